Background: an optimization exercise with open tools, aiming at small area and a short achievable clock period. Do not read the settings as production practice. Where RTL was checked, it was by simulation tests only, not by an equivalence proof against the original. Order is by start time. A run may have started before the one above it ended, and the first run may already hold edits. The series may have gaps, and a smaller design here may also do less where the tests do not look. No functional check of the RTL was part of runs 2 to 6, 8, 9, 11 to 16, 21, 23 and 24.

[flow/run.sh]
#!/bin/bash
# synth_recipe.tcl (not shown) runs the flow's synth.tcl, then flattens the netlist and writes it again
# the make line also repeats each setting of config.mk as NAME=value (left out here)
make -C /OpenROAD-flow-scripts/flow DESIGN_CONFIG=/design/flow/config.mk WORK_HOME=/design/flow/orfs CLKGATE_MAP_FILE= SYNTH_SCRIPT=/design/flow/synth_recipe.tcl finish
[flow/config.mk]
export PLATFORM = sky130hd
export DESIGN_NAME = eth_switch_2p
export DESIGN_NICKNAME = eth_switch_2p
export VERILOG_FILES = /design/flow/design.v
export SDC_FILE = /design/flow/constraint.sdc
export NUM_CORES = 4
export LEC_CHECK = 0
export CAP_MARGIN = 20
export CORE_MARGIN = 2
export CORE_UTILIZATION = 40
export SLEW_MARGIN = 20
[flow/constraint.sdc]
create_clock -name core_clock -period 6.5 [get_ports {clk}]
set_input_delay 1.3000 -clock core_clock [delete_from_list [all_inputs] [get_ports {clk}]]
set_output_delay 1.3000 -clock core_clock [all_outputs]
set_load 0.01 [all_outputs]
[flow/design.v]
package eth_sw_pkg;
    typedef logic [31:0] eth_word_t;
    typedef struct packed {
        logic      eop;
        eth_word_t data;
    } fifo_entry_t;
    typedef enum logic [1:0] {IDLE, SEND, GAP} egress_state_e;
    typedef enum logic {PORT_A, PORT_B} port_sel_e;
    localparam eth_word_t ADDR_A_DEF        = 32'hA0A0_A0A0;
    localparam eth_word_t ADDR_B_DEF        = 32'hB0B0_B0B0;
    localparam int        FIFO_DEPTH_DEF    = 32;
    localparam int        MAX_PKT_WORDS_DEF = 16;
endpackage
module eth_pkt_fifo
#(
    parameter eth_sw_pkg::eth_word_t ADDR_A        = eth_sw_pkg::ADDR_A_DEF,
    parameter eth_sw_pkg::eth_word_t ADDR_B        = eth_sw_pkg::ADDR_B_DEF,
    parameter int        FIFO_DEPTH    = eth_sw_pkg::FIFO_DEPTH_DEF,
    parameter int        MAX_PKT_WORDS = eth_sw_pkg::MAX_PKT_WORDS_DEF
) (
    input  logic        clk,
    input  logic        rst_n,
    input  logic        in_valid,
    input  logic [31:0] in_data,
    input  logic        pop,
    output logic [32:0] head_entry,
    output logic [31:0] head_dest,
    output logic        pkt_avail,
    output logic        drop
);
    localparam int AW = $clog2(FIFO_DEPTH);
    localparam int WW = $clog2(MAX_PKT_WORDS + 1);
    localparam logic [AW:0]   DEPTH_C = FIFO_DEPTH;
    localparam logic [AW:0]   MAX_C   = MAX_PKT_WORDS;
    localparam logic [WW-1:0] MAX_W   = MAX_PKT_WORDS;
    eth_sw_pkg::eth_word_t     mem_data [0:FIFO_DEPTH-1];
    logic          mem_eop  [0:FIFO_DEPTH-1];
    logic [AW:0]   wr_ptr, rd_ptr, pkt_cnt, used, free;
    logic [WW-1:0] wcnt;
    logic          prev_valid, storing;
    logic          sop, admit, wr_en, wr_eop, commit, pop_eop;
    assign used = wr_ptr - rd_ptr;
    assign free = DEPTH_C - used;
    always_comb begin
        sop     = in_valid & ~prev_valid;
        admit   = sop & ((in_data == ADDR_A) | (in_data == ADDR_B)) & (free >= MAX_C);
        wr_en   = admit | (in_valid & prev_valid & storing & (wcnt < MAX_W));
        wr_eop  = admit ? (MAX_PKT_WORDS == 1) : (wcnt == MAX_W - 1'b1);
        commit  = ~in_valid & prev_valid & storing;
        pop_eop = pop & mem_eop[rd_ptr[AW-1:0]];
        drop    = sop & ~admit;
    end
    always_ff @(posedge clk) begin
        if (wr_en) begin
            mem_data[wr_ptr[AW-1:0]] <= in_data;
            mem_eop[wr_ptr[AW-1:0]]  <= wr_eop;
        end else if (commit) begin
            mem_eop[wr_ptr[AW-1:0] - 1'b1] <= 1'b1;
        end
    end
    always_ff @(posedge clk or negedge rst_n) begin
        if (!rst_n) begin
            wr_ptr     <= '0;
            rd_ptr     <= '0;
            pkt_cnt    <= '0;
            wcnt       <= '0;
            prev_valid <= 1'b1;
            storing    <= 1'b0;
        end else begin
            prev_valid <= in_valid;
            if (wr_en) wr_ptr <= wr_ptr + 1'b1;
            if (pop)   rd_ptr <= rd_ptr + 1'b1;
            if (admit) begin
                storing <= 1'b1;
                wcnt    <= WW'(1);
            end else if (wr_en) begin
                wcnt <= wcnt + 1'b1;
            end
            if (commit) storing <= 1'b0;
            case ({commit, pop_eop})
                2'b10:   pkt_cnt <= pkt_cnt + 1'b1;
                2'b01:   pkt_cnt <= pkt_cnt - 1'b1;
                default: pkt_cnt <= pkt_cnt;
            endcase
        end
    end
    assign head_entry = {mem_eop[rd_ptr[AW-1:0]], mem_data[rd_ptr[AW-1:0]]};
    assign head_dest  = mem_data[rd_ptr[AW-1:0]];
    assign pkt_avail  = (pkt_cnt != '0);
endmodule
module eth_switch_2p
#(
    parameter eth_sw_pkg::eth_word_t ADDR_A        = eth_sw_pkg::ADDR_A_DEF,
    parameter eth_sw_pkg::eth_word_t ADDR_B        = eth_sw_pkg::ADDR_B_DEF,
    parameter int        FIFO_DEPTH    = eth_sw_pkg::FIFO_DEPTH_DEF,
    parameter int        MAX_PKT_WORDS = eth_sw_pkg::MAX_PKT_WORDS_DEF
) (
    input  logic        clk,
    input  logic        rst_n,
    input  logic        Ain,
    input  logic [31:0] inDataA,
    input  logic        Bin,
    input  logic [31:0] inDataB,
    output logic        Aout,
    output logic [31:0] outDataA,
    output logic        Bout,
    output logic [31:0] outDataB,
    output logic [15:0] drop_cnt_a,
    output logic [15:0] drop_cnt_b
);
    logic [1:0]       pop, pkt_avail, drop, head_eop, busy, gnt_v, contend, load;
    logic [1:0][31:0] head_data;
    logic [1:0][31:0] head_dest;
    logic [1:0][31:0] port_addr;
    logic [1:0][1:0]  cand;
    logic [1:0][1:0]  state_q;
    logic [1:0][1:0]  state_d;
    logic [1:0]       sel_q;
    logic [1:0]       rr_q;
    logic [1:0]       gnt;
    logic [1:0]       src;
    logic [1:0]       out_v;
    logic [1:0][31:0] out_d;
    logic [1:0][15:0] dcnt;
    assign port_addr[0] = ADDR_A;
    assign port_addr[1] = ADDR_B;
    for (genvar f = 0; f < 2; f++) begin : g_ing
        eth_sw_pkg::fifo_entry_t entry;
        eth_pkt_fifo #(
            .ADDR_A(ADDR_A), .ADDR_B(ADDR_B),
            .FIFO_DEPTH(FIFO_DEPTH), .MAX_PKT_WORDS(MAX_PKT_WORDS)
        ) u_fifo (
            .clk(clk), .rst_n(rst_n),
            .in_valid((f == 0) ? Ain : Bin),
            .in_data((f == 0) ? inDataA : inDataB),
            .pop(pop[f]), .head_entry(entry), .head_dest(head_dest[f]),
            .pkt_avail(pkt_avail[f]), .drop(drop[f])
        );
        assign head_eop[f]  = entry.eop;
        assign head_data[f] = entry.data;
    end
    always_comb begin
        busy = '0;
        for (int p = 0; p < 2; p++) begin
            if (state_q[p] == eth_sw_pkg::SEND) busy[sel_q[p]] = 1'b1;
        end
        for (int p = 0; p < 2; p++) begin
            for (int f = 0; f < 2; f++) begin
                cand[p][f] = pkt_avail[f] & ~busy[f] & (head_dest[f] == port_addr[p]);
            end
            contend[p] = &cand[p];
            gnt_v[p]   = |cand[p];
            gnt[p]     = contend[p] ? rr_q[p] : (cand[p][0] ? 1'b0 : 1'b1);
        end
    end
    always_comb begin
        for (int p = 0; p < 2; p++) begin
            state_d[p] = state_q[p];
            case (state_q[p])
                eth_sw_pkg::IDLE:    if (gnt_v[p]) state_d[p] = head_eop[gnt[p]] ? eth_sw_pkg::GAP : eth_sw_pkg::SEND;
                eth_sw_pkg::SEND:    if (head_eop[sel_q[p]]) state_d[p] = eth_sw_pkg::GAP;
                eth_sw_pkg::GAP:     state_d[p] = eth_sw_pkg::IDLE;
                default: state_d[p] = eth_sw_pkg::IDLE;
            endcase
        end
    end
    always_comb begin
        pop = '0;
        for (int p = 0; p < 2; p++) begin
            src[p]  = (state_q[p] == eth_sw_pkg::IDLE) ? gnt[p] : sel_q[p];
            load[p] = ((state_q[p] == eth_sw_pkg::IDLE) & gnt_v[p]) | (state_q[p] == eth_sw_pkg::SEND);
            if (load[p]) pop[src[p]] = 1'b1;
        end
    end
    always_ff @(posedge clk or negedge rst_n) begin
        if (!rst_n) begin
            for (int p = 0; p < 2; p++) begin
                state_q[p] <= eth_sw_pkg::IDLE;
                sel_q[p]   <= 1'b0;
                rr_q[p]    <= 1'b0;
            end
        end else begin
            for (int p = 0; p < 2; p++) begin
                state_q[p] <= state_d[p];
                if ((state_q[p] == eth_sw_pkg::IDLE) && gnt_v[p]) sel_q[p] <= gnt[p];
                if ((state_q[p] == eth_sw_pkg::IDLE) && contend[p]) rr_q[p] <= ~gnt[p];
            end
        end
    end
    always_ff @(posedge clk or negedge rst_n) begin
        if (!rst_n) begin
            for (int p = 0; p < 2; p++) begin
                out_v[p] <= 1'b0;
                out_d[p] <= '0;
                dcnt[p]  <= '0;
            end
        end else begin
            for (int p = 0; p < 2; p++) begin
                out_v[p] <= load[p];
                out_d[p] <= load[p] ? head_data[src[p]] : '0;
                if (drop[p] && (dcnt[p] != 16'hFFFF)) dcnt[p] <= dcnt[p] + 1'b1;
            end
        end
    end
    assign Aout       = out_v[0];
    assign outDataA   = out_d[0];
    assign Bout       = out_v[1];
    assign outDataB   = out_d[1];
    assign drop_cnt_a = dcnt[0];
    assign drop_cnt_b = dcnt[1];
endmodule
==> flow_summary_export.csv, run 1 <==
group,metric,value,unit
synthesis,syn_area,89300,um2
timing,grt_setup_unrepaired,"false",
critical_path,cp_cell_sequence,"buf_12 -> mux4_2 -> a22oi_1 -> nand4_1 -> a222oi_1 -> nand4_1 -> nor4_4 -> nand3_2 -> o31a_2 -> and2_4 -> nor2_1 -> ha_1 -> ha_1 -> a21o_1 -> a21oi_1 -> o21bai_1 -> a21oi_1 -> xnor2_1 -> nor2_1 -> xor2_1",
synthesis,syn_nets,4645,
detailed_routing,drc,0,
synthesis,avgSynthCellArea,19.7,um2
synthesis,async_flop_share,6.88,%
detailed_routing,wl_per_cell,32.0,um
die,coreArea,222000,um2
synthesis,synth-seq-cells,2268,
final_layout,fillers,18500,
critical_path,cp_slowest_cell,"dfrtp_4",
hold_path,worstHoldPathType,"reg -> reg",
clock_tree,cts_resized,0,
synthesis,seq_area_frac_synth,75.4,%
job,maxCapViolCount,0,
clock_tree,cts_root_buffer,"clkbuf_16",
timing,post-route-min-period,6070,ps
grt,first_global_vias,47800,
detailed_routing,dr.pass1.iters,5,
detailed_routing,vias,47900,
outcome,status,"complete, no violations",
die,dieHeight,476,um
critical_path,arrival,6840,ps
synthesis,synth-edff-count,2112,
timing,tightest_slew,1220,ps
die,initial_core_util,40.2,%
final_layout,multi_input_area,20900,um2
detailed_routing,drt-vias-per-instance,5.84,
critical_path,cp-end-kind,"flop",
timing,fin_crit_sh,93.3,%
timing,slew_violations,0,
clock_tree,clockBufferDepth,3,
synthesis,yosysUniqueCellTypes,89,
clock_tree,cts.sinks,2268,
grt,track_usage,22.8,%
critical_path,crit_path_max_fanout,31,
clock_tree,post_cts_buffers,0,
timing,max_freq,165,MHz
clock_tree,htree_levels,4,
timing,slew_headroom,17.5,%
clock_tree,cts_buffers,225,
final_layout,nNetsFinal,5145,
timing,setup_viol,0,
die,dieArea,227000,um2
detailed_routing,first_iter_violations,6153,
timing,skew,83.3,ps
timing,tns,0,ps
die,io-pin-count,166,
critical_path,path_buf_inv,1,
detailed_routing,drt_wl_total,262,mm
grt,antenna_found_initial,8,
final_layout,drive_gt1_share,23.3,%
critical_path,crit_family,"compound AO/OA/AOI/OAI gates",
die,rows,173,
clock_tree,hold_buffers,0,
clock_tree,cts_tree,"done",
clock_tree,clk_latency,890,ps
synthesis,synth_top_area_share,71.0,%
grt,grt_max_degree,94,
clock_tree,clk_pin_slew,60,ps
synthesis,synth.top_cells.by_area,"edfxtp_1 (71%), mux4_2 (10%), dfrtp_1 (4.3%)",
synthesis,synth_top_area_cell,"edfxtp_1",
critical_path,crit_path_max_incr_delay,880,ps
placed_design,portBuffers,165,
synthesis,yosysWarnings,2,
timing,hold_violations,0,
grt,grt_pass1_wl,367,mm
synthesis,syn_inst,4533,
final_layout,syn2layout_area_growth,17.4,%
critical_path,crit_path_start_kind,"flop",
critical_path,crit_required,7270,ps
critical_path,worstSetupPathType,"reg -> reg",
synthesis,synthFlopType,"edfxtp_1",
placed_design,dp_hpwl,155,mm
placed_design,gp_congestion,0.815,
detailed_routing,antenna_left,0,
die,die_x,476,um
final_layout,regArea,67400,um2
grt,grt-ovfl-total,0,
cells in the final DEF (no fill, tap or decap), types with 20 or more instances in the layout:
cell	n
edfxtp_1	2112
mux4_2	395
mux2i_1	281
buf_4	246
clkbuf_16	225
clkdlybuf4s50_1	164
nand2_1	146
dfrtp_1	144
nor2_1	140
o22ai_1	97
buf_12	95
a21oi_1	71
nor2_4	66
o221ai_1	62
a22oi_1	61
clkinv_1	56
clkbuf_1	55
nand3_1	53
o21ai_0	49
mux2_2	47
xnor2_1	45
ha_1	42
clkinv_2	42
nand4_1	40
a22o_1	39
inv_1	37
xor2_1	34
a221oi_1	24
and3_1	21
nor3_1	20
per-layer routing:
metal | up-vias | global-route usage, % | wire, um
li1 | 19700 | - | -
met1 | 25600 | 30.1 | 102000
met2 | 2238 | 37.8 | 129000
met3 | 434 | 3.86 | 20200
met4 | 4 | 8.86 | 10700
met5 | - | 0 | 23
through the flow:
stage,utilization [%],area (um2),cells,worst slack (ps),hold WS (ps)
floorplan,-,89300,4533,1450,442
global route,47.2,105000,8210,143,475
global placement,43.9,97600,7781,452,472
detailed placement,43.9,97600,7781,539,461
CTS,47.2,105000,8204,547,467
finish,47.2,105000,8211,434,474
Yosys cell counts (42+ instances only):
master    number
nand3_1       55
dfrtp_1      154
xnor2_1       45
mux2_2        47
a21oi_1       71
a22oi_1       61
ha_1          42
edfxtp_1    2112
o21ai_0       49
mux2i_1      281
nor2_1       206
buf_4         47
o22ai_1       97
nand2_1      146
buf_2         73
mux4_2       395
clkbuf_1      65
o221ai_1      62
sequential cells by signal, indices dropped and copies added, names as in the netlist, 4 cells and up:
register               flops
g_ing.u_fifo.mem_eop      64
g_ing.u_fifo.mem_data   2048
state_q                    4
g_ing.u_fifo.rd_ptr       12
g_ing.u_fifo.wr_ptr       12
g_ing.u_fifo.wcnt         10
out_d                     64
g_ing.u_fifo.pkt_cnt      12
dcnt                      32
cells by family (layout without fill, tap and decap cells):
group                      after synthesis  count (layout)  share of synthesized area (%)
muxes                                  725             725                           13.7
and+or+nand+nor                        620             620                           3.47
AOI/OAI and AO/OA                      521             521                           4.21
DFF                                   2268            2268                           75.4
other                                    0               7                              0
buffers and inverters                  276             972                           1.78
xor gates and xnor gates                79              79                          0.775
adders and majority gates               44              44                          0.633
path summary, 6_finish.rpt:
kind,start,end,slack (ps),cells after the start
hold / removal,g_ing[1].u_fifo.pkt_cnt[5]$_DFFE_PN0P_,g_ing[1].u_fifo.pkt_cnt[5]$_DFFE_PN0P_,470,1
setup / recovery,g_ing[0].u_fifo.rd_ptr[0]$_DFFE_PN0P_,g_ing[0].u_fifo.pkt_cnt[5]$_DFFE_PN0P_,430,20
min in group asynchronous,rst_n,dcnt[22]$_DFFE_PN0P_,500,1
setup reg to reg,g_ing[0].u_fifo.rd_ptr[0]$_DFFE_PN0P_,g_ing[0].u_fifo.pkt_cnt[5]$_DFFE_PN0P_,430,20
hold reg to reg,g_ing[1].u_fifo.pkt_cnt[5]$_DFFE_PN0P_,g_ing[1].u_fifo.pkt_cnt[5]$_DFFE_PN0P_,470,1
max in group asynchronous,rst_n,g_ing[0].u_fifo.rd_ptr[1]$_DFFE_PN0P_,4780,2
cell type report:
cell class,instances,share of cell area (%)
Sequential cell,2268,64.2
Multi-Input combinational cell,1989,19.9
Clock buffer,284,5.62
Timing Repair Buffer,506,5.15
Tap cell,2975,3.55
Clock inverter,139,1.33
Inverter,43,0.154
Antenna cell,7,0.0167
Power of run 1 is not shown: the default activity estimate is doubtful for this run.
==> inputs of run 2 (changes only) <==
==> flow/design.v (replaced) <==
package eth_sw_pkg;
    typedef logic [31:0] eth_word_t;
    typedef struct packed {
        logic      eop;
        eth_word_t data;
    } fifo_entry_t;
    typedef enum logic [1:0] {IDLE, SEND, GAP} egress_state_e;
    typedef enum logic {PORT_A, PORT_B} port_sel_e;
    localparam eth_word_t ADDR_A_DEF        = 32'hA0A0_A0A0;
    localparam eth_word_t ADDR_B_DEF        = 32'hB0B0_B0B0;
    localparam int        FIFO_DEPTH_DEF    = 32;
    localparam int        MAX_PKT_WORDS_DEF = 16;
endpackage
module eth_pkt_fifo
#(
    parameter eth_sw_pkg::eth_word_t ADDR_A        = eth_sw_pkg::ADDR_A_DEF,
    parameter eth_sw_pkg::eth_word_t ADDR_B        = eth_sw_pkg::ADDR_B_DEF,
    parameter int        FIFO_DEPTH    = eth_sw_pkg::FIFO_DEPTH_DEF,
    parameter int        MAX_PKT_WORDS = eth_sw_pkg::MAX_PKT_WORDS_DEF
) (
    input  logic        clk,
    input  logic        rst_n,
    input  logic        in_valid,
    input  logic [31:0] in_data,
    input  logic        pop,         
    input  logic        pop_last,    
    output logic [31:0] rd_data,     
    output logic        h_dest,      
    output logic        h_single,    
    output logic        pkt_avail,
    output logic        drop
);
    localparam int AW = $clog2(FIFO_DEPTH);
    localparam int WW = $clog2(MAX_PKT_WORDS + 1);
    localparam logic [AW:0]   MAX_USED = FIFO_DEPTH - MAX_PKT_WORDS;
    localparam logic [WW-1:0] MAX_W    = MAX_PKT_WORDS;
    logic [31:0]   mem [0:FIFO_DEPTH-1];
    logic [AW:0]   wr_ptr, rd_ptr, pkt_cnt, used;
    logic [AW-1:0] hdr_ptr, rd_inc, rd_nxt;
    logic [WW-1:0] wcnt;
    logic          prev_valid, storing, hdr_dest;
    logic          sop, match_a, match_b, admit, pay, commit;
    logic          we;
    logic [AW-1:0] waddr;
    logic [31:0]   wdata;
    logic [5:0]    hrec;
    logic [1:0]    nxt_rec;
    assign used = wr_ptr - rd_ptr;
    always_comb begin
        match_a = (in_data == ADDR_A);
        match_b = (in_data == ADDR_B);
        sop     = in_valid & ~prev_valid;
        admit   = sop & (match_a | match_b) & (used <= MAX_USED);
        pay     = in_valid & prev_valid & storing & (wcnt < MAX_W);
        commit  = ~in_valid & prev_valid & storing;
        drop    = sop & ~admit;
        hrec    = {4'(wcnt - 2'd2), (wcnt == WW'(1)), hdr_dest};
        we      = prev_valid & storing & (~in_valid | (wcnt < MAX_W));
        waddr   = in_valid ? wr_ptr[AW-1:0] : hdr_ptr;
        wdata   = {in_data[31:6], in_valid ? in_data[5:0] : hrec};
    end
    always_ff @(posedge clk) begin
        if (we) mem[waddr] <= wdata;
    end
    always_ff @(posedge clk) begin
        if (admit) begin
            hdr_ptr  <= wr_ptr[AW-1:0];
            hdr_dest <= match_b;
            wcnt     <= WW'(1);
        end else if (pay) begin
            wcnt <= wcnt + 1'b1;
        end
    end
    assign rd_inc = rd_ptr[AW-1:0] + 1'b1;
    assign rd_nxt = pop ? rd_inc : rd_ptr[AW-1:0];
    always_ff @(posedge clk) begin
        if (commit && (hdr_ptr == rd_nxt)) begin
            h_dest   <= hdr_dest;
            h_single <= (wcnt == WW'(1));
        end else if (pop) begin
            h_dest   <= nxt_rec[0];
            h_single <= nxt_rec[1];
        end
    end
    always_ff @(posedge clk or negedge rst_n) begin
        if (!rst_n) begin
            wr_ptr     <= '0;
            rd_ptr     <= '0;
            pkt_cnt    <= '0;
            prev_valid <= 1'b1;
            storing    <= 1'b0;
        end else begin
            prev_valid <= in_valid;
            if (admit | pay) wr_ptr <= wr_ptr + 1'b1;
            if (pop)         rd_ptr <= rd_ptr + 1'b1;
            if (admit)       storing <= 1'b1;
            else if (commit) storing <= 1'b0;
            case ({commit, pop & pop_last})
                2'b10:   pkt_cnt <= pkt_cnt + 1'b1;
                2'b01:   pkt_cnt <= pkt_cnt - 1'b1;
                default: pkt_cnt <= pkt_cnt;
            endcase
        end
    end
    logic [FIFO_DEPTH-1:0] rd_dec;
    always_comb begin
        rd_data = '0;
        nxt_rec = '0;
        for (int i = 0; i < FIFO_DEPTH; i++) begin
            rd_dec[i] = (rd_ptr[AW-1:0] == AW'(i));
            rd_data   = rd_data | ({32{rd_dec[i]}} & mem[i]);
            nxt_rec   = nxt_rec | ({2{rd_dec[i]}} & mem[(i + 1) % FIFO_DEPTH][1:0]);
        end
    end
    assign pkt_avail = (pkt_cnt != '0);
endmodule
module eth_switch_2p
#(
    parameter eth_sw_pkg::eth_word_t ADDR_A        = eth_sw_pkg::ADDR_A_DEF,
    parameter eth_sw_pkg::eth_word_t ADDR_B        = eth_sw_pkg::ADDR_B_DEF,
    parameter int        FIFO_DEPTH    = eth_sw_pkg::FIFO_DEPTH_DEF,
    parameter int        MAX_PKT_WORDS = eth_sw_pkg::MAX_PKT_WORDS_DEF
) (
    input  logic        clk,
    input  logic        rst_n,
    input  logic        Ain,
    input  logic [31:0] inDataA,
    input  logic        Bin,
    input  logic [31:0] inDataB,
    output logic        Aout,
    output logic [31:0] outDataA,
    output logic        Bout,
    output logic [31:0] outDataB,
    output logic [15:0] drop_cnt_a,
    output logic [15:0] drop_cnt_b
);
    logic [1:0]       pop, pop_last, pkt_avail, drop, h_dest, h_single, busy;
    logic [1:0][31:0] rd_data;
    logic [1:0][31:0] port_addr;
    logic [1:0][1:0]  cand;
    logic [1:0]       contend, gnt_v, gnt, grant, idle, send, last, src, load;
    logic [1:0][1:0]  state_q;
    logic [1:0][3:0]  rem_q;
    logic [1:0]       sel_q;
    logic [1:0]       rr_q;
    logic [1:0]       out_v;
    logic [1:0][31:0] out_d;
    logic [1:0][15:0] dcnt;
    assign port_addr[0] = ADDR_A;
    assign port_addr[1] = ADDR_B;
    for (genvar f = 0; f < 2; f++) begin : g_ing
        eth_pkt_fifo #(
            .ADDR_A(ADDR_A), .ADDR_B(ADDR_B),
            .FIFO_DEPTH(FIFO_DEPTH), .MAX_PKT_WORDS(MAX_PKT_WORDS)
        ) u_fifo (
            .clk(clk), .rst_n(rst_n),
            .in_valid((f == 0) ? Ain : Bin),
            .in_data((f == 0) ? inDataA : inDataB),
            .pop(pop[f]), .pop_last(pop_last[f]),
            .rd_data(rd_data[f]), .h_dest(h_dest[f]), .h_single(h_single[f]),
            .pkt_avail(pkt_avail[f]), .drop(drop[f])
        );
    end
    always_comb begin
        busy = '0;
        for (int p = 0; p < 2; p++) begin
            if (state_q[p] == eth_sw_pkg::SEND) busy[sel_q[p]] = 1'b1;
        end
        for (int p = 0; p < 2; p++) begin
            for (int f = 0; f < 2; f++) begin
                cand[p][f] = pkt_avail[f] & ~busy[f] & (h_dest[f] == p[0]);
            end
            contend[p] = &cand[p];
            gnt_v[p]   = |cand[p];
            gnt[p]     = contend[p] ? rr_q[p] : (cand[p][0] ? 1'b0 : 1'b1);
            idle[p]    = (state_q[p] == eth_sw_pkg::IDLE);
            send[p]    = (state_q[p] == eth_sw_pkg::SEND);
            grant[p]   = idle[p] & gnt_v[p];
            last[p]    = idle[p] ? h_single[gnt[p]] : (rem_q[p] == 4'd0);
            src[p]     = idle[p] ? gnt[p] : sel_q[p];
            load[p]    = grant[p] | send[p];
        end
        pop      = '0;
        pop_last = '0;
        for (int p = 0; p < 2; p++) begin
            if (load[p]) begin
                pop[src[p]]      = 1'b1;
                pop_last[src[p]] = last[p];
            end
        end
    end
    always_ff @(posedge clk or negedge rst_n) begin
        if (!rst_n) begin
            for (int p = 0; p < 2; p++) begin
                state_q[p] <= eth_sw_pkg::IDLE;
                sel_q[p]   <= 1'b0;
                rr_q[p]    <= 1'b0;
            end
        end else begin
            for (int p = 0; p < 2; p++) begin
                case (state_q[p])
                    eth_sw_pkg::IDLE: if (gnt_v[p]) state_q[p] <= last[p] ? eth_sw_pkg::GAP : eth_sw_pkg::SEND;
                    eth_sw_pkg::SEND: if (last[p])  state_q[p] <= eth_sw_pkg::GAP;
                    default:          state_q[p] <= eth_sw_pkg::IDLE;
                endcase
                if (grant[p]) sel_q[p] <= gnt[p];
                if (idle[p] && contend[p]) rr_q[p] <= ~gnt[p];
            end
        end
    end
    always_ff @(posedge clk) begin
        for (int p = 0; p < 2; p++) begin
            if (grant[p])     rem_q[p] <= rd_data[gnt[p]][5:2];
            else if (send[p]) rem_q[p] <= rem_q[p] - 1'b1;
        end
    end
    always_ff @(posedge clk or negedge rst_n) begin
        if (!rst_n) begin
            for (int p = 0; p < 2; p++) begin
                out_v[p] <= 1'b0;
                out_d[p] <= '0;
                dcnt[p]  <= '0;
            end
        end else begin
            for (int p = 0; p < 2; p++) begin
                out_v[p] <= load[p];
                out_d[p] <= grant[p] ? port_addr[p] : (send[p] ? rd_data[sel_q[p]] : '0);
                if (drop[p] && (dcnt[p] != 16'hFFFF)) dcnt[p] <= dcnt[p] + 1'b1;
            end
        end
    end
    assign Aout       = out_v[0];
    assign outDataA   = out_d[0];
    assign Bout       = out_v[1];
    assign outDataB   = out_d[1];
    assign drop_cnt_a = dcnt[0];
    assign drop_cnt_b = dcnt[1];
endmodule
==> flow_summary_export.csv, run 2 <==
group,metric,value,unit
timing,tns,0,ps
clock_tree,clk_latency,890,ps
synthesis,synth_top_area_share,75.0,%
outcome,status,"complete, no violations",
grt,grt-ovfl-total,0,
clock_tree,cts_buffers,220,
die,initial_core_util,40.1,%
job,maxCapViolCount,0,
final_layout,multi_input_area,16700,um2
synthesis,async_flop_share,6.55,%
synthesis,synth_most_common_cell,"edfxtp_1",
timing,grt_setup_unrepaired,"false",
synthesis,yosysWarnings,2,
synthesis,syn_nets,4805,
grt,antenna_found_initial,16,
synthesis,syn_area,82900,um2
synthesis,synth-edff-count,2072,
final_layout,syn2layout_area_growth,17.3,%
final_layout,fillers,17200,
clock_tree,cts_resized,0,
critical_path,reg2reg_depth,9,
synthesis,syn_inst,4689,
die,rows,167,
detailed_routing,drt-vias-per-instance,6.53,
synthesis,avgSynthCellArea,17.7,um2
synthesis,synth.top_cells.by_area,"edfxtp_1 (75%), a22oi_1 (5.3%), dfrtp_1 (4.3%)",
die,io-pin-count,166,
clock_tree,cts_root_buffer,"clkbuf_16",
final_layout,drive_gt1_share,15.0,%
placed_design,portBuffers,165,
detailed_routing,wl_per_cell,36.9,um
synthesis,synth_common_cells,"edfxtp_1 (2072), a22oi_1 (589), clkbuf_1 (251)",
timing,skew,79.2,ps
clock_tree,clockBufferDepth,3,
detailed_routing,drc,0,
critical_path,arrival,5070,ps
critical_path,cp-end-kind,"flop",
die,dieArea,211000,um2
hold_path,worstHoldPathType,"in -> async",
clock_tree,cts_tree,"done",
timing,fin_crit_sh,69.0,%
critical_path,crit_required,7090,ps
critical_path,crit_path_max_fanout,27,
detailed_routing,first_iter_violations,9676,
grt,track_usage,27.3,%
grt,first_global_vias,49300,
clock_tree,post_cts_buffers,0,
detailed_routing,vias,52000,
timing,setup_viol,0,
detailed_routing,antenna_left,0,
clock_tree,hold_buffers,0,
final_layout,nNetsFinal,5186,
critical_path,crit_path_start_kind,"flop",
detailed_routing,dr.pass1.iters,10,
die,dieHeight,459,um
timing,post-route-min-period,4480,ps
timing,hold_violations,0,
final_layout,final_common_cell,"edfxtp_1",
grt,grt_max_degree,66,
final_layout,regArea,66100,um2
critical_path,reg2reg_to,"rem_q[0]$_DFFE_PN_",
final_layout,final_cell_mix,"edfxtp_1 (2072), a22oi_1 (589), buf_4 (254), clkbuf_16 (221), nand4_1 (206)",
grt,grt_pass1_wl,402,mm
timing,slew_headroom,16.5,%
die,die_x,459,um
synthesis,synth_top_area_cell,"edfxtp_1",
final_layout,largest_register_ff_count,2048,
placed_design,dp_hpwl,165,mm
clock_tree,clk_pin_slew,60,ps
clock_tree,htree_levels,4,
synthesis,synth-seq-cells,2228,
synthesis,seq_area_frac_synth,79.7,%
synthesis,synthFlopType,"edfxtp_1",
critical_path,reg2reg_slack,2020,ps
synthesis,yosysUniqueCellTypes,77,
die,coreArea,207000,um2
detailed_routing,drt_wl_total,294,mm
critical_path,worstSetupPathType,"reg -> reg",
timing,tightest_slew,1240,ps
placed_design,gp_congestion,0.885,
timing,max_freq,223,MHz
timing,slew_violations,0,
critical_path,rr_startpoint,"g_ing[1].u_fifo.rd_ptr[2]$_DFFE_PN0N_",
clock_tree,cts.sinks,2228,
## run 2: cells by family (layout without fill, tap and decap cells)
kind of cell / after synthesis / count (layout) / synth area share [%]
DFF: 2228 / 2228 / 79.7
AOI/OAI and AO/OA: 1212 / 1212 / 11.6
adders and majority gates: 48 / 48 / 0.742
xor gates and xnor gates: 82 / 82 / 0.884
muxes: 28 / 28 / 0.371
and+or+nand+nor: 769 / 769 / 5.17
buffers and inverters: 322 / 889 / 1.50
other: 0 / 11 / 0
## run 2: metrics by stage
stage               cell area (um2)  setup slack (ps)  utilization [%]  cells  hold slack [ps]
floorplan                     82900              2380                -   4689              434
global placement              90100              1210             43.6   7551              448
detailed placement            90200              1280             43.6   7551              469
CTS                           97300              2120             47.1   7959              397
global route                  97300              1750             47.1   7961              430
finish                        97300              2020             47.1   7971              407
## run 2: worst max path at each step
stage	start	endpoint	slack, ps	depth (start not counted)
3_3_place_gp	inDataA[29]	g_ing[0].u_fifo.wr_ptr[1]$_DFFE_PN0P_	1210	11
2_1_floorplan	Bin	g_ing[1].u_fifo.mem[10][0]$_DFFE_PP_	2380	5
4_1_cts	g_ing[0].u_fifo.pkt_cnt[5]$_DFFE_PN0P_	g_ing[0].u_fifo.pkt_cnt[5]$_DFFE_PN0P_	2120	17
3_5_place_dp	inDataA[29]	g_ing[0].u_fifo.wr_ptr[1]$_DFFE_PN0P_	1280	11
6_report	g_ing[1].u_fifo.rd_ptr[2]$_DFFE_PN0N_	rem_q[0]$_DFFE_PN_	2020	9
5_1_grt	g_ing[0].u_fifo.pkt_cnt[5]$_DFFE_PN0P_	g_ing[0].u_fifo.pkt_cnt[5]$_DFFE_PN0P_	1750	17
## run 2: final cells by class
class,instances,share of cell area (%)
multi-input combinational,2139,17.1
tap,2704,3.48
timing repair buffer,436,3.99
clock buffer,271,5.94
inverter,45,0.174
clock inverter,137,1.36
sequential,2228,67.9
antenna,11,0.0283
## run 2: routing by layer
layer	vias to the layer above	part of all wire [%]	wire [um]	global-route usage, %
met3	740	13	37100	6.87
met4	14	4.4	13000	11.1
met5	-	0.030	87	0
met2	4058	47	137000	43.2
li1	20600	-	-	-
met1	26700	36	107000	36.0
## run 2: critical path: stages, from the launching register on
cell      delay (ps)
dfrtp_1          790
and4b_2          730
buf_12           300
a22o_1           270
a221oi_1         610
nand4_1          200
nor3_2           890
o22ai_1          190
nand2_1          130
o21ai_0           70
Power of run 2 is not shown: the default activity estimate is doubtful for this run.
==> inputs of run 3 (changes only) <==
--- a/flow/design.v
+++ b/flow/design.v
@@ -33,9 +33,12 @@
     localparam int AW = $clog2(FIFO_DEPTH);
     localparam int WW = $clog2(MAX_PKT_WORDS + 1);
-    localparam logic [AW:0]   MAX_USED = FIFO_DEPTH - MAX_PKT_WORDS;
+    localparam logic [AW:0]   MAX_USED = FIFO_DEPTH - MAX_PKT_WORDS;   
     localparam logic [WW-1:0] MAX_W    = MAX_PKT_WORDS;
     logic [31:0]   mem [0:FIFO_DEPTH-1];
-    logic [AW:0]   wr_ptr, rd_ptr, pkt_cnt, used;
-    logic [AW-1:0] hdr_ptr, rd_inc, rd_nxt;
+    logic [AW-1:0] wr_ptr, rd_ptr;
+    logic [AW:0]   pkt_cnt, used;
+    logic          room, avail;
+    logic          wr_en, pop_eop;
+    logic [AW-1:0] hdr_ptr, rd_inc;
     logic [WW-1:0] wcnt;
     logic          prev_valid, storing, hdr_dest;
@@ -46,16 +49,17 @@
     logic [5:0]    hrec;
     logic [1:0]    nxt_rec;
-    assign used = wr_ptr - rd_ptr;
     always_comb begin
         match_a = (in_data == ADDR_A);
         match_b = (in_data == ADDR_B);
         sop     = in_valid & ~prev_valid;
-        admit   = sop & (match_a | match_b) & (used <= MAX_USED);
+        admit   = sop & (match_a | match_b) & room;
         pay     = in_valid & prev_valid & storing & (wcnt < MAX_W);
         commit  = ~in_valid & prev_valid & storing;
         drop    = sop & ~admit;
+        wr_en   = admit | pay;
+        pop_eop = pop & pop_last;
         hrec    = {4'(wcnt - 2'd2), (wcnt == WW'(1)), hdr_dest};
         we      = prev_valid & storing & (~in_valid | (wcnt < MAX_W));
-        waddr   = in_valid ? wr_ptr[AW-1:0] : hdr_ptr;
+        waddr   = in_valid ? wr_ptr : hdr_ptr;
         wdata   = {in_data[31:6], in_valid ? in_data[5:0] : hrec};
     end
@@ -65,5 +69,5 @@
     always_ff @(posedge clk) begin
         if (admit) begin
-            hdr_ptr  <= wr_ptr[AW-1:0];
+            hdr_ptr  <= wr_ptr;
             hdr_dest <= match_b;
             wcnt     <= WW'(1);
@@ -72,8 +76,7 @@
         end
     end
-    assign rd_inc = rd_ptr[AW-1:0] + 1'b1;
-    assign rd_nxt = pop ? rd_inc : rd_ptr[AW-1:0];
-    always_ff @(posedge clk) begin
-        if (commit && (hdr_ptr == rd_nxt)) begin
+    assign rd_inc = rd_ptr + 1'b1;
+    always_ff @(posedge clk) begin
+        if (commit && (pop ? (hdr_ptr == rd_inc) : (hdr_ptr == rd_ptr))) begin
             h_dest   <= hdr_dest;
             h_single <= (wcnt == WW'(1));
@@ -87,17 +90,37 @@
             wr_ptr     <= '0;
             rd_ptr     <= '0;
+            used       <= '0;
+            room       <= 1'b1;
             pkt_cnt    <= '0;
+            avail      <= 1'b0;
             prev_valid <= 1'b1;
             storing    <= 1'b0;
         end else begin
             prev_valid <= in_valid;
-            if (admit | pay) wr_ptr <= wr_ptr + 1'b1;
-            if (pop)         rd_ptr <= rd_ptr + 1'b1;
+            if (wr_en) wr_ptr <= wr_ptr + 1'b1;
+            if (pop)   rd_ptr <= rd_ptr + 1'b1;
             if (admit)       storing <= 1'b1;
             else if (commit) storing <= 1'b0;
-            case ({commit, pop & pop_last})
-                2'b10:   pkt_cnt <= pkt_cnt + 1'b1;
-                2'b01:   pkt_cnt <= pkt_cnt - 1'b1;
-                default: pkt_cnt <= pkt_cnt;
+            case ({wr_en, pop})
+                2'b10: begin
+                    used <= used + 1'b1;
+                    room <= (used < MAX_USED);
+                end
+                2'b01: begin
+                    used <= used - 1'b1;
+                    room <= (used <= MAX_USED + 1'b1);
+                end
+                default: ;
+            endcase
+            case ({commit, pop_eop})
+                2'b10: begin
+                    pkt_cnt <= pkt_cnt + 1'b1;
+                    avail   <= 1'b1;
+                end
+                2'b01: begin
+                    pkt_cnt <= pkt_cnt - 1'b1;
+                    avail   <= (pkt_cnt != (AW+1)'(1));
+                end
+                default: ;
             endcase
         end
@@ -108,10 +131,10 @@
         nxt_rec = '0;
         for (int i = 0; i < FIFO_DEPTH; i++) begin
-            rd_dec[i] = (rd_ptr[AW-1:0] == AW'(i));
+            rd_dec[i] = (rd_ptr == AW'(i));
             rd_data   = rd_data | ({32{rd_dec[i]}} & mem[i]);
             nxt_rec   = nxt_rec | ({2{rd_dec[i]}} & mem[(i + 1) % FIFO_DEPTH][1:0]);
         end
     end
-    assign pkt_avail = (pkt_cnt != '0);
+    assign pkt_avail = avail;
 endmodule
 module eth_switch_2p
@@ -215,4 +238,14 @@
         end
     end
+    logic [1:0][15:0] dcnt_inc;
+    logic [1:0]       dcnt_full;
+    always_comb begin
+        for (int p = 0; p < 2; p++) begin
+            dcnt_full[p] = &dcnt[p];
+            for (int i = 0; i < 16; i++) begin
+                dcnt_inc[p][i] = dcnt[p][i] ^ ((dcnt[p] & ((16'd1 << i) - 16'd1)) == ((16'd1 << i) - 16'd1));
+            end
+        end
+    end
     always_ff @(posedge clk or negedge rst_n) begin
         if (!rst_n) begin
@@ -226,5 +259,5 @@
                 out_v[p] <= load[p];
                 out_d[p] <= grant[p] ? port_addr[p] : (send[p] ? rd_data[sel_q[p]] : '0);
-                if (drop[p] && (dcnt[p] != 16'hFFFF)) dcnt[p] <= dcnt[p] + 1'b1;
+                if (drop[p] && !dcnt_full[p]) dcnt[p] <= dcnt_inc[p];
             end
         end
--- a/flow/config.mk
+++ b/flow/config.mk
@@ -9,3 +9,4 @@
 export CORE_MARGIN = 2
 export CORE_UTILIZATION = 40
+export SETUP_SLACK_MARGIN = 3.5
 export SLEW_MARGIN = 20
==> flow_summary_export.csv, run 3 <==
group,metric,value,unit
die,initial_core_util,40.1,%
timing,skew,46.9,ps
die,die_x,459,um
final_layout,final_cell_mix,"edfxtp_1 (2072), a22oi_1 (655), buf_4 (438), clkbuf_16 (228), nand4_1 (213)",
synthesis,avgSynthCellArea,17.7,um2
die,dieArea,211000,um2
synthesis,synth_compound_area_share,11.5,%
detailed_routing,dr.pass1.iters,6,
timing,tightest_slew,1180,ps
grt,grt_max_degree,111,
critical_path,crit_required,7230,ps
clock_tree,cts_buffers,223,
clock_tree,cts_tree,"done",
timing,slew_violations,0,
clock_tree,clockBufferDepth,3,
clock_tree,clk_pin_slew,60,ps
synthesis,synth_mux_area_share,0.353,%
placed_design,gp_congestion,0.871,
clock_tree,htree_levels,4,
critical_path,crit_path_start_kind,"input pin",
timing,slew_headroom,21.3,%
timing,fin_crit_sh,52.9,%
timing,max_freq,291,MHz
placed_design,place_ws,1030,ps
placed_design,portBuffers,165,
job,maxCapViolCount,0,
final_layout,nNetsFinal,5544,
clock_tree,cts.sinks,2240,
final_layout,regArea,66400,um2
timing,post-route-min-period,3440,ps
timing,setup_viol,0,
detailed_routing,drt_wl_total,315,mm
clock_tree,clk_latency,860,ps
synthesis,synth_xor_area_share,0.926,%
placed_design,dp_hpwl,171,mm
detailed_routing,antenna_left,0,
synthesis,seq_area_frac_synth,80.1,%
synthesis,yosysWarnings,2,
clock_tree,cts_root_buffer,"clkbuf_16",
grt,grt_pass1_wl,427,mm
synthesis,syn_area,82800,um2
critical_path,arrival,4160,ps
critical_path,worstSetupPathType,"in -> reg",
synthesis,synth_simple_gate_area_share,4.88,%
synthesis,synth.top_cells.by_area,"edfxtp_1 (75%), a22oi_1 (5.9%), dfrtp_1 (4.7%)",
grt,antenna_found_initial,12,
final_layout,final_cells,8333,
final_layout,final_common_cell,"edfxtp_1",
final_layout,multi_input_area,18200,um2
synthesis,syn_nets,4790,
detailed_routing,first_iter_violations,9615,
synthesis,synth_comb_area_leader,"compound AO/OA/AOI/OAI gates",
detailed_routing,vias,54500,
synthesis,synth-seq-cells,2240,
final_layout,fillers,16800,
synthesis,syn_inst,4670,
detailed_routing,drt-vias-per-instance,6.54,
synthesis,async_flop_share,7.05,%
synthesis,synth_common_cells,"edfxtp_1 (2072), a22oi_1 (656), clkbuf_1 (214)",
timing,tns,0,ps
synthesis,synth_adder_area_share,0.803,%
critical_path,cp-end-kind,"flop",
synthesis,synth_most_common_cell,"edfxtp_1",
placed_design,dpl-instance-area,90600,um2
die,dieHeight,459,um
synthesis,yosysUniqueCellTypes,79,
detailed_routing,wl_per_cell,37.8,um
timing,setup_ws,3060,ps
final_layout,largest_register_ff_count,2048,
die,rows,167,
critical_path,crit_path_max_fanout,3,
timing,grt_setup_unrepaired,"true",
timing,hold_violations,0,
synthesis,synthFlopType,"edfxtp_1",
die,io-pin-count,166,
synthesis,synth_top_area_share,75.1,%
outcome,status,"complete, no violations",
die,coreArea,206000,um2
placed_design,dp_cells,7562,
synthesis,synth-edff-count,2072,
final_layout,fin_area,103000,um2
hold_path,worstHoldPathType,"reg -> reg",
grt,first_global_vias,52000,
final_layout,syn2layout_area_growth,24.9,%
detailed_routing,drc,0,
grt,grt-ovfl-total,0,
final_layout,drive_gt1_share,24.6,%
grt,track_usage,29.3,%
synthesis,synth_top_area_cell,"edfxtp_1",
[run 3: cell count changes in the layout (fill, tap and decap cells not counted), moves of 26 or more]
cell / previous run / this run
buf_4: 254 / 438
clkdlybuf4s50_1: 162 / 0
dlygate4sd2_1: 0 / 115
buf_12: 16 / 94
a22oi_1: 589 / 655
buf_6: 2 / 50
a221oi_1: 149 / 107
nand2_1: 114 / 78
nor2_4: 78 / 114
nor3_1: 56 / 22
a22o_1: 152 / 119
bufbuf_16: 0 / 29
clkinv_1: 41 / 67
[run 3: worst max-delay path, stage by stage]
cell and delay (ps):
buf_8 100, buf_12 130, nor4b_4 410, buf_4 200
nand4_1 170, a2111oi_4 250, buf_4 220, nor2_4 60
ha_4 210, buf_12 130, ha_4 250, a21oi_4 140
o21bai_1 70, a21oi_1 180, xnor2_1 130, nor2_1 60
xor2_1 130
[run 3: repair_timing]
item | in CTS | in global routing
gates cloned | 33 | 2
setup endpoints to repair | 1546 | 262
pin swaps | 146 | 71
setup buffers | 266 | 40
gates resized for setup | 675 | 100
hold buffers | 0 | 0
[run 3: cell families after synthesis]
| group | count (synthesis) |
|---|---|
| AOI/OAI and AO/OA | 1208 |
| xor gates and xnor gates | 86 |
| muxes | 27 |
| and+or+nand+nor | 756 |
| DFF | 2240 |
| adders and majority gates | 52 |
| buffers and inverters | 301 |
[run 3: layer usage]
layer,GRT usage (%),share of wire (%)
met1,35.9,34
met2,47.4,47
met3,6.84,12
met4,17.1,7.4
met5,0,0.023
[run 3: final timing paths]
path | from | cells after the start | slack (ps) | to
min reg2reg | g_ing[1].u_fifo.pkt_cnt[5]$_DFFE_PN0P_ | 1 | 470 | g_ing[1].u_fifo.pkt_cnt[5]$_DFFE_PN0P_
max | inDataB[10] | 17 | 3060 | g_ing[1].u_fifo.used[5]$_DFFE_PN0P_
max in group asynchronous | rst_n | 2 | 4590 | dcnt[9]$_DFFE_PN0P_
min | g_ing[1].u_fifo.pkt_cnt[5]$_DFFE_PN0P_ | 1 | 470 | g_ing[1].u_fifo.pkt_cnt[5]$_DFFE_PN0P_
min in group asynchronous | rst_n | 1 | 600 | out_d[7]$_DFF_PN0_
max reg2reg | state_q[0]$_DFFE_PN0P_ | 11 | 3320 | g_ing[0].u_fifo.h_dest$_DFFE_PP_
[run 3: cell type report]
class / count / area share [%]
clock buffer: 277 / 5.69
tap: 2704 / 3.27
antenna: 11 / 0.0266
timing repair buffer: 777 / 7.92
sequential: 2240 / 64.2
inverter: 49 / 0.185
clock inverter: 142 / 1.18
multi-input combinational: 2133 / 17.6
[run 3: stage by stage]
| step | hold slack, ps | util (%) |
|---|---|---|
| 4_1_cts | 473 | 49.7 |
| 3_5_place_dp | 459 | 43.9 |
| 6_report | 469 | 50.1 |
| 3_3_place_gp | 459 | 43.8 |
| 5_1_grt | 483 | 50.1 |
| 2_1_floorplan | 436 | - |
Power of run 3 is not shown: the default activity estimate is doubtful for this run.
==> inputs of run 4 (changes only) <==
--- a/flow/config.mk
+++ b/flow/config.mk
@@ -8,5 +8,5 @@
 export CAP_MARGIN = 20
 export CORE_MARGIN = 2
-export CORE_UTILIZATION = 40
+export CORE_UTILIZATION = 60
 export SETUP_SLACK_MARGIN = 3.5
 export SLEW_MARGIN = 20
==> flow_summary_export.csv, run 4 <==
group,metric,value,unit
final_layout,nNetsFinal,5635,
placed_design,gp_congestion,0.900,
die,rows,136,
clock_tree,clk_pin_slew,60,ps
placed_design,dp_hpwl,167,mm
clock_tree,cts.sinks,2240,
detailed_routing,antenna_left,0,
synthesis,synth.top_cells.by_area,"edfxtp_1 (75%), a22oi_1 (5.9%), dfrtp_1 (4.7%)",
critical_path,arrival,4410,ps
job,maxCapViolCount,0,
die,dieHeight,376,um
die,io-pin-count,166,
synthesis,synthFlopType,"edfxtp_1",
timing,post-route-min-period,3690,ps
grt,antenna_found_initial,12,
grt,first_global_vias,51800,
synthesis,synth_top_area_cell,"edfxtp_1",
clock_tree,cts_tree,"done",
clock_tree,hold_buffers,0,
hold_path,worstHoldPathType,"reg -> reg",
critical_path,crit_path_max_fanout,4,
final_layout,final_cells,7490,
timing,slew_violations,0,
timing,slew_headroom,10.6,%
detailed_routing,drt_wl_total,315,mm
timing,fin_crit_sh,56.8,%
detailed_routing,dr.pass1.iters,10,
grt,track_usage,43.9,%
critical_path,crit_path_start_kind,"input pin",
detailed_routing,wl_per_cell,42.0,um
timing,tns,0,ps
synthesis,async_flop_share,7.05,%
die,initial_core_util,60.3,%
grt,grt_max_degree,104,
detailed_routing,drt-vias-per-instance,7.45,
final_layout,syn2layout_area_growth,24.4,%
placed_design,dp_cells,6660,
synthesis,syn_nets,4790,
final_layout,drive_gt1_share,26.0,%
clock_tree,htree_levels,4,
final_layout,fin_area,103000,um2
clock_tree,clockBufferDepth,3,
synthesis,synth_common_cells,"edfxtp_1 (2072), a22oi_1 (656), clkbuf_1 (214)",
die,die_x,376,um
critical_path,crit_required,7220,ps
timing,setup_viol,0,
die,coreArea,137000,um2
timing,tightest_slew,1340,ps
synthesis,synth_most_common_cell,"edfxtp_1",
final_layout,largest_register_ff_count,2048,
clock_tree,cts_root_buffer,"clkbuf_16",
timing,hold_violations,0,
clock_tree,cts_buffers,213,
critical_path,cp-end-kind,"flop",
placed_design,dpl-instance-area,89500,um2
final_layout,final_common_cell,"edfxtp_1",
placed_design,portBuffers,165,
synthesis,yosysUniqueCellTypes,79,
synthesis,syn_inst,4670,
grt,grt-ovfl-total,0,
final_layout,fillers,8126,
synthesis,synth_top_area_share,75.1,%
final_layout,fin_util,75.1,%
timing,max_freq,271,MHz
outcome,status,"complete, no violations",
die,dieArea,141000,um2
synthesis,seq_area_frac_synth,80.1,%
detailed_routing,drc,0,
synthesis,synth-seq-cells,2240,
synthesis,avgSynthCellArea,17.7,um2
timing,grt_setup_unrepaired,"true",
timing,skew,30.6,ps
synthesis,synth-edff-count,2072,
synthesis,syn_area,82800,um2
final_layout,final_cell_mix,"edfxtp_1 (2072), a22oi_1 (654), buf_4 (493), clkbuf_16 (227), nand4_1 (213)",
grt,grt_pass1_wl,422,mm
clock_tree,clk_latency,840,ps
detailed_routing,vias,55800,
critical_path,worstSetupPathType,"in -> reg",
detailed_routing,first_iter_violations,10600,
synthesis,yosysWarnings,2,
## run 4: layout make-up
class,instances,area (um2),share of cell area [%]
sequential,2240,66400,64.4
multi-input combinational,2136,18200,17.7
timing repair buffer,875,9440,9.16
clock buffer,289,5840,5.67
tap,1794,2240,2.18
clock inverter,102,714,0.693
inverter,49,205,0.199
antenna,5,12.5,0.0121
## run 4: logic make-up after synthesis
| kind of cell | share of synthesized area, % |
|---|---|
| fa+ha+maj | 0.803 |
| compound gates | 11.5 |
| buf+inv | 1.40 |
| flops | 80.1 |
| mux | 0.353 |
| simple gates | 4.88 |
| xor+xnor | 0.926 |
## run 4: through the flow
stage,hold WS [ps],setup slack (ps)
after global routing,495,2750
final,476,2810
after global placement,453,570
after CTS,474,2990
after detailed placement,461,661
after floorplan,436,2350
## run 4: path summary, 6_finish.rpt
check | startpoint | to | slack [ps] | depth (start not counted)
hold / removal | g_ing[1].u_fifo.used[5]$_DFFE_PN0P_ | g_ing[1].u_fifo.used[5]$_DFFE_PN0P_ | 480 | 1
min in group asynchronous | rst_n | out_v[0]$_DFF_PN0_ | 580 | 1
max in group asynchronous | rst_n | g_ing[0].u_fifo.rd_ptr[4]$_DFFE_PN0N_ | 4510 | 2
setup / recovery | inDataA[21] | g_ing[0].u_fifo.used[5]$_DFFE_PN0P_ | 2810 | 17
hold reg to reg | g_ing[1].u_fifo.used[5]$_DFFE_PN0P_ | g_ing[1].u_fifo.used[5]$_DFFE_PN0P_ | 480 | 1
setup reg to reg | g_ing[0].u_fifo.room$_DFFE_PN1P_ | g_ing[0].u_fifo.used[5]$_DFFE_PN0P_ | 3310 | 14
## run 4: critical path, cell delays in order
cell and delay, ps:
clkdlybuf4s15_2 240, buf_12 120, nor4bb_4 510, nand3_2 180
a2111oi_4 310, buf_6 180, or2_4 140, inv_4 50
ha_4 170, ha_4 200, a21o_1 160, a21oi_2 170
o21bai_1 90, a21oi_1 170, xnor2_1 160, nor2_1 90
xor2_1 140
## run 4: routing by layer
metal  track usage [%]  wire length [um]
met4              28.1             25900
met5                 0                83
met2              67.8            143000
met3              11.2             43500
met1              56.1            102000
## run 4: repair_timing
item,CTS,global route
setup buffers,255,129
gates resized for setup,654,188
endpoints found under the setup margin,1924,387
cloned,43,6
pin swaps,151,116
Power of run 4 is not shown: the default activity estimate is doubtful for this run.
==> inputs of run 5 (changes only) <==
--- a/flow/design.v
+++ b/flow/design.v
@@ -36,17 +36,12 @@
     localparam logic [WW-1:0] MAX_W    = MAX_PKT_WORDS;
     logic [31:0]   mem [0:FIFO_DEPTH-1];
-    logic [AW-1:0] wr_ptr, rd_ptr;
+    logic [AW-1:0] wr_ptr, rd_ptr, hdr_ptr;
     logic [AW:0]   pkt_cnt, used;
-    logic          room, avail;
-    logic          wr_en, pop_eop;
-    logic [AW-1:0] hdr_ptr, rd_inc;
     logic [WW-1:0] wcnt;
-    logic          prev_valid, storing, hdr_dest;
-    logic          sop, match_a, match_b, admit, pay, commit;
-    logic          we;
-    logic [AW-1:0] waddr;
+    logic          prev_valid, storing, hdr_dest, room, avail;
+    logic          sop, match_a, match_b, admit, pay_ok, pay, commit, wr_en, pop_eop;
+    logic [5:0]    hrec;
     logic [31:0]   wdata;
-    logic [5:0]    hrec;
-    logic [1:0]    nxt_rec;
+    logic [FIFO_DEPTH-1:0] wr_dec, hdr_dec, rd_dec, we;
     always_comb begin
         match_a = (in_data == ADDR_A);
@@ -54,5 +49,6 @@
         sop     = in_valid & ~prev_valid;
         admit   = sop & (match_a | match_b) & room;
-        pay     = in_valid & prev_valid & storing & (wcnt < MAX_W);
+        pay_ok  = prev_valid & storing & (wcnt < MAX_W);
+        pay     = in_valid & pay_ok;
         commit  = ~in_valid & prev_valid & storing;
         drop    = sop & ~admit;
@@ -60,10 +56,17 @@
         pop_eop = pop & pop_last;
         hrec    = {4'(wcnt - 2'd2), (wcnt == WW'(1)), hdr_dest};
-        we      = prev_valid & storing & (~in_valid | (wcnt < MAX_W));
-        waddr   = in_valid ? wr_ptr : hdr_ptr;
         wdata   = {in_data[31:6], in_valid ? in_data[5:0] : hrec};
     end
-    always_ff @(posedge clk) begin
-        if (we) mem[waddr] <= wdata;
+    always_comb begin
+        for (int i = 0; i < FIFO_DEPTH; i++) begin
+            wr_dec[i]  = pay_ok & (wr_ptr == AW'(i));
+            hdr_dec[i] = prev_valid & storing & (hdr_ptr == AW'(i));
+            we[i]      = in_valid ? wr_dec[i] : hdr_dec[i];
+        end
+    end
+    always_ff @(posedge clk) begin
+        for (int i = 0; i < FIFO_DEPTH; i++) begin
+            if (we[i]) mem[i] <= wdata;
+        end
     end
     always_ff @(posedge clk) begin
@@ -76,7 +79,19 @@
         end
     end
-    assign rd_inc = rd_ptr + 1'b1;
-    always_ff @(posedge clk) begin
-        if (commit && (pop ? (hdr_ptr == rd_inc) : (hdr_ptr == rd_ptr))) begin
+    logic [1:0] nxt_rec;
+    always_comb begin
+        rd_data = '0;
+        nxt_rec = '0;
+        for (int i = 0; i < FIFO_DEPTH; i++) begin
+            rd_dec[i] = (rd_ptr == AW'(i));
+            rd_data   = rd_data | ({32{rd_dec[i]}} & mem[i]);
+            nxt_rec   = nxt_rec | ({2{rd_dec[i]}} & mem[(i + 1) % FIFO_DEPTH][1:0]);
+        end
+    end
+    logic hit_cur, hit_nxt;
+    assign hit_cur = (hdr_ptr == rd_ptr);
+    assign hit_nxt = (hdr_ptr == AW'(rd_ptr + 1'b1));
+    always_ff @(posedge clk) begin
+        if (commit && (pop ? hit_nxt : hit_cur)) begin
             h_dest   <= hdr_dest;
             h_single <= (wcnt == WW'(1));
@@ -86,4 +101,9 @@
         end
     end
+    logic [AW:0] used_up, used_dn, cnt_up, cnt_dn;
+    assign used_up = used + 1'b1;
+    assign used_dn = ~(~used + 1'b1);
+    assign cnt_up  = pkt_cnt + 1'b1;
+    assign cnt_dn  = ~(~pkt_cnt + 1'b1);
     always_ff @(posedge clk or negedge rst_n) begin
         if (!rst_n) begin
@@ -102,36 +122,18 @@
             if (admit)       storing <= 1'b1;
             else if (commit) storing <= 1'b0;
-            case ({wr_en, pop})
-                2'b10: begin
-                    used <= used + 1'b1;
-                    room <= (used < MAX_USED);
-                end
-                2'b01: begin
-                    used <= used - 1'b1;
-                    room <= (used <= MAX_USED + 1'b1);
-                end
-                default: ;
-            endcase
-            case ({commit, pop_eop})
-                2'b10: begin
-                    pkt_cnt <= pkt_cnt + 1'b1;
-                    avail   <= 1'b1;
-                end
-                2'b01: begin
-                    pkt_cnt <= pkt_cnt - 1'b1;
-                    avail   <= (pkt_cnt != (AW+1)'(1));
-                end
-                default: ;
-            endcase
-        end
-    end
-    logic [FIFO_DEPTH-1:0] rd_dec;
-    always_comb begin
-        rd_data = '0;
-        nxt_rec = '0;
-        for (int i = 0; i < FIFO_DEPTH; i++) begin
-            rd_dec[i] = (rd_ptr == AW'(i));
-            rd_data   = rd_data | ({32{rd_dec[i]}} & mem[i]);
-            nxt_rec   = nxt_rec | ({2{rd_dec[i]}} & mem[(i + 1) % FIFO_DEPTH][1:0]);
+            if (wr_en & ~pop) begin
+                used <= used_up;
+                room <= (used < MAX_USED);
+            end else if (pop & ~wr_en) begin
+                used <= used_dn;
+                room <= (used <= MAX_USED + 1'b1);
+            end
+            if (commit & ~pop_eop) begin
+                pkt_cnt <= cnt_up;
+                avail   <= 1'b1;
+            end else if (pop_eop & ~commit) begin
+                pkt_cnt <= cnt_dn;
+                avail   <= (pkt_cnt != (AW+1)'(1));
+            end
         end
     end
--- a/flow/config.mk
+++ b/flow/config.mk
@@ -8,5 +8,5 @@
 export CAP_MARGIN = 20
 export CORE_MARGIN = 2
-export CORE_UTILIZATION = 60
-export SETUP_SLACK_MARGIN = 3.5
+export CORE_UTILIZATION = 40
+export SETUP_SLACK_MARGIN = 3.8
 export SLEW_MARGIN = 20
==> flow_summary_export.csv, run 5 <==
group,metric,value,unit
timing,slew_violations,0,
placed_design,gp_congestion,0.873,
synthesis,synth_top_area_share,74.6,%
critical_path,crit_path_max_fanout,4,
grt,grt_pass1_wl,450,mm
critical_path,cp-startpoint,"g_ing[0].u_fifo.rd_ptr[1]$_DFFE_PN0N_",
detailed_routing,first_iter_violations,11500,
synthesis,yosysUniqueCellTypes,69,
synthesis,synth.top_cells.by_area,"edfxtp_1 (75%), a22oi_1 (6.2%), dfrtp_1 (4.6%)",
synthesis,synth_common_cells,"edfxtp_1 (2072), a22oi_1 (692), clkbuf_1 (288)",
synthesis,avgSynthCellArea,17.6,um2
final_layout,fillers,16100,
critical_path,cp-end-kind,"flop",
grt,antenna_found_initial,20,
critical_path,crit_path_start_kind,"flop",
clock_tree,cts_tree,"done",
grt,track_usage,31.0,%
synthesis,synth-edff-count,2072,
synthesis,seq_area_frac_synth,79.6,%
critical_path,arrival,3800,ps
synthesis,syn_inst,4738,
final_layout,final_cell_mix,"edfxtp_1 (2072), a22oi_1 (676), buf_4 (418), clkbuf_16 (238), nand4_1 (219)",
clock_tree,clk_pin_slew,60,ps
detailed_routing,dr.pass1.iters,7,
die,coreArea,207000,um2
synthesis,async_flop_share,7.05,%
timing,tightest_slew,1150,ps
hold_path,worstHoldPathType,"in -> async",
die,die_x,461,um
final_layout,nNetsFinal,5750,
synthesis,yosysWarnings,3,
clock_tree,htree_levels,4,
timing,fin_crit_sh,47.2,%
synthesis,synthFlopType,"edfxtp_1",
die,rows,167,
timing,setup_viol,0,
critical_path,worstSetupPathType,"reg -> reg",
timing,tns,0,ps
detailed_routing,antenna_left,0,
final_layout,syn2layout_area_growth,31.0,%
placed_design,portBuffers,165,
timing,hold_violations,0,
synthesis,syn_nets,4864,
detailed_routing,wl_per_cell,39.6,um
die,dieHeight,461,um
detailed_routing,drc,0,
critical_path,rr_startpoint,"g_ing[0].u_fifo.rd_ptr[1]$_DFFE_PN0N_",
final_layout,largest_register_ff_count,2048,
clock_tree,clockBufferDepth,3,
synthesis,synth_top_area_cell,"edfxtp_1",
timing,skew,59.6,ps
timing,slew_headroom,23.6,%
timing,max_freq,326,MHz
final_layout,drive_gt1_share,31.5,%
detailed_routing,drt-vias-per-instance,6.69,
clock_tree,cts_root_buffer,"clkbuf_16",
grt,grt_max_degree,127,
die,initial_core_util,40.3,%
outcome,status,"complete, no violations",
grt,first_global_vias,53200,
timing,post-route-min-period,3070,ps
clock_tree,clk_latency,900,ps
synthesis,syn_area,83400,um2
final_layout,final_common_cell,"edfxtp_1",
placed_design,dp_hpwl,163,mm
job,maxCapViolCount,0,
detailed_routing,drt_wl_total,341,mm
synthesis,synth-seq-cells,2240,
synthesis,synth_most_common_cell,"edfxtp_1",
clock_tree,cts_buffers,220,
clock_tree,cts.sinks,2240,
critical_path,crit_required,7230,ps
die,dieArea,212000,um2
timing,grt_setup_unrepaired,"true",
detailed_routing,vias,57600,
die,io-pin-count,166,
grt,grt-ovfl-total,0,
run 5: logic make-up after synthesis:
family	count (synthesis)	synth area share, %
compound gates	1252	11.6
xor+xnor	82	0.861
fa+ha+maj	58	0.870
buf+inv	359	1.63
flops	2240	79.6
mux	23	0.303
simple gates	724	5.14
run 5: path summary, 6_finish.rpt:
kind | end | slack [ps] | cells past startpoint
max | out_d[19]$_DFF_PN0_ | 3430 | 12
min | out_d[5]$_DFF_PN0_ | 300 | 1
max reg2reg | out_d[19]$_DFF_PN0_ | 3430 | 12
min reg2reg | rr_q[0]$_DFFE_PN0P_ | 490 | 1
max in group asynchronous | dcnt[4]$_DFFE_PN0P_ | 5000 | 2
min in group core_clock | rr_q[0]$_DFFE_PN0P_ | 490 | 1
run 5: metrics by stage:
step	hold slack, ps	util (%)	cell area [um2]	worst slack (ps)	instances
floorplan	434	-	85200	3020	4738
CTS	271	51.6	107000	3530	8456
global route	311	52.7	109000	3370	8600
detailed placement	454	44.3	91700	1350	7620
finish	302	52.7	109000	3430	8611
global placement	449	44.2	91700	1370	7617
run 5: layout make-up:
cell class	count	area, um2	area share (%)
Antenna cell	16	40.0	0.0366
Clock buffer	286	5970	5.47
Clock inverter	119	1040	0.956
Inverter	38	160	0.147
Multi-Input combinational cell	2143	20000	18.3
Sequential cell	2240	66400	60.8
Tap cell	2788	3490	3.19
Timing Repair Buffer	981	12200	11.2
run 5: timing repair:
item	CTS	global route
hold buffers	0	0
endpoints found under the setup margin	2367	794
cloned	74	9
pin swaps	298	199
resized for setup	1341	262
setup buffers	357	130
run 5: worst max-delay path, stage by stage, from the launching register on:
cell and delay (ps):
dfrtp_2 440, buf_6 130, ha_4 160, and3_4 160, ha_4 180, buf_16 140, buf_12 140, buf_8 140
a222oi_1 590, nand4_1 270, nor3_2 270, buf_6 200, o22ai_4 80
run 5: per-layer routing:
layer | vias to the layer above | track usage, % | part of all wire [%] | wire length (um)
li1 | 21900 | - | - | -
met1 | 29300 | 41.6 | 35 | 119000
met2 | 5444 | 44.1 | 42 | 143000
met3 | 979 | 11.6 | 17 | 57800
met4 | 18 | 15.3 | 6.1 | 20900
met5 | - | 0.0918 | 0.053 | 181
Power of run 5 is not shown: the default activity estimate is doubtful for this run.
==> inputs of run 6 (changes only) <==
==> flow/flow/run.sh (new file) <==
#!/bin/bash
# The standard layout, with port buffers of a plain buffer cell instead of the flow's default pick.
set -euo pipefail
bash standard.sh "BUFFER_PORTS_ARGS=-buffer_cell sky130_fd_sc_hd__buf_4" finish > make_finish.log 2>&1
==> flow/standard.sh (new file) <==
#!/bin/bash
# synth_recipe.tcl (not shown) runs the flow's synth.tcl, then flattens the netlist and writes it again
# the make line also repeats each setting of config.mk as NAME=value (left out here)
make -C /OpenROAD-flow-scripts/flow DESIGN_CONFIG=/design/flow/config.mk WORK_HOME=/design/flow/orfs CLKGATE_MAP_FILE= SYNTH_SCRIPT=/design/flow/synth_recipe.tcl "${@:-finish}"
removed: flow/run.sh
==> flow_summary_export.csv, run 6 <==
group,metric,value,unit
outcome,status,"complete, no violations",
detailed_routing,drt_wl_total,330,mm
detailed_routing,wl_met2,142,mm
synthesis,synth_most_common_cell,"edfxtp_1",
detailed_routing,dr.pass1.iters,8,
hold_path,worstHoldPathType,"in -> async",
clock_tree,clk_latency,920,ps
final_layout,syn2layout_area_growth,28.7,%
timing,hold_violations,0,
final_layout,drive_gt1_share,29.9,%
detailed_routing,routed.top_layer,"met5",
die,initial_core_util,40.3,%
grt,grt-ovfl-total,0,
synthesis,syn_inst,4738,
grt,antenna_found_initial,19,
critical_path,crit_path_max_fanout,4,
die,coreArea,207000,um2
grt,track_usage,30.3,%
detailed_routing,wl_met1,116,mm
critical_path,cp_cell_sequence,"ha_4 -> and3_4 -> ha_4 -> buf_12 -> buf_12 -> a222oi_1 -> nand4_1 -> or4_4 -> nand2_1 -> o21ai_1",
synthesis,async_flop_share,7.05,%
die,rows,167,
timing,tns,0,ps
detailed_routing,wl_per_cell,39.0,um
critical_path,arrival,4040,ps
synthesis,synth-edff-count,2072,
detailed_routing,vias,56300,
timing,skew,116,ps
clock_tree,cts_tree,"done",
clock_tree,htree_levels,4,
detailed_routing,drc,0,
synthesis,avgSynthCellArea,17.6,um2
final_layout,final_cells,8449,
placed_design,gp_congestion,0.887,
synthesis,synthFlopType,"edfxtp_1",
timing,setup_viol,0,
detailed_routing,dr_wl_met3,52.4,mm
critical_path,worstSetupPathType,"reg -> reg",
final_layout,fillers,16300,
synthesis,synth_common_cells,"edfxtp_1 (2072), a22oi_1 (692), clkbuf_1 (288)",
placed_design,dpl-instance-area,90700,um2
clock_tree,cts.sinks,2240,
final_layout,fin_area,107000,um2
timing,slew_headroom,22.1,%
critical_path,crit_path_max_incr_delay,890,ps
synthesis,synth.top_cells.by_area,"edfxtp_1 (75%), a22oi_1 (6.2%), dfrtp_1 (4.6%)",
synthesis,yosysUniqueCellTypes,69,
clock_tree,cts_root_buffer,"clkbuf_16",
critical_path,crit_required,7220,ps
timing,grt_setup_unrepaired,"true",
grt,grt_max_degree,86,
placed_design,portBuffers,165,
clock_tree,hold_buffers,0,
final_layout,final_cell_mix,"edfxtp_1 (2072), a22oi_1 (673), buf_4 (389), clkbuf_16 (230), nand4_1 (219)",
timing,post-route-min-period,3330,ps
die,io-pin-count,166,
synthesis,syn_area,83400,um2
die,dieArea,212000,um2
timing,fin_crit_sh,51.2,%
grt,grt_pass1_wl,442,mm
detailed_routing,first_iter_violations,11100,
final_layout,regArea,66400,um2
timing,tightest_slew,1170,ps
synthesis,synth-seq-cells,2240,
timing,setup_ws,3170,ps
job,maxCapViolCount,0,
synthesis,yosysWarnings,3,
critical_path,cp_slowest_cell,"a222oi_1",
detailed_routing,antenna_left,0,
synthesis,synth_top_area_cell,"edfxtp_1",
timing,max_freq,301,MHz
synthesis,synth_top_area_share,74.6,%
detailed_routing,drt-vias-per-instance,6.66,
critical_path,crit_path_start_kind,"flop",
final_layout,final_common_cell,"edfxtp_1",
synthesis,seq_area_frac_synth,79.6,%
clock_tree,clockBufferDepth,3,
synthesis,syn_nets,4864,
die,die_x,461,um
critical_path,cp-end-kind,"flop",
grt,first_global_vias,52700,
final_layout,multi_input_area,19900,um2
timing,slew_violations,0,
placed_design,place_ws,1920,ps
die,dieHeight,461,um
clock_tree,cts_buffers,220,
placed_design,dp_cells,7560,
final_layout,largest_register_ff_count,2048,
placed_design,dp_hpwl,163,mm
final_layout,nNetsFinal,5590,
clock_tree,clk_pin_slew,70,ps
==> run 6: cells by family after synthesis <==
family | share of synthesized area, %
buf+inv | 1.63
flops | 79.6
xor+xnor | 0.861
compound gates | 11.6
fa+ha+maj | 0.870
simple gates | 5.14
mux | 0.303
==> run 6: final timing paths <==
check                                                      start                                     end  slack (ps)  cells past startpoint
max                        g_ing[0].u_fifo.rd_ptr[1]$_DFFE_PN0N_                      out_d[9]$_DFF_PN0_        3170                     10
min                                                        rst_n  g_ing[0].u_fifo.pkt_cnt[4]$_DFFE_PN0P_         470                      1
max reg2reg                g_ing[0].u_fifo.rd_ptr[1]$_DFFE_PN0N_                      out_d[9]$_DFF_PN0_        3170                     10
min reg2reg                                  rr_q[0]$_DFFE_PN0P_                     rr_q[0]$_DFFE_PN0P_         470                      1
max in group asynchronous                                  rst_n   g_ing[1].u_fifo.rd_ptr[3]$_DFFE_PN0N_        4520                      2
min in group core_clock                      rr_q[0]$_DFFE_PN0P_                     rr_q[0]$_DFFE_PN0P_         470                      1
==> run 6: routing by layer <==
metal / up-vias / global-route usage [%]
met5: - / 0
met2: 5036 / 44.5
met4: 16 / 14.0
li1: 21500 / -
met3: 960 / 9.78
met1: 28800 / 40.8
==> run 6: final cells by class <==
type                       instances  share of cell area [%]
antenna                           11                  0.0256
tap                             2788                    3.25
clock buffer                     252                    5.30
clock inverter                   156                    1.65
multi-input combinational       2143                    18.5
inverter                          38                   0.147
sequential                      2240                    61.8
timing repair buffer             821                    9.29
==> run 6: per-stage QoR <==
| step | hold slack (ps) | util (%) |
|---|---|---|
| CTS | 465 | 50.9 |
| detailed placement | 451 | 43.7 |
| global placement | 450 | 43.7 |
| global route | 495 | 51.8 |
| floorplan | 434 | - |
| finish | 467 | 51.8 |
==> run 6: what timing repair did <==
action / in CTS / in global routing
setup buffers: 348 / 76
pin swaps: 270 / 173
endpoints found under the setup margin: 2267 / 547
cloned: 38 / 8
resized for setup: 746 / 214
==> run 6: critical path: cells and delay by family, from the launching register on <==
family | cells | cell delay, ps
and+or+nand+nor | 4 | 1110
AOI/OAI and AO/OA | 2 | 950
DFF | 1 | 450
adders and majority gates | 2 | 360
buffers and inverters | 2 | 280
Power of run 6 is not shown: the default activity estimate is doubtful for this run.
==> inputs of run 7 (changes only) <==
--- a/flow/design.v
+++ b/flow/design.v
@@ -84,5 +84,4 @@
         nxt_rec = '0;
         for (int i = 0; i < FIFO_DEPTH; i++) begin
-            rd_dec[i] = (rd_ptr == AW'(i));
             rd_data   = rd_data | ({32{rd_dec[i]}} & mem[i]);
             nxt_rec   = nxt_rec | ({2{rd_dec[i]}} & mem[(i + 1) % FIFO_DEPTH][1:0]);
@@ -110,4 +109,5 @@
             wr_ptr     <= '0;
             rd_ptr     <= '0;
+            rd_dec     <= FIFO_DEPTH'(1);
             used       <= '0;
             room       <= 1'b1;
@@ -119,5 +119,8 @@
             prev_valid <= in_valid;
             if (wr_en) wr_ptr <= wr_ptr + 1'b1;
-            if (pop)   rd_ptr <= rd_ptr + 1'b1;
+            if (pop) begin
+                rd_ptr <= rd_ptr + 1'b1;
+                rd_dec <= {rd_dec[FIFO_DEPTH-2:0], rd_dec[FIFO_DEPTH-1]};
+            end
             if (admit)       storing <= 1'b1;
             else if (commit) storing <= 1'b0;
==> flow/run.sh (new file) <==
#!/bin/bash
# synth_recipe.tcl (not shown) runs the flow's synth.tcl, then flattens the netlist and writes it again
# the make line also repeats each setting of config.mk as NAME=value (left out here)
make -C /OpenROAD-flow-scripts/flow DESIGN_CONFIG=/design/flow/config.mk WORK_HOME=/design/flow/orfs CLKGATE_MAP_FILE= SYNTH_SCRIPT=/design/flow/synth_recipe.tcl finish
removed: flow/flow/run.sh
removed: flow/standard.sh
==> flow_summary_export.csv, run 7 <==
group,metric,value,unit
outcome,status,"complete, no violations",
die,dieHeight,466,um
synthesis,syn_nets,5021,
final_layout,nNetsFinal,5638,
synthesis,avgSynthCellArea,17.4,um2
critical_path,rr_startpoint,"state_q[2]$_DFFE_PN0P_",
synthesis,synth_common_cells,"edfxtp_1 (2072), a22oi_1 (819), clkbuf_1 (271)",
critical_path,crit_path_start_kind,"flop",
die,coreArea,212000,um2
critical_path,cp-end-kind,"flop",
final_layout,final_cells,8546,
clock_tree,clockBufferDepth,3,
final_layout,final_cell_mix,"edfxtp_1 (2072), a22oi_1 (812), buf_4 (337), clkbuf_16 (234), a22o_1 (184)",
critical_path,cp-startpoint,"state_q[2]$_DFFE_PN0P_",
clock_tree,cts_root_buffer,"clkbuf_16",
grt,antenna_found_initial,13,
detailed_routing,drt_wl_total,316,mm
synthesis,syn_area,85500,um2
hold_path,min_path_cells,1,
synthesis,synth.top_cells.by_area,"edfxtp_1 (73%), a22oi_1 (7.2%), dfrtp_1 (6.3%)",
grt,grt_pass1_wl,429,mm
synthesis,synth-edff-count,2072,
timing,hold-worst-slack,456,ps
synthesis,synth_top_area_share,72.8,%
grt,grt_use_met1,36.9,%
detailed_routing,vias,55100,
placed_design,dpl-instance-area,92800,um2
hold_path,worstHoldStart,"g_ing[0].u_fifo.pkt_cnt[5]$_DFFE_PN0P_",
placed_design,dp_hpwl,160,mm
synthesis,synth_top_area_cell,"edfxtp_1",
die,io-pin-count,166,
timing,hold_violations,0,
detailed_routing,drc,0,
grt,grt_max_degree,112,
grt,grt_busiest_layer,"met2",
clock_tree,clk_pin_slew,70,ps
final_layout,final_common_cell,"edfxtp_1",
die,die_x,466,um
final_layout,fin_area,106000,um2
detailed_routing,first_iter_violations,9132,
grt,grtUsageMet2,46.0,%
timing,setup_viol,0,
timing,tightest_slew,1150,ps
grt,first_global_vias,52500,
synthesis,syn_inst,4905,
synthesis,yosysUniqueCellTypes,74,
critical_path,crit_path_max_fanout,5,
synthesis,seq_area_frac_synth,79.5,%
clock_tree,clk_latency,910,ps
synthesis,synth-seq-cells,2304,
timing,slew_headroom,22.7,%
clock_tree,cts_buffers,224,
detailed_routing,dr.pass1.iters,6,
die,initial_core_util,40.3,%
detailed_routing,wl_per_cell,37.0,um
final_layout,largest_register_ff_count,2048,
timing,post-route-min-period,3210,ps
hold_path,hold_path_end,"g_ing[0].u_fifo.pkt_cnt[5]$_DFFE_PN0P_",
critical_path,arrival,3810,ps
detailed_routing,drt-vias-per-instance,6.45,
synthesis,async_flop_share,9.64,%
synthesis,yosysWarnings,3,
clock_tree,htree_levels,4,
timing,grt_setup_unrepaired,"true",
job,maxCapViolCount,0,
grt,grt-ovfl-total,0,
grt,track_usage,28.4,%
clock_tree,cts.sinks,2304,
timing,tns,0,ps
timing,fin_crit_sh,49.3,%
placed_design,portBuffers,165,
timing,skew,71.4,ps
critical_path,worstSetupPathType,"reg -> reg",
final_layout,syn2layout_area_growth,23.5,%
synthesis,synth_most_common_cell,"edfxtp_1",
critical_path,reg2reg_depth,10,
final_layout,drive_gt1_share,24.9,%
placed_design,dp_cells,7779,
die,rows,169,
critical_path,reg2reg_slack,3290,ps
critical_path,crit_required,7110,ps
placed_design,gp_congestion,0.852,
hold_path,worstHoldPathType,"reg -> reg",
timing,max_freq,312,MHz
synthesis,synthFlopType,"edfxtp_1",
critical_path,reg2reg_to,"g_ing[0].u_fifo.h_dest$_DFFE_PP_",
clock_tree,cts_tree,"done",
grt,grt_util_met3,5.60,%
timing,slew_violations,0,
detailed_routing,antenna_left,0,
die,dieArea,218000,um2
[run 7: changes by cell type in the layout (fill, tap and decap cells not counted), sizes merged, moves of 64 or more]
| cell | previous run | this run |
|---|---|---|
| nand2 | 93 | 180 |
| nand3 | 75 | 162 |
| nand4 | 219 | 155 |
| a22o | 97 | 185 |
| a222oi | 134 | 2 |
| or4 | 5 | 70 |
| a22oi | 692 | 819 |
| buf | 792 | 640 |
[run 7: final cells by class]
class                           count  area, um2
Clock buffer                      295       6120
Timing Repair inverter              1       8.76
Inverter                           33        140
Multi-Input combinational cell   2253      18600
Clock inverter                    128       1410
Timing Repair Buffer              705       7630
Tap cell                         2821       3530
Antenna cell                        6       15.0
Fill cell                       17300     107000
Sequential cell                  2304      68200
[run 7: logic make-up after synthesis]
kind of cell | after synthesis | share of synthesized area, %
flip-flops | 2304 | 79.5
AO/OA/AOI/OAI | 1315 | 11.8
AND/OR/NAND/NOR | 736 | 4.69
buffers and inverters | 351 | 1.55
XOR/XNOR | 84 | 0.876
multiplexers | 67 | 0.872
adder cells (fa/ha/maj) | 48 | 0.702
[run 7: worst max path at each step]
stage                                                   endpoint  slack (ps)  cells after the start
final                           g_ing[0].u_fifo.h_dest$_DFFE_PP_        3290                     10
after CTS                 g_ing[1].u_fifo.pkt_cnt[5]$_DFFE_PN0P_        3280                     14
after floorplan              g_ing[1].u_fifo.used[5]$_DFFE_PN0P_        2800                      9
after global routing      g_ing[0].u_fifo.pkt_cnt[5]$_DFFE_PN0P_        3170                     15
after global placement       g_ing[1].u_fifo.used[5]$_DFFE_PN0P_        1240                      9
after detailed placement     g_ing[1].u_fifo.used[5]$_DFFE_PN0P_        1210                      9
[run 7: worst max-delay path: stages, from the launching register on]
cell      delay [ps]
dfrtp_4          480
nor3b_4          170
buf_12           120
or3_4            350
buf_4            160
a2111o_1         420
nand2_8          170
nand4_1          200
mux2i_1          220
nor4_4           320
mux2_1           350
[run 7: per-stage QoR]
step / utilization, % / setup WS (ps)
after floorplan: - / 2800
after global placement: 43.7 / 1240
after detailed placement: 43.7 / 1210
after CTS: 49.3 / 3280
after global routing: 49.7 / 3170
final: 49.7 / 3290
[run 7: layer usage]
layer | share of wire, % | up-vias | wire length (um)
li1 | - | 21600 | -
met1 | 35 | 28600 | 112000
met2 | 47 | 4079 | 150000
met3 | 12 | 820 | 36600
met4 | 5.6 | 12 | 17700
met5 | 0.022 | - | 69
[run 7: timing repair]
item	4_1_cts	5_1_grt
hold buffers	0	0
gates resized for setup	992	226
pin swaps	76	48
setup endpoints to repair	2363	795
setup buffers	221	77
gates cloned	37	3
Power of run 7 is not shown: the default activity estimate is doubtful for this run.
==> inputs of run 8 (changes only) <==
--- a/flow/design.v
+++ b/flow/design.v
@@ -24,5 +24,4 @@
     input  logic [31:0] in_data,
     input  logic        pop,         
-    input  logic        pop_last,    
     output logic [31:0] rd_data,     
     output logic        h_dest,      
@@ -36,9 +35,9 @@
     localparam logic [WW-1:0] MAX_W    = MAX_PKT_WORDS;
     logic [31:0]   mem [0:FIFO_DEPTH-1];
-    logic [AW-1:0] wr_ptr, rd_ptr, hdr_ptr;
-    logic [AW:0]   pkt_cnt, used;
+    logic [AW:0]   wr_ptr, rd_ptr, cmt_ptr, used, wr_inc, rd_inc;
+    logic [AW-1:0] hdr_ptr;
     logic [WW-1:0] wcnt;
     logic          prev_valid, storing, hdr_dest, room, avail;
-    logic          sop, match_a, match_b, admit, pay_ok, pay, commit, wr_en, pop_eop;
+    logic          sop, match_a, match_b, admit, pay_ok, pay, commit, wr_en;
     logic [5:0]    hrec;
     logic [31:0]   wdata;
@@ -54,5 +53,4 @@
         drop    = sop & ~admit;
         wr_en   = admit | pay;
-        pop_eop = pop & pop_last;
         hrec    = {4'(wcnt - 2'd2), (wcnt == WW'(1)), hdr_dest};
         wdata   = {in_data[31:6], in_valid ? in_data[5:0] : hrec};
@@ -60,5 +58,5 @@
     always_comb begin
         for (int i = 0; i < FIFO_DEPTH; i++) begin
-            wr_dec[i]  = pay_ok & (wr_ptr == AW'(i));
+            wr_dec[i]  = pay_ok & (wr_ptr[AW-1:0] == AW'(i));
             hdr_dec[i] = prev_valid & storing & (hdr_ptr == AW'(i));
             we[i]      = in_valid ? wr_dec[i] : hdr_dec[i];
@@ -72,5 +70,5 @@
     always_ff @(posedge clk) begin
         if (admit) begin
-            hdr_ptr  <= wr_ptr;
+            hdr_ptr  <= wr_ptr[AW-1:0];
             hdr_dest <= match_b;
             wcnt     <= WW'(1);
@@ -84,11 +82,13 @@
         nxt_rec = '0;
         for (int i = 0; i < FIFO_DEPTH; i++) begin
-            rd_data   = rd_data | ({32{rd_dec[i]}} & mem[i]);
-            nxt_rec   = nxt_rec | ({2{rd_dec[i]}} & mem[(i + 1) % FIFO_DEPTH][1:0]);
-        end
-    end
+            rd_data = rd_data | ({32{rd_dec[i]}} & mem[i]);
+            nxt_rec = nxt_rec | ({2{rd_dec[i]}} & mem[(i + 1) % FIFO_DEPTH][1:0]);
+        end
+    end
+    assign wr_inc = wr_ptr + 1'b1;
+    assign rd_inc = rd_ptr + 1'b1;
     logic hit_cur, hit_nxt;
-    assign hit_cur = (hdr_ptr == rd_ptr);
-    assign hit_nxt = (hdr_ptr == AW'(rd_ptr + 1'b1));
+    assign hit_cur = (hdr_ptr == rd_ptr[AW-1:0]);
+    assign hit_nxt = (hdr_ptr == rd_inc[AW-1:0]);
     always_ff @(posedge clk) begin
         if (commit && (pop ? hit_nxt : hit_cur)) begin
@@ -100,17 +100,20 @@
         end
     end
-    logic [AW:0] used_up, used_dn, cnt_up, cnt_dn;
-    assign used_up = used + 1'b1;
-    assign used_dn = ~(~used + 1'b1);
-    assign cnt_up  = pkt_cnt + 1'b1;
-    assign cnt_dn  = ~(~pkt_cnt + 1'b1);
+    logic le_dn, le_eq, le_up, ne_cc, ne_ci, ne_wc, ne_wi;
+    assign used  = wr_ptr - rd_ptr;
+    assign le_up = (used <  MAX_USED);            
+    assign le_eq = (used <= MAX_USED);
+    assign le_dn = (used <= MAX_USED + 1'b1);     
+    assign ne_cc = (cmt_ptr != rd_ptr);
+    assign ne_ci = (cmt_ptr != rd_inc);
+    assign ne_wc = (wr_ptr  != rd_ptr);
+    assign ne_wi = (wr_ptr  != rd_inc);
     always_ff @(posedge clk or negedge rst_n) begin
         if (!rst_n) begin
             wr_ptr     <= '0;
             rd_ptr     <= '0;
+            cmt_ptr    <= '0;
             rd_dec     <= FIFO_DEPTH'(1);
-            used       <= '0;
             room       <= 1'b1;
-            pkt_cnt    <= '0;
             avail      <= 1'b0;
             prev_valid <= 1'b1;
@@ -118,25 +121,23 @@
         end else begin
             prev_valid <= in_valid;
-            if (wr_en) wr_ptr <= wr_ptr + 1'b1;
+            if (wr_en) wr_ptr <= wr_inc;
             if (pop) begin
-                rd_ptr <= rd_ptr + 1'b1;
+                rd_ptr <= rd_inc;
                 rd_dec <= {rd_dec[FIFO_DEPTH-2:0], rd_dec[FIFO_DEPTH-1]};
             end
+            if (commit) cmt_ptr <= wr_ptr;
             if (admit)       storing <= 1'b1;
             else if (commit) storing <= 1'b0;
-            if (wr_en & ~pop) begin
-                used <= used_up;
-                room <= (used < MAX_USED);
-            end else if (pop & ~wr_en) begin
-                used <= used_dn;
-                room <= (used <= MAX_USED + 1'b1);
-            end
-            if (commit & ~pop_eop) begin
-                pkt_cnt <= cnt_up;
-                avail   <= 1'b1;
-            end else if (pop_eop & ~commit) begin
-                pkt_cnt <= cnt_dn;
-                avail   <= (pkt_cnt != (AW+1)'(1));
-            end
+            case ({wr_en, pop})
+                2'b10:   room <= le_up;
+                2'b01:   room <= le_dn;
+                default: room <= le_eq;
+            endcase
+            case ({commit, pop})
+                2'b10:   avail <= ne_wc;
+                2'b11:   avail <= ne_wi;
+                2'b01:   avail <= ne_ci;
+                default: avail <= ne_cc;
+            endcase
         end
     end
@@ -163,10 +164,10 @@
     output logic [15:0] drop_cnt_b
 );
-    logic [1:0]       pop, pop_last, pkt_avail, drop, h_dest, h_single, busy;
+    logic [1:0]       pop, pkt_avail, drop, h_dest, h_single, busy;
     logic [1:0][31:0] rd_data;
     logic [1:0][31:0] port_addr;
     logic [1:0][1:0]  cand;
-    logic [1:0]       contend, gnt_v, gnt, grant, idle, send, last, src, load;
-    logic [1:0][1:0]  state_q;
+    logic [1:0]       contend, gnt_v, gnt, grant, idle, last;
+    logic [1:0]       send_q, gap_q;    
     logic [1:0][3:0]  rem_q;
     logic [1:0]       sel_q;
@@ -185,5 +186,5 @@
             .in_valid((f == 0) ? Ain : Bin),
             .in_data((f == 0) ? inDataA : inDataB),
-            .pop(pop[f]), .pop_last(pop_last[f]),
+            .pop(pop[f]),
             .rd_data(rd_data[f]), .h_dest(h_dest[f]), .h_single(h_single[f]),
             .pkt_avail(pkt_avail[f]), .drop(drop[f])
@@ -191,9 +192,9 @@
     end
     always_comb begin
-        busy = '0;
+        for (int f = 0; f < 2; f++) begin
+            busy[f] = (send_q[0] & (sel_q[0] == f[0])) | (send_q[1] & (sel_q[1] == f[0]));
+        end
         for (int p = 0; p < 2; p++) begin
-            if (state_q[p] == eth_sw_pkg::SEND) busy[sel_q[p]] = 1'b1;
-        end
-        for (int p = 0; p < 2; p++) begin
+            idle[p] = ~send_q[p] & ~gap_q[p];
             for (int f = 0; f < 2; f++) begin
                 cand[p][f] = pkt_avail[f] & ~busy[f] & (h_dest[f] == p[0]);
@@ -201,37 +202,24 @@
             contend[p] = &cand[p];
             gnt_v[p]   = |cand[p];
-            gnt[p]     = contend[p] ? rr_q[p] : (cand[p][0] ? 1'b0 : 1'b1);
-            idle[p]    = (state_q[p] == eth_sw_pkg::IDLE);
-            send[p]    = (state_q[p] == eth_sw_pkg::SEND);
+            gnt[p]     = contend[p] ? rr_q[p] : ~cand[p][0];
             grant[p]   = idle[p] & gnt_v[p];
             last[p]    = idle[p] ? h_single[gnt[p]] : (rem_q[p] == 4'd0);
-            src[p]     = idle[p] ? gnt[p] : sel_q[p];
-            load[p]    = grant[p] | send[p];
-        end
-        pop      = '0;
-        pop_last = '0;
-        for (int p = 0; p < 2; p++) begin
-            if (load[p]) begin
-                pop[src[p]]      = 1'b1;
-                pop_last[src[p]] = last[p];
-            end
+        end
+        for (int f = 0; f < 2; f++) begin
+            pop[f] = busy[f] | (grant[0] & (gnt[0] == f[0])) | (grant[1] & (gnt[1] == f[0]));
         end
     end
     always_ff @(posedge clk or negedge rst_n) begin
         if (!rst_n) begin
-            for (int p = 0; p < 2; p++) begin
-                state_q[p] <= eth_sw_pkg::IDLE;
-                sel_q[p]   <= 1'b0;
-                rr_q[p]    <= 1'b0;
-            end
+            send_q <= '0;
+            gap_q  <= '0;
+            sel_q  <= '0;
+            rr_q   <= '0;
         end else begin
             for (int p = 0; p < 2; p++) begin
-                case (state_q[p])
-                    eth_sw_pkg::IDLE: if (gnt_v[p]) state_q[p] <= last[p] ? eth_sw_pkg::GAP : eth_sw_pkg::SEND;
-                    eth_sw_pkg::SEND: if (last[p])  state_q[p] <= eth_sw_pkg::GAP;
-                    default:          state_q[p] <= eth_sw_pkg::IDLE;
-                endcase
+                send_q[p] <= (grant[p] | send_q[p]) & ~last[p];
+                gap_q[p]  <= (grant[p] | send_q[p]) & last[p];
                 if (grant[p]) sel_q[p] <= gnt[p];
-                if (idle[p] && contend[p]) rr_q[p] <= ~gnt[p];
+                if (idle[p] && contend[p]) rr_q[p] <= ~rr_q[p];
             end
         end
@@ -239,6 +227,6 @@
     always_ff @(posedge clk) begin
         for (int p = 0; p < 2; p++) begin
-            if (grant[p])     rem_q[p] <= rd_data[gnt[p]][5:2];
-            else if (send[p]) rem_q[p] <= rem_q[p] - 1'b1;
+            if (grant[p])       rem_q[p] <= rd_data[gnt[p]][5:2];
+            else if (send_q[p]) rem_q[p] <= rem_q[p] - 1'b1;
         end
     end
@@ -255,13 +243,11 @@
     always_ff @(posedge clk or negedge rst_n) begin
         if (!rst_n) begin
-            for (int p = 0; p < 2; p++) begin
-                out_v[p] <= 1'b0;
-                out_d[p] <= '0;
-                dcnt[p]  <= '0;
-            end
+            out_v <= '0;
+            out_d <= '0;
+            dcnt  <= '0;
         end else begin
             for (int p = 0; p < 2; p++) begin
-                out_v[p] <= load[p];
-                out_d[p] <= grant[p] ? port_addr[p] : (send[p] ? rd_data[sel_q[p]] : '0);
+                out_v[p] <= grant[p] | send_q[p];
+                out_d[p] <= grant[p] ? port_addr[p] : (send_q[p] ? rd_data[sel_q[p]] : '0);
                 if (drop[p] && !dcnt_full[p]) dcnt[p] <= dcnt_inc[p];
             end
==> flow_summary_export.csv, run 8 <==
group,metric,value,unit
clock_tree,clk_pin_slew,60,ps
hold_path,worstHoldPathType,"in -> async",
timing,setup_viol,0,
grt,grt-ovfl-total,0,
die,coreArea,214000,um2
die,initial_core_util,40.1,%
grt,grt_pass1_wl,452,mm
timing,max_freq,312,MHz
final_layout,nNetsFinal,5803,
clock_tree,clk_latency,900,ps
critical_path,cp-end-kind,"flop",
synthesis,synth_top_area_share,72.4,%
synthesis,synth-edff-count,2072,
critical_path,crit_family,"compound AO/OA/AOI/OAI gates",
timing,hold_violations,0,
timing,fin_crit_sh,49.4,%
die,rows,170,
timing,setup_ws,3290,ps
critical_path,arrival,4000,ps
timing,slew_violations,0,
synthesis,yosysUniqueCellTypes,77,
synthesis,syn_area,86000,um2
critical_path,crit_path_start_kind,"input pin",
grt,track_usage,30.0,%
synthesis,syn_nets,5125,
synthesis,synth_most_common_cell,"edfxtp_1",
placed_design,dp_hpwl,170,mm
timing,slew_headroom,29.1,%
synthesis,synthFlopType,"edfxtp_1",
timing,skew,72.9,ps
detailed_routing,drt_wl_total,338,mm
critical_path,cp_slowest_cell,"nor4b_4",
final_layout,final_common_cell,"edfxtp_1",
die,io-pin-count,166,
clock_tree,cts_buffers,224,
clock_tree,clockBufferDepth,3,
die,dieArea,219000,um2
grt,antenna_found_initial,14,
timing,grt_setup_unrepaired,"true",
synthesis,synth.top_cells.by_area,"edfxtp_1 (72%), a22oi_1 (6.2%), dfrtp_1 (6.1%)",
final_layout,syn2layout_area_growth,24.5,%
critical_path,crit_required,7290,ps
detailed_routing,wl_per_cell,38.8,um
synthesis,async_flop_share,9.32,%
detailed_routing,vias,57600,
die,die_x,468,um
critical_path,cp_cell_sequence,"buf_8 -> buf_12 -> nor4b_4 -> buf_4 -> nand4_1 -> a2111oi_4 -> buf_4 -> or2_4 -> ha_4 -> o2111ai_4 -> o22ai_2 -> a221oi_2 -> o21ai_1 -> o311a_1",
synthesis,syn_inst,5009,
detailed_routing,dr.pass1.iters,12,
final_layout,largest_register_ff_count,2048,
placed_design,place_ws,1250,ps
synthesis,synth_top_area_cell,"edfxtp_1",
final_layout,final_cell_mix,"edfxtp_1 (2072), a22oi_1 (704), buf_4 (368), clkbuf_16 (232), nand2_1 (202)",
synthesis,seq_area_frac_synth,78.8,%
final_layout,fillers,17300,
detailed_routing,drt-vias-per-instance,6.61,
timing,tightest_slew,1040,ps
timing,post-route-min-period,3210,ps
critical_path,worstSetupPathType,"in -> reg",
grt,first_global_vias,54300,
clock_tree,htree_levels,4,
job,maxCapViolCount,0,
clock_tree,cts_root_buffer,"clkbuf_16",
die,dieHeight,468,um
critical_path,crit_path_max_fanout,3,
clock_tree,cts.sinks,2296,
critical_path,crit_path_frequent_cell,"buf_4",
critical_path,path_buf_inv,4,
synthesis,avgSynthCellArea,17.2,um2
detailed_routing,antenna_left,0,
placed_design,portBuffers,165,
clock_tree,cts_tree,"done",
timing,tns,0,ps
placed_design,gp_congestion,0.864,
synthesis,synth-seq-cells,2296,
critical_path,crit_path_max_incr_delay,460,ps
outcome,status,"complete, no violations",
synthesis,yosysWarnings,3,
synthesis,synth_common_cells,"edfxtp_1 (2072), a22oi_1 (706), clkbuf_1 (260)",
detailed_routing,drc,0,
detailed_routing,first_iter_violations,9648,
clock_tree,hold_buffers,0,
grt,grt_max_degree,112,
final_layout,drive_gt1_share,25.2,%
-- run 8: through the flow --
stage / instance area [um2] / utilization (%) / hold WS, ps / cells
global route: 107000 / 50.0 / 334 / 8711
finish: 107000 / 50.0 / 334 / 8716
global placement: 92900 / 43.4 / 467 / 7892
detailed placement: 93000 / 43.4 / 466 / 7896
floorplan: 87200 / - / 449 / 5009
CTS: 105000 / 49.2 / 300 / 8592
-- run 8: what timing repair did --
action / CTS / global route
cloned: 53 / 7
endpoints found under the hold margin: 0 / 0
setup endpoints to repair: 2472 / 1101
setup buffers: 236 / 107
resized for setup: 1012 / 146
pin swaps: 80 / 62
-- run 8: logic make-up (layout without fill, tap and decap cells) --
logic type	count (synthesis)	after routing	share of synthesized area [%]
flip-flops	2296	2296	78.8
other	0	10	0
buffers and inverters	368	1211	1.67
AO/OA/AOI/OAI	1348	1364	12.1
adder cells (fa/ha/maj)	48	48	0.716
AND/OR/NAND/NOR	794	794	4.90
multiplexers	57	57	0.741
XOR/XNOR	98	98	0.998
-- run 8: final timing paths --
kind	start	end	slack [ps]	depth (start not counted)
max	inDataB[11]	g_ing[1].u_fifo.room$_DFF_PN1_	3290	14
min reg2reg	g_ing[1].u_fifo.storing$_DFFE_PN0P_	g_ing[1].u_fifo.storing$_DFFE_PN0P_	470	1
max reg2reg	g_ing[1].u_fifo.rd_dec[10]$_DFFE_PN0N_	g_ing[1].u_fifo.h_dest$_DFFE_PP_	3720	6
max in group asynchronous	rst_n	g_ing[0].u_fifo.rd_dec[12]$_DFFE_PN0N_	4800	2
min in group core_clock	g_ing[1].u_fifo.storing$_DFFE_PN0P_	g_ing[1].u_fifo.storing$_DFFE_PN0P_	470	1
min	rst_n	dcnt[19]$_DFFE_PN0P_	330	1
-- run 8: final cells by class --
| type | instances | area, um2 | area share, % |
|---|---|---|---|
| diodes | 10 | 25.0 | 0.0234 |
| well taps | 2838 | 3550 | 3.32 |
| clock buffers | 272 | 5880 | 5.49 |
| repair buffers | 763 | 8670 | 8.10 |
| repair inverters | 1 | 11.3 | 0.0105 |
| multi-input cells | 2361 | 19300 | 18.0 |
| flip-flops and latches | 2296 | 68000 | 63.5 |
| clock inverters | 135 | 1470 | 1.37 |
| inverters | 40 | 188 | 0.175 |
-- run 8: worst register-to-register path: cells and delay by family (launching register included) --
family,cells,cell delay [ps]
flops,1,630
mux,1,310
buf+inv,1,390
compound gates,2,520
simple gates,2,700
-- run 8: metal layers --
metal / vias to the layer above / part of all wire, % / track usage [%]
li1: 22100 / - / -
met1: 29400 / 35 / 39.1
met2: 4970 / 45 / 45.6
met3: 1080 / 14 / 7.89
met4: 6 / 6.9 / 17.1
met5: - / 0.013 / 0
Power of run 8 is not shown: the default activity estimate is doubtful for this run.
==> inputs of run 9 (changes only) <==
--- a/flow/design.v
+++ b/flow/design.v
@@ -91,12 +91,10 @@
     assign hit_cur = (hdr_ptr == rd_ptr[AW-1:0]);
     assign hit_nxt = (hdr_ptr == rd_inc[AW-1:0]);
-    always_ff @(posedge clk) begin
-        if (commit && (pop ? hit_nxt : hit_cur)) begin
-            h_dest   <= hdr_dest;
-            h_single <= (wcnt == WW'(1));
-        end else if (pop) begin
-            h_dest   <= nxt_rec[0];
-            h_single <= nxt_rec[1];
-        end
+    logic [1:0] h_stay, h_move, h_new;
+    assign h_new  = {(wcnt == WW'(1)), hdr_dest};
+    assign h_stay = (commit & hit_cur) ? h_new : {h_single, h_dest};
+    assign h_move = (commit & hit_nxt) ? h_new : nxt_rec;
+    always_ff @(posedge clk) begin
+        {h_single, h_dest} <= pop ? h_move : h_stay;
     end
     logic le_dn, le_eq, le_up, ne_cc, ne_ci, ne_wc, ne_wi;
--- a/flow/config.mk
+++ b/flow/config.mk
@@ -11,2 +11,3 @@
 export SETUP_SLACK_MARGIN = 3.8
 export SLEW_MARGIN = 20
+export TNS_END_PERCENT = 10
==> flow_summary_export.csv, run 9 <==
group,metric,value,unit
synthesis,synth-edff-count,2072,
timing,tns,0,ps
timing,hold-worst-slack,444,ps
detailed_routing,first_iter_violations,10000,
timing,skew,56.2,ps
die,coreArea,214000,um2
synthesis,synth_most_common_cell,"edfxtp_1",
final_layout,final_cell_mix,"edfxtp_1 (2072), a22oi_1 (699), nand2_1 (306), buf_4 (263), clkbuf_16 (233)",
die,io-pin-count,166,
final_layout,syn2layout_area_growth,21.7,%
critical_path,cp-end-kind,"flop",
placed_design,dp_hpwl,181,mm
placed_design,portBuffers,165,
die,dieArea,219000,um2
synthesis,synth-seq-cells,2296,
critical_path,cp.depth,13,
detailed_routing,wl_per_cell,37.8,um
timing,fin_crit_sh,51.6,%
placed_design,dp_cells,8024,
die,rows,170,
critical_path,worstSetupPathType,"in -> reg",
synthesis,synthFlopType,"edfxtp_1",
timing,tightest_slew,1070,ps
timing,setup_viol,0,
job,maxCapViolCount,0,
critical_path,crit_path_start_kind,"input pin",
clock_tree,cts_buffers,221,
detailed_routing,drt_wl_total,325,mm
synthesis,async_flop_share,9.32,%
grt,grt_busiest_layer,"met2",
synthesis,synth.top_cells.by_area,"edfxtp_1 (72%), a22oi_1 (6.2%), dfrtp_1 (6.1%)",
synthesis,syn_nets,5198,
synthesis,syn_inst,5082,
synthesis,avgSynthCellArea,16.9,um2
grt,first_global_vias,53500,
clock_tree,cts_tree,"done",
synthesis,synth_top_area_share,72.4,%
critical_path,path_buf_inv,3,
final_layout,nNetsFinal,5691,
critical_path,reg2reg_depth,9,
synthesis,synth_common_cells,"edfxtp_1 (2072), a22oi_1 (706), nand2_1 (308)",
placed_design,gp_congestion,0.887,
die,dieHeight,467,um
final_layout,fillers,17700,
timing,hold_violations,0,
synthesis,syn_area,85900,um2
clock_tree,clockBufferDepth,3,
grt,grt_max_degree,83,
grt,track_usage,29.0,%
detailed_routing,dr.pass1.iters,6,
timing,slew_violations,0,
outcome,status,"complete, no violations",
clock_tree,hold_buffers,0,
clock_tree,clk_pin_slew,60,ps
critical_path,cp_cell_sequence,"buf_8 -> buf_12 -> nor4b_4 -> nand4_1 -> a2111oi_4 -> buf_6 -> or2_4 -> ha_4 -> o2111ai_4 -> o22ai_1 -> a221oi_1 -> o21ai_1 -> o311a_1",
timing,grt_setup_unrepaired,"true",
detailed_routing,drc,0,
critical_path,crit_path_max_fanout,3,
final_layout,final_common_cell,"edfxtp_1",
synthesis,yosysWarnings,3,
clock_tree,clk_latency,860,ps
detailed_routing,drt-vias-per-instance,6.57,
critical_path,crit_family,"compound AO/OA/AOI/OAI gates",
critical_path,crit_path_max_incr_delay,580,ps
grt,grt_util_met3,7.87,%
clock_tree,htree_levels,4,
critical_path,cp_slowest_cell,"nor4b_4",
grt,grt_pass1_wl,438,mm
die,initial_core_util,40.2,%
critical_path,arrival,4120,ps
final_layout,final_cells,8614,
synthesis,seq_area_frac_synth,78.9,%
detailed_routing,vias,56600,
timing,max_freq,298,MHz
grt,grtUsageMet2,44.8,%
grt,grt-ovfl-total,0,
grt,antenna_found_initial,16,
timing,slew_headroom,27.1,%
clock_tree,cts.sinks,2296,
final_layout,largest_register_ff_count,2048,
grt,grt_use_met1,37.9,%
detailed_routing,antenna_left,0,
critical_path,crit_required,7270,ps
synthesis,yosysUniqueCellTypes,68,
synthesis,synth_top_area_cell,"edfxtp_1",
final_layout,drive_gt1_share,18.6,%
timing,post-route-min-period,3350,ps
hold_path,worstHoldPathType,"in -> async",
die,die_x,467,um
clock_tree,cts_root_buffer,"clkbuf_16",
==> run 9: metrics by stage <==
stage / instance area [um2] / worst slack, ps / util, %
finish: 105000 / 3150 / 48.9
global route: 105000 / 3030 / 48.9
CTS: 103000 / 3320 / 48.1
detailed placement: 93300 / 1260 / 43.6
global placement: 93200 / 1140 / 43.5
floorplan: 86500 / 2740 / -
==> run 9: worst paths after layout <==
kind	from	end	slack (ps)
hold / removal	rst_n	out_d[28]$_DFF_PN0_	440
setup / recovery	inDataB[9]	g_ing[1].u_fifo.room$_DFF_PN1_	3150
setup reg to reg	g_ing[1].u_fifo.rd_dec[26]$_DFFE_PN0P_	out_d[55]$_DFF_PN0_	3360
max in group asynchronous	rst_n	g_ing[1].u_fifo.rd_dec[22]$_DFFE_PN0P_	4560
hold reg to reg	dcnt[3]$_DFFE_PN0P_	dcnt[3]$_DFFE_PN0P_	490
min in group core_clock	dcnt[3]$_DFFE_PN0P_	dcnt[3]$_DFFE_PN0P_	490
==> run 9: worst reg2reg max path, stage by stage (launching register included) <==
cell	delay (ps)
dfrtp_2	850
buf_4	560
a22o_1	230
a221oi_1	60
nand4_1	140
nor3_1	70
buf_4	190
nand2_1	90
o21ai_2	110
o21ai_0	640
==> run 9: routing by layer <==
metal  share of wire, %  routed length [um]
met4                5.4               17400
met3                 14               44000
met5              0.036                 118
met2                 45              147000
met1                 36              117000
==> run 9: kinds of logic (layout without fill, tap and decap cells) <==
family	Yosys count	in the layout	share of synthesized area [%]
AOI/OAI and AO/OA	1349	1349	12.0
xor gates and xnor gates	101	101	1.03
adders and majority gates	48	48	0.716
buffers and inverters	376	1059	1.69
DFF	2296	2296	78.9
muxes	31	31	0.384
other	0	11	0
and+or+nand+nor	881	881	5.25
==> run 9: timing repair <==
| action | in CTS | in global routing |
|---|---|---|
| setup endpoints to repair | 2371 | 2128 |
| pin swaps | 48 | 34 |
| resized for setup | 303 | 208 |
| cloned | 19 | 11 |
| setup buffers | 73 | 63 |
==> run 9: final cells by class <==
type	instances	area, um2	share of cell area, %
Sequential cell	2296	67900	65.0
Multi-Input combinational cell	2410	18300	17.5
Timing Repair Buffer	607	7030	6.73
Clock buffer	255	5710	5.46
Tap cell	2838	3550	3.40
Clock inverter	158	1850	1.77
Inverter	39	146	0.140
Antenna cell	11	27.5	0.0263
Power of run 9 is not shown: the default activity estimate is doubtful for this run.
==> inputs of run 10 (changes only) <==
==> flow/design.v: back to that of run 7 <==
==> flow_summary_export.csv, run 10 <==
group,metric,value,unit
clock_tree,cts_root_buffer,"clkbuf_16",
placed_design,dp_hpwl,164,mm
placed_design,gp_congestion,0.869,
die,die_x,466,um
detailed_routing,drc,0,
placed_design,place_ws,1190,ps
grt,grt-ovfl-total,0,
final_layout,final_cell_mix,"edfxtp_1 (2072), a22oi_1 (814), buf_4 (286), clkbuf_16 (229), a22o_1 (185)",
detailed_routing,dr.pass1.iters,9,
critical_path,cp-end-kind,"flop",
synthesis,synth_top_area_cell,"edfxtp_1",
die,dieArea,218000,um2
grt,first_global_vias,52000,
synthesis,syn_nets,5021,
critical_path,worstSetupPathType,"reg -> reg",
final_layout,syn2layout_area_growth,22.2,%
final_layout,fin_area,105000,um2
clock_tree,htree_levels,4,
grt,track_usage,28.0,%
critical_path,arrival,3760,ps
final_layout,drive_gt1_share,23.0,%
outcome,status,"complete, no violations",
synthesis,synth_common_cells,"edfxtp_1 (2072), a22oi_1 (819), clkbuf_1 (271)",
timing,slew_violations,0,
timing,post-route-min-period,3180,ps
synthesis,synth.top_cells.by_area,"edfxtp_1 (73%), a22oi_1 (7.2%), dfrtp_1 (6.3%)",
timing,slew_headroom,26.7,%
clock_tree,clk_latency,890,ps
detailed_routing,drt-vias-per-instance,6.50,
detailed_routing,wl_per_cell,37.2,um
synthesis,syn_area,85500,um2
synthesis,yosysUniqueCellTypes,74,
timing,tns,0,ps
die,coreArea,212000,um2
final_layout,fin_util,49.2,%
synthesis,synthFlopType,"edfxtp_1",
die,initial_core_util,40.3,%
synthesis,synth_most_common_cell,"edfxtp_1",
timing,grt_setup_unrepaired,"true",
final_layout,final_common_cell,"edfxtp_1",
clock_tree,clk_pin_slew,60,ps
clock_tree,cts.sinks,2304,
timing,max_freq,315,MHz
critical_path,reg2reg_depth,9,
detailed_routing,vias,55200,
synthesis,synth-seq-cells,2304,
timing,fin_crit_sh,48.9,%
clock_tree,hold_buffers,0,
detailed_routing,first_iter_violations,9111,
synthesis,yosysWarnings,3,
die,rows,169,
final_layout,largest_register_ff_count,2048,
synthesis,seq_area_frac_synth,79.5,%
die,io-pin-count,166,
synthesis,syn_inst,4905,
job,maxCapViolCount,0,
grt,grt_pass1_wl,425,mm
clock_tree,clockBufferDepth,3,
placed_design,portBuffers,165,
detailed_routing,drt_wl_total,316,mm
synthesis,synth_top_area_share,72.8,%
final_layout,nNetsFinal,5580,
detailed_routing,antenna_left,0,
synthesis,async_flop_share,9.64,%
synthesis,avgSynthCellArea,17.4,um2
critical_path,crit_required,7090,ps
timing,hold_violations,0,
placed_design,dpl-instance-area,92600,um2
timing,skew,61.0,ps
hold_path,worstHoldPathType,"reg -> reg",
timing,tightest_slew,1080,ps
hold_path,min_path_cells,1,
grt,antenna_found_initial,13,
clock_tree,cts_buffers,220,
timing,setup_ws,3320,ps
grt,grt_max_degree,117,
synthesis,synth-edff-count,2072,
critical_path,crit_path_start_kind,"flop",
timing,setup_viol,0,
critical_path,crit_path_max_fanout,5,
die,dieHeight,466,um
clock_tree,cts_tree,"done",
[run 10: critical path: stages (launching register included)]
cell and delay [ps]:
dfrtp_2 430, and3b_2 230, buf_12 120, or4_4 480, a211oi_4 330, nand2_4 160, mux2_4 350, xor2_2 160
nor4_4 300, mux2_4 330
[run 10: per-stage QoR]
step           hold slack, ps  cells
2_1_floorplan             437   4905
3_3_place_gp              454   7781
3_5_place_dp              454   7785
4_1_cts                   466   8353
5_1_grt                   491   8475
6_report                  464   8482
[run 10: cells by family after synthesis]
kind of cell / share of synthesized area (%)
buffers and inverters: 1.55
DFF: 79.5
muxes: 0.872
adders and majority gates: 0.702
AOI/OAI and AO/OA: 11.8
xor gates and xnor gates: 0.876
and+or+nand+nor: 4.69
[run 10: final cells by class]
class | instances | area (um2)
repair buffers | 652 | 7270
clock inverters | 124 | 1190
flip-flops and latches | 2304 | 68200
repair inverters | 1 | 8.76
well taps | 2821 | 3530
inverters | 33 | 136
multi-input cells | 2252 | 18300
diodes | 8 | 20.0
clock buffers | 287 | 5940
fillers | 17400 | 108000
[run 10: routing by layer]
layer  wire, um  share of wire (%)  vias up  GRT usage, %
met5        122              0.039        -             0
met1     110000                 35    28500          36.2
li1           -                  -    21500             -
met2     151000                 48     4260          45.7
met4      16500                5.2       16          11.6
met3      39100                 12      865          6.34
[run 10: final timing paths]
path                                                   startpoint                                     end  slack, ps
max                                        state_q[2]$_DFFE_PN0P_        g_ing[0].u_fifo.h_dest$_DFFE_PP_       3320
min                        g_ing[0].u_fifo.pkt_cnt[5]$_DFFE_PN0P_  g_ing[0].u_fifo.pkt_cnt[5]$_DFFE_PN0P_        460
max reg2reg                                state_q[2]$_DFFE_PN0P_        g_ing[0].u_fifo.h_dest$_DFFE_PP_       3320
min reg2reg                g_ing[0].u_fifo.pkt_cnt[5]$_DFFE_PN0P_  g_ing[0].u_fifo.pkt_cnt[5]$_DFFE_PN0P_        460
max in group asynchronous                                   rst_n  g_ing[1].u_fifo.rd_dec[13]$_DFFE_PN0N_       4680
min in group asynchronous                                   rst_n                    dcnt[14]$_DFFE_PN0P_        520
[run 10: repair_timing]
action                     in CTS  in global routing
setup buffers                 123                118
pin swaps                      71                 40
resized for setup             425                475
gates cloned                   34                  3
setup endpoints to repair    2430               1616
Power of run 10 is not shown: the default activity estimate is doubtful for this run.
==> inputs of run 11 (changes only) <==
==> flow/design.v: back to that of run 9 <==
--- a/flow/config.mk
+++ b/flow/config.mk
@@ -9,4 +9,6 @@
 export CORE_MARGIN = 2
 export CORE_UTILIZATION = 40
+export CTS_CLUSTER_DIAMETER = 100
+export CTS_CLUSTER_SIZE = 30
 export SETUP_SLACK_MARGIN = 3.8
 export SLEW_MARGIN = 20
==> flow_summary_export.csv, run 11 <==
group,metric,value,unit
detailed_routing,drt_wl_total,322,mm
synthesis,synth.top_cells.by_area,"edfxtp_1 (72%), a22oi_1 (6.2%), dfrtp_1 (6.1%)",
synthesis,synthFlopType,"edfxtp_1",
critical_path,rr_startpoint,"g_ing[1].u_fifo.rd_dec[3]$_DFFE_PN0P_",
synthesis,avgSynthCellArea,16.9,um2
critical_path,crit_path_start_kind,"input pin",
final_layout,final_cell_mix,"edfxtp_1 (2072), a22oi_1 (696), nand2_1 (306), buf_4 (273), a22o_1 (197)",
grt,antenna_found_initial,17,
clock_tree,htree_levels,3,
detailed_routing,antenna_left,0,
timing,slew_headroom,18.6,%
synthesis,synth_common_cells,"edfxtp_1 (2072), a22oi_1 (706), nand2_1 (308)",
die,initial_core_util,40.2,%
die,coreArea,214000,um2
hold_path,worstHoldPathType,"in -> async",
critical_path,reg2reg_to,"out_d[39]$_DFF_PN0_",
timing,tightest_slew,1210,ps
timing,post-route-min-period,3490,ps
final_layout,nNetsFinal,5574,
detailed_routing,wl_per_cell,38.4,um
synthesis,synth-edff-count,2072,
job,maxCapViolCount,0,
critical_path,arrival,4060,ps
final_layout,syn2layout_area_growth,16.7,%
grt,track_usage,28.6,%
detailed_routing,first_iter_violations,9634,
grt,grt_max_degree,83,
synthesis,yosysUniqueCellTypes,68,
clock_tree,cts_tree,"done",
grt,grt-ovfl-total,0,
timing,max_freq,286,MHz
detailed_routing,dr.pass1.iters,9,
placed_design,gp_congestion,0.887,
grt,first_global_vias,52000,
detailed_routing,vias,55400,
synthesis,synth-seq-cells,2296,
critical_path,cp-end-kind,"flop",
detailed_routing,drt-vias-per-instance,6.62,
critical_path,crit_path_max_incr_delay,610,ps
timing,slew_violations,0,
critical_path,crit_path_frequent_cell,"buf_4",
grt,grt_pass1_wl,432,mm
outcome,status,"complete, no violations",
timing,grt_setup_unrepaired,"true",
critical_path,cp-startpoint,"inDataB[9]",
timing,fin_crit_sh,53.7,%
synthesis,syn_nets,5198,
critical_path,cp_slowest_cell,"nor4b_4",
critical_path,crit_path_max_fanout,2,
clock_tree,cts_root_buffer,"clkbuf_16",
timing,setup_ws,3010,ps
timing,setup_viol,0,
synthesis,yosysWarnings,3,
synthesis,async_flop_share,9.32,%
synthesis,synth_top_area_cell,"edfxtp_1",
synthesis,syn_inst,5082,
timing,tns,0,ps
die,die_x,467,um
final_layout,final_common_cell,"edfxtp_1",
synthesis,synth_most_common_cell,"edfxtp_1",
clock_tree,cts_buffers,92,
clock_tree,cts.sinks,2296,
critical_path,reg2reg_depth,8,
placed_design,portBuffers,165,
die,io-pin-count,166,
critical_path,cp_cell_sequence,"buf_8 -> buf_12 -> nor4b_4 -> nand4_1 -> buf_4 -> buf_4 -> buf_4 -> buf_4 -> buf_4 -> buf_4 -> buf_4 -> buf_4 -> buf_4 -> nor3_2",
timing,hold_violations,0,
critical_path,crit_required,7070,ps
placed_design,dp_hpwl,181,mm
synthesis,seq_area_frac_synth,78.9,%
final_layout,largest_register_ff_count,2048,
synthesis,syn_area,85900,um2
final_layout,drive_gt1_share,16.0,%
clock_tree,clockBufferDepth,3,
die,dieHeight,467,um
clock_tree,clk_latency,840,ps
critical_path,reg2reg_slack,3160,ps
critical_path,worstSetupPathType,"in -> reg",
timing,skew,73.9,ps
placed_design,place_ws,1260,ps
clock_tree,clk_pin_slew,110,ps
die,dieArea,219000,um2
die,rows,170,
detailed_routing,drc,0,
synthesis,synth_top_area_share,72.4,%
[run 11: timing repair]
action	4_1_cts	5_1_grt
gates resized for setup	319	217
hold buffers	0	0
cloned	22	13
hold endpoints to repair	0	0
setup endpoints to repair	2371	1891
pin swaps	58	36
setup buffers	76	67
[run 11: final cells by class]
cell class / instances / area (um2)
Inverter: 39 / 150
Clock inverter: 25 / 415
Fill cell: 18100 / 114000
Antenna cell: 12 / 30.0
Timing Repair Buffer: 618 / 7280
Clock buffer: 132 / 2520
Tap cell: 2838 / 3550
Multi-Input combinational cell: 2411 / 18400
Sequential cell: 2296 / 67900
[run 11: kinds of logic after synthesis]
group | share of synthesized area [%]
buffers and inverters | 1.69
DFF | 78.9
adders and majority gates | 0.716
xor gates and xnor gates | 1.03
and+or+nand+nor | 5.25
muxes | 0.384
AOI/OAI and AO/OA | 12.0
[run 11: worst max path at each step]
stage	to	slack [ps]	cells past startpoint
final	g_ing[1].u_fifo.hdr_dest$_DFFE_PP_	3010	14
after global routing	g_ing[1].u_fifo.room$_DFF_PN1_	3060	13
after CTS	g_ing[0].u_fifo.room$_DFF_PN1_	3290	16
after detailed placement	g_ing[0].u_fifo.room$_DFF_PN1_	1260	13
after global placement	g_ing[0].u_fifo.room$_DFF_PN1_	1140	13
after floorplan	g_ing[1].u_fifo.room$_DFF_PN1_	2740	11
[run 11: critical path, delay by kind of cell]
| kind | cells | cell delay [ps] |
|---|---|---|
| buf+inv | 11 | 1430 |
| simple gates | 3 | 1320 |
[run 11: per-stage QoR]
step	hold slack [ps]	utilization, %	std cells	instance area, um2
floorplan	448	-	5082	86500
global placement	464	43.5	8020	93200
detailed placement	484	43.6	8024	93300
CTS	462	46.1	8279	98600
global route	481	46.9	8367	100000
finish	438	46.9	8371	100000
[run 11: routing by layer]
layer	track usage [%]	vias to the layer above	share of wire, %
met1	38.1	28700	36
met3	6.89	745	13
met5	0	-	0.043
met2	44.7	4454	46
met4	12.4	16	5.2
li1	-	21500	-
Power of run 11 is not shown: the default activity estimate is doubtful for this run.
==> inputs of run 12 (changes only) <==
==> flow/flow/run.sh (new file) <==
#!/bin/bash
# The standard layout (standard.sh, all steps), with two changes:
#  - port buffers of a plain buffer cell instead of the flow's default pick;
#  - clock tree synthesis without dummy loads.
set -euo pipefail
bash standard.sh \
  "BUFFER_PORTS_ARGS=-buffer_cell sky130_fd_sc_hd__buf_4" \
  "CTS_ARGS=-sink_clustering_enable -repair_clock_nets -dont_use_dummy_load" \
  finish > make_finish.log 2>&1
==> flow/standard.sh (new file) <==
#!/bin/bash
# synth_recipe.tcl (not shown) runs the flow's synth.tcl, then flattens the netlist and writes it again
# the make line also repeats each setting of config.mk as NAME=value (left out here)
make -C /OpenROAD-flow-scripts/flow DESIGN_CONFIG=/design/flow/config.mk WORK_HOME=/design/flow/orfs CLKGATE_MAP_FILE= SYNTH_SCRIPT=/design/flow/synth_recipe.tcl "${@:-finish}"
--- a/flow/config.mk
+++ b/flow/config.mk
@@ -9,6 +9,4 @@
 export CORE_MARGIN = 2
 export CORE_UTILIZATION = 40
-export CTS_CLUSTER_DIAMETER = 100
-export CTS_CLUSTER_SIZE = 30
 export SETUP_SLACK_MARGIN = 3.8
 export SLEW_MARGIN = 20
removed: flow/run.sh
==> flow_summary_export.csv, run 12 <==
group,metric,value,unit
outcome,status,"complete, no violations",
final_layout,nNetsFinal,5695,
synthesis,synth-edff-count,2072,
clock_tree,htree_levels,4,
detailed_routing,wl_per_cell,39.0,um
timing,slew_violations,0,
placed_design,portBuffers,165,
final_layout,fillers,18000,
synthesis,syn_nets,5198,
timing,tightest_slew,1020,ps
detailed_routing,first_iter_violations,9282,
final_layout,final_cell_mix,"edfxtp_1 (2072), a22oi_1 (701), buf_4 (401), nand2_1 (301), clkbuf_16 (228)",
critical_path,worstSetupPathType,"in -> reg",
final_layout,largest_register_ff_count,2048,
critical_path,reg2reg_to,"out_d[21]$_DFF_PN0_",
job,maxCapViolCount,0,
synthesis,syn_area,85900,um2
synthesis,synth_top_area_share,72.4,%
detailed_routing,antenna_left,0,
synthesis,synth.top_cells.by_area,"edfxtp_1 (72%), a22oi_1 (6.2%), dfrtp_1 (6.1%)",
clock_tree,cts.sinks,2296,
final_layout,multi_input_area,18500,um2
clock_tree,clk_latency,910,ps
timing,grt_setup_unrepaired,"true",
timing,post-route-min-period,3140,ps
critical_path,crit_path_start_kind,"input pin",
clock_tree,cts_tree,"done",
critical_path,reg2reg_depth,7,
die,dieHeight,467,um
critical_path,cp-end-kind,"flop",
grt,grt_pass1_wl,442,mm
die,rows,170,
synthesis,yosysWarnings,3,
synthesis,async_flop_share,9.32,%
placed_design,dp_hpwl,183,mm
hold_path,worstHoldPathType,"in -> async",
timing,max_freq,319,MHz
grt,grt_max_degree,120,
detailed_routing,dr.pass1.iters,7,
grt,track_usage,29.3,%
critical_path,reg2reg_slack,3400,ps
synthesis,synth_top_area_cell,"edfxtp_1",
die,initial_core_util,40.2,%
clock_tree,cts_buffers,224,
final_layout,regArea,67900,um2
timing,hold_violations,0,
timing,slew_headroom,30.8,%
detailed_routing,drt_wl_total,328,mm
detailed_routing,drc,0,
synthesis,synth_common_cells,"edfxtp_1 (2072), a22oi_1 (706), nand2_1 (308)",
clock_tree,clockBufferDepth,3,
timing,hold-worst-slack,333,ps
final_layout,fin_util,47.9,%
synthesis,syn_inst,5082,
clock_tree,cts_root_buffer,"clkbuf_16",
critical_path,crit_required,7290,ps
synthesis,synthFlopType,"edfxtp_1",
synthesis,synth-seq-cells,2296,
synthesis,synth_most_common_cell,"edfxtp_1",
synthesis,yosysUniqueCellTypes,68,
critical_path,arrival,3920,ps
timing,skew,105,ps
die,dieArea,219000,um2
die,io-pin-count,166,
timing,setup_viol,0,
final_layout,drive_gt1_share,20.2,%
die,die_x,467,um
synthesis,seq_area_frac_synth,78.9,%
clock_tree,clk_pin_slew,60,ps
final_layout,syn2layout_area_growth,19.4,%
timing,fin_crit_sh,48.3,%
timing,tns,0,ps
detailed_routing,vias,56500,
grt,antenna_found_initial,12,
die,coreArea,214000,um2
critical_path,crit_path_max_fanout,33,
critical_path,rr_startpoint,"g_ing[1].u_fifo.rd_dec[17]$_DFFE_PN0P_",
synthesis,avgSynthCellArea,16.9,um2
placed_design,gp_congestion,0.883,
grt,grt-ovfl-total,0,
detailed_routing,drt-vias-per-instance,6.71,
grt,first_global_vias,53400,
final_layout,final_common_cell,"edfxtp_1",
run 12: cell count changes in the layout (fill, tap and decap cells not counted), sizes merged, moves of 3 or more:
cell	before	now
clkdlybuf4s15	16	0
dlygate4sd2	20	0
diode	12	6
clkinv	15	2
buf	428	586
clkdlybuf4s50	106	0
clkbuf	150	228
bufinv	3	0
dlymetal6s2s	10	0
inv	45	37
run 12: worst max-delay path by stage:
stage	endpoint	from	cells past startpoint	slack, ps
after floorplan	g_ing[1].u_fifo.room$_DFF_PN1_	inDataB[4]	11	2740
after global placement	g_ing[0].u_fifo.room$_DFF_PN1_	inDataA[29]	13	1660
after detailed placement	g_ing[0].u_fifo.room$_DFF_PN1_	inDataA[29]	13	1730
after CTS	rem_q[7]$_DFFE_PP_	g_ing[1].u_fifo.rd_dec[24]$_DFFE_PN0P_	7	3190
after global routing	g_ing[1].u_fifo.room$_DFF_PN1_	inDataB[8]	13	3370
final	g_ing[1].u_fifo.room$_DFF_PN1_	inDataB[8]	13	3360
run 12: cell type report:
type                       instances  share of cell area, %
multi-input combinational       2410                   18.1
clock buffer                     224                   5.47
antenna                            6                 0.0146
inverter                          39                  0.145
tap                             2838                   3.46
sequential                      2296                   66.2
timing repair buffer             608                   6.64
run 12: per-layer routing:
| layer | up-vias | GRT usage (%) | wire [um] |
|---|---|---|---|
| met5 | - | 0 | 9 |
| met4 | 2 | 15.6 | 20500 |
| met3 | 984 | 7.91 | 44600 |
| met2 | 4868 | 45.3 | 149000 |
| met1 | 28900 | 37.8 | 114000 |
| li1 | 21700 | - | - |
run 12: what timing repair did:
item | 4_1_cts | 5_1_grt
cloned | 19 | 4
pin swaps | 81 | 45
resized for setup | 232 | 208
setup buffers | 118 | 90
hold buffers | 0 | 0
endpoints found under the setup margin | 2331 | 1625
run 12: cells by family (layout without fill, tap and decap cells):
| family | count (synthesis) | in the layout | share of synthesized area, % |
|---|---|---|---|
| AOI/OAI and AO/OA | 1349 | 1349 | 12.0 |
| xor gates and xnor gates | 101 | 101 | 1.03 |
| adders and majority gates | 48 | 48 | 0.716 |
| buffers and inverters | 376 | 871 | 1.69 |
| DFF | 2296 | 2296 | 78.9 |
| muxes | 31 | 31 | 0.384 |
| other | 0 | 6 | 0 |
| and+or+nand+nor | 881 | 881 | 5.25 |
run 12: through the flow:
stage,setup WS [ps],std cells,cell area (um2)
floorplan,2740,5082,86500
global placement,1660,7957,92200
detailed placement,1730,7960,92300
CTS,3190,8321,101000
global route,3370,8416,103000
finish,3360,8421,103000
run 12: worst max-delay path: stages:
cell	delay, ps
buf_12	140
nor4b_4	350
nand4_1	240
a2111oi_4	560
or2_4	280
ha_4	240
nand2b_4	80
o2111ai_4	100
buf_6	150
inv_1	50
a22oi_1	60
o21ai_1	170
o311a_1	190
Power of run 12 is not shown: the default activity estimate is doubtful for this run.
==> inputs of run 13 (changes only) <==
==> flow/run.sh (new file) <==
#!/bin/bash
# synth_recipe.tcl (not shown) runs the flow's synth.tcl, then flattens the netlist and writes it again
# the make line also repeats each setting of config.mk as NAME=value (left out here)
make -C /OpenROAD-flow-scripts/flow DESIGN_CONFIG=/design/flow/config.mk WORK_HOME=/design/flow/orfs CLKGATE_MAP_FILE= SYNTH_SCRIPT=/design/flow/synth_recipe.tcl finish
--- a/flow/config.mk
+++ b/flow/config.mk
@@ -8,5 +8,7 @@
 export CAP_MARGIN = 20
 export CORE_MARGIN = 2
-export CORE_UTILIZATION = 40
+export CORE_UTILIZATION = 55
+export CTS_CLUSTER_DIAMETER = 80
+export CTS_CLUSTER_SIZE = 24
 export SETUP_SLACK_MARGIN = 3.8
 export SLEW_MARGIN = 20
removed: flow/flow/run.sh
removed: flow/standard.sh
==> flow_summary_export.csv, run 13 <==
group,metric,value,unit
synthesis,synth_common_cells,"edfxtp_1 (2072), a22oi_1 (706), nand2_1 (308)",
clock_tree,clockBufferDepth,3,
critical_path,cp_slowest_cell,"nor4bb_4",
synthesis,synth_top_area_share,72.4,%
final_layout,largest_register_ff_count,2048,
critical_path,cp-end-kind,"flop",
critical_path,arrival,3870,ps
detailed_routing,first_iter_violations,9046,
synthesis,synth_mux_area_share,0.384,%
timing,hold_violations,0,
timing,fin_crit_sh,48.6,%
grt,grt_max_degree,115,
die,initial_core_util,55.2,%
synthesis,syn_area,85900,um2
final_layout,multi_input_area,18400,um2
timing,tightest_slew,994,ps
grt,first_global_vias,51300,
synthesis,synth_compound_area_share,12.0,%
synthesis,async_flop_share,9.32,%
critical_path,worstSetupPathType,"in -> reg",
die,coreArea,156000,um2
critical_path,crit_path_max_fanout,3,
critical_path,reg2reg_depth,6,
detailed_routing,drt_wl_total,314,mm
timing,slew_headroom,33.2,%
grt,track_usage,39.0,%
timing,grt_setup_unrepaired,"true",
critical_path,reg2reg_slack,3490,ps
job,maxCapViolCount,0,
detailed_routing,drc,0,
clock_tree,clk_pin_slew,90,ps
timing,post-route-min-period,3160,ps
critical_path,crit_family,"compound AO/OA/AOI/OAI gates",
detailed_routing,drt-vias-per-instance,7.16,
synthesis,yosysUniqueCellTypes,68,
synthesis,avgSynthCellArea,16.9,um2
synthesis,yosysWarnings,3,
final_layout,fillers,11100,
clock_tree,cts.sinks,2296,
final_layout,syn2layout_area_growth,15.7,%
critical_path,cp.depth,14,
clock_tree,cts_root_buffer,"clkbuf_16",
clock_tree,htree_levels,3,
grt,grt-ovfl-total,0,
hold_path,worstHoldPathType,"in -> async",
detailed_routing,vias,54800,
die,rows,145,
clock_tree,cts_buffers,115,
final_layout,nNetsFinal,5621,
synthesis,synth.top_cells.by_area,"edfxtp_1 (72%), a22oi_1 (6.2%), dfrtp_1 (6.1%)",
critical_path,crit_required,7200,ps
final_layout,drive_gt1_share,17.9,%
detailed_routing,wl_per_cell,41.0,um
synthesis,synth_simple_gate_area_share,5.25,%
grt,antenna_found_initial,3,
synthesis,synth_comb_area_leader,"compound AO/OA/AOI/OAI gates",
outcome,status,"complete, no violations",
detailed_routing,dr.pass1.iters,6,
final_layout,final_common_cell,"edfxtp_1",
synthesis,synth_adder_area_share,0.716,%
synthesis,syn_nets,5198,
final_layout,regArea,68000,um2
critical_path,crit_path_start_kind,"input pin",
die,io-pin-count,166,
final_layout,final_cell_mix,"edfxtp_1 (2072), a22oi_1 (702), buf_4 (335), nand2_1 (302), a22o_1 (197)",
critical_path,crit_path_max_incr_delay,340,ps
synthesis,syn_inst,5082,
die,die_x,399,um
critical_path,cp_cell_sequence,"buf_6 -> buf_12 -> nor4bb_4 -> buf_4 -> nand4_1 -> a2111oi_4 -> buf_6 -> or2_4 -> ha_4 -> o2111ai_4 -> o22ai_2 -> a221oi_2 -> o21ai_1 -> o311a_1",
synthesis,synth-seq-cells,2296,
timing,skew,35.7,ps
clock_tree,cts_tree,"done",
critical_path,crit_path_frequent_cell,"buf_6",
grt,grt_pass1_wl,424,mm
detailed_routing,antenna_left,0,
die,dieArea,159000,um2
die,dieHeight,399,um
synthesis,synthFlopType,"edfxtp_1",
placed_design,gp_congestion,0.914,
timing,max_freq,316,MHz
timing,slew_violations,0,
timing,tns,0,ps
synthesis,synth_top_area_cell,"edfxtp_1",
placed_design,portBuffers,165,
synthesis,synth_most_common_cell,"edfxtp_1",
synthesis,seq_area_frac_synth,78.9,%
timing,setup_viol,0,
placed_design,dp_hpwl,177,mm
synthesis,synth_xor_area_share,1.03,%
critical_path,path_buf_inv,4,
clock_tree,clk_latency,790,ps
synthesis,synth-edff-count,2072,
## run 13: cell counts after synthesis
Identical to the previous run, type by type.
## run 13: area by class of cell
class / instances / area share [%]
Multi-Input combinational cell: 2410 / 18.5
Clock buffer: 174 / 3.20
Inverter: 39 / 0.165
Sequential cell: 2296 / 68.3
Tap cell: 2058 / 2.59
Clock inverter: 38 / 0.390
Antenna cell: 6 / 0.0151
Timing Repair Buffer: 643 / 6.82
## run 13: logic make-up (layout without fill, tap and decap cells)
| group | Yosys count | count (layout) |
|---|---|---|
| adders and majority gates | 48 | 48 |
| and+or+nand+nor | 881 | 881 |
| buffers and inverters | 376 | 894 |
| muxes | 31 | 31 |
| xor gates and xnor gates | 101 | 101 |
| other | 0 | 6 |
| AOI/OAI and AO/OA | 1349 | 1349 |
| DFF | 2296 | 2296 |
## run 13: repair_timing
action                                   CTS  global route
setup buffers                            124            85
resized for setup                        489           197
pin swaps                                 64            29
hold buffers                               0             0
cloned                                    19             2
endpoints found under the setup margin  2381          1772
hold endpoints to repair                   0             0
## run 13: worst paths after layout
kind                                                               end                                    from
worst max-delay path                    g_ing[1].u_fifo.room$_DFF_PN1_                              inDataB[7]
max in group asynchronous       g_ing[1].u_fifo.rd_dec[28]$_DFFE_PN0P_                                   rst_n
worst min-delay path            g_ing[0].u_fifo.rd_dec[13]$_DFFE_PN0P_                                   rst_n
worst max register to register      g_ing[1].u_fifo.h_single$_DFFE_PP_  g_ing[1].u_fifo.rd_dec[30]$_DFFE_PN0P_
min in group core_clock                           dcnt[28]$_DFFE_PN0P_                    dcnt[28]$_DFFE_PN0P_
worst min register to register                    dcnt[28]$_DFFE_PN0P_                    dcnt[28]$_DFFE_PN0P_
## run 13: layer usage
layer | up-vias | GRT usage (%) | routed length (um)
met5 | - | 0 | 13
met3 | 894 | 8.56 | 36900
met2 | 4145 | 62.2 | 146000
li1 | 21600 | - | -
met4 | 2 | 20.2 | 21000
met1 | 28200 | 50.6 | 110000
## run 13: stage by stage
step           worst slack (ps)  util (%)  cell area [um2]  instances  hold slack, ps
2_1_floorplan              2740         -            86500       5082             448
5_1_grt                    3340      63.9            99400       7658             513
3_3_place_gp                397      59.0            91900       7212             470
3_5_place_dp               1240      59.1            92000       7216             476
4_1_cts                    3400      63.1            98200       7571             497
6_report                   3340      63.9            99500       7664             487
Power of run 13 is not shown: the default activity estimate is doubtful for this run.
==> inputs of run 14 (changes only) <==
--- a/flow/design.v
+++ b/flow/design.v
@@ -39,5 +39,5 @@
     logic [WW-1:0] wcnt;
     logic          prev_valid, storing, hdr_dest, room, avail;
-    logic          sop, match_a, match_b, admit, pay_ok, pay, commit, wr_en;
+    logic          sop, match_a, match_b, is_b, admit, pay_ok, pay, commit, wr_en;
     logic [5:0]    hrec;
     logic [31:0]   wdata;
@@ -46,4 +46,5 @@
         match_a = (in_data == ADDR_A);
         match_b = (in_data == ADDR_B);
+        is_b    = |((in_data ^ ADDR_A) & (ADDR_A ^ ADDR_B));
         sop     = in_valid & ~prev_valid;
         admit   = sop & (match_a | match_b) & room;
@@ -71,5 +72,5 @@
         if (admit) begin
             hdr_ptr  <= wr_ptr[AW-1:0];
-            hdr_dest <= match_b;
+            hdr_dest <= is_b;
             wcnt     <= WW'(1);
         end else if (pay) begin
@@ -98,7 +99,6 @@
         {h_single, h_dest} <= pop ? h_move : h_stay;
     end
-    logic le_dn, le_eq, le_up, ne_cc, ne_ci, ne_wc, ne_wi;
+    logic le_dn, le_eq, ne_cc, ne_ci, ne_wc, ne_wi;
     assign used  = wr_ptr - rd_ptr;
-    assign le_up = (used <  MAX_USED);            
     assign le_eq = (used <= MAX_USED);
     assign le_dn = (used <= MAX_USED + 1'b1);     
@@ -127,9 +127,5 @@
             if (admit)       storing <= 1'b1;
             else if (commit) storing <= 1'b0;
-            case ({wr_en, pop})
-                2'b10:   room <= le_up;
-                2'b01:   room <= le_dn;
-                default: room <= le_eq;
-            endcase
+            room <= pop ? le_dn : le_eq;
             case ({commit, pop})
                 2'b10:   avail <= ne_wc;
==> flow/flow/run.sh (new file) <==
#!/bin/bash
# The standard layout (standard.sh, all steps), with two changes:
#  - port buffers of a plain buffer cell instead of the flow's default pick;
#  - clock tree synthesis without dummy loads and with larger sink clusters.
set -euo pipefail
bash standard.sh \
  "BUFFER_PORTS_ARGS=-buffer_cell sky130_fd_sc_hd__buf_4" \
  "CTS_ARGS=-sink_clustering_enable -repair_clock_nets -dont_use_dummy_load -sink_clustering_size 24 -sink_clustering_max_diameter 80" \
  finish > make_finish.log 2>&1
==> flow/standard.sh (new file) <==
#!/bin/bash
# synth_recipe.tcl (not shown) runs the flow's synth.tcl, then flattens the netlist and writes it again
# the make line also repeats each setting of config.mk as NAME=value (left out here)
make -C /OpenROAD-flow-scripts/flow DESIGN_CONFIG=/design/flow/config.mk WORK_HOME=/design/flow/orfs CLKGATE_MAP_FILE= SYNTH_SCRIPT=/design/flow/synth_recipe.tcl "${@:-finish}"
--- a/flow/config.mk
+++ b/flow/config.mk
@@ -8,7 +8,5 @@
 export CAP_MARGIN = 20
 export CORE_MARGIN = 2
-export CORE_UTILIZATION = 55
-export CTS_CLUSTER_DIAMETER = 80
-export CTS_CLUSTER_SIZE = 24
+export CORE_UTILIZATION = 40
 export SETUP_SLACK_MARGIN = 3.8
 export SLEW_MARGIN = 20
removed: flow/run.sh
==> flow_summary_export.csv, run 14 <==
group,metric,value,unit
clock_tree,cts_root_buffer,"clkbuf_16",
grt,antenna_found_initial,9,
clock_tree,hold_buffers,0,
synthesis,synth_top_area_share,72.6,%
synthesis,yosysUniqueCellTypes,75,
synthesis,seq_area_frac_synth,79.1,%
timing,slew_headroom,20.5,%
clock_tree,clockBufferDepth,3,
grt,first_global_vias,50300,
synthesis,syn_area,85700,um2
critical_path,cp-end-kind,"flop",
timing,post-route-min-period,3270,ps
die,coreArea,213000,um2
grt,grt-ovfl-total,0,
timing,tns,0,ps
critical_path,crit_family,"simple AND/OR/NAND/NOR gates",
critical_path,crit_path_start_kind,"flop",
synthesis,synth_common_cells,"edfxtp_1 (2072), a22oi_1 (1057), clkbuf_1 (291)",
detailed_routing,vias,53200,
die,die_x,467,um
placed_design,dp_hpwl,168,mm
synthesis,syn_nets,5106,
placed_design,portBuffers,165,
die,initial_core_util,40.3,%
critical_path,cp_cell_sequence,"nor2b_1 -> nand3_2 -> o22ai_4 -> buf_4",
final_layout,syn2layout_area_growth,11.7,%
synthesis,async_flop_share,9.32,%
timing,hold_violations,0,
clock_tree,cts.sinks,2296,
critical_path,cp.depth,4,
synthesis,synth_most_common_cell,"edfxtp_1",
timing,setup_viol,0,
clock_tree,cts_tree,"done",
critical_path,rr_startpoint,"g_ing[0].u_fifo.hdr_ptr[2]$_DFFE_PP_",
grt,track_usage,27.1,%
clock_tree,htree_levels,3,
synthesis,synth-seq-cells,2296,
critical_path,reg2reg_depth,4,
detailed_routing,antenna_left,0,
synthesis,syn_inst,4994,
detailed_routing,first_iter_violations,8760,
detailed_routing,drt_wl_total,303,mm
critical_path,crit_required,6930,ps
critical_path,reg2reg_slack,3230,ps
final_layout,drive_gt1_share,15.0,%
detailed_routing,drt-vias-per-instance,6.63,
critical_path,crit_path_max_incr_delay,690,ps
critical_path,cp_slowest_cell,"edfxtp_1",
synthesis,avgSynthCellArea,17.2,um2
die,dieHeight,467,um
timing,tightest_slew,1180,ps
timing,slew_violations,0,
timing,max_freq,306,MHz
critical_path,worstSetupPathType,"reg -> reg",
final_layout,final_common_cell,"edfxtp_1",
synthesis,synth_top_area_cell,"edfxtp_1",
die,io-pin-count,166,
grt,grt_max_degree,127,
synthesis,yosysWarnings,3,
detailed_routing,dr.pass1.iters,6,
critical_path,arrival,3700,ps
detailed_routing,drc,0,
timing,grt_setup_unrepaired,"true",
timing,fin_crit_sh,50.3,%
detailed_routing,wl_per_cell,37.8,um
synthesis,synthFlopType,"edfxtp_1",
grt,grt_pass1_wl,412,mm
critical_path,crit_path_max_fanout,23,
final_layout,nNetsFinal,5317,
critical_path,reg2reg_to,"g_ing[0].u_fifo.mem[23][24]$_DFFE_PP_",
clock_tree,cts_buffers,118,
die,dieArea,218000,um2
final_layout,final_cell_mix,"edfxtp_1 (2072), a22oi_1 (1057), buf_4 (382), nand4_1 (288), nand2_1 (243)",
timing,skew,117,ps
placed_design,gp_congestion,0.874,
die,rows,169,
final_layout,largest_register_ff_count,2048,
clock_tree,clk_pin_slew,100,ps
job,maxCapViolCount,0,
synthesis,synth-edff-count,2072,
critical_path,path_buf_inv,1,
clock_tree,clk_latency,840,ps
synthesis,synth.top_cells.by_area,"edfxtp_1 (73%), a22oi_1 (9.3%), dfrtp_1 (6.1%)",
outcome,status,"complete, no violations",
hold_path,worstHoldPathType,"in -> async",
-- run 14: cell types whose count changed in the layout (fill, tap and decap cells not counted), sizes merged, moves of 64 or more --
cell | before | now
a22oi | 706 | 1058
a221oi | 197 | 17
a22o | 197 | 28
nand4 | 184 | 288
buf | 501 | 418
clkbuf | 196 | 118
nand3 | 114 | 36
clkdlybuf4s50 | 71 | 0
nand2 | 308 | 244
-- run 14: final cells by class --
class	count	area, um2
fill	18200	117000
sequential	2296	67900
multi-input combinational	2337	17700
timing repair buffer	419	3550
tap	2821	3530
clock buffer	118	2950
inverter	33	124
antenna	2	5.00
-- run 14: stage by stage --
stage | area [um2] | hold slack [ps] | cells | worst slack (ps) | util, %
global route | 95700 | 466 | 8024 | 3210 | 45.0
CTS | 95200 | 485 | 7984 | 3110 | 44.8
finish | 95700 | 455 | 8026 | 3230 | 45.0
floorplan | 86600 | 449 | 4994 | 3380 | -
detailed placement | 91600 | 467 | 7822 | 1990 | 43.1
global placement | 91500 | 461 | 7818 | 2000 | 43.1
-- run 14: worst max-delay path by stage --
| stage | start | endpoint | slack, ps |
|---|---|---|---|
| finish | g_ing[0].u_fifo.hdr_ptr[2]$_DFFE_PP_ | g_ing[0].u_fifo.mem[23][24]$_DFFE_PP_ | 3230 |
| detailed placement | Bin | g_ing[1].u_fifo.mem[13][25]$_DFFE_PP_ | 1990 |
| CTS | Ain | g_ing[0].u_fifo.mem[18][3]$_DFFE_PP_ | 3110 |
| global placement | Bin | g_ing[1].u_fifo.mem[9][1]$_DFFE_PP_ | 2000 |
| global route | g_ing[0].u_fifo.hdr_ptr[2]$_DFFE_PP_ | g_ing[0].u_fifo.mem[23][24]$_DFFE_PP_ | 3210 |
| floorplan | Bin | g_ing[1].u_fifo.mem[10][0]$_DFFE_PP_ | 3380 |
-- run 14: cell families (layout without fill, tap and decap cells) --
| logic type | count (synthesis) | count (layout) | synth area share, % |
|---|---|---|---|
| simple gates | 801 | 802 | 5.08 |
| flops | 2296 | 2296 | 79.1 |
| mux | 61 | 61 | 0.780 |
| other cells | 0 | 2 | 0 |
| fa+ha+maj | 44 | 44 | 0.660 |
| xor+xnor | 104 | 104 | 1.06 |
| buf+inv | 363 | 570 | 1.65 |
| compound gates | 1325 | 1326 | 11.7 |
-- run 14: repair_timing --
item / CTS / global route
endpoints found under the setup margin: 2172 / 1840
resized for setup: 26 / 27
pin swaps: 23 / 10
setup buffers: 41 / 39
gates cloned: 3 / 0
-- run 14: metal layers --
| metal | routed length [um] | vias up | track usage (%) |
|---|---|---|---|
| met3 | 34900 | 707 | 5.14 |
| met4 | 14100 | 6 | 10.7 |
| met5 | 31 | - | 0 |
| li1 | - | 20800 | - |
| met1 | 111000 | 27600 | 36.3 |
| met2 | 143000 | 4029 | 43.8 |
-- run 14: worst register-to-register path, cell delays in order (launching register included) --
cell,delay [ps]
edfxtp_1,690
nor2b_1,600
nand3_2,320
o22ai_4,600
buf_4,600
Power of run 14 is not shown: the default activity estimate is doubtful for this run.
==> inputs of run 15 (changes only) <==
--- a/flow/config.mk
+++ b/flow/config.mk
@@ -8,5 +8,5 @@
 export CAP_MARGIN = 20
 export CORE_MARGIN = 2
-export CORE_UTILIZATION = 40
+export CORE_UTILIZATION = 55
 export SETUP_SLACK_MARGIN = 3.8
 export SLEW_MARGIN = 20
==> flow_summary_export.csv, run 15 <==
group,metric,value,unit
critical_path,rr_startpoint,"g_ing[1].u_fifo.wr_ptr[3]$_DFFE_PN0P_",
grt,grt_max_degree,112,
hold_path,worstHoldPathType,"reg -> reg",
critical_path,cp_cell_sequence,"buf_4 -> nand4b_1 -> buf_4 -> nor2_2 -> nand2_1 -> o22ai_4 -> buf_4",
timing,setup_viol,0,
critical_path,arrival,3680,ps
synthesis,synthFlopType,"edfxtp_1",
critical_path,crit_required,6900,ps
critical_path,cp_slowest_cell,"o22ai_4",
timing,tightest_slew,1190,ps
critical_path,reg2reg_to,"g_ing[1].u_fifo.mem[24][25]$_DFFE_PP_",
grt,track_usage,37.6,%
timing,grt_setup_unrepaired,"true",
hold_path,hold_path_end,"g_ing[1].u_fifo.storing$_DFFE_PN0P_",
placed_design,portBuffers,165,
synthesis,yosysWarnings,3,
die,dieHeight,399,um
grt,first_global_vias,50400,
synthesis,synth_common_cells,"edfxtp_1 (2072), a22oi_1 (1057), clkbuf_1 (291)",
timing,post-route-min-period,3280,ps
synthesis,syn_area,85700,um2
clock_tree,cts_tree,"done",
timing,setup_ws,3220,ps
critical_path,crit_path_start_kind,"input pin",
outcome,status,"complete, no violations",
final_layout,drive_gt1_share,14.8,%
detailed_routing,dr.pass1.iters,6,
placed_design,dp_hpwl,170,mm
timing,slew_violations,0,
critical_path,reg2reg_slack,3290,ps
synthesis,synth.top_cells.by_area,"edfxtp_1 (73%), a22oi_1 (9.3%), dfrtp_1 (6.1%)",
timing,slew_headroom,20.0,%
final_layout,final_common_cell,"edfxtp_1",
timing,max_freq,305,MHz
die,dieArea,159000,um2
die,rows,144,
synthesis,seq_area_frac_synth,79.1,%
detailed_routing,wl_per_cell,41.6,um
synthesis,synth-edff-count,2072,
final_layout,final_cell_mix,"edfxtp_1 (2072), a22oi_1 (1057), buf_4 (362), nand4_1 (288), nand2_1 (241)",
placed_design,gp_congestion,0.905,
hold_path,worstHoldStart,"g_ing[1].u_fifo.storing$_DFFE_PN0P_",
clock_tree,cts.sinks,2296,
final_layout,fillers,11200,
critical_path,crit_path_frequent_cell,"buf_4",
final_layout,syn2layout_area_growth,10.6,%
grt,grt-ovfl-total,0,
critical_path,crit_family,"buffers and inverters",
synthesis,syn_inst,4994,
final_layout,fin_util,61.4,%
final_layout,nNetsFinal,5305,
clock_tree,clockBufferDepth,3,
synthesis,avgSynthCellArea,17.2,um2
hold_path,min_path_cells,1,
detailed_routing,first_iter_violations,7953,
clock_tree,htree_levels,3,
die,die_x,399,um
critical_path,cp-end-kind,"flop",
synthesis,async_flop_share,9.32,%
critical_path,worstSetupPathType,"in -> reg",
clock_tree,clk_latency,780,ps
detailed_routing,antenna_left,0,
die,initial_core_util,55.5,%
timing,hold-worst-slack,486,ps
synthesis,synth_top_area_cell,"edfxtp_1",
critical_path,path_buf_inv,3,
detailed_routing,vias,53200,
timing,hold_violations,0,
detailed_routing,drt-vias-per-instance,7.35,
grt,antenna_found_initial,17,
clock_tree,hold_buffers,0,
clock_tree,clk_pin_slew,80,ps
synthesis,synth_top_area_share,72.6,%
detailed_routing,drc,0,
detailed_routing,drt_wl_total,301,mm
job,maxCapViolCount,0,
critical_path,reg2reg_depth,3,
critical_path,crit_path_max_fanout,22,
clock_tree,cts_root_buffer,"clkbuf_16",
final_layout,largest_register_ff_count,2048,
critical_path,crit_path_max_incr_delay,660,ps
synthesis,synth_most_common_cell,"edfxtp_1",
clock_tree,cts_buffers,114,
timing,tns,0,ps
timing,fin_crit_sh,50.4,%
timing,skew,62.7,ps
synthesis,syn_nets,5106,
placed_design,place_ws,1910,ps
grt,grt_pass1_wl,410,mm
die,coreArea,154000,um2
synthesis,synth-seq-cells,2296,
die,io-pin-count,166,
synthesis,yosysUniqueCellTypes,75,
[run 15: routing by layer]
metal / vias to the layer above / global-route usage, % / routed length, um
met5: - / 0 / 49
met4: 10 / 17.3 / 17800
met3: 921 / 6.99 / 33100
met2: 3914 / 61.5 / 144000
met1: 27600 / 49.4 / 106000
li1: 20800 / - / -
[run 15: cell families after synthesis]
family	count (synthesis)	share of synthesized area [%]
flops	2296	79.1
compound gates	1325	11.7
simple gates	801	5.08
buf+inv	363	1.65
xor+xnor	104	1.06
mux	61	0.780
fa+ha+maj	44	0.660
[run 15: timing repair]
| item | 4_1_cts | 5_1_grt |
|---|---|---|
| hold endpoints to repair | 0 | 0 |
| gates resized for setup | 41 | 34 |
| setup buffers | 42 | 46 |
| endpoints found under the setup margin | 2005 | 1850 |
| pin swaps | 20 | 11 |
| cloned | 2 | 0 |
[run 15: area by class of cell]
cell class	count	area [um2]	share of cell area [%]
flip-flops and latches	2296	67900	71.6
multi-input cells	2337	17700	18.7
repair buffers	411	3630	3.83
clock buffers	114	2850	3.01
well taps	2044	2560	2.70
inverters	33	124	0.131
diodes	3	7.51	0.00792
[run 15: worst max path at each step]
stage | from | end | cells after the start | slack [ps]
floorplan | Bin | g_ing[1].u_fifo.mem[10][0]$_DFFE_PP_ | 4 | 3380
global placement | inDataA[7] | dcnt[14]$_DFFE_PN0P_ | 7 | 1960
detailed placement | inDataA[7] | dcnt[14]$_DFFE_PN0P_ | 7 | 1910
CTS | Bin | g_ing[1].u_fifo.mem[7][25]$_DFFE_PP_ | 7 | 3170
global route | Bin | g_ing[1].u_fifo.mem[18][20]$_DFFE_PP_ | 5 | 3200
finish | Ain | g_ing[0].u_fifo.mem[20][18]$_DFFE_PP_ | 7 | 3220
[run 15: per-stage QoR]
stage                     cell area [um2]  instances
after floorplan                     86600       4994
after global placement              90400       7025
final                               94700       7238
after detailed placement            90600       7031
after global routing                94700       7235
after CTS                           94200       7189
Power of run 15 is not shown: the default activity estimate is doubtful for this run.
==> inputs of run 16 (changes only) <==
--- a/flow/config.mk
+++ b/flow/config.mk
@@ -11,3 +11,3 @@
 export SETUP_SLACK_MARGIN = 3.8
 export SLEW_MARGIN = 20
-export TNS_END_PERCENT = 10
+export TNS_END_PERCENT = 30
==> flow_summary_export.csv, run 16 <==
group,metric,value,unit
timing,tightest_slew,1130,ps
critical_path,worstSetupPathType,"in -> reg",
detailed_routing,vias,53500,
detailed_routing,wl_per_cell,41.9,um
placed_design,gp_congestion,0.884,
detailed_routing,first_iter_violations,8657,
synthesis,synth_simple_gate_area_share,5.08,%
die,dieHeight,399,um
final_layout,largest_register_ff_count,2048,
timing,hold_violations,0,
synthesis,synth_mux_area_share,0.780,%
detailed_routing,antenna_left,0,
synthesis,synth_xor_area_share,1.06,%
die,initial_core_util,55.5,%
die,rows,144,
detailed_routing,drt-vias-per-instance,7.34,
grt,grt_max_degree,113,
grt,grt_busiest_layer,"met2",
synthesis,synth_top_area_share,72.6,%
timing,post-route-min-period,3120,ps
timing,tns,0,ps
synthesis,synth-edff-count,2072,
grt,grt_use_met1,49.2,%
die,io-pin-count,166,
timing,slew_violations,0,
grt,first_global_vias,50500,
final_layout,syn2layout_area_growth,11.8,%
synthesis,synth_compound_area_share,11.7,%
grt,grtUsageMet2,61.9,%
final_layout,nNetsFinal,5362,
critical_path,crit_path_max_fanout,16,
synthesis,seq_area_frac_synth,79.1,%
clock_tree,clk_pin_slew,90,ps
placed_design,dp_hpwl,166,mm
die,die_x,399,um
placed_design,portBuffers,165,
synthesis,synth_comb_area_leader,"compound AO/OA/AOI/OAI gates",
synthesis,async_flop_share,9.32,%
critical_path,cp-end-kind,"flop",
synthesis,syn_area,85700,um2
timing,max_freq,321,MHz
timing,slew_headroom,22.9,%
synthesis,avgSynthCellArea,17.2,um2
grt,antenna_found_initial,10,
final_layout,final_common_cell,"edfxtp_1",
synthesis,synth-seq-cells,2296,
critical_path,crit_required,6900,ps
synthesis,synthFlopType,"edfxtp_1",
clock_tree,cts.sinks,2296,
outcome,status,"complete, no violations",
synthesis,yosysUniqueCellTypes,75,
synthesis,synth_common_cells,"edfxtp_1 (2072), a22oi_1 (1057), clkbuf_1 (291)",
synthesis,synth_most_common_cell,"edfxtp_1",
final_layout,fillers,11100,
job,maxCapViolCount,0,
clock_tree,cts_buffers,113,
critical_path,crit_path_start_kind,"input pin",
synthesis,synth.top_cells.by_area,"edfxtp_1 (73%), a22oi_1 (9.3%), dfrtp_1 (6.1%)",
final_layout,drive_gt1_share,16.2,%
clock_tree,cts_tree,"done",
final_layout,final_cell_mix,"edfxtp_1 (2072), a22oi_1 (1056), buf_4 (377), nand4_1 (288), nand2_1 (239)",
synthesis,yosysWarnings,3,
timing,setup_viol,0,
synthesis,synth_top_area_cell,"edfxtp_1",
clock_tree,clk_latency,780,ps
grt,grt-ovfl-total,0,
timing,fin_crit_sh,47.9,%
die,dieArea,159000,um2
detailed_routing,drc,0,
clock_tree,htree_levels,3,
timing,grt_setup_unrepaired,"true",
synthesis,syn_nets,5106,
grt,track_usage,37.7,%
synthesis,syn_inst,4994,
detailed_routing,dr.pass1.iters,10,
clock_tree,clockBufferDepth,3,
hold_path,worstHoldPathType,"in -> async",
timing,skew,62.4,ps
die,coreArea,154000,um2
synthesis,synth_adder_area_share,0.660,%
grt,grt_util_met3,6.80,%
grt,grt_pass1_wl,411,mm
detailed_routing,drt_wl_total,305,mm
clock_tree,cts_root_buffer,"clkbuf_16",
critical_path,arrival,3510,ps
==> run 16: cell types whose count changed in the layout (fill, tap and decap cells not counted), sizes merged <==
cell	delta
buf	+50
a32o	+2
a22o	+3
clkbuf	+1
a211oi	+1
==> run 16: area by class of cell <==
type / count / area (um2) / area share (%)
flip-flops and latches: 2296 / 67900 / 70.9
multi-input cells: 2343 / 18100 / 18.8
repair buffers: 463 / 4350 / 4.54
clock buffers: 113 / 2830 / 2.95
well taps: 2044 / 2560 / 2.67
inverters: 33 / 124 / 0.129
diodes: 3 / 7.51 / 0.00784
==> run 16: kinds of logic after synthesis <==
logic type,Yosys count
flops,2296
compound gates,1325
simple gates,801
buf+inv,363
xor+xnor,104
mux,61
fa+ha+maj,44
==> run 16: per-layer routing <==
layer  vias to the layer above  routed length, um
met3                       886              32900
met1                     27700             107000
met4                         8              19700
met5                         -                 49
li1                      20900                  -
met2                      3998             146000
==> run 16: final timing paths <==
kind,from,endpoint,slack (ps),depth (start not counted)
worst max-delay path,Ain,g_ing[0].u_fifo.mem[13][17]$_DFFE_PP_,3380,4
worst min-delay path,rst_n,g_ing[0].u_fifo.rd_dec[14]$_DFFE_PN0N_,460,1
worst max register to register,g_ing[0].u_fifo.prev_valid$_DFF_PN1_,g_ing[0].u_fifo.mem[13][17]$_DFFE_PP_,3490,4
worst min register to register,dcnt[9]$_DFFE_PN0P_,dcnt[9]$_DFFE_PN0P_,490,1
max in group asynchronous,rst_n,g_ing[0].u_fifo.rd_dec[1]$_DFFE_PN0N_,4880,2
min in group core_clock,dcnt[9]$_DFFE_PN0P_,dcnt[9]$_DFFE_PN0P_,490,1
==> run 16: per-stage QoR <==
stage                     worst slack, ps  cell area (um2)  util, %  std cells  hold WS [ps]
after floorplan                      3380            86600        -       4994           449
after global placement                863            90400     58.6       7024           460
after detailed placement             2160            90600     58.7       7029           465
after CTS                            3370            94700     61.3       7221           437
after global routing                 3440            95800     62.0       7293           475
final                                3380            95800     62.0       7295           456
==> run 16: worst max-delay path, cell delays in order <==
cell    delay, ps
buf_4         200
or2_2         500
nor3_4        580
a32o_2        920
==> run 16: repair_timing <==
item,4_1_cts,5_1_grt
resized for setup,78,87
setup endpoints to repair,2063,1704
hold buffers,0,0
setup buffers,74,66
pin swaps,37,25
cloned,5,5
Power of run 16 is not shown: the default activity estimate is doubtful for this run.
==> inputs of run 17 (changes only) <==
--- a/flow/design.v
+++ b/flow/design.v
@@ -55,5 +55,5 @@
         wr_en   = admit | pay;
         hrec    = {4'(wcnt - 2'd2), (wcnt == WW'(1)), hdr_dest};
-        wdata   = {in_data[31:6], in_valid ? in_data[5:0] : hrec};
+        wdata   = {in_data[31:6], in_valid ? in_data[5:0] : hrec};   
     end
     always_comb begin
@@ -66,5 +66,6 @@
     always_ff @(posedge clk) begin
         for (int i = 0; i < FIFO_DEPTH; i++) begin
-            if (we[i]) mem[i] <= wdata;
+            if (we[i])     mem[i][5:0]  <= wdata[5:0];
+            if (wr_dec[i]) mem[i][31:6] <= in_data[31:6];
         end
     end
--- a/flow/config.mk
+++ b/flow/config.mk
@@ -8,6 +8,6 @@
 export CAP_MARGIN = 20
 export CORE_MARGIN = 2
-export CORE_UTILIZATION = 55
+export CORE_UTILIZATION = 50
 export SETUP_SLACK_MARGIN = 3.8
 export SLEW_MARGIN = 20
-export TNS_END_PERCENT = 30
+export TNS_END_PERCENT = 10
==> flow_summary_export.csv, run 17 <==
group,metric,value,unit
outcome,status,"complete, no violations",
final_layout,drive_gt1_share,15.5,%
synthesis,syn_inst,5066,
final_layout,syn2layout_area_growth,10.5,%
timing,slew_headroom,32.4,%
critical_path,crit_required,7110,ps
synthesis,yosysWarnings,3,
clock_tree,clockBufferDepth,3,
synthesis,synth_compound_area_share,12.0,%
timing,tightest_slew,1010,ps
detailed_routing,first_iter_violations,8839,
synthesis,synth_common_cells,"edfxtp_1 (2072), a22oi_1 (728), clkbuf_1 (258)",
detailed_routing,drt_wl_total,304,mm
synthesis,synth_most_common_cell,"edfxtp_1",
placed_design,gp_congestion,0.940,
detailed_routing,vias,53600,
placed_design,portBuffers,165,
clock_tree,cts_tree,"done",
timing,skew,89.5,ps
final_layout,nNetsFinal,5332,
detailed_routing,dr.pass1.iters,6,
synthesis,synth_top_area_share,72.1,%
synthesis,synthFlopType,"edfxtp_1",
synthesis,synth_comb_area_leader,"compound AO/OA/AOI/OAI gates",
clock_tree,cts_root_buffer,"clkbuf_16",
synthesis,synth_adder_area_share,0.656,%
die,dieHeight,419,um
die,die_x,419,um
clock_tree,cts.sinks,2296,
detailed_routing,drt-vias-per-instance,7.11,
timing,grt_setup_unrepaired,"true",
die,rows,152,
critical_path,crit_path_start_kind,"flop",
synthesis,synth_top_area_cell,"edfxtp_1",
synthesis,syn_nets,5178,
grt,track_usage,34.2,%
grt,grt-ovfl-total,0,
grt,antenna_found_initial,16,
synthesis,synth_simple_gate_area_share,5.11,%
timing,setup_viol,0,
synthesis,syn_area,86300,um2
final_layout,largest_register_ff_count,2048,
final_layout,final_cell_mix,"edfxtp_1 (2072), a22oi_1 (726), buf_4 (318), nand2_1 (201), a22o_1 (184)",
timing,tns,0,ps
synthesis,synth.top_cells.by_area,"edfxtp_1 (72%), a22oi_1 (6.3%), dfrtp_1 (6.0%)",
grt,grt_pass1_wl,412,mm
timing,slew_violations,0,
synthesis,avgSynthCellArea,17.0,um2
critical_path,worstSetupPathType,"reg -> reg",
clock_tree,hold_buffers,0,
critical_path,cp-end-kind,"flop",
die,coreArea,172000,um2
detailed_routing,wl_per_cell,40.3,um
critical_path,arrival,3680,ps
job,maxCapViolCount,0,
die,io-pin-count,166,
synthesis,synth_mux_area_share,1.02,%
critical_path,crit_path_max_fanout,19,
timing,post-route-min-period,3070,ps
grt,first_global_vias,50000,
placed_design,dp_hpwl,164,mm
synthesis,synth_xor_area_share,1.02,%
detailed_routing,antenna_left,0,
timing,hold_violations,0,
timing,fin_crit_sh,47.3,%
synthesis,yosysUniqueCellTypes,80,
final_layout,final_common_cell,"edfxtp_1",
grt,grt_max_degree,82,
synthesis,synth-edff-count,2072,
clock_tree,cts_buffers,115,
clock_tree,clk_latency,810,ps
synthesis,seq_area_frac_synth,78.6,%
detailed_routing,drc,0,
synthesis,async_flop_share,9.32,%
timing,max_freq,326,MHz
clock_tree,htree_levels,3,
clock_tree,clk_pin_slew,90,ps
hold_path,worstHoldPathType,"reg -> reg",
die,dieArea,176000,um2
die,initial_core_util,50.3,%
synthesis,synth-seq-cells,2296,
run 17: cell count changes after synthesis, sizes merged, moves of 35 or more:
| cell | previous run | this run |
|---|---|---|
| a221oi | 17 | 184 |
| a22o | 28 | 185 |
| a22oi | 1058 | 729 |
| buf | 39 | 74 |
| nand2 | 244 | 202 |
| nand3 | 35 | 123 |
| nand4 | 288 | 183 |
| nor2 | 42 | 139 |
| nor4 | 45 | 3 |
run 17: final timing paths:
kind / endpoint / from / cells after the start / slack [ps]
worst max-delay path: out_d[10]$_DFF_PN0_ / g_ing[1].u_fifo.rd_dec[22]$_DFFE_PN0N_ / 6 / 3430
max in group asynchronous: g_ing[1].u_fifo.rd_dec[8]$_DFFE_PN0N_ / rst_n / 2 / 4440
worst min register to register: g_ing[1].u_fifo.storing$_DFFE_PN0P_ / g_ing[1].u_fifo.storing$_DFFE_PN0P_ / 1 / 480
worst min-delay path: g_ing[1].u_fifo.storing$_DFFE_PN0P_ / g_ing[1].u_fifo.storing$_DFFE_PN0P_ / 1 / 480
worst max register to register: out_d[10]$_DFF_PN0_ / g_ing[1].u_fifo.rd_dec[22]$_DFFE_PN0N_ / 6 / 3430
min in group asynchronous: g_ing[0].u_fifo.wr_ptr[3]$_DFFE_PN0P_ / rst_n / 1 / 490
run 17: cell type report:
class / count / area [um2]
Fill cell: 13500 / 76200
Sequential cell: 2296 / 67900
Multi-Input combinational cell: 2398 / 18300
Timing Repair Buffer: 369 / 3150
Tap cell: 2310 / 2890
Clock buffer: 115 / 2880
Inverter: 40 / 150
Antenna cell: 9 / 22.5
run 17: logic make-up (layout without fill, tap and decap cells):
logic type | count (synthesis) | count (layout)
flops | 2296 | 2296
compound gates | 1329 | 1329
simple gates | 846 | 846
buf+inv | 372 | 524
xor+xnor | 99 | 99
mux | 80 | 80
fa+ha+maj | 44 | 44
other cells | 0 | 9
run 17: timing repair:
item | 4_1_cts | 5_1_grt
pin swaps | 4 | 4
setup buffers | 27 | 19
gates cloned | 0 | 0
setup endpoints to repair | 682 | 718
resized for setup | 89 | 106
run 17: metal layers:
| metal | wire [um] | GRT usage [%] | vias to the layer above |
|---|---|---|---|
| li1 | - | - | 21000 |
| met1 | 111000 | 46.1 | 28200 |
| met2 | 145000 | 55.2 | 3732 |
| met3 | 32300 | 5.75 | 743 |
| met4 | 15800 | 14.6 | 4 |
| met5 | 23 | 0 | - |
run 17: critical path, stage by stage (launching register included):
cell and delay [ps]:
dfrtp_2 710, buf_4 410, a22o_1 270, a221oi_1 270, nand4_1 170, nor3_1 730
a211oi_1 280
run 17: metrics by stage:
| step | std cells | utilization (%) | instance area [um2] | setup slack (ps) | hold slack (ps) |
|---|---|---|---|---|---|
| after floorplan | 5066 | - | 86300 | 3160 | 449 |
| after global placement | 7366 | 53.0 | 90900 | 1150 | 461 |
| after detailed placement | 7367 | 53.0 | 91000 | 1950 | 474 |
| after CTS | 7509 | 55.1 | 94600 | 3500 | 489 |
| after global routing | 7536 | 55.6 | 95300 | 3450 | 512 |
| final | 7537 | 55.6 | 95300 | 3430 | 484 |
Power of run 17 is not shown: the default activity estimate is doubtful for this run.
==> inputs of run 18 (changes only) <==
--- a/flow/config.mk
+++ b/flow/config.mk
@@ -8,6 +8,6 @@
 export CAP_MARGIN = 20
 export CORE_MARGIN = 2
-export CORE_UTILIZATION = 50
+export CORE_UTILIZATION = 55
 export SETUP_SLACK_MARGIN = 3.8
 export SLEW_MARGIN = 20
-export TNS_END_PERCENT = 10
+export TNS_END_PERCENT = 30
==> flow_summary_export.csv, run 18 <==
group,metric,value,unit
synthesis,synth_most_common_cell,"edfxtp_1",
detailed_routing,vias,53700,
synthesis,syn_inst,5066,
synthesis,synth_common_cells,"edfxtp_1 (2072), a22oi_1 (728), clkbuf_1 (258)",
timing,fin_crit_sh,45.1,%
detailed_routing,antenna_left,0,
timing,slew_headroom,25.2,%
detailed_routing,first_iter_violations,8467,
die,dieHeight,400,um
synthesis,synth-seq-cells,2296,
timing,post-route-min-period,2930,ps
critical_path,crit_path_start_kind,"flop",
timing,slew_violations,0,
critical_path,arrival,3280,ps
critical_path,cp_cell_sequence,"nand2_1 -> nor2_1 -> nand3_1 -> o22ai_1",
final_layout,largest_register_ff_count,2048,
placed_design,dpl-instance-area,91200,um2
final_layout,fin_area,96200,um2
critical_path,crit_path_max_fanout,15,
synthesis,syn_area,86300,um2
grt,grt_busiest_layer,"met2",
grt,antenna_found_initial,13,
timing,hold_violations,0,
final_layout,nNetsFinal,5380,
timing,tns,0,ps
clock_tree,cts.sinks,2296,
clock_tree,hold_buffers,0,
final_layout,final_cell_mix,"edfxtp_1 (2072), a22oi_1 (727), buf_4 (322), nand2_1 (198), a22o_1 (184)",
clock_tree,cts_tree,"done",
synthesis,syn_nets,5178,
timing,grt_setup_unrepaired,"true",
synthesis,seq_area_frac_synth,78.6,%
die,initial_core_util,55.3,%
clock_tree,htree_levels,3,
placed_design,gp_congestion,0.938,
placed_design,dp_hpwl,161,mm
placed_design,portBuffers,165,
detailed_routing,drc,0,
die,rows,145,
grt,grt-ovfl-total,0,
synthesis,avgSynthCellArea,17.0,um2
job,maxCapViolCount,0,
detailed_routing,dr.pass1.iters,8,
timing,tightest_slew,1120,ps
timing,skew,69.1,ps
synthesis,synth_top_area_cell,"edfxtp_1",
detailed_routing,wl_per_cell,41.4,um
timing,max_freq,341,MHz
clock_tree,clk_latency,780,ps
placed_design,dp_cells,7105,
critical_path,cp-end-kind,"flop",
final_layout,final_common_cell,"edfxtp_1",
outcome,status,"complete, no violations",
detailed_routing,drt_wl_total,304,mm
final_layout,drive_gt1_share,17.0,%
synthesis,synth_top_area_share,72.1,%
grt,grtUsageMet2,61.0,%
synthesis,synth.top_cells.by_area,"edfxtp_1 (72%), a22oi_1 (6.3%), dfrtp_1 (6.0%)",
critical_path,crit_path_max_incr_delay,990,ps
grt,track_usage,37.8,%
die,coreArea,156000,um2
final_layout,fillers,11300,
clock_tree,cts_root_buffer,"clkbuf_16",
grt,grt_max_degree,150,
die,dieArea,160000,um2
final_layout,final_cells,7338,
final_layout,syn2layout_area_growth,11.6,%
clock_tree,clk_pin_slew,90,ps
clock_tree,clockBufferDepth,3,
die,die_x,400,um
hold_path,worstHoldPathType,"in -> async",
timing,setup_viol,0,
synthesis,yosysWarnings,3,
synthesis,synth-edff-count,2072,
synthesis,async_flop_share,9.32,%
critical_path,crit_required,6850,ps
clock_tree,cts_buffers,113,
grt,first_global_vias,49900,
grt,grt_util_met3,7.46,%
detailed_routing,drt-vias-per-instance,7.32,
synthesis,synthFlopType,"edfxtp_1",
critical_path,cp_slowest_cell,"o22ai_1",
critical_path,worstSetupPathType,"reg -> reg",
grt,grt_pass1_wl,412,mm
die,io-pin-count,166,
synthesis,yosysUniqueCellTypes,80,
grt,grt_use_met1,51.1,%
[run 18: cells by family after synthesis]
| group | synth area share, % |
|---|---|
| AOI/OAI and AO/OA | 12.0 |
| xor gates and xnor gates | 1.02 |
| adders and majority gates | 0.656 |
| buffers and inverters | 1.65 |
| DFF | 78.6 |
| muxes | 1.02 |
| and+or+nand+nor | 5.11 |
[run 18: worst paths after layout]
check	start	to	slack (ps)	cells past startpoint
max in group asynchronous	rst_n	g_ing[1].u_fifo.rd_dec[13]$_DFFE_PN0N_	4450	2
min reg2reg	g_ing[1].u_fifo.storing$_DFFE_PN0P_	g_ing[1].u_fifo.storing$_DFFE_PN0P_	500	1
max reg2reg	g_ing[1].u_fifo.prev_valid$_DFF_PN1_	g_ing[1].u_fifo.mem[24][5]$_DFFE_PP_	3570	4
min in group core_clock	g_ing[1].u_fifo.storing$_DFFE_PN0P_	g_ing[1].u_fifo.storing$_DFFE_PN0P_	500	1
min	rst_n	g_ing[0].u_fifo.wr_ptr[1]$_DFFE_PN0P_	490	1
max	g_ing[1].u_fifo.prev_valid$_DFF_PN1_	g_ing[1].u_fifo.mem[24][5]$_DFFE_PP_	3570	4
[run 18: final cells by class]
type | count | area [um2] | share of cell area [%]
Inverter | 40 | 150 | 0.156
Tap cell | 2058 | 2570 | 2.68
Clock buffer | 113 | 2830 | 2.94
Timing Repair Buffer | 419 | 3910 | 4.06
Antenna cell | 14 | 35.0 | 0.0364
Sequential cell | 2296 | 68000 | 70.6
Multi-Input combinational cell | 2398 | 18800 | 19.5
[run 18: routing by layer]
layer / up-vias / share of wire (%)
li1: 21100 / -
met1: 27800 / 36
met2: 4115 / 48
met3: 761 / 12
met4: 2 / 4.7
met5: - / 0.0053
[run 18: repair_timing]
action / in CTS / in global routing
setup buffers: 60 / 42
cloned: 3 / 0
pin swaps: 12 / 12
resized for setup: 181 / 76
endpoints found under the setup margin: 554 / 607
endpoints found under the hold margin: 0 / 0
[run 18: metrics by stage]
stage,util (%),worst slack [ps],hold slack (ps)
floorplan,-,3220,449
global placement,58.4,2080,463
detailed placement,58.4,2070,468
CTS,61.2,3550,490
global route,61.7,3470,523
finish,61.7,3570,488
[run 18: worst max-delay path, delay by kind of cell, from the launching register on]
kind / cells / cell delay, ps
DFF: 1 / 540
and+or+nand+nor: 3 / 990
AOI/OAI and AO/OA: 1 / 990
Power of run 18 is not shown: the default activity estimate is doubtful for this run.
==> inputs of run 19 (changes only) <==
--- a/flow/config.mk
+++ b/flow/config.mk
@@ -11,3 +11,3 @@
 export SETUP_SLACK_MARGIN = 3.8
 export SLEW_MARGIN = 20
-export TNS_END_PERCENT = 30
+export TNS_END_PERCENT = 100
==> flow_summary_export.csv, run 19 <==
group,metric,value,unit
outcome,status,"complete, no violations",
detailed_routing,routed.top_layer,"met5",
grt,grt_max_degree,127,
clock_tree,clockBufferDepth,3,
final_layout,fin_util,61.8,%
placed_design,gp_congestion,0.954,
die,die_x,400,um
final_layout,fillers,11300,
synthesis,synthFlopType,"edfxtp_1",
timing,hold_violations,0,
clock_tree,cts_tree,"done",
timing,setup_ws,3660,ps
final_layout,nNetsFinal,5375,
clock_tree,clk_pin_slew,100,ps
hold_path,min_path_cells,1,
timing,max_freq,352,MHz
final_layout,regArea,68000,um2
timing,hold-worst-slack,496,ps
timing,tightest_slew,1070,ps
detailed_routing,wl_met1,110,mm
critical_path,reg2reg_depth,7,
detailed_routing,vias,53600,
clock_tree,hold_buffers,0,
grt,grt-ovfl-total,0,
clock_tree,clk_latency,780,ps
critical_path,crit_path_start_kind,"flop",
synthesis,synth_most_common_cell,"edfxtp_1",
detailed_routing,antenna_left,0,
die,io-pin-count,166,
die,initial_core_util,55.3,%
synthesis,syn_area,86300,um2
critical_path,cp-end-kind,"flop",
synthesis,synth-edff-count,2072,
grt,grt_pass1_wl,410,mm
grt,first_global_vias,49800,
critical_path,worstSetupPathType,"reg -> reg",
timing,fin_crit_sh,43.7,%
synthesis,synth_top_area_cell,"edfxtp_1",
die,coreArea,156000,um2
placed_design,portBuffers,165,
timing,slew_headroom,26.9,%
synthesis,syn_nets,5178,
detailed_routing,first_iter_violations,8508,
detailed_routing,wl_per_cell,41.2,um
synthesis,async_flop_share,9.32,%
detailed_routing,wl_met2,144,mm
synthesis,synth.top_cells.by_area,"edfxtp_1 (72%), a22oi_1 (6.3%), dfrtp_1 (6.0%)",
timing,skew,61.7,ps
timing,grt_setup_unrepaired,"true",
synthesis,synth_top_area_share,72.1,%
detailed_routing,drt-vias-per-instance,7.31,
die,dieArea,160000,um2
synthesis,synth_common_cells,"edfxtp_1 (2072), a22oi_1 (728), clkbuf_1 (258)",
clock_tree,cts_root_buffer,"clkbuf_16",
synthesis,yosysUniqueCellTypes,80,
placed_design,place_ws,2160,ps
detailed_routing,drt_wl_total,302,mm
clock_tree,htree_levels,3,
synthesis,synth-seq-cells,2296,
job,maxCapViolCount,0,
final_layout,drive_gt1_share,17.8,%
critical_path,crit_required,7140,ps
final_layout,final_common_cell,"edfxtp_1",
final_layout,syn2layout_area_growth,11.9,%
final_layout,final_cell_mix,"edfxtp_1 (2072), a22oi_1 (726), buf_4 (290), nand2_1 (194), a22o_1 (184)",
detailed_routing,dr_wl_met3,33.9,mm
detailed_routing,dr.pass1.iters,7,
final_layout,largest_register_ff_count,2048,
final_layout,multi_input_area,19100,um2
synthesis,syn_inst,5066,
placed_design,dp_hpwl,161,mm
die,rows,145,
synthesis,seq_area_frac_synth,78.6,%
detailed_routing,drc,0,
clock_tree,cts.sinks,2296,
timing,slew_violations,0,
grt,antenna_found_initial,14,
die,dieHeight,400,um
grt,track_usage,37.5,%
clock_tree,cts_buffers,112,
synthesis,yosysWarnings,3,
critical_path,arrival,3480,ps
synthesis,avgSynthCellArea,17.0,um2
critical_path,crit_path_max_fanout,26,
hold_path,worstHoldPathType,"reg -> reg",
timing,post-route-min-period,2840,ps
timing,tns,0,ps
timing,setup_viol,0,
==> run 19: cell counts after synthesis <==
Identical to the previous run, type by type.
==> run 19: path summary, 6_finish.rpt <==
kind / start / end / slack (ps)
hold / removal: g_ing[1].u_fifo.storing$_DFFE_PN0P_ / g_ing[1].u_fifo.storing$_DFFE_PN0P_ / 500
setup / recovery: g_ing[1].u_fifo.rd_dec[13]$_DFFE_PN0N_ / out_d[53]$_DFF_PN0_ / 3660
min in group asynchronous: rst_n / g_ing[0].u_fifo.wr_ptr[1]$_DFFE_PN0P_ / 550
max in group asynchronous: rst_n / g_ing[1].u_fifo.rd_dec[12]$_DFFE_PN0N_ / 4540
hold reg to reg: g_ing[1].u_fifo.storing$_DFFE_PN0P_ / g_ing[1].u_fifo.storing$_DFFE_PN0P_ / 500
setup reg to reg: g_ing[1].u_fifo.rd_dec[13]$_DFFE_PN0N_ / out_d[53]$_DFF_PN0_ / 3660
==> run 19: worst max-delay path, stage by stage, from the launching register on <==
cell	delay (ps)
dfrtp_2	540
buf_4	410
a22o_1	310
a221oi_1	220
nand3_1	120
or4_1	580
mux2_2	290
a21o_1	220
==> run 19: logic make-up (layout without fill, tap and decap cells) <==
group / Yosys count / count (layout) / share of synthesized area [%]
flops: 2296 / 2296 / 78.6
mux: 80 / 80 / 1.02
xor+xnor: 99 / 99 / 1.02
compound gates: 1329 / 1329 / 12.0
fa+ha+maj: 44 / 44 / 0.656
buf+inv: 372 / 567 / 1.65
other cells: 0 / 12 / 0
simple gates: 846 / 846 / 5.11
==> run 19: metal layers <==
layer  GRT usage (%)  vias to the layer above
met5               0                        -
met4            14.0                        6
met3            6.82                      694
met2            60.8                     3733
met1            51.1                    28100
li1                -                    21100
==> run 19: metrics by stage <==
stage,instances,instance area (um2)
2_1_floorplan,5066,87300
5_1_grt,7326,96500
6_report,7331,96500
3_3_place_gp,7107,91300
3_5_place_dp,7107,91300
4_1_cts,7291,95800
==> run 19: final cells by class <==
cell class              count  share of cell area [%]
multi-input cells        2398                    19.7
well taps                2058                    2.67
diodes                     12                  0.0311
clock buffers             112                    2.90
inverters                  40                   0.156
flip-flops and latches   2296                    70.5
repair buffers            415                    4.04
==> run 19: what timing repair did <==
action | 4_1_cts | 5_1_grt
cloned | 0 | 2
endpoints found under the setup margin | 601 | 984
hold endpoints to repair | 0 | 0
pin swaps | 14 | 19
setup buffers | 72 | 26
gates resized for setup | 228 | 101
Power of run 19 is not shown: the default activity estimate is doubtful for this run.
==> inputs of run 20 (changes only) <==
--- a/flow/config.mk
+++ b/flow/config.mk
@@ -11,3 +11,3 @@
 export SETUP_SLACK_MARGIN = 3.8
 export SLEW_MARGIN = 20
-export TNS_END_PERCENT = 100
+export TNS_END_PERCENT = 60
==> flow_summary_export.csv, run 20 <==
group,metric,value,unit
outcome,status,"complete, no violations",
grt,track_usage,37.5,%
timing,hold_violations,0,
timing,max_freq,362,MHz
critical_path,arrival,3140,ps
detailed_routing,antenna_left,0,
synthesis,synth_top_area_share,72.1,%
synthesis,syn_inst,5066,
detailed_routing,wl_per_cell,41.2,um
synthesis,yosysUniqueCellTypes,80,
synthesis,synth_most_common_cell,"edfxtp_1",
timing,skew,89.9,ps
synthesis,synth.top_cells.by_area,"edfxtp_1 (72%), a22oi_1 (6.3%), dfrtp_1 (6.0%)",
placed_design,place_ws,2140,ps
final_layout,regArea,68000,um2
hold_path,min_path_cells,1,
critical_path,crit_required,6870,ps
timing,hold-worst-slack,499,ps
synthesis,synthFlopType,"edfxtp_1",
clock_tree,cts_tree,"done",
detailed_routing,first_iter_violations,8495,
synthesis,async_flop_share,9.32,%
synthesis,syn_area,86300,um2
detailed_routing,dr.pass1.iters,6,
clock_tree,cts.sinks,2296,
synthesis,synth_top_area_cell,"edfxtp_1",
die,rows,145,
clock_tree,clockBufferDepth,3,
synthesis,syn_nets,5178,
detailed_routing,drt_wl_total,304,mm
grt,grt-ovfl-total,0,
die,coreArea,156000,um2
critical_path,crit_path_start_kind,"flop",
final_layout,largest_register_ff_count,2048,
synthesis,yosysWarnings,3,
critical_path,crit_path_max_fanout,26,
final_layout,drive_gt1_share,18.2,%
synthesis,synth-seq-cells,2296,
clock_tree,clk_pin_slew,100,ps
hold_path,worstHoldPathType,"reg -> reg",
timing,slew_headroom,35.7,%
critical_path,reg2reg_depth,6,
placed_design,gp_congestion,0.953,
final_layout,final_common_cell,"edfxtp_1",
timing,slew_violations,0,
final_layout,final_cell_mix,"edfxtp_1 (2072), a22oi_1 (725), buf_4 (312), nand2_1 (193), a22o_1 (184)",
die,die_x,400,um
timing,setup_viol,0,
critical_path,cp-end-kind,"flop",
synthesis,synth_common_cells,"edfxtp_1 (2072), a22oi_1 (728), clkbuf_1 (258)",
grt,first_global_vias,50100,
die,dieArea,160000,um2
detailed_routing,drc,0,
critical_path,reg2reg_slack,3740,ps
die,dieHeight,400,um
final_layout,fillers,11300,
clock_tree,clk_latency,790,ps
placed_design,dp_hpwl,160,mm
final_layout,nNetsFinal,5411,
critical_path,cp-startpoint,"g_ing[1].u_fifo.prev_valid$_DFF_PN1_",
job,maxCapViolCount,0,
timing,tightest_slew,944,ps
clock_tree,cts_root_buffer,"clkbuf_16",
final_layout,multi_input_area,19100,um2
timing,setup_ws,3740,ps
grt,grt_pass1_wl,410,mm
clock_tree,cts_buffers,114,
critical_path,rr_startpoint,"g_ing[1].u_fifo.prev_valid$_DFF_PN1_",
timing,tns,0,ps
clock_tree,htree_levels,3,
final_layout,fin_util,62.3,%
detailed_routing,vias,53700,
placed_design,portBuffers,165,
critical_path,cp-endpoint,"g_ing[1].u_fifo.mem[1][15]$_DFFE_PP_",
critical_path,worstSetupPathType,"reg -> reg",
die,io-pin-count,166,
critical_path,reg2reg_to,"g_ing[1].u_fifo.mem[1][15]$_DFFE_PP_",
timing,post-route-min-period,2760,ps
timing,fin_crit_sh,42.5,%
synthesis,synth-edff-count,2072,
grt,grt_max_degree,87,
clock_tree,hold_buffers,0,
detailed_routing,drt-vias-per-instance,7.29,
timing,grt_setup_unrepaired,"true",
synthesis,avgSynthCellArea,17.0,um2
die,initial_core_util,55.3,%
synthesis,seq_area_frac_synth,78.6,%
grt,antenna_found_initial,7,
final_layout,syn2layout_area_growth,12.6,%
[run 20: cell counts after synthesis]
No cell type changed its count.
[run 20: cells by family (layout without fill, tap and decap cells)]
logic type,Yosys count,count (layout),share of synthesized area [%]
xor+xnor,99,99,1.02
simple gates,846,846,5.11
compound gates,1329,1329,12.0
fa+ha+maj,44,44,0.656
mux,80,80,1.02
buf+inv,372,603,1.65
other cells,0,5,0
flops,2296,2296,78.6
[run 20: how the worst min path moves through the flow]
| stage | to | startpoint |
|---|---|---|
| 2_1_floorplan | g_ing[1].u_fifo.hdr_ptr[3]$_DFFE_PP_ | g_ing[1].u_fifo.wr_ptr[3]$_DFFE_PN0P_ |
| 3_3_place_gp | g_ing[1].u_fifo.storing$_DFFE_PN0P_ | g_ing[1].u_fifo.storing$_DFFE_PN0P_ |
| 3_5_place_dp | dcnt[11]$_DFFE_PN0P_ | dcnt[11]$_DFFE_PN0P_ |
| 4_1_cts | dcnt[11]$_DFFE_PN0P_ | dcnt[11]$_DFFE_PN0P_ |
| 5_1_grt | dcnt[11]$_DFFE_PN0P_ | dcnt[11]$_DFFE_PN0P_ |
| 6_report | dcnt[11]$_DFFE_PN0P_ | dcnt[11]$_DFFE_PN0P_ |
[run 20: worst max-delay path: stages (launching register included)]
cell     delay [ps]
dfstp_2         540
nand2_1          80
nor2_1          540
nand2_1         110
buf_4           290
nor2_4          140
buf_4           660
[run 20: area by class of cell]
cell class / instances / area share [%]
sequential: 2296 / 69.9
timing repair buffer: 449 / 4.69
inverter: 40 / 0.155
tap: 2058 / 2.65
antenna: 5 / 0.0129
clock buffer: 114 / 2.94
multi-input combinational: 2398 / 19.6
[run 20: timing repair]
item / in CTS / in global routing
resized for setup: 174 / 168
cloned: 0 / 8
setup endpoints to repair: 522 / 558
pin swaps: 12 / 33
setup buffers: 66 / 57
[run 20: layer usage]
| metal | global-route usage, % | wire length, um | vias up |
|---|---|---|---|
| met5 | 0 | 48 | - |
| met2 | 60.7 | 145000 | 3767 |
| met4 | 13.6 | 14000 | 6 |
| li1 | - | - | 21100 |
| met3 | 7.58 | 34800 | 738 |
| met1 | 50.8 | 110000 | 28000 |
[run 20: through the flow]
stage,cell area [um2],instances
after floorplan,87100,5066
after global placement,91200,7107
after detailed placement,91300,7109
after CTS,95700,7289
after global routing,97200,7357
final,97200,7360
Power of run 20 is not shown: the default activity estimate is doubtful for this run.
==> inputs of run 21 (changes only) <==
--- a/flow/design.v
+++ b/flow/design.v
@@ -49,7 +49,7 @@
         sop     = in_valid & ~prev_valid;
         admit   = sop & (match_a | match_b) & room;
-        pay_ok  = prev_valid & storing & (wcnt < MAX_W);
+        pay_ok  = storing & (wcnt < MAX_W);
         pay     = in_valid & pay_ok;
-        commit  = ~in_valid & prev_valid & storing;
+        commit  = ~in_valid & storing;
         drop    = sop & ~admit;
         wr_en   = admit | pay;
@@ -60,5 +60,5 @@
         for (int i = 0; i < FIFO_DEPTH; i++) begin
             wr_dec[i]  = pay_ok & (wr_ptr[AW-1:0] == AW'(i));
-            hdr_dec[i] = prev_valid & storing & (hdr_ptr == AW'(i));
+            hdr_dec[i] = storing & (hdr_ptr == AW'(i));
             we[i]      = in_valid ? wr_dec[i] : hdr_dec[i];
         end
==> flow_summary_export.csv, run 21 <==
group,metric,value,unit
outcome,status,"complete, no violations",
placed_design,portBuffers,165,
grt,grt_max_degree,109,
synthesis,synth_top_area_cell,"edfxtp_1",
clock_tree,cts_tree,"done",
clock_tree,clockBufferDepth,3,
die,dieArea,160000,um2
timing,fin_crit_sh,48.1,%
die,io-pin-count,166,
clock_tree,cts_root_buffer,"clkbuf_16",
synthesis,yosysUniqueCellTypes,78,
final_layout,fillers,11400,
detailed_routing,wl_met2,145,mm
timing,grt_setup_unrepaired,"true",
synthesis,synth_most_common_cell,"edfxtp_1",
die,initial_core_util,55.2,%
die,rows,145,
timing,slew_headroom,24.7,%
synthesis,syn_nets,5239,
clock_tree,cts.sinks,2296,
timing,skew,55.0,ps
die,dieHeight,400,um
synthesis,synth_common_cells,"edfxtp_1 (2072), a22oi_1 (699), nand2_1 (315)",
critical_path,worstSetupPathType,"in -> reg",
final_layout,drive_gt1_share,17.1,%
detailed_routing,drc,0,
critical_path,crit_required,7120,ps
timing,max_freq,320,MHz
detailed_routing,wl_per_cell,41.5,um
synthesis,synth-seq-cells,2296,
timing,tightest_slew,1130,ps
detailed_routing,drt-vias-per-instance,7.32,
detailed_routing,dr_wl_met3,35.5,mm
synthesis,seq_area_frac_synth,78.7,%
timing,hold-worst-slack,495,ps
final_layout,syn2layout_area_growth,12.0,%
clock_tree,clk_pin_slew,90,ps
hold_path,worstHoldPathType,"reg -> reg",
detailed_routing,routed.top_layer,"met5",
synthesis,synth_top_area_share,72.3,%
synthesis,synth-edff-count,2072,
timing,setup_viol,0,
synthesis,yosysWarnings,3,
grt,antenna_found_initial,11,
final_layout,multi_input_area,18500,um2
synthesis,async_flop_share,9.32,%
clock_tree,cts_buffers,116,
grt,grt_pass1_wl,416,mm
grt,track_usage,38.1,%
placed_design,dp_hpwl,166,mm
clock_tree,clk_latency,780,ps
timing,slew_violations,0,
grt,first_global_vias,51300,
placed_design,gp_congestion,0.996,
timing,hold_violations,0,
timing,post-route-min-period,3130,ps
critical_path,reg2reg_slack,3570,ps
detailed_routing,first_iter_violations,8626,
critical_path,arrival,3750,ps
synthesis,synthFlopType,"edfxtp_1",
final_layout,regArea,68000,um2
critical_path,crit_path_max_fanout,7,
detailed_routing,dr.pass1.iters,6,
timing,setup_ws,3370,ps
final_layout,final_cell_mix,"edfxtp_1 (2072), a22oi_1 (695), buf_4 (319), nand2_1 (301), a22o_1 (198)",
timing,tns,0,ps
detailed_routing,drt_wl_total,308,mm
synthesis,synth.top_cells.by_area,"edfxtp_1 (72%), a22oi_1 (6.1%), dfrtp_1 (6.0%)",
detailed_routing,wl_met1,110,mm
die,die_x,400,um
synthesis,syn_area,86100,um2
final_layout,final_common_cell,"edfxtp_1",
synthesis,avgSynthCellArea,16.8,um2
detailed_routing,antenna_left,0,
final_layout,largest_register_ff_count,2048,
placed_design,place_ws,1960,ps
critical_path,crit_path_start_kind,"input pin",
critical_path,cp-end-kind,"flop",
clock_tree,hold_buffers,0,
clock_tree,htree_levels,3,
die,coreArea,156000,um2
detailed_routing,vias,54300,
final_layout,fin_util,61.9,%
final_layout,nNetsFinal,5466,
grt,grt-ovfl-total,0,
synthesis,syn_inst,5127,
job,maxCapViolCount,0,
-- run 21: cell count changes after synthesis, moves of 9 or more --
cell | previous run | this run
mux2_2 | 45 | 13
a211oi_1 | 22 | 42
a22oi_1 | 728 | 699
a221oi_1 | 184 | 199
nand3_1 | 123 | 111
nand2_1 | 202 | 315
o211a_1 | 18 | 2
or4_1 | 52 | 40
a22o_1 | 185 | 198
o21ai_0 | 47 | 72
mux2_1 | 15 | 0
mux2i_1 | 20 | 9
nor3_1 | 34 | 43
xor2_1 | 25 | 34
-- run 21: layout make-up --
| cell class | count | area share (%) |
|---|---|---|
| repair buffers | 442 | 4.58 |
| inverters | 37 | 0.144 |
| well taps | 2058 | 2.67 |
| diodes | 3 | 0.00778 |
| clock buffers | 116 | 3.01 |
| flip-flops and latches | 2296 | 70.5 |
| multi-input cells | 2461 | 19.1 |
-- run 21: cell families after synthesis --
kind of cell    share of synthesized area (%)
flops                                    78.7
compound gates                           12.1
simple gates                             5.49
buf+inv                                  1.64
xor+xnor                                 1.09
fa+ha+maj                               0.657
mux                                     0.275
-- run 21: worst max-delay path, cell delays in order --
cell and delay (ps):
buf_8 100, nor4b_4 570, nand4_1 610, a2111oi_4 510, buf_6 180, a211oi_4 50
buf_6 160, mux2_2 260
-- run 21: path summary, 6_finish.rpt --
kind / startpoint / end / depth (start not counted)
max in group asynchronous: rst_n / g_ing[1].u_fifo.rd_dec[22]$_DFFE_PN0N_ / 2
worst max-delay path: inDataA[2] / dcnt[8]$_DFFE_PN0P_ / 8
worst min-delay path: g_ing[1].u_fifo.rd_dec[15]$_DFFE_PN0N_ / g_ing[1].u_fifo.rd_dec[15]$_DFFE_PN0N_ / 2
min in group asynchronous: rst_n / dcnt[1]$_DFFE_PN0P_ / 1
worst max register to register: g_ing[0].u_fifo.room$_DFF_PN1_ / dcnt[8]$_DFFE_PN0P_ / 7
worst min register to register: g_ing[1].u_fifo.rd_dec[15]$_DFFE_PN0N_ / g_ing[1].u_fifo.rd_dec[15]$_DFFE_PN0N_ / 2
-- run 21: repair_timing --
action | CTS | global route
gates cloned | 11 | 3
endpoints found under the setup margin | 587 | 610
setup buffers | 51 | 48
pin swaps | 25 | 31
gates resized for setup | 238 | 153
-- run 21: per-stage QoR --
| stage | std cells | instance area [um2] |
|---|---|---|
| CTS | 7357 | 95200 |
| global placement | 7179 | 90600 |
| global route | 7413 | 96400 |
| detailed placement | 7179 | 90600 |
| finish | 7413 | 96400 |
| floorplan | 5127 | 86200 |
-- run 21: layer usage --
layer  up-vias  GRT usage (%)
met4         8           15.7
li1      21200              -
met2      3945           61.6
met1     28200           50.7
met3       860           8.09
met5         -              0
Power of run 21 is not shown: the default activity estimate is doubtful for this run.
==> inputs of run 22 (changes only) <==
--- a/flow/design.v
+++ b/flow/design.v
@@ -49,7 +49,7 @@
         sop     = in_valid & ~prev_valid;
         admit   = sop & (match_a | match_b) & room;
-        pay_ok  = storing & (wcnt < MAX_W);
+        pay_ok  = prev_valid & storing & (wcnt < MAX_W);
         pay     = in_valid & pay_ok;
-        commit  = ~in_valid & storing;
+        commit  = ~in_valid & prev_valid & storing;
         drop    = sop & ~admit;
         wr_en   = admit | pay;
@@ -60,5 +60,5 @@
         for (int i = 0; i < FIFO_DEPTH; i++) begin
             wr_dec[i]  = pay_ok & (wr_ptr[AW-1:0] == AW'(i));
-            hdr_dec[i] = storing & (hdr_ptr == AW'(i));
+            hdr_dec[i] = prev_valid & storing & (hdr_ptr == AW'(i));
             we[i]      = in_valid ? wr_dec[i] : hdr_dec[i];
         end
--- a/flow/config.mk
+++ b/flow/config.mk
@@ -8,5 +8,5 @@
 export CAP_MARGIN = 20
 export CORE_MARGIN = 2
-export CORE_UTILIZATION = 55
+export CORE_UTILIZATION = 70
 export SETUP_SLACK_MARGIN = 3.8
 export SLEW_MARGIN = 20
==> flow_summary_export.csv, run 22 <==
group,metric,value,unit
detailed_routing,antenna_left,0,
timing,setup_ws,3730,ps
die,coreArea,122000,um2
synthesis,synth-seq-cells,2296,
synthesis,yosysWarnings,3,
grt,grt_pass1_wl,385,mm
final_layout,drive_gt1_share,16.5,%
final_layout,final_cell_mix,"edfxtp_1 (2072), a22oi_1 (724), buf_4 (297), nand2_1 (195), a22o_1 (184)",
grt,antenna_found_initial,15,
synthesis,synth_most_common_cell,"edfxtp_1",
placed_design,gp_congestion,0.958,
timing,tns,0,ps
die,dieArea,126000,um2
placed_design,portBuffers,165,
critical_path,arrival,3420,ps
critical_path,crit_required,7140,ps
synthesis,syn_inst,5066,
grt,track_usage,44.4,%
timing,max_freq,361,MHz
detailed_routing,first_iter_violations,10600,
clock_tree,clockBufferDepth,3,
critical_path,crit_path_max_fanout,21,
synthesis,seq_area_frac_synth,78.6,%
timing,fin_crit_sh,42.7,%
synthesis,synthFlopType,"edfxtp_1",
synthesis,async_flop_share,9.32,%
detailed_routing,drt_wl_total,280,mm
synthesis,synth-edff-count,2072,
synthesis,yosysUniqueCellTypes,80,
timing,post-route-min-period,2770,ps
clock_tree,cts_root_buffer,"clkbuf_16",
die,io-pin-count,166,
timing,tightest_slew,1080,ps
die,die_x,355,um
clock_tree,clk_pin_slew,90,ps
detailed_routing,drc,0,
critical_path,cp-end-kind,"flop",
clock_tree,cts.sinks,2296,
timing,slew_headroom,26.3,%
clock_tree,hold_buffers,0,
synthesis,synth_top_area_share,72.1,%
clock_tree,clk_latency,750,ps
timing,grt_setup_unrepaired,"true",
die,initial_core_util,70.7,%
grt,first_global_vias,51100,
hold_path,worstHoldPathType,"reg -> reg",
final_layout,fin_area,95100,um2
synthesis,synth_common_cells,"edfxtp_1 (2072), a22oi_1 (728), clkbuf_1 (258)",
final_layout,nNetsFinal,5342,
detailed_routing,wl_per_cell,40.8,um
final_layout,syn2layout_area_growth,10.3,%
synthesis,syn_area,86300,um2
grt,grt-ovfl-total,0,
synthesis,synth_top_area_cell,"edfxtp_1",
die,rows,128,
final_layout,largest_register_ff_count,2048,
detailed_routing,dr.pass1.iters,6,
placed_design,place_ws,2040,ps
critical_path,worstSetupPathType,"reg -> reg",
detailed_routing,vias,54000,
job,maxCapViolCount,0,
outcome,status,"complete, no violations",
timing,hold_violations,0,
final_layout,final_common_cell,"edfxtp_1",
timing,slew_violations,0,
grt,grt_max_degree,99,
clock_tree,cts_tree,"done",
clock_tree,cts_buffers,107,
timing,skew,76.6,ps
placed_design,dp_hpwl,149,mm
synthesis,synth.top_cells.by_area,"edfxtp_1 (72%), a22oi_1 (6.3%), dfrtp_1 (6.0%)",
clock_tree,htree_levels,3,
synthesis,avgSynthCellArea,17.0,um2
timing,setup_viol,0,
die,dieHeight,355,um
placed_design,dpl-instance-area,90700,um2
detailed_routing,drt-vias-per-instance,7.86,
critical_path,crit_path_start_kind,"flop",
synthesis,syn_nets,5178,
-- run 22: changes by cell type after synthesis, moves of 16 or more --
cell,previous run,this run
a22oi_1,699,728
o211a_1,2,18
nand2_1,315,202
o21ai_0,72,47
mux2_2,13,45
a211oi_1,42,22
-- run 22: path summary, 6_finish.rpt --
| kind | startpoint | end | slack, ps | depth (start not counted) |
|---|---|---|---|---|
| max in group asynchronous | rst_n | g_ing[1].u_fifo.rd_dec[2]$_DFFE_PN0N_ | 4630 | 2 |
| min in group asynchronous | rst_n | out_d[32]$_DFF_PN0_ | 520 | 1 |
| max reg2reg | g_ing[1].u_fifo.rd_dec[0]$_DFFE_PN1N_ | out_d[43]$_DFF_PN0_ | 3730 | 7 |
| max | g_ing[1].u_fifo.rd_dec[0]$_DFFE_PN1N_ | out_d[43]$_DFF_PN0_ | 3730 | 7 |
| min reg2reg | dcnt[23]$_DFFE_PN0P_ | dcnt[23]$_DFFE_PN0P_ | 490 | 1 |
| min | dcnt[23]$_DFFE_PN0P_ | dcnt[23]$_DFFE_PN0P_ | 490 | 1 |
-- run 22: per-layer routing --
metal / GRT usage [%] / wire, um / vias to the layer above
li1: - / - / 21000
met1: 58.7 / 88700 / 26700
met2: 68.3 / 127000 / 5101
met3: 11.5 / 44000 / 1172
met4: 25.0 / 20400 / 10
met5: 0 / 63 / -
-- run 22: kinds of logic after synthesis --
kind of cell | synth area share (%)
AOI/OAI and AO/OA | 12.0
xor gates and xnor gates | 1.02
adders and majority gates | 0.656
buffers and inverters | 1.65
DFF | 78.6
muxes | 1.02
and+or+nand+nor | 5.11
-- run 22: layout make-up --
class,instances,area (um2)
Antenna cell,12,30.0
Clock buffer,107,2680
Fill cell,6748,26900
Inverter,40,150
Multi-Input combinational cell,2399,18900
Sequential cell,2296,67900
Tap cell,1625,2030
Timing Repair Buffer,386,3460
-- run 22: worst max-delay path, stage by stage (launching register included) --
cell and delay, ps:
dfstp_2 570, buf_4 390, a22o_1 280, a221oi_1 220, nand4_1 150, nor3_1 700, nand2_1 140, o211a_1 180
-- run 22: what timing repair did --
| item | in CTS | in global routing |
|---|---|---|
| pin swaps | 10 | 21 |
| setup buffers | 41 | 23 |
| gates cloned | 1 | 2 |
| gates resized for setup | 137 | 94 |
| setup endpoints to repair | 539 | 436 |
-- run 22: per-stage QoR --
| stage | utilization, % | std cells | hold WS (ps) |
|---|---|---|---|
| 2_1_floorplan | - | 5066 | 449 |
| 3_3_place_gp | 74.3 | 6679 | 473 |
| 3_5_place_dp | 74.3 | 6679 | 474 |
| 4_1_cts | 77.4 | 6828 | 496 |
| 5_1_grt | 77.9 | 6861 | 514 |
| 6_report | 77.9 | 6865 | 491 |
Power of run 22 is not shown: the default activity estimate is doubtful for this run.
==> inputs of run 23 (changes only) <==
--- a/flow/design.v
+++ b/flow/design.v
@@ -49,7 +49,7 @@
         sop     = in_valid & ~prev_valid;
         admit   = sop & (match_a | match_b) & room;
-        pay_ok  = prev_valid & storing & (wcnt < MAX_W);
+        pay_ok  = storing & (wcnt < MAX_W);
         pay     = in_valid & pay_ok;
-        commit  = ~in_valid & prev_valid & storing;
+        commit  = ~in_valid & storing;
         drop    = sop & ~admit;
         wr_en   = admit | pay;
@@ -60,5 +60,5 @@
         for (int i = 0; i < FIFO_DEPTH; i++) begin
             wr_dec[i]  = pay_ok & (wr_ptr[AW-1:0] == AW'(i));
-            hdr_dec[i] = prev_valid & storing & (hdr_ptr == AW'(i));
+            hdr_dec[i] = storing & (hdr_ptr == AW'(i));
             we[i]      = in_valid ? wr_dec[i] : hdr_dec[i];
         end
--- a/flow/config.mk
+++ b/flow/config.mk
@@ -8,5 +8,6 @@
 export CAP_MARGIN = 20
 export CORE_MARGIN = 2
-export CORE_UTILIZATION = 70
+export CORE_UTILIZATION = 55
+export PLACE_DENSITY = 0.75
 export SETUP_SLACK_MARGIN = 3.8
 export SLEW_MARGIN = 20
==> flow_summary_export.csv, run 23 <==
group,metric,value,unit
outcome,status,"complete, no violations",
die,rows,145,
clock_tree,cts_tree,"done",
critical_path,crit_path_start_kind,"input pin",
grt,grt_max_degree,162,
die,io-pin-count,166,
final_layout,nNetsFinal,5447,
synthesis,async_flop_share,9.32,%
synthesis,synth_top_area_share,72.3,%
synthesis,syn_area,86100,um2
detailed_routing,vias,55100,
critical_path,crit_required,7130,ps
detailed_routing,routed.top_layer,"met5",
synthesis,seq_area_frac_synth,78.7,%
synthesis,synth_most_common_cell,"edfxtp_1",
timing,fin_crit_sh,46.0,%
final_layout,syn2layout_area_growth,10.9,%
detailed_routing,drt_wl_total,289,mm
synthesis,synth-seq-cells,2296,
critical_path,crit_path_max_fanout,6,
final_layout,final_cell_mix,"edfxtp_1 (2072), a22oi_1 (694), buf_4 (345), nand2_1 (301), a22o_1 (198)",
timing,tightest_slew,1020,ps
clock_tree,cts.sinks,2296,
synthesis,synth-edff-count,2072,
die,die_x,400,um
synthesis,synthFlopType,"edfxtp_1",
critical_path,cp-end-kind,"flop",
clock_tree,hold_buffers,0,
timing,hold_violations,0,
timing,slew_violations,0,
synthesis,yosysUniqueCellTypes,78,
clock_tree,clk_pin_slew,90,ps
grt,grt-ovfl-total,0,
synthesis,yosysWarnings,3,
die,dieHeight,400,um
synthesis,synth_common_cells,"edfxtp_1 (2072), a22oi_1 (699), nand2_1 (315)",
placed_design,dp_cells,7175,
timing,tns,0,ps
placed_design,gp_congestion,0.974,
grt,grt_pass1_wl,393,mm
detailed_routing,wl_per_cell,39.0,um
clock_tree,htree_levels,3,
critical_path,worstSetupPathType,"in -> reg",
die,initial_core_util,55.2,%
synthesis,synth.top_cells.by_area,"edfxtp_1 (72%), a22oi_1 (6.1%), dfrtp_1 (6.0%)",
placed_design,portBuffers,165,
die,coreArea,156000,um2
synthesis,syn_nets,5239,
synthesis,syn_inst,5127,
timing,grt_setup_unrepaired,"true",
clock_tree,cts_buffers,113,
hold_path,worstHoldPathType,"in -> async",
synthesis,avgSynthCellArea,16.8,um2
placed_design,place_ws,1930,ps
detailed_routing,dr.pass1.iters,7,
timing,setup_ws,3510,ps
grt,antenna_found_initial,17,
placed_design,dp_hpwl,156,mm
timing,max_freq,335,MHz
job,maxCapViolCount,0,
die,dieArea,160000,um2
timing,setup_viol,0,
grt,first_global_vias,51300,
detailed_routing,drc,0,
timing,skew,120,ps
synthesis,synth_top_area_cell,"edfxtp_1",
detailed_routing,wl_met2,128,mm
final_layout,drive_gt1_share,16.1,%
grt,track_usage,35.6,%
final_layout,final_cells,7400,
timing,slew_headroom,31.5,%
timing,post-route-min-period,2990,ps
clock_tree,clockBufferDepth,3,
critical_path,arrival,3620,ps
clock_tree,cts_root_buffer,"clkbuf_16",
final_layout,final_common_cell,"edfxtp_1",
final_layout,largest_register_ff_count,2048,
detailed_routing,first_iter_violations,10600,
detailed_routing,dr_wl_met3,49.7,mm
detailed_routing,drt-vias-per-instance,7.45,
clock_tree,clk_latency,840,ps
detailed_routing,wl_met1,90.8,mm
detailed_routing,antenna_left,0,
-- run 23: metrics by stage --
step                cell area [um2]  hold slack [ps]  util (%)
floorplan                     86200              455         -
detailed placement            90500              471      58.1
global route                  95500              454      61.3
finish                        95500              443      61.3
CTS                           94500              428      60.6
global placement              90500              456      58.1
-- run 23: cell families after synthesis --
group,after synthesis,share of synthesized area (%)
flops,2296,78.7
compound gates,1344,12.1
simple gates,945,5.49
buf+inv,372,1.64
fa+ha+maj,44,0.657
xor+xnor,104,1.09
mux,22,0.275
-- run 23: worst max-delay path, cell delays in order --
cell	delay, ps
buf_12	110
nor4b_4	270
buf_4	200
nand4_1	420
a2111oi_4	500
buf_6	180
buf_4	110
a211oi_2	50
buf_4	180
mux2_2	270
-- run 23: layout make-up --
cell class	instances	area, um2
diodes	9	22.5
repair buffers	425	3830
inverters	37	139
flip-flops and latches	2296	67900
fillers	10800	60300
well taps	2058	2570
clock buffers	113	2830
multi-input cells	2462	18200
-- run 23: final timing paths --
kind	start	to	slack (ps)	cells after the start
min in group core_clock	dcnt[19]$_DFFE_PN0P_	dcnt[19]$_DFFE_PN0P_	500	1
setup reg to reg	g_ing[0].u_fifo.rd_dec[9]$_DFFE_PN0N_	out_d[10]$_DFF_PN0_	3680	6
setup / recovery	inDataB[2]	dcnt[18]$_DFFE_PN0P_	3510	10
max in group asynchronous	rst_n	dcnt[1]$_DFFE_PN0P_	4680	2
hold / removal	rst_n	out_d[27]$_DFF_PN0_	440	1
hold reg to reg	dcnt[19]$_DFFE_PN0P_	dcnt[19]$_DFFE_PN0P_	500	1
-- run 23: routing by layer --
layer,track usage (%),up-vias
li1,-,21200
met4,18.6,16
met2,53.9,5619
met3,11.5,1235
met1,46.2,27100
met5,0.272,-
-- run 23: timing repair --
item                       in CTS  in global routing
pin swaps                      19                 20
setup endpoints to repair     483                386
gates resized for setup       164                111
setup buffers                  34                 58
cloned                          6                  5
Power of run 23 is not shown: the default activity estimate is doubtful for this run.
==> inputs of run 24 (changes only) <==
==> flow/flow/run.sh (replaced) <==
#!/bin/bash
# The standard layout (standard.sh, all steps), with these changes:
#  - port buffers of a plain buffer cell instead of the flow's default pick;
#  - clock tree synthesis without dummy loads and with larger sink clusters;
#  - pins grouped by port: each ingress and each egress on its own side of the die (io.tcl).
set -euo pipefail
bash standard.sh \
  "BUFFER_PORTS_ARGS=-buffer_cell sky130_fd_sc_hd__buf_4" \
  "CTS_ARGS=-sink_clustering_enable -repair_clock_nets -dont_use_dummy_load -sink_clustering_size 24 -sink_clustering_max_diameter 80" \
  "PRE_IO_PLACEMENT_TCL=$PWD/flow/io.tcl" \
  finish > make_finish.log 2>&1
==> flow/flow/io.tcl (new file) <==
# Pin sides: each ingress on its own side, each egress (with its drop counter) on its own.
proc my_bus {name width} {
  set l {}
  for {set i 0} {$i < $width} {incr i} { lappend l "${name}\[$i\]" }
  return $l
}
set_io_pin_constraint -pin_names [concat {Ain} [my_bus inDataA 32]] -region left:*
set_io_pin_constraint -pin_names [concat {Bin} [my_bus inDataB 32]] -region right:*
set_io_pin_constraint -pin_names [concat {Aout} [my_bus outDataA 32] [my_bus drop_cnt_a 16]] -region top:*
set_io_pin_constraint -pin_names [concat {Bout} [my_bus outDataB 32] [my_bus drop_cnt_b 16]] -region bottom:*
--- a/flow/config.mk
+++ b/flow/config.mk
@@ -9,5 +9,4 @@
 export CORE_MARGIN = 2
 export CORE_UTILIZATION = 55
-export PLACE_DENSITY = 0.75
 export SETUP_SLACK_MARGIN = 3.8
 export SLEW_MARGIN = 20
==> flow_summary_export.csv, run 24 <==
group,metric,value,unit
synthesis,seq_area_frac_synth,78.7,%
placed_design,place_ws,1780,ps
grt,antenna_found_initial,25,
timing,fin_crit_sh,46.0,%
clock_tree,hold_buffers,0,
critical_path,crit_path_start_kind,"input pin",
final_layout,nNetsFinal,5468,
die,dieHeight,400,um
die,coreArea,156000,um2
timing,setup_viol,0,
clock_tree,htree_levels,3,
synthesis,synth-seq-cells,2296,
timing,skew,63.5,ps
critical_path,cp-endpoint,"dcnt[18]$_DFFE_PN0P_",
timing,grt_setup_unrepaired,"true",
synthesis,synth_most_common_cell,"edfxtp_1",
synthesis,synth-edff-count,2072,
timing,tightest_slew,1210,ps
timing,slew_headroom,19.4,%
clock_tree,cts_buffers,115,
synthesis,yosysUniqueCellTypes,78,
placed_design,gp_congestion,0.971,
synthesis,synth_top_area_share,72.3,%
critical_path,worstSetupPathType,"in -> reg",
timing,hold_violations,0,
synthesis,synth_simple_gate_area_share,5.49,%
timing,max_freq,335,MHz
synthesis,async_flop_share,9.32,%
synthesis,syn_nets,5239,
die,rows,145,
clock_tree,clockBufferDepth,3,
synthesis,syn_area,86100,um2
clock_tree,clk_latency,790,ps
final_layout,final_common_cell,"edfxtp_1",
detailed_routing,drc,0,
critical_path,reg2reg_depth,3,
grt,grt-ovfl-total,0,
critical_path,arrival,3620,ps
detailed_routing,first_iter_violations,8548,
hold_path,worstHoldPathType,"reg -> reg",
synthesis,yosysWarnings,3,
grt,grt_max_degree,143,
clock_tree,cts_tree,"done",
clock_tree,clk_pin_slew,70,ps
critical_path,reg2reg_to,"g_ing[1].u_fifo.mem[19][0]$_DFFE_PP_",
grt,track_usage,39.5,%
detailed_routing,drt-vias-per-instance,7.37,
placed_design,dp_hpwl,174,mm
final_layout,drive_gt1_share,17.7,%
timing,tns,0,ps
grt,grt_pass1_wl,425,mm
final_layout,largest_register_ff_count,2048,
synthesis,synth_comb_area_leader,"compound AO/OA/AOI/OAI gates",
detailed_routing,vias,54800,
critical_path,crit_path_max_fanout,33,
clock_tree,cts_root_buffer,"clkbuf_16",
synthesis,syn_inst,5127,
synthesis,synth_adder_area_share,0.657,%
critical_path,cp-startpoint,"inDataB[31]",
clock_tree,cts.sinks,2296,
synthesis,synth_top_area_cell,"edfxtp_1",
timing,post-route-min-period,2990,ps
critical_path,cp-end-kind,"flop",
die,die_x,400,um
die,dieArea,160000,um2
grt,first_global_vias,50800,
synthesis,synthFlopType,"edfxtp_1",
timing,setup_ws,3510,ps
critical_path,crit_path_frequent_cell,"buf_6",
critical_path,cp_slowest_cell,"nand4_1",
detailed_routing,antenna_left,0,
critical_path,crit_required,7130,ps
die,io-pin-count,166,
job,maxCapViolCount,0,
critical_path,rr_startpoint,"g_ing[1].u_fifo.storing$_DFFE_PN0P_",
timing,hold-worst-slack,496,ps
synthesis,synth_compound_area_share,12.1,%
detailed_routing,drt_wl_total,316,mm
die,initial_core_util,55.2,%
critical_path,crit_path_max_incr_delay,450,ps
outcome,status,"complete, no violations",
placed_design,portBuffers,165,
synthesis,synth_xor_area_share,1.09,%
timing,slew_violations,0,
synthesis,synth_mux_area_share,0.275,%
critical_path,reg2reg_slack,3560,ps
synthesis,synth_common_cells,"edfxtp_1 (2072), a22oi_1 (699), nand2_1 (315)",
detailed_routing,wl_per_cell,42.5,um
critical_path,cp_cell_sequence,"buf_4 -> nor4bb_1 -> nand4_1 -> a2111oi_4 -> buf_6 -> buf_8 -> a211oi_4 -> buf_6 -> mux2_4",
final_layout,fin_util,61.8,%
final_layout,syn2layout_area_growth,12.0,%
detailed_routing,dr.pass1.iters,6,
final_layout,final_cell_mix,"edfxtp_1 (2072), a22oi_1 (693), buf_4 (332), nand2_1 (303), a22o_1 (198)",
synthesis,avgSynthCellArea,16.8,um2
synthesis,synth.top_cells.by_area,"edfxtp_1 (72%), a22oi_1 (6.1%), dfrtp_1 (6.0%)",
==> run 24: cell counts after synthesis <==
Identical to the previous run, type by type.
==> run 24: timing repair <==
action | 4_1_cts | 5_1_grt
pin swaps | 28 | 20
gates cloned | 8 | 0
gates resized for setup | 265 | 123
setup endpoints to repair | 520 | 586
setup buffers | 63 | 31
==> run 24: cell families (layout without fill, tap and decap cells) <==
kind of cell             after synthesis  count (layout)
AO/OA/AOI/OAI                       1344            1344
XOR/XNOR                             104             104
adder cells (fa/ha/maj)               44              44
buffers and inverters                372             596
flip-flops                          2296            2296
multiplexers                          22              22
other                                  0              25
AND/OR/NAND/NOR                      945             948
==> run 24: worst min path at each step <==
stage                                                     from                              endpoint  slack [ps]  cells after the start
after floorplan           g_ing[0].u_fifo.wcnt[4]$_SDFFE_PP0P_  g_ing[0].u_fifo.wcnt[4]$_SDFFE_PP0P_         460                      2
after global placement                     dcnt[3]$_DFFE_PN0P_                   dcnt[3]$_DFFE_PN0P_         480                      1
after detailed placement                  dcnt[27]$_DFFE_PN0P_                  dcnt[27]$_DFFE_PN0P_         490                      1
after CTS                                  dcnt[7]$_DFFE_PN0P_                   dcnt[7]$_DFFE_PN0P_         490                      1
after global routing                       dcnt[3]$_DFFE_PN0P_                   dcnt[3]$_DFFE_PN0P_         520                      1
final                                     dcnt[27]$_DFFE_PN0P_                  dcnt[27]$_DFFE_PN0P_         500                      1
==> run 24: worst max-delay path: cells and delay by family <==
family	cells	cell delay (ps)
and+or+nand+nor	2	770
buffers and inverters	4	800
AOI/OAI and AO/OA	2	420
muxes	1	290
==> run 24: routing by layer <==
layer	GRT usage [%]	share of wire [%]	vias to the layer above
met2	63.1	47	4180
met3	8.35	11	846
met5	0	0.034	-
li1	-	-	21300
met4	21.4	6.6	20
met1	51.0	35	28500
==> run 24: through the flow <==
step	instance area, um2	cells
2_1_floorplan	86200	5127
3_3_place_gp	90700	7193
3_5_place_dp	90700	7194
4_1_cts	95400	7380
5_1_grt	96400	7426
6_report	96400	7437
==> run 24: layout make-up <==
type / instances / area [um2]
clock buffers: 115 / 2880
repair buffers: 444 / 4200
well taps: 2058 / 2570
multi-input cells: 2462 / 18600
fillers: 11300 / 59500
inverters: 37 / 139
diodes: 25 / 62.6
flip-flops and latches: 2296 / 68000
Power of run 24 is not shown: the default activity estimate is doubtful for this run.
==> inputs of run 25 (changes only) <==
--- a/flow/design.v
+++ b/flow/design.v
@@ -49,7 +49,7 @@
         sop     = in_valid & ~prev_valid;
         admit   = sop & (match_a | match_b) & room;
-        pay_ok  = storing & (wcnt < MAX_W);
+        pay_ok  = prev_valid & storing & (wcnt < MAX_W);
         pay     = in_valid & pay_ok;
-        commit  = ~in_valid & storing;
+        commit  = ~in_valid & prev_valid & storing;
         drop    = sop & ~admit;
         wr_en   = admit | pay;
@@ -60,5 +60,5 @@
         for (int i = 0; i < FIFO_DEPTH; i++) begin
             wr_dec[i]  = pay_ok & (wr_ptr[AW-1:0] == AW'(i));
-            hdr_dec[i] = storing & (hdr_ptr == AW'(i));
+            hdr_dec[i] = prev_valid & storing & (hdr_ptr == AW'(i));
             we[i]      = in_valid ? wr_dec[i] : hdr_dec[i];
         end
==> flow/flow/run.sh (replaced) <==
#!/bin/bash
# The standard layout (standard.sh, all steps), with two changes:
#  - port buffers of a plain buffer cell instead of the flow's default pick;
#  - clock tree synthesis without dummy loads and with larger sink clusters.
set -euo pipefail
bash standard.sh \
  "BUFFER_PORTS_ARGS=-buffer_cell sky130_fd_sc_hd__buf_4" \
  "CTS_ARGS=-sink_clustering_enable -repair_clock_nets -dont_use_dummy_load -sink_clustering_size 24 -sink_clustering_max_diameter 80" \
  finish > make_finish.log 2>&1
--- a/flow/config.mk
+++ b/flow/config.mk
@@ -8,6 +8,6 @@
 export CAP_MARGIN = 20
 export CORE_MARGIN = 2
-export CORE_UTILIZATION = 55
-export SETUP_SLACK_MARGIN = 3.8
+export CORE_UTILIZATION = 60
+export SETUP_SLACK_MARGIN = 4.0
 export SLEW_MARGIN = 20
 export TNS_END_PERCENT = 60
removed: flow/flow/io.tcl
==> flow_summary_export.csv, run 25 <==
group,metric,value,unit
synthesis,synth-seq-cells,2296,
synthesis,synth_top_area_cell,"edfxtp_1",
synthesis,async_flop_share,9.32,%
detailed_routing,drt-vias-per-instance,7.53,
die,dieArea,147000,um2
die,die_x,383,um
final_layout,final_common_cell,"edfxtp_1",
clock_tree,cts.sinks,2296,
critical_path,crit_required,5200,ps
critical_path,worstSetupPathType,"reg -> out",
critical_path,crit_family,"flip-flops",
critical_path,crit_path_max_incr_delay,510,ps
timing,tns,0,ps
die,coreArea,143000,um2
detailed_routing,dr.pass1.iters,8,
final_layout,nNetsFinal,5587,
detailed_routing,vias,55600,
timing,tightest_slew,1100,ps
clock_tree,hold_buffers,0,
detailed_routing,antenna_left,0,
critical_path,cp-end-kind,"output pin",
synthesis,synth-edff-count,2072,
critical_path,cp_cell_sequence,"buf_6",
timing,slew_headroom,24.9,%
clock_tree,htree_levels,3,
synthesis,avgSynthCellArea,17.0,um2
grt,first_global_vias,52100,
die,dieHeight,383,um
critical_path,cp_slowest_cell,"dfrtp_2",
timing,hold_violations,0,
die,rows,139,
hold_path,worstHoldStart,"g_ing[1].u_fifo.storing$_DFFE_PN0P_",
synthesis,syn_inst,5066,
synthesis,yosysWarnings,3,
grt,grt_pass1_wl,421,mm
synthesis,yosysUniqueCellTypes,80,
placed_design,portBuffers,165,
synthesis,synth.top_cells.by_area,"edfxtp_1 (72%), a22oi_1 (6.3%), dfrtp_1 (6.0%)",
synthesis,syn_area,86300,um2
synthesis,seq_area_frac_synth,78.6,%
timing,grt_setup_unrepaired,"true",
clock_tree,clk_pin_slew,90,ps
detailed_routing,wl_per_cell,42.5,um
outcome,status,"complete, no violations",
synthesis,synth_top_area_share,72.1,%
job,maxCapViolCount,0,
final_layout,final_cell_mix,"edfxtp_1 (2072), a22oi_1 (700), buf_4 (271), nand2_1 (193), nand4_1 (183)",
timing,fin_crit_sh,42.0,%
grt,grt-ovfl-total,0,
detailed_routing,drt_wl_total,314,mm
clock_tree,cts_root_buffer,"clkbuf_16",
critical_path,reg2reg_to,"rem_q[2]$_DFFE_PP_",
detailed_routing,first_iter_violations,9175,
critical_path,crit_path_max_fanout,1,
grt,grt_max_degree,121,
hold_path,min_path_cells,1,
synthesis,synth_most_common_cell,"edfxtp_1",
timing,post-route-min-period,2730,ps
detailed_routing,drc,0,
die,io-pin-count,166,
clock_tree,clockBufferDepth,3,
critical_path,arrival,1430,ps
critical_path,path_buf_inv,1,
critical_path,reg2reg_depth,7,
grt,antenna_found_initial,13,
placed_design,gp_congestion,0.906,
hold_path,worstHoldPathType,"reg -> reg",
timing,max_freq,366,MHz
timing,setup_viol,0,
die,initial_core_util,60.3,%
timing,slew_violations,0,
final_layout,syn2layout_area_growth,17.5,%
critical_path,rr_startpoint,"g_ing[0].u_fifo.rd_dec[3]$_DFFE_PN0N_",
synthesis,synth_common_cells,"edfxtp_1 (2072), a22oi_1 (728), clkbuf_1 (258)",
hold_path,hold_path_end,"g_ing[1].u_fifo.storing$_DFFE_PN0P_",
critical_path,reg2reg_slack,3890,ps
placed_design,dp_hpwl,155,mm
final_layout,largest_register_ff_count,2048,
critical_path,crit_path_start_kind,"flop",
timing,skew,82.4,ps
clock_tree,cts_tree,"done",
synthesis,syn_nets,5178,
synthesis,synthFlopType,"edfxtp_1",
final_layout,fillers,9009,
grt,track_usage,42.0,%
clock_tree,cts_buffers,111,
final_layout,drive_gt1_share,23.2,%
clock_tree,clk_latency,780,ps
[run 25: cell count changes in the layout (fill, tap and decap cells not counted), sizes merged, moves of 13 or more]
cell,previous run,this run
a211oi,44,25
a221oi,199,184
a22o,198,185
a22oi,700,729
buf,440,586
bufbuf,4,22
clkbuf,115,130
diode,25,11
mux2,13,60
nand2,315,202
o211a,2,18
o21ai,75,51
[run 25: kinds of logic after synthesis]
| family | share of synthesized area, % |
|---|---|
| AOI/OAI and AO/OA | 12.0 |
| adders and majority gates | 0.656 |
| muxes | 1.02 |
| xor gates and xnor gates | 1.02 |
| buffers and inverters | 1.65 |
| DFF | 78.6 |
| and+or+nand+nor | 5.11 |
[run 25: metrics by stage]
| stage | hold WS, ps | cell area (um2) | utilization (%) | worst slack, ps | std cells |
|---|---|---|---|---|---|
| 4_1_cts | 498 | 99200 | 69.3 | 3760 | 7280 |
| 5_1_grt | 511 | 101000 | 70.8 | 3750 | 7382 |
| 6_report | 499 | 101000 | 70.8 | 3770 | 7387 |
| 2_1_floorplan | 449 | 87600 | - | 3220 | 5066 |
| 3_3_place_gp | 456 | 91400 | 63.8 | 1710 | 6941 |
| 3_5_place_dp | 471 | 91400 | 63.8 | 2060 | 6942 |
[run 25: layer usage]
metal / up-vias / track usage, % / routed length, um
met4: 6 / 22.6 / 21500
met2: 4516 / 67.0 / 148000
met1: 28500 / 54.5 / 105000
met5: - / 0 / 36
met3: 1060 / 9.03 / 39600
li1: 21500 / - / -
[run 25: how the worst max path moves through the flow]
stage / start / end / depth (start not counted)
final: out_d[12]$_DFF_PN0_ / outDataA[12] / 1
after global routing: out_d[40]$_DFF_PN0_ / outDataB[8] / 1
after CTS: out_d[52]$_DFF_PN0_ / outDataB[20] / 1
after detailed placement: inDataA[7] / dcnt[11]$_DFFE_PN0P_ / 7
after global placement: inDataA[27] / dcnt[11]$_DFFE_PN0P_ / 7
after floorplan: inDataA[14] / dcnt[8]$_DFFE_PN0P_ / 6
[run 25: area by class of cell]
cell class	instances	area (um2)	share of cell area, %
Multi-Input combinational cell	2399	20000	19.8
Clock buffer	111	2780	2.74
Sequential cell	2296	68000	67.1
Inverter	40	150	0.148
Tap cell	1903	2380	2.35
Timing Repair Buffer	627	8020	7.91
Antenna cell	11	27.5	0.0272
[run 25: what timing repair did]
| item | in CTS | in global routing |
|---|---|---|
| setup endpoints to repair | 1902 | 1454 |
| gates cloned | 28 | 14 |
| gates resized for setup | 531 | 230 |
| setup buffers | 199 | 82 |
| pin swaps | 70 | 95 |
Power of run 25 is not shown: the default activity estimate is doubtful for this run.
==> inputs of run 26 (changes only) <==
--- a/flow/config.mk
+++ b/flow/config.mk
@@ -9,5 +9,6 @@
 export CORE_MARGIN = 2
 export CORE_UTILIZATION = 60
-export SETUP_SLACK_MARGIN = 4.0
+export PLACE_DENSITY = 0.7
+export SETUP_SLACK_MARGIN = 3.8
 export SLEW_MARGIN = 20
-export TNS_END_PERCENT = 60
+export TNS_END_PERCENT = 80
==> flow_summary_export.csv, run 26 <==
group,metric,value,unit
critical_path,cp-end-kind,"output pin",
critical_path,cp_slowest_cell,"dfrtp_2",
detailed_routing,dr.pass1.iters,8,
die,dieArea,147000,um2
synthesis,synth_compound_area_share,12.0,%
final_layout,final_common_cell,"edfxtp_1",
outcome,status,"complete, no violations",
clock_tree,clk_pin_slew,100,ps
grt,first_global_vias,51100,
final_layout,fillers,9419,
synthesis,syn_nets,5178,
final_layout,final_cell_mix,"edfxtp_1 (2072), a22oi_1 (727), buf_4 (310), nand2_1 (194), a22o_1 (184)",
timing,max_freq,363,MHz
synthesis,yosysUniqueCellTypes,80,
detailed_routing,antenna_left,0,
critical_path,crit_family,"flip-flops",
synthesis,async_flop_share,9.32,%
critical_path,crit_required,5200,ps
synthesis,syn_area,86300,um2
grt,track_usage,39.3,%
synthesis,synth_most_common_cell,"edfxtp_1",
critical_path,path_buf_inv,1,
clock_tree,hold_buffers,0,
synthesis,syn_inst,5066,
die,die_x,383,um
final_layout,nNetsFinal,5380,
final_layout,drive_gt1_share,17.9,%
final_layout,multi_input_area,19100,um2
grt,antenna_found_initial,19,
critical_path,cp_cell_sequence,"buf_6",
die,rows,139,
placed_design,dp_hpwl,154,mm
hold_path,worstHoldPathType,"in -> async",
clock_tree,cts_buffers,109,
detailed_routing,first_iter_violations,9872,
synthesis,synth.top_cells.by_area,"edfxtp_1 (72%), a22oi_1 (6.3%), dfrtp_1 (6.0%)",
clock_tree,cts_tree,"done",
placed_design,portBuffers,165,
die,dieHeight,383,um
detailed_routing,drt-vias-per-instance,7.58,
synthesis,synth_mux_area_share,1.02,%
die,io-pin-count,166,
synthesis,seq_area_frac_synth,78.6,%
critical_path,crit_path_max_incr_delay,520,ps
timing,tightest_slew,1080,ps
grt,grt_pass1_wl,398,mm
die,initial_core_util,60.3,%
timing,slew_headroom,26.5,%
synthesis,synth_comb_area_leader,"compound AO/OA/AOI/OAI gates",
clock_tree,clk_latency,780,ps
timing,slew_violations,0,
synthesis,synth_simple_gate_area_share,5.11,%
final_layout,syn2layout_area_growth,11.5,%
timing,post-route-min-period,2760,ps
synthesis,synth_adder_area_share,0.656,%
synthesis,synth-seq-cells,2296,
critical_path,worstSetupPathType,"reg -> out",
job,maxCapViolCount,0,
critical_path,arrival,1460,ps
synthesis,avgSynthCellArea,17.0,um2
timing,hold_violations,0,
clock_tree,cts_root_buffer,"clkbuf_16",
detailed_routing,drc,0,
clock_tree,clockBufferDepth,3,
timing,fin_crit_sh,42.4,%
critical_path,crit_path_start_kind,"flop",
synthesis,synth-edff-count,2072,
timing,setup_viol,0,
synthesis,synth_top_area_share,72.1,%
clock_tree,htree_levels,3,
synthesis,synthFlopType,"edfxtp_1",
grt,grt_max_degree,105,
synthesis,yosysWarnings,3,
timing,grt_setup_unrepaired,"true",
die,coreArea,143000,um2
grt,grt-ovfl-total,0,
final_layout,regArea,68000,um2
final_layout,largest_register_ff_count,2048,
detailed_routing,drt_wl_total,291,mm
placed_design,gp_congestion,0.978,
synthesis,synth_xor_area_share,1.02,%
critical_path,crit_path_max_fanout,1,
detailed_routing,vias,54500,
clock_tree,cts.sinks,2296,
detailed_routing,wl_per_cell,40.5,um
timing,tns,0,ps
synthesis,synth_top_area_cell,"edfxtp_1",
synthesis,synth_common_cells,"edfxtp_1 (2072), a22oi_1 (728), clkbuf_1 (258)",
timing,skew,71.8,ps
run 26: logic make-up (layout without fill, tap and decap cells):
family	Yosys count	after routing
compound gates	1329	1330
xor+xnor	99	99
fa+ha+maj	44	44
buf+inv	372	571
flops	2296	2296
mux	80	80
other cells	0	15
simple gates	846	846
run 26: repair_timing:
| action | CTS | global route |
|---|---|---|
| pin swaps | 18 | 14 |
| gates cloned | 0 | 1 |
| gates resized for setup | 186 | 106 |
| setup buffers | 73 | 36 |
| endpoints found under the setup margin | 615 | 573 |
run 26: stage by stage:
step | hold slack, ps | cells | worst slack [ps] | cell area, um2 | utilization, %
6_report | 485 | 7184 | 3740 | 96200 | 67.2
4_1_cts | 484 | 7132 | 3660 | 95400 | 66.7
2_1_floorplan | 449 | 5066 | 3220 | 87200 | -
3_5_place_dp | 474 | 6950 | 2140 | 91100 | 63.7
5_1_grt | 492 | 7180 | 3680 | 96200 | 67.2
3_3_place_gp | 477 | 6950 | 1680 | 91100 | 63.7
run 26: cell type report:
cell class | count | area share, %
sequential | 2296 | 70.7
multi-input combinational | 2399 | 19.8
timing repair buffer | 422 | 4.02
clock buffer | 109 | 2.83
tap | 1903 | 2.47
inverter | 40 | 0.156
antenna | 15 | 0.0390
run 26: worst paths after layout:
| kind | slack [ps] | to | from | depth (start not counted) |
|---|---|---|---|---|
| min in group core_clock | 500 | dcnt[0]$_DFFE_PN0P_ | dcnt[0]$_DFFE_PN0P_ | 1 |
| setup / recovery | 3740 | outDataB[0] | out_d[32]$_DFF_PN0_ | 1 |
| hold / removal | 480 | out_d[12]$_DFF_PN0_ | rst_n | 1 |
| setup reg to reg | 3750 | out_d[12]$_DFF_PN0_ | g_ing[1].u_fifo.rd_dec[30]$_DFFE_PN0N_ | 6 |
| max in group asynchronous | 4630 | g_ing[1].u_fifo.rd_dec[16]$_DFFE_PN0N_ | rst_n | 2 |
| hold reg to reg | 500 | dcnt[0]$_DFFE_PN0P_ | dcnt[0]$_DFFE_PN0P_ | 1 |
run 26: metal layers:
layer | vias up | part of all wire, % | GRT usage, %
met5 | - | 0.026 | 0
met4 | 12 | 6.4 | 19.7
met3 | 1028 | 15 | 10.2
met2 | 4882 | 46 | 61.6
met1 | 27500 | 33 | 51.5
li1 | 21100 | - | -
Power of run 26 is not shown: the default activity estimate is doubtful for this run.
==> inputs of run 27 (changes only) <==
--- a/flow/config.mk
+++ b/flow/config.mk
@@ -8,7 +8,7 @@
 export CAP_MARGIN = 20
 export CORE_MARGIN = 2
-export CORE_UTILIZATION = 60
+export CORE_UTILIZATION = 65
 export PLACE_DENSITY = 0.7
-export SETUP_SLACK_MARGIN = 3.8
+export SETUP_SLACK_MARGIN = 3.9
 export SLEW_MARGIN = 20
 export TNS_END_PERCENT = 80
==> flow_summary_export.csv, run 27 <==
group,metric,value,unit
placed_design,dp_cells,6808,
timing,skew,71.3,ps
timing,hold_violations,0,
critical_path,cp_slowest_cell,"dfrtp_2",
detailed_routing,antenna_left,0,
placed_design,dp_hpwl,150,mm
clock_tree,cts_root_buffer,"clkbuf_16",
final_layout,syn2layout_area_growth,12.7,%
synthesis,yosysUniqueCellTypes,80,
outcome,status,"complete, no violations",
synthesis,synth.top_cells.by_area,"edfxtp_1 (72%), a22oi_1 (6.3%), dfrtp_1 (6.0%)",
critical_path,crit_path_max_incr_delay,500,ps
detailed_routing,drt_wl_total,290,mm
timing,tns,0,ps
grt,grt_pass1_wl,395,mm
grt,antenna_found_initial,10,
detailed_routing,vias,54400,
clock_tree,clockBufferDepth,3,
placed_design,gp_congestion,0.935,
critical_path,crit_family,"flip-flops",
critical_path,arrival,1420,ps
timing,setup_viol,0,
synthesis,yosysWarnings,3,
synthesis,syn_nets,5178,
final_layout,nNetsFinal,5446,
die,dieHeight,368,um
timing,grt_setup_unrepaired,"true",
placed_design,portBuffers,165,
synthesis,synthFlopType,"edfxtp_1",
detailed_routing,dr.pass1.iters,8,
grt,first_global_vias,50900,
timing,tightest_slew,989,ps
hold_path,worstHoldPathType,"reg -> reg",
die,io-pin-count,166,
detailed_routing,drc,0,
critical_path,crit_path_max_fanout,1,
final_layout,fillers,7919,
synthesis,syn_inst,5066,
critical_path,worstSetupPathType,"reg -> out",
die,coreArea,132000,um2
synthesis,avgSynthCellArea,17.0,um2
critical_path,cp-end-kind,"output pin",
timing,max_freq,368,MHz
final_layout,fin_area,97200,um2
job,maxCapViolCount,0,
synthesis,syn_area,86300,um2
timing,post-route-min-period,2720,ps
synthesis,synth-seq-cells,2296,
detailed_routing,first_iter_violations,9529,
synthesis,synth_top_area_cell,"edfxtp_1",
synthesis,async_flop_share,9.32,%
final_layout,regArea,68000,um2
grt,grt_max_degree,145,
synthesis,seq_area_frac_synth,78.6,%
clock_tree,cts.sinks,2296,
grt,grt-ovfl-total,0,
grt,track_usage,42.2,%
clock_tree,cts_buffers,108,
critical_path,cp_cell_sequence,"buf_6",
clock_tree,htree_levels,3,
final_layout,multi_input_area,19200,um2
clock_tree,clk_pin_slew,100,ps
critical_path,crit_path_start_kind,"flop",
die,die_x,368,um
synthesis,synth_common_cells,"edfxtp_1 (2072), a22oi_1 (728), clkbuf_1 (258)",
final_layout,final_common_cell,"edfxtp_1",
die,dieArea,136000,um2
clock_tree,clk_latency,770,ps
timing,fin_crit_sh,41.8,%
clock_tree,hold_buffers,0,
final_layout,largest_register_ff_count,2048,
critical_path,crit_required,5200,ps
final_layout,final_cell_mix,"edfxtp_1 (2072), a22oi_1 (724), buf_4 (295), nand2_1 (195), a22o_1 (184)",
timing,slew_violations,0,
synthesis,synth-edff-count,2072,
synthesis,synth_top_area_share,72.1,%
die,rows,133,
die,initial_core_util,65.5,%
final_layout,final_cells,7095,
timing,slew_headroom,32.6,%
critical_path,path_buf_inv,1,
detailed_routing,wl_per_cell,40.9,um
final_layout,drive_gt1_share,19.2,%
synthesis,synth_most_common_cell,"edfxtp_1",
detailed_routing,drt-vias-per-instance,7.66,
clock_tree,cts_tree,"done",
placed_design,dpl-instance-area,91100,um2
## run 27: changes by cell type in the layout (fill, tap and decap cells not counted), sizes merged
cell and delta:
diode -7, a32o +1, inv -1, buf +51, clkinv +1, clkbuf +12
bufbuf +2
## run 27: logic make-up after synthesis
| logic type | share of synthesized area, % |
|---|---|
| xor gates and xnor gates | 1.02 |
| AOI/OAI and AO/OA | 12.0 |
| DFF | 78.6 |
| buffers and inverters | 1.65 |
| adders and majority gates | 0.656 |
| muxes | 1.02 |
| and+or+nand+nor | 5.11 |
## run 27: layout make-up
type | count | area share (%)
Antenna cell | 8 | 0.0206
Timing Repair Buffer | 488 | 5.13
Tap cell | 1755 | 2.26
Inverter | 40 | 0.154
Multi-Input combinational cell | 2400 | 19.8
Clock buffer | 108 | 2.78
Sequential cell | 2296 | 69.9
## run 27: final timing paths
| kind | to | startpoint | slack [ps] | cells after the start |
|---|---|---|---|---|
| setup / recovery | outDataA[20] | out_d[20]$_DFF_PN0_ | 3780 | 1 |
| hold / removal | g_ing[0].u_fifo.rd_dec[0]$_DFFE_PN1N_ | g_ing[0].u_fifo.rd_dec[0]$_DFFE_PN1N_ | 480 | 2 |
| setup reg to reg | out_d[53]$_DFF_PN0_ | g_ing[0].u_fifo.rd_dec[26]$_DFFE_PN0N_ | 3870 | 7 |
| hold reg to reg | g_ing[0].u_fifo.rd_dec[0]$_DFFE_PN1N_ | g_ing[0].u_fifo.rd_dec[0]$_DFFE_PN1N_ | 480 | 2 |
| max in group asynchronous | g_ing[1].u_fifo.rd_dec[2]$_DFFE_PN0N_ | rst_n | 4590 | 2 |
| min in group asynchronous | g_ing[0].u_fifo.wr_ptr[2]$_DFFE_PN0P_ | rst_n | 500 | 1 |
## run 27: timing repair
| item | 4_1_cts | 5_1_grt |
|---|---|---|
| endpoints found under the setup margin | 616 | 1454 |
| setup buffers | 88 | 69 |
| gates cloned | 4 | 10 |
| pin swaps | 19 | 33 |
| resized for setup | 240 | 184 |
## run 27: routing by layer
layer  track usage, %  up-vias  part of all wire (%)
met3             10.3     1087                    14
met1             55.2    27500                    32
met4             22.2        4                   7.1
li1                 -    21200                     -
met5                0        -                0.0079
met2             66.5     4611                    46
## run 27: stage by stage
step	hold slack, ps	worst slack, ps	util, %
after floorplan	449	3220	-
after global placement	449	2270	69.2
after detailed placement	456	2270	69.2
after CTS	476	3750	72.7
after global routing	508	3760	73.9
final	479	3780	73.9
Power of run 27 is not shown: the default activity estimate is doubtful for this run.
==> inputs of run 28 (changes only) <==
--- a/flow/config.mk
+++ b/flow/config.mk
@@ -10,5 +10,5 @@
 export CORE_UTILIZATION = 65
 export PLACE_DENSITY = 0.7
-export SETUP_SLACK_MARGIN = 3.9
+export SETUP_SLACK_MARGIN = 4.0
 export SLEW_MARGIN = 20
 export TNS_END_PERCENT = 80
==> flow_summary_export.csv, run 28 <==
group,metric,value,unit
outcome,status,"complete, no violations",
hold_path,worstHoldPathType,"in -> async",
placed_design,dp_hpwl,150,mm
clock_tree,cts_tree,"done",
detailed_routing,first_iter_violations,10100,
synthesis,yosysWarnings,3,
detailed_routing,vias,55100,
synthesis,syn_inst,5066,
critical_path,worstSetupPathType,"in -> reg",
final_layout,final_common_cell,"edfxtp_1",
die,coreArea,132000,um2
timing,hold_violations,0,
timing,skew,58.3,ps
final_layout,final_cell_mix,"edfxtp_1 (2072), a22oi_1 (711), buf_4 (248), buf_6 (196), nand2_1 (193)",
synthesis,syn_area,86300,um2
synthesis,synth_comb_area_leader,"compound AO/OA/AOI/OAI gates",
die,dieHeight,368,um
clock_tree,clk_pin_slew,90,ps
critical_path,arrival,3390,ps
detailed_routing,dr.pass1.iters,7,
timing,max_freq,356,MHz
critical_path,crit_required,7080,ps
grt,grt-ovfl-total,0,
die,rows,133,
synthesis,yosysUniqueCellTypes,80,
timing,tns,0,ps
final_layout,largest_register_ff_count,2048,
clock_tree,cts.sinks,2296,
synthesis,synth.top_cells.by_area,"edfxtp_1 (72%), a22oi_1 (6.3%), dfrtp_1 (6.0%)",
detailed_routing,drt-vias-per-instance,7.67,
clock_tree,clk_latency,770,ps
die,die_x,368,um
timing,post-route-min-period,2810,ps
clock_tree,htree_levels,3,
clock_tree,cts_root_buffer,"clkbuf_16",
final_layout,final_cells,7185,
critical_path,crit_path_start_kind,"input pin",
detailed_routing,antenna_left,0,
placed_design,dp_cells,6801,
synthesis,async_flop_share,9.32,%
synthesis,synth_simple_gate_area_share,5.11,%
synthesis,synth_xor_area_share,1.02,%
synthesis,synth-edff-count,2072,
synthesis,synth-seq-cells,2296,
timing,tightest_slew,992,ps
clock_tree,hold_buffers,0,
synthesis,synth_common_cells,"edfxtp_1 (2072), a22oi_1 (728), clkbuf_1 (258)",
grt,track_usage,42.7,%
synthesis,synth_top_area_share,72.1,%
critical_path,reg2reg_slack,3860,ps
synthesis,synthFlopType,"edfxtp_1",
final_layout,drive_gt1_share,21.9,%
job,maxCapViolCount,0,
timing,setup_viol,0,
grt,first_global_vias,51900,
synthesis,seq_area_frac_synth,78.6,%
detailed_routing,drt_wl_total,297,mm
die,initial_core_util,65.5,%
synthesis,synth_mux_area_share,1.02,%
critical_path,cp-end-kind,"flop",
synthesis,synth_most_common_cell,"edfxtp_1",
synthesis,synth_adder_area_share,0.656,%
timing,slew_violations,0,
detailed_routing,drc,0,
critical_path,crit_path_max_fanout,6,
timing,fin_crit_sh,43.2,%
timing,grt_setup_unrepaired,"true",
die,io-pin-count,166,
final_layout,syn2layout_area_growth,15.7,%
placed_design,gp_congestion,0.936,
grt,grt_pass1_wl,399,mm
synthesis,synth_compound_area_share,12.0,%
synthesis,avgSynthCellArea,17.0,um2
timing,slew_headroom,32.5,%
synthesis,syn_nets,5178,
final_layout,nNetsFinal,5534,
clock_tree,cts_buffers,110,
synthesis,synth_top_area_cell,"edfxtp_1",
placed_design,portBuffers,165,
detailed_routing,wl_per_cell,41.3,um
die,dieArea,136000,um2
grt,grt_max_degree,101,
grt,antenna_found_initial,13,
clock_tree,clockBufferDepth,3,
run 28: cell types whose count changed in the layout (fill, tap and decap cells not counted), moves of 12 or more:
cell / before / now
buf_6: 122 / 196
buf_4: 295 / 248
buf_12: 27 / 60
mux2_4: 2 / 21
mux2_2: 44 / 30
a22oi_1: 724 / 711
a22oi_2: 5 / 18
nand3_1: 116 / 103
a221oi_2: 20 / 32
run 28: final cells by class:
class	instances	area (um2)
timing repair buffer	575	6830
fill	7619	31800
multi-input combinational	2399	19900
inverter	40	150
clock buffer	110	2750
sequential	2296	68000
antenna	10	25.0
tap	1755	2200
run 28: path summary, 6_finish.rpt:
kind | startpoint | cells after the start | end
setup / recovery | inDataA[27] | 10 | g_ing[0].u_fifo.wr_ptr[3]$_DFFE_PN0P_
hold / removal | rst_n | 1 | out_d[8]$_DFF_PN0_
setup reg to reg | g_ing[0].u_fifo.rd_dec[16]$_DFFE_PN0N_ | 7 | rem_q[2]$_DFFE_PP_
hold reg to reg | g_ing[1].u_fifo.storing$_DFFE_PN0P_ | 1 | g_ing[1].u_fifo.storing$_DFFE_PN0P_
max in group asynchronous | rst_n | 2 | g_ing[0].u_fifo.rd_dec[8]$_DFFE_PN0N_
min in group core_clock | g_ing[1].u_fifo.storing$_DFFE_PN0P_ | 1 | g_ing[1].u_fifo.storing$_DFFE_PN0P_
run 28: critical path, stage by stage:
cell and delay, ps:
buf_16 130, nor4b_4 530, nand4_1 310, a2111oi_4 310, buf_6 160, buf_12 110, buf_8 100, nand2b_4 160
nand4_1 120, xnor2_1 160
run 28: what timing repair did:
action	in CTS	in global routing
resized for setup	462	251
setup buffers	152	81
pin swaps	57	90
setup endpoints to repair	1519	1806
gates cloned	13	18
run 28: kinds of logic (layout without fill, tap and decap cells):
family | Yosys count | count (layout)
and+or+nand+nor | 846 | 846
AOI/OAI and AO/OA | 1329 | 1330
xor gates and xnor gates | 99 | 99
muxes | 80 | 80
other | 0 | 10
buffers and inverters | 372 | 725
DFF | 2296 | 2296
adders and majority gates | 44 | 44
run 28: metal layers:
layer	share of wire [%]	routed length [um]	GRT usage [%]	up-vias
li1	-	-	-	21400
met1	32	95300	56.2	27600
met2	46	137000	68.1	5035
met3	15	43600	9.65	1034
met4	6.9	20400	20.9	10
met5	0.022	65	0	-
run 28: through the flow:
stage	hold WS (ps)	util (%)	area (um2)	setup slack (ps)
after floorplan	449	-	87700	3220
after global placement	462	69.3	91200	1600
after detailed placement	467	69.3	91200	2150
after CTS	463	74.1	97600	3700
after global routing	488	75.8	99800	3660
final	481	75.8	99800	3690
Power of run 28 is not shown: the default activity estimate is doubtful for this run.
==> inputs of run 29 (changes only) <==
--- a/flow/flow/run.sh
+++ b/flow/flow/run.sh
@@ -6,4 +6,4 @@
 bash standard.sh \
   "BUFFER_PORTS_ARGS=-buffer_cell sky130_fd_sc_hd__buf_4" \
-  "CTS_ARGS=-sink_clustering_enable -repair_clock_nets -dont_use_dummy_load -sink_clustering_size 24 -sink_clustering_max_diameter 80" \
+  "CTS_ARGS=-sink_clustering_enable -repair_clock_nets -dont_use_dummy_load -sink_clustering_size 20 -sink_clustering_max_diameter 60" \
   finish > make_finish.log 2>&1
--- a/flow/config.mk
+++ b/flow/config.mk
@@ -10,5 +10,5 @@
 export CORE_UTILIZATION = 65
 export PLACE_DENSITY = 0.7
-export SETUP_SLACK_MARGIN = 4.0
+export SETUP_SLACK_MARGIN = 3.9
 export SLEW_MARGIN = 20
-export TNS_END_PERCENT = 80
+export TNS_END_PERCENT = 90
==> flow_summary_export.csv, run 29 <==
group,metric,value,unit
final_layout,nNetsFinal,5478,
clock_tree,htree_levels,4,
detailed_routing,drt_wl_total,291,mm
detailed_routing,wl_per_cell,40.8,um
final_layout,final_cell_mix,"edfxtp_1 (2072), a22oi_1 (725), buf_4 (246), nand2_1 (195)",
critical_path,crit_path_start_kind,"flop",
critical_path,cp_slowest_cell,"dfrtp_2",
synthesis,synthFlopType,"edfxtp_1",
timing,tns,0,ps
timing,setup_viol,0,
synthesis,synth-edff-count,2072,
detailed_routing,antenna_left,0,
die,coreArea,132000,um2
synthesis,syn_nets,5178,
final_layout,syn2layout_area_growth,13.9,%
final_layout,largest_register_ff_count,2048,
critical_path,crit_path_max_incr_delay,500,ps
clock_tree,clk_pin_slew,80,ps
grt,first_global_vias,51800,
grt,track_usage,42.9,%
clock_tree,cts_tree,"done",
synthesis,syn_area,86300,um2
detailed_routing,drt-vias-per-instance,7.67,
timing,setup_ws,3740,ps
job,maxCapViolCount,0,
clock_tree,cts_buffers,147,
clock_tree,clk_latency,810,ps
grt,grt-ovfl-total,0,
die,dieHeight,368,um
timing,tightest_slew,963,ps
critical_path,worstSetupPathType,"reg -> out",
timing,slew_headroom,34.4,%
timing,hold_violations,0,
synthesis,synth_top_area_share,72.1,%
timing,max_freq,362,MHz
clock_tree,cts.sinks,2296,
die,rows,133,
clock_tree,hold_buffers,0,
placed_design,place_ws,2240,ps
grt,grt_pass1_wl,400,mm
critical_path,reg2reg_slack,3850,ps
critical_path,crit_required,5200,ps
synthesis,synth_top_area_cell,"edfxtp_1",
grt,antenna_found_initial,16,
timing,fin_crit_sh,42.5,%
hold_path,worstHoldPathType,"reg -> reg",
timing,grt_setup_unrepaired,"true",
timing,post-route-min-period,2760,ps
synthesis,synth.top_cells.by_area,"edfxtp_1 (72%), a22oi_1 (6.3%), dfrtp_1 (6.0%)",
critical_path,cp-end-kind,"output pin",
detailed_routing,drc,0,
critical_path,path_buf_inv,1,
synthesis,synth-seq-cells,2296,
final_layout,drive_gt1_share,19.9,%
critical_path,crit_path_max_fanout,1,
placed_design,portBuffers,165,
synthesis,yosysWarnings,3,
synthesis,syn_inst,5066,
synthesis,synth_common_cells,"edfxtp_1 (2072), a22oi_1 (728), clkbuf_1 (258)",
synthesis,avgSynthCellArea,17.0,um2
critical_path,cp_cell_sequence,"buf_6",
clock_tree,clockBufferDepth,3,
detailed_routing,vias,54700,
die,die_x,368,um
grt,grt_max_degree,122,
die,dieArea,136000,um2
placed_design,gp_congestion,0.949,
synthesis,yosysUniqueCellTypes,80,
timing,slew_violations,0,
critical_path,arrival,1460,ps
timing,skew,61.4,ps
synthesis,seq_area_frac_synth,78.6,%
detailed_routing,first_iter_violations,10100,
synthesis,synth_most_common_cell,"edfxtp_1",
outcome,status,"complete, no violations",
synthesis,async_flop_share,9.32,%
final_layout,final_common_cell,"edfxtp_1",
clock_tree,cts_root_buffer,"clkbuf_16",
die,io-pin-count,166,
critical_path,crit_family,"flip-flops",
placed_design,dp_hpwl,154,mm
die,initial_core_util,65.5,%
detailed_routing,dr.pass1.iters,8,
[run 29: cell counts after synthesis]
No cell type changed its count.
[run 29: path summary, 6_finish.rpt]
path	from	to	depth (start not counted)
setup / recovery	out_d[44]$_DFF_PN0_	outDataB[12]	1
hold / removal	g_ing[1].u_fifo.storing$_DFFE_PN0P_	g_ing[1].u_fifo.storing$_DFFE_PN0P_	1
setup reg to reg	g_ing[1].u_fifo.rd_dec[2]$_DFFE_PN0N_	out_d[47]$_DFF_PN0_	7
hold reg to reg	g_ing[1].u_fifo.storing$_DFFE_PN0P_	g_ing[1].u_fifo.storing$_DFFE_PN0P_	1
max in group asynchronous	rst_n	g_ing[1].u_fifo.rd_dec[25]$_DFFE_PN0N_	2
min in group asynchronous	rst_n	g_ing[0].u_fifo.wr_ptr[0]$_DFFE_PN0P_	1
[run 29: per-layer routing]
metal / vias to the layer above / part of all wire, % / global-route usage, %
li1: 21300 / - / -
met1: 27600 / 33 / 56.6
met2: 4778 / 46 / 67.0
met3: 1004 / 14 / 10.2
met4: 6 / 6.6 / 23.1
met5: - / 0.012 / 0
[run 29: area by class of cell]
type                    instances  area (um2)
fillers                      7743       33400
inverters                      40         150
multi-input cells            2399       19200
repair buffers                482        5040
well taps                    1755        2200
diodes                         11        27.5
flip-flops and latches       2296       68000
clock buffers                 147        3680
[run 29: kinds of logic (layout without fill, tap and decap cells)]
kind of cell	after synthesis	count (layout)	share of synthesized area, %
flip-flops	2296	2296	78.6
AO/OA/AOI/OAI	1329	1330	12.0
AND/OR/NAND/NOR	846	846	5.11
buffers and inverters	372	669	1.65
XOR/XNOR	99	99	1.02
multiplexers	80	80	1.02
adder cells (fa/ha/maj)	44	44	0.656
other	0	11	0
[run 29: through the flow]
step           util [%]  area, um2  hold WS, ps  instances
4_1_cts            73.7      97100          481       7067
3_5_place_dp       69.2      91100          471       6808
5_1_grt            74.6      98300          509       7128
2_1_floorplan         -      87300          449       5066
6_report           74.6      98300          480       7130
3_3_place_gp       69.2      91100          461       6808
[run 29: timing repair]
| action | CTS | global route |
|---|---|---|
| pin swaps | 18 | 34 |
| setup buffers | 107 | 48 |
| endpoints found under the setup margin | 878 | 976 |
| gates resized for setup | 313 | 161 |
| gates cloned | 5 | 4 |
Power of run 29 is not shown: the default activity estimate is doubtful for this run.
==> inputs of run 30 (changes only) <==
--- a/flow/flow/run.sh
+++ b/flow/flow/run.sh
@@ -6,4 +6,4 @@
 bash standard.sh \
   "BUFFER_PORTS_ARGS=-buffer_cell sky130_fd_sc_hd__buf_4" \
-  "CTS_ARGS=-sink_clustering_enable -repair_clock_nets -dont_use_dummy_load -sink_clustering_size 20 -sink_clustering_max_diameter 60" \
+  "CTS_ARGS=-sink_clustering_enable -repair_clock_nets -dont_use_dummy_load -sink_clustering_size 24 -sink_clustering_max_diameter 80" \
   finish > make_finish.log 2>&1
--- a/flow/config.mk
+++ b/flow/config.mk
@@ -8,7 +8,7 @@
 export CAP_MARGIN = 20
 export CORE_MARGIN = 2
-export CORE_UTILIZATION = 65
-export PLACE_DENSITY = 0.7
+export CORE_UTILIZATION = 70
+export PLACE_DENSITY = 0.75
 export SETUP_SLACK_MARGIN = 3.9
 export SLEW_MARGIN = 20
-export TNS_END_PERCENT = 90
+export TNS_END_PERCENT = 80
==> flow_summary_export.csv, run 30 <==
group,metric,value,unit
outcome,status,"complete, no violations",
synthesis,synth_mux_area_share,1.02,%
synthesis,synth_common_cells,"edfxtp_1 (2072), a22oi_1 (728), clkbuf_1 (258)",
grt,track_usage,44.6,%
final_layout,drive_gt1_share,19.0,%
grt,grt-ovfl-total,0,
die,initial_core_util,70.7,%
final_layout,syn2layout_area_growth,12.4,%
timing,slew_headroom,23.7,%
synthesis,synth_xor_area_share,1.02,%
synthesis,synth-seq-cells,2296,
hold_path,worstHoldPathType,"reg -> reg",
timing,tns,0,ps
die,io-pin-count,166,
final_layout,nNetsFinal,5431,
synthesis,yosysUniqueCellTypes,80,
synthesis,async_flop_share,9.32,%
detailed_routing,wl_per_cell,40.9,um
critical_path,crit_path_start_kind,"input pin",
die,rows,128,
clock_tree,cts_root_buffer,"clkbuf_16",
timing,max_freq,366,MHz
final_layout,final_cell_mix,"edfxtp_1 (2072), a22oi_1 (726), buf_4 (288), nand2_1 (194), a22o_1 (184)",
clock_tree,clockBufferDepth,3,
synthesis,syn_nets,5178,
clock_tree,htree_levels,3,
grt,first_global_vias,51500,
detailed_routing,antenna_left,0,
critical_path,worstSetupPathType,"in -> reg",
synthesis,synth_adder_area_share,0.656,%
timing,grt_setup_unrepaired,"true",
die,dieArea,126000,um2
grt,grt_max_degree,136,
critical_path,arrival,3330,ps
clock_tree,hold_buffers,0,
placed_design,dpl-instance-area,90900,um2
detailed_routing,dr.pass1.iters,6,
critical_path,cp_cell_sequence,"buf_16 -> nand4bb_4 -> or4_4 -> a2111oi_4 -> clkbuf_16 -> a211oi_4 -> buf_6 -> mux2_2",
die,die_x,355,um
synthesis,synth_comb_area_leader,"compound AO/OA/AOI/OAI gates",
critical_path,crit_path_max_fanout,8,
timing,hold-worst-slack,484,ps
placed_design,dp_hpwl,146,mm
final_layout,final_common_cell,"edfxtp_1",
synthesis,syn_inst,5066,
synthesis,seq_area_frac_synth,78.6,%
detailed_routing,drt_wl_total,285,mm
timing,post-route-min-period,2730,ps
synthesis,synth_simple_gate_area_share,5.11,%
clock_tree,clk_pin_slew,90,ps
synthesis,synth_top_area_cell,"edfxtp_1",
die,dieHeight,355,um
clock_tree,clk_latency,750,ps
critical_path,crit_path_max_incr_delay,510,ps
grt,antenna_found_initial,15,
critical_path,path_buf_inv,3,
critical_path,cp-end-kind,"flop",
timing,fin_crit_sh,42.0,%
synthesis,syn_area,86300,um2
clock_tree,cts_buffers,108,
synthesis,synth_most_common_cell,"edfxtp_1",
job,maxCapViolCount,0,
final_layout,fin_area,97000,um2
timing,setup_viol,0,
critical_path,crit_family,"simple AND/OR/NAND/NOR gates",
timing,skew,66.3,ps
placed_design,gp_congestion,0.926,
detailed_routing,drt-vias-per-instance,7.88,
timing,hold_violations,0,
synthesis,synth_compound_area_share,12.0,%
placed_design,portBuffers,165,
grt,grt_pass1_wl,388,mm
clock_tree,cts_tree,"done",
detailed_routing,first_iter_violations,10600,
timing,slew_violations,0,
synthesis,synth_top_area_share,72.1,%
critical_path,crit_required,7100,ps
synthesis,avgSynthCellArea,17.0,um2
detailed_routing,vias,54700,
detailed_routing,drc,0,
synthesis,synthFlopType,"edfxtp_1",
synthesis,yosysWarnings,3,
clock_tree,cts.sinks,2296,
timing,tightest_slew,1120,ps
synthesis,synth-edff-count,2072,
die,coreArea,122000,um2
critical_path,cp_slowest_cell,"or4_4",
synthesis,synth.top_cells.by_area,"edfxtp_1 (72%), a22oi_1 (6.3%), dfrtp_1 (6.0%)",
final_layout,largest_register_ff_count,2048,
[run 30: worst paths after layout]
check | startpoint | endpoint | slack, ps | depth (start not counted)
min | g_ing[1].u_fifo.storing$_DFFE_PN0P_ | g_ing[1].u_fifo.storing$_DFFE_PN0P_ | 480 | 1
max | inDataB[14] | dcnt[17]$_DFFE_PN0P_ | 3770 | 8
max in group asynchronous | rst_n | g_ing[1].u_fifo.rd_dec[17]$_DFFE_PN0N_ | 4560 | 2
min in group asynchronous | rst_n | g_ing[0].u_fifo.cmt_ptr[4]$_DFFE_PN0P_ | 560 | 1
min reg2reg | g_ing[1].u_fifo.storing$_DFFE_PN0P_ | g_ing[1].u_fifo.storing$_DFFE_PN0P_ | 480 | 1
max reg2reg | g_ing[1].u_fifo.rd_dec[0]$_DFFE_PN1N_ | out_d[7]$_DFF_PN0_ | 3780 | 6
[run 30: what timing repair did]
item / in CTS / in global routing
cloned: 3 / 8
setup buffers: 78 / 69
endpoints found under the setup margin: 486 / 911
pin swaps: 18 / 32
resized for setup: 221 / 207
[run 30: area by class of cell]
class                           instances  area [um2]
Fill cell                            6459       25100
Clock buffer                          108        2700
Inverter                               40         150
Antenna cell                           10        25.0
Timing Repair Buffer                  473        4920
Tap cell                             1625        2030
Multi-Input combinational cell       2400       19200
Sequential cell                      2296       67900
[run 30: worst register-to-register path, delay by kind of cell (launching register included)]
kind            cells  cell delay (ps)
compound gates      2              820
buf+inv             1              570
mux                 1               80
simple gates        2              290
flops               1              790
[run 30: metal layers]
| metal | up-vias | wire length (um) | GRT usage [%] |
|---|---|---|---|
| met4 | 10 | 19900 | 23.5 |
| li1 | 21200 | - | - |
| met3 | 1190 | 46100 | 11.4 |
| met2 | 5410 | 130000 | 69.4 |
| met1 | 27000 | 88200 | 59.1 |
| met5 | - | 79 | 0 |
[run 30: logic make-up after synthesis]
logic type                 Yosys count
DFF                               2296
buffers and inverters              372
xor gates and xnor gates            99
adders and majority gates           44
muxes                               80
and+or+nand+nor                    846
AOI/OAI and AO/OA                 1329
[run 30: per-stage QoR]
stage	cells	setup slack (ps)	util (%)
floorplan	5066	3220	-
CTS	6864	3810	78.1
global placement	6675	1730	74.5
detailed placement	6675	1760	74.5
finish	6952	3770	79.5
global route	6950	3750	79.5
Power of run 30 is not shown: the default activity estimate is doubtful for this run.

==> afterwards: timing with drivers on the ports <==
Ports are ideal in the flow. The routed layouts listed here were re-timed in OpenROAD.
Step 1, drivers: a clkbuf_16 drives clk and a buf_2 each remaining input, both assumed.
Step 2 also shifts input and output timing later by t, the mid clock arrival at the registers, as if the neighbouring blocks saw the same clock.
Slacks: no drivers / after step 1 / after step 2; pairs: no drivers / after step 1.
| run | t (ns) | setup slack, ns | worst register clock-pin slew, ns |
|---|---|---|---|
| run 1 | 0.938 | 0.434 / 0.434 / 0.434 | 0.07 / 0.07 |
| run 2 | 0.941 | 2.018 / 2.018 / 1.165 | 0.07 / 0.07 |
| run 3 | 0.928 | 3.062 / 3.082 / 2.154 | 0.07 / 0.07 |
| run 4 | 0.915 | 2.810 / 2.875 / 1.960 | 0.07 / 0.07 |
| run 5 | 0.959 | 3.432 / 3.432 / 2.776 | 0.08 / 0.08 |
| run 6 | 0.952 | 3.173 / 3.173 / 2.752 | 0.07 / 0.07 |
| run 7 | 0.961 | 3.295 / 3.295 / 2.524 | 0.07 / 0.07 |
| run 8 | 0.949 | 3.292 / 3.338 / 2.389 | 0.07 / 0.07 |
| run 9 | 0.939 | 3.148 / 3.208 / 2.269 | 0.07 / 0.07 |
| run 10 | 0.947 | 3.324 / 3.324 / 2.488 | 0.07 / 0.07 |
| run 11 | 0.885 | 3.009 / 3.048 / 2.163 | 0.12 / 0.12 |
| run 12 | 0.934 | 3.363 / 3.271 / 2.336 | 0.07 / 0.07 |
| run 13 | 0.863 | 3.338 / 3.334 / 2.471 | 0.10 / 0.10 |
| run 14 | 0.879 | 3.232 / 3.232 / 2.488 | 0.10 / 0.10 |
| run 15 | 0.853 | 3.221 / 3.268 / 2.415 | 0.10 / 0.10 |
| run 16 | 0.835 | 3.384 / 3.433 / 2.598 | 0.10 / 0.10 |
| run 17 | 0.856 | 3.428 / 3.428 / 2.582 | 0.11 / 0.11 |
| run 18 | 0.841 | 3.569 / 3.569 / 2.878 | 0.10 / 0.10 |
| run 19 | 0.841 | 3.658 / 3.650 / 2.922 | 0.10 / 0.10 |
| run 20 | 0.837 | 3.736 / 3.651 / 2.924 | 0.10 / 0.10 |
| run 21 | 0.853 | 3.371 / 3.309 / 2.457 | 0.10 / 0.10 |
| run 22 | 0.792 | 3.726 / 3.645 / 2.959 | 0.10 / 0.10 |
| run 23 | 0.850 | 3.513 / 3.448 / 2.599 | 0.10 / 0.10 |
| run 24 | 0.854 | 3.512 / 3.480 / 2.626 | 0.10 / 0.10 |
| run 25 | 0.829 | 3.769 / 3.682 / 2.939 | 0.10 / 0.10 |
| run 26 | 0.827 | 3.742 / 3.658 / 2.893 | 0.10 / 0.10 |
| run 27 | 0.824 | 3.780 / 3.692 / 3.034 | 0.10 / 0.10 |
| run 28 | 0.824 | 3.689 / 3.661 / 2.837 | 0.10 / 0.10 |
| run 29 | 0.867 | 3.740 / 3.652 / 2.963 | 0.08 / 0.08 |
| run 30 | 0.804 | 3.771 / 3.719 / 2.914 | 0.10 / 0.10 |
After both steps every run listed still meets setup and hold. The setup slack of run 12, which loses most, moves by -0.092 ns with the drivers and by -1.027 ns with both steps.
